From an optimization exercise on the open Yosys and OpenROAD flow, aimed at small area, a short achievable clock period and few clock cycles per item; shortcuts taken in it are not production practice.
Where RTL was checked, it was by simulation tests only, not by an equivalence proof against the original.
Order is by start time. A run may have started before the one above it ended, and the first run may already hold edits.
Not every run is shown, and edits may drop behaviour that the tests do not exercise.
For runs 2 to 6, 11 to 14 and 17, only the layout was checked, not whether the RTL still works.

## flow/config.mk

```make
export PLATFORM = sky130hd
export DESIGN_NAME = systolic_array
export DESIGN_NICKNAME = systolic_array
export VERILOG_FILES = /design/flow/design.v
export SDC_FILE = /design/flow/constraint.sdc
export NUM_CORES = 4
export LEC_CHECK = 0
export CAP_MARGIN = 20
export CORE_MARGIN = 2
export CORE_UTILIZATION = 30
export SLEW_MARGIN = 20
```

## flow/constraint.sdc

```tcl
create_clock -name core_clock -period 10.0 [get_ports {clk_i}]
set_input_delay 2.0000 -clock core_clock [delete_from_list [all_inputs] [get_ports {clk_i}]]
set_output_delay 2.0000 -clock core_clock [all_outputs]
set_load 0.01 [all_outputs]
```

## flow/design.v

```verilog
module systolic_array #(
    parameter int width_p        = 8,
    parameter int array_width_p  = 8,
    parameter int array_height_p = 8
) (
    input  logic               clk_i,
    input  logic               reset_i,
    input  logic               en_i,
    input  logic               flush_i,
    input  logic               valid_i,
    input  logic [width_p-1:0] data_i,
    output logic               ready_o,
    output logic               valid_o,
    output logic [width_p-1:0] data_o,
    input  logic               yumi_i
);
    localparam int N  = 8;         
    localparam int NA = N * N;     
    logic       ld_q;              
    logic [7:0] cnt_q;             
    logic [7:0] r_q;               
    logic [6:0] k_q;               
    logic       dv_q;              
    logic [7:0] din_q;             
    logic       valid_q;
    logic [NA-1:0][7:0] a_q;       
    logic [N-1:0][N-1:0][7:0] c_q;   
    logic [7:0] data_q;
    logic ready_q;
    assign ready_q = ld_q & ~cnt_q[7];
    assign ready_o = reset_i & en_i & ready_q;
    assign valid_o = valid_q;
    assign data_o  = data_q;
    logic accept, accept_b, flush_take, take, avail, can_load, flushed, pre64, aligned;
    logic want_load, rot, load_out, shift_a, last;
    assign accept     = en_i & valid_i & ready_q;
    assign accept_b   = accept & cnt_q[6];
    assign flush_take = en_i & flush_i & ld_q;
    assign take       = en_i & yumi_i & valid_q;
    assign flushed    = ~ld_q | flush_i;
    assign avail      = dv_q | ~ld_q;
    assign can_load   = ~valid_q | yumi_i;
    assign pre64      = (r_q[7:6] == 2'd0);
    assign aligned    = (r_q[2:0] + 3'd2) == k_q[2:0];
    assign want_load  = flushed & ~k_q[6] & (r_q >= 8'd62) & aligned;
    assign rot        = en_i & (pre64 ? avail : (flushed & ~k_q[6])) & (~want_load | can_load);
    assign load_out   = rot & want_load;
    assign shift_a    = (accept & ~cnt_q[6]) | (rot & (r_q[2:0] == 3'd7));
    assign last       = take & k_q[6];
    always_ff @(posedge clk_i or negedge reset_i) begin
        if (!reset_i) begin
            ld_q    <= 1'b1;
            cnt_q   <= '0;
            r_q     <= '0;
            k_q     <= '0;
            dv_q    <= 1'b0;
            din_q   <= '0;
            valid_q <= 1'b0;
        end else begin
            if (accept) cnt_q <= cnt_q + 8'd1;
            if (flush_take) ld_q <= 1'b0;
            if (rot) r_q <= r_q + 8'd1;
            if (load_out) k_q <= k_q + 7'd1;
            if (accept_b) begin
                din_q <= data_i;
                dv_q  <= 1'b1;
            end else if (rot) begin
                din_q <= '0;
                dv_q  <= 1'b0;
            end
            if (load_out) valid_q <= 1'b1;
            else if (take) valid_q <= 1'b0;
            if (last) begin
                ld_q  <= 1'b1;
                cnt_q <= '0;
                r_q   <= '0;
                k_q   <= '0;
            end
        end
    end
    always_ff @(posedge clk_i) begin
        if (shift_a) begin
            a_q[0] <= data_i;
            for (int s = 1; s < NA; s++) a_q[s] <= a_q[s-1];
        end
    end
    logic [N-1:0][7:0] mac;
    always_comb begin
        for (int i = 0; i < N; i++) begin
            mac[i] = (r_q[7:3] == 5'd0 ? 8'd0 : c_q[i][N-1]) + a_q[NA-1-N*i] * din_q;
        end
    end
    always_ff @(posedge clk_i) begin
        if (rot) begin
            for (int i = 0; i < N; i++) begin
                c_q[i][0] <= mac[i];
                for (int n = 1; n < N; n++) c_q[i][n] <= c_q[i][n-1];
            end
        end
    end
    always_ff @(posedge clk_i) begin
        if (load_out) data_q <= c_q[k_q[5:3]][5];
    end
endmodule
```

## flow/run.sh

```bash
#!/bin/bash
# synth_recipe.tcl (not shown) runs the flow's synth.tcl, then flattens the netlist and writes it again
# the make line also repeats each setting of config.mk as NAME=value (left out here)
make -C /OpenROAD-flow-scripts/flow DESIGN_CONFIG=/design/flow/config.mk WORK_HOME=/design/flow/orfs CLKGATE_MAP_FILE= SYNTH_SCRIPT=/design/flow/synth_recipe.tcl finish
```

==> impl_metrics.ini, run 1 <==
[outcome]
outcome = timing/DRC/antenna clean

[timing]
min_period_ns = 5.88
worstMarginPinSlew_ns = 1.04
fin_tns_setup_ns = 0
setup_viol = 0
rsz0062_at_grt = no
fmax_mhz = 170
final.setup_skew_ns = 0.0419
slew_headroom = 0.305
drv_slew = 0
finalHoldViolCount = 0
min_period_over_period = 0.588

[die]
dieArea_um2 = 143000
start_util = 0.301
die_x_um = 378
rows = 137
die_h_um = 378
core_um2 = 139000
io_pins = 24

[yosys]
ys_warn_count = 1
avgSynthCellArea_um2 = 18.0
ys_types = 45
synthTopCellsByCount = edfxtp_1, nand2_1, inv_1
synth_area_leaders = edfxtp_1, fa_1, ha_1
ys_async_sr_fraction = 0.0319
yosys_register_bits = 1066
synth-edff-count = 1032
synth_nets = 2627
synth_flop_cell = edfxtp_1
yosys.area.top_type = edfxtp_1
syn_inst = 2327
syn_area_um2 = 41900
yosysSeqAreaShare = 0.760
synth_top_area_share = 0.740
yosysMostFrequentCell = edfxtp_1

[worst_setup_path]
crit_buf_inv = 4
crit_family = buffers and inverters
start_kind = input pin
cp_max_fo = 183
critPathSlowestCell = buf_4
slowest_delay_ns = 0.91
reg2reg_depth = 17
cpMostUsedCell = buf_12
crit_chain = clkdlybuf4s50_1, nor2b_1, o22ai_1, nand3_1, nor2_4, buf_12, buf_12, buf_4
worst_setup_path_end_kind = register
cp_data_arrival_time_ns = 6.17
critical_path_class = input pin to register
r2r-start = r_q[6]$_DFFE_PN0P_
cp.required_ns = 10.29
critPathLaunch = flush_i
cp_num_cells = 8

[global_routing]
antenna_found_initial = 1
gr-total-overflow = 0
grt_pass1_vias = 18800
grt_pass1_wl_um = 107000
grt_max_degree = 184
grt_use_total = 0.0979

[cells_and_area]
drive_above_1_share = 0.0777
n_antenna_cell = 0
nets = 2721
area_delta_synth_final_pct = 13.7

[detailed_routing]
vias_per_cell = 4.19
routed_wl_um = 68400
num_vias = 18300
drt-pass1-iter-count = 4
ant_nets = 0
drcViolationCount = 0
first_iter_violations = 1355
wire_per_inst_um = 15.6

[cts]
cts_tree = done
clk_path_buf_depth = 3
clk_latency_ns = 0.69
ctsHoldBuffers = 0
cts_buffers = 98
htreeDepth = 3
clock-sinks = 1066
post_cts_resize_count = 0
post_cts_buffers = 0
clkTransAtPathRegs_ns = 0.07
clock-root-buffer = clkbuf_16

[run]
maxCapViolCount = 0

[place]
hpwl_um = 41500
port_buffers = 23
place.gp.congestion = 0.751

[worst_hold_path]
hold_path_class = register to register
holdCritStartpoint = c_q[54]$_DFFE_PP_
hold_depth = 0
worst paths after layout:
path                                         to  slack (ns)
setup / recovery             c_q[401]$_DFFE_PP_        4.12
hold / removal                c_q[62]$_DFFE_PP_        0.40
setup reg to reg             c_q[263]$_DFFE_PP_        4.48
hold reg to reg               c_q[62]$_DFFE_PP_        0.40
max in group asynchronous  din_q[2]$_DFFE_PN0P_        8.18
min in group asynchronous    k_q[6]$_DFFE_PN0P_        1.40
worst register-to-register path, cell delays in order, from the launching register on:
cell	delay (ns)
dfrtp_1	0.44
or4_4	0.66
or2_2	0.32
buf_4	0.39
and2_1	0.34
fa_1	0.42
ha_1	0.30
ha_1	0.27
inv_1	0.04
fa_1	0.47
inv_1	0.04
ha_1	0.21
fa_1	0.47
a21o_1	0.19
a21oi_1	0.31
xor2_1	0.21
xnor2_1	0.15
xnor2_1	0.08
through the flow:
step	hold slack [ns]	setup slack, ns	instance area, um2	util	instances
2_1_floorplan	0.400	0.534	41900	-	2327
3_3_place_gp	0.400	3.44	44500	0.320	4197
3_5_place_dp	0.405	3.38	44500	0.320	4197
4_1_cts	0.395	4.15	47700	0.343	4373
5_1_grt	0.405	3.78	47700	0.343	4373
6_report	0.396	4.12	47700	0.343	4373
sequential cells by signal, indices dropped and copies added (netlist names):
register	count
valid_q	1
a_q	512
k_q	7
cnt_q	8
ld_q	1
r_q	8
din_q	8
data_q	8
c_q	512
dv_q	1
layout make-up:
type                       instances  area (um2)
clock inverter                    53         519
multi-input combinational        976        9000
fill                           13100       91400
inverter                         233         875
clock buffer                     123        2610
tap                             1876        2350
timing repair buffer              46         460
sequential                      1066       31800
layer usage:
metal	GRT usage	up-vias	routed length (um)
met5	0	-	0
met4	0.0307	0	1690
met3	0.0210	135	3030
met2	0.153	324	31700
met1	0.136	9471	32000
li1	-	8410	-
cell families after synthesis:
| group | count (synthesis) | share of synthesized area |
|---|---|---|
| compound gates | 80 | 0.0114 |
| xor+xnor | 150 | 0.0323 |
| fa+ha+maj | 286 | 0.111 |
| buf+inv | 285 | 0.0257 |
| flops | 1066 | 0.760 |
| mux | 26 | 0.0112 |
| simple gates | 434 | 0.0483 |
cell usage in the layout, fill, tap and decap left out, types with 3 or more instances in the layout:
cell	n
buf_4	18
dfrtp_1	30
inv_1	233
or4_1	5
xnor2_1	103
a21oi_1	28
and4_1	3
o21ai_0	22
dfrtp_2	3
nand4_1	7
xnor3_1	3
clkdlybuf4s50_1	22
ha_1	142
buf_12	5
clkbuf_16	101
mux2_2	8
nand3_1	11
xor2_1	44
clkinv_1	20
nand2_1	274
edfxtp_1	1032
nor2_1	13
a21o_1	18
o31ai_1	5
clkbuf_1	22
clkinv_2	13
clkinvlp_4	6
fa_1	144
bufinv_16	8
and2_1	103
mux4_2	16
Testbench counts, summed over its fixed seeds: cycles 12,288, jobs 64.
Power of run 1 is not shown: the default activity estimate is doubtful for this run.
==> run 2, diff against run 1 <==
==> flow/design.v (replaced) <==
module systolic_array #(
    parameter int width_p        = 8,
    parameter int array_width_p  = 8,
    parameter int array_height_p = 8
) (
    input  logic               clk_i,
    input  logic               reset_i,
    input  logic               en_i,
    input  logic               flush_i,
    input  logic               valid_i,
    input  logic [width_p-1:0] data_i,
    output logic               ready_o,
    output logic               valid_o,
    output logic [width_p-1:0] data_o,
    input  logic               yumi_i
);
    localparam int N  = 8;         
    localparam int NA = N * N;     
    logic       ld_q;              
    logic [7:0] cnt_q;             
    logic       av_q;              
    logic       sv_q;              
    logic [6:0] u_q;               
    logic       clr_q;             
    logic       pv_q;              
    logic       clr2_q;            
    logic [7:0] r_q;               
    logic [6:0] k_q;               
    logic       valid_q;
    logic [7:0] ain_q;
    logic [7:0] din_q;             
    logic [N-1:0][7:0] prod_q;     
    logic [NA-1:0][7:0] a_q;       
    logic [N-1:0][N-1:0][7:0] c_q;   
    logic [7:0] data_q;
    logic ready_q;
    assign ready_q = ld_q & ~cnt_q[7];
    assign ready_o = reset_i & en_i & ready_q;
    assign valid_o = valid_q;
    assign data_o  = data_q;
    logic accept, accept_a, accept_b, flush_take, take, virt, flushed, aligned, load_out;
    logic rot, shift_a, last;
    assign accept     = en_i & valid_i & ready_q;
    assign accept_a   = accept & ~cnt_q[6];
    assign accept_b   = accept & cnt_q[6];
    assign flush_take = en_i & flush_i & ld_q;
    assign take       = en_i & yumi_i & valid_q;
    assign virt       = ~ld_q & ~cnt_q[7];
    assign flushed    = ~ld_q | flush_i;
    assign aligned    = (r_q[2:0] + 3'd3 == k_q[2:0]) &
                        (r_q[6] | (r_q[5:2] == 4'b1111 & r_q[1:0] != 2'd0));
    assign load_out   = en_i & (~valid_q | yumi_i) & flushed & ~k_q[6] & aligned;
    assign rot        = pv_q | r_q[6];
    assign shift_a    = av_q | (sv_q & (u_q[2:0] == 3'd7));
    assign last       = take & k_q[6];
    logic [6:0] u_n;
    assign u_n = u_q + 7'(sv_q);
    always_ff @(posedge clk_i or negedge reset_i) begin
        if (!reset_i) begin
            ld_q    <= 1'b1;
            cnt_q   <= '0;
            av_q    <= 1'b0;
            sv_q    <= 1'b0;
            u_q     <= '0;
            clr_q   <= 1'b1;
            pv_q    <= 1'b0;
            clr2_q  <= 1'b0;
            r_q     <= '0;
            k_q     <= '0;
            valid_q <= 1'b0;
        end else begin
            av_q  <= accept_a;
            sv_q  <= accept_b | virt;
            u_q   <= u_n;
            clr_q <= (u_n[6:3] == 4'd0);
            pv_q   <= sv_q;
            clr2_q <= clr_q;
            if (accept | virt) cnt_q <= cnt_q + 8'd1;
            if (flush_take) begin
                ld_q <= 1'b0;
                if (cnt_q[7:6] == 2'd0) cnt_q <= 8'd64;
            end
            if (rot) begin
                if (r_q[6]) r_q[2:0] <= r_q[2:0] + 3'd1;
                else        r_q <= r_q + 8'd1;
            end
            if (load_out) begin
                k_q     <= k_q + 7'd1;
                valid_q <= 1'b1;
            end else if (take) begin
                valid_q <= 1'b0;
            end
            if (last) begin
                ld_q  <= 1'b1;
                cnt_q <= '0;
                u_q   <= '0;
                clr_q <= 1'b1;
                r_q   <= '0;
                k_q   <= '0;
            end
        end
    end
    always_ff @(posedge clk_i) begin
        ain_q <= data_i;
        din_q <= accept_b ? data_i : 8'd0;
    end
    always_ff @(posedge clk_i) begin
        if (shift_a) begin
            a_q[0] <= ain_q;
            for (int s = 1; s < NA; s++) a_q[s] <= a_q[s-1];
        end
    end
    always_ff @(posedge clk_i) begin
        for (int i = 0; i < N; i++) prod_q[i] <= a_q[NA-1-N*i] * din_q;
    end
    logic [N-1:0][7:0] mac;
    always_comb begin
        for (int i = 0; i < N; i++) begin
            mac[i] = (clr2_q ? 8'd0 : c_q[i][N-1]) + prod_q[i];
        end
    end
    always_ff @(posedge clk_i) begin
        if (rot) begin
            for (int i = 0; i < N; i++) begin
                c_q[i][0] <= mac[i];
                for (int n = 1; n < N; n++) c_q[i][n] <= c_q[i][n-1];
            end
        end
    end
    always_ff @(posedge clk_i) begin
        if (load_out) data_q <= c_q[k_q[5:3]][4];
    end
endmodule
--- a/flow/config.mk
+++ b/flow/config.mk
@@ -9,3 +9,4 @@
 export CORE_MARGIN = 2
-export CORE_UTILIZATION = 30
+export CORE_UTILIZATION = 50
+export SETUP_SLACK_MARGIN = 5
 export SLEW_MARGIN = 20
==> run 2 against run 1 <==
  * Synthesized cell count increased by 9.2%
  * Register-to-register slack improved by 1.3 ns
  * First-iteration DRC count increased by 12%
  * Clock skew decreased by 0.018 ns
  * Hold slack got worse by 0.0090 ns
  * Sequential cell count increased by 82
  * Synthesized area increased by 6.2%
  * Die area decreased by 36%
  * Cell area increased by 5.3%
  * Critical endpoint is now ready_o
==> impl_metrics.ini, run 2 <==
[outcome]
outcome = timing/DRC/antenna clean

[yosys]
synth-simple-area-share = 0.0581
syn_area_um2 = 44500
synthXorXnorAreaFrac = 0.0409
ys_types = 42
avgSynthCellArea_um2 = 17.5
yosys_register_bits = 1148
yosys.area.top_type = edfxtp_1
synth-edff-count = 1032
synthTopCellsByCount = edfxtp_1, inv_1, ha_1
synth_comb_area_leader = adder cells
synth-compound-area-share = 0.0143
synth_top_area_share = 0.697
synth_flop_cell = edfxtp_1
ys_async_sr_fraction = 0.0314
ys_warn_count = 1
muxShareOfSynthArea = 0.0106
yosysMostFrequentCell = edfxtp_1
synth_nets = 2848
synthAdderAreaFrac = 0.100
synth_area_leaders = edfxtp_1, ha_1, fa_1
yosysSeqAreaShare = 0.753
syn_inst = 2540

[worst_setup_path]
slowest_delay_ns = 0.28
cp.required_ns = 8.00
start_kind = input pin
critical_path_class = input pin to output port
cp_data_arrival_time_ns = 2.79
worst_setup_path_end_kind = output port
critPathSlowestCell = dlygate4sd2_1
cp_max_fo = 2
crit_chain = clkdlybuf4s15_2, buf_12, and3_1, dlygate4sd2_1

[cts]
clk_path_buf_depth = 3
cts_buffers = 113
clock-root-buffer = clkbuf_16
ctsHoldBuffers = 0
htreeDepth = 3
clk_latency_ns = 0.67
clock-sinks = 1148
cts_tree = done
clkTransAtPathRegs_ns = 0.06

[cells_and_area]
drive_above_1_share = 0.0862
area_delta_synth_final_pct = 12.8
multi_input_area_um2 = 9980
fillCellCount = 6682
nets = 2962
final_cell_mix = edfxtp_1, inv_1, ha_1
reg.largest.list = a_q: 512 flops, c_q: 512 flops, prod_q: 64 flops
seqCellArea_um2 = 33500
n_antenna_cell = 0
layout_commonest_cell = edfxtp_1

[timing]
min_period_ns = 4.79
fmax_mhz = 209
rsz0062_at_grt = no
drv_slew = 0
fin_tns_setup_ns = 0
worstMarginPinSlew_ns = 1.10
slew_headroom = 0.267
min_period_over_period = 0.479
finalHoldViolCount = 0
final.setup_skew_ns = 0.0239
setup_viol = 0

[detailed_routing]
first_iter_violations = 1515
drt-pass1-iter-count = 5
wire_per_inst_um = 18.0
ant_nets = 0
routed_wl_um = 70300
drcViolationCount = 0
vias_per_cell = 4.93
num_vias = 19300

[global_routing]
grt_max_degree = 251
grt_pass1_vias = 19800
grt_use_total = 0.159
gr-total-overflow = 0
grt_pass1_wl_um = 111000
antenna_found_initial = 1

[place]
port_buffers = 23
hpwl_um = 42200
place.gp.congestion = 0.777

[die]
core_um2 = 88200
io_pins = 24
die_x_um = 302
die_h_um = 302
rows = 109
start_util = 0.504
dieArea_um2 = 91400

[run]
maxCapViolCount = 0

[worst_hold_path]
hold_path_class = register to register
## run 2: cell type report
type | instances | share of cell area
flip-flops and latches | 1148 | 0.668
clock inverters | 70 | 0.0160
inverters | 225 | 0.0172
repair buffers | 44 | 0.00975
well taps | 1165 | 0.0291
clock buffers | 141 | 0.0615
multi-input cells | 1122 | 0.199
## run 2: per-layer routing
| metal | global-route usage | wire length [um] |
|---|---|---|
| met3 | 0.0277 | 2830 |
| met2 | 0.227 | 30500 |
| met5 | 0 | 0 |
| met4 | 0.0516 | 1520 |
| met1 | 0.250 | 35500 |
## run 2: path summary, 6_finish.rpt
check	end	cells past startpoint	slack, ns	start
worst max register to register	prod_q[7]$_DFF_P_	12	5.79	din_q[4]$_SDFF_PN0_
worst max-delay path	ready_o	4	5.21	reset_i
min in group asynchronous	k_q[3]$_DFFE_PN0P_	2	1.54	reset_i
worst min-delay path	clr2_q$_DFF_PN0_	0	0.39	clr_q$_DFF_PN1_
max in group asynchronous	ld_q$_DFFE_PN1P_	3	8.19	reset_i
worst min register to register	clr2_q$_DFF_PN0_	0	0.39	clr_q$_DFF_PN1_
## run 2: cell families after synthesis
group | after synthesis
flip-flops | 1148
buffers and inverters | 270
AND/OR/NAND/NOR | 494
XOR/XNOR | 208
adder cells (fa/ha/maj) | 294
AO/OA/AOI/OAI | 100
multiplexers | 26
## run 2: repair_timing
action                                 in CTS  in global routing
gates resized for setup                     8                  0
setup buffers                               1                  0
endpoints found under the hold margin       0                  0
setup endpoints to repair                   1                  0
## run 2: per-stage QoR
step | area [um2] | std cells | setup slack (ns) | hold slack [ns] | utilization
2_1_floorplan | 44500 | 2540 | 5.62 | 0.379 | -
6_report | 50200 | 3915 | 5.21 | 0.387 | 0.569
3_3_place_gp | 46200 | 3700 | 4.33 | 0.379 | 0.523
3_5_place_dp | 46200 | 3700 | 4.34 | 0.379 | 0.523
5_1_grt | 50200 | 3915 | 5.18 | 0.391 | 0.569
4_1_cts | 50100 | 3913 | 5.20 | 0.388 | 0.568
## run 2: critical path: cells and delay by family
kind | cells | cell delay [ns]
and+or+nand+nor | 1 | 0.15
buffers and inverters | 3 | 0.63
Power of run 2 is not shown: the default activity estimate is doubtful for this run.
==> run 3, diff against run 2 <==
--- a/flow/design.v
+++ b/flow/design.v
@@ -24,4 +24,2 @@
     logic       clr_q;             
-    logic       pv_q;              
-    logic       clr2_q;            
     logic [7:0] r_q;               
@@ -31,3 +29,2 @@
     logic [7:0] din_q;             
-    logic [N-1:0][7:0] prod_q;     
     logic [NA-1:0][7:0] a_q;       
@@ -49,6 +46,5 @@
     assign flushed    = ~ld_q | flush_i;
-    assign aligned    = (r_q[2:0] + 3'd3 == k_q[2:0]) &
-                        (r_q[6] | (r_q[5:2] == 4'b1111 & r_q[1:0] != 2'd0));
+    assign aligned    = (r_q[2:0] + 3'd2 == k_q[2:0]) & (r_q[6] | (r_q[5:1] == 5'b11111));
     assign load_out   = en_i & (~valid_q | yumi_i) & flushed & ~k_q[6] & aligned;
-    assign rot        = pv_q | r_q[6];
+    assign rot        = sv_q | r_q[6];
     assign shift_a    = av_q | (sv_q & (u_q[2:0] == 3'd7));
@@ -65,4 +61,2 @@
             clr_q   <= 1'b1;
-            pv_q    <= 1'b0;
-            clr2_q  <= 1'b0;
             r_q     <= '0;
@@ -75,4 +69,2 @@
             clr_q <= (u_n[6:3] == 4'd0);
-            pv_q   <= sv_q;
-            clr2_q <= clr_q;
             if (accept | virt) cnt_q <= cnt_q + 8'd1;
@@ -112,5 +104,2 @@
     end
-    always_ff @(posedge clk_i) begin
-        for (int i = 0; i < N; i++) prod_q[i] <= a_q[NA-1-N*i] * din_q;
-    end
     logic [N-1:0][7:0] mac;
@@ -118,3 +107,3 @@
         for (int i = 0; i < N; i++) begin
-            mac[i] = (clr2_q ? 8'd0 : c_q[i][N-1]) + prod_q[i];
+            mac[i] = (clr_q ? 8'd0 : c_q[i][N-1]) + a_q[NA-1-N*i] * din_q;
         end
@@ -130,3 +119,3 @@
     always_ff @(posedge clk_i) begin
-        if (load_out) data_q <= c_q[k_q[5:3]][4];
+        if (load_out) data_q <= c_q[k_q[5:3]][5];
     end
==> run 3 against run 2 <==
  * Still clean on timing, DRC and antenna
  * Hold slack improved by 0.013 ns
  * Count of clock-buffer cells in the layout is 6 lower
  * Sequential share of layout area is 0.69 points higher
  * Global-route usage up 0.65 points
  * Fmax rose by 2.5%
  * Synthesized cell count fell by 8.1%
  * Die area fell by 4.7%
  * Register-to-register slack worse by 0.46 ns
  * Critical endpoint is now c_q[71]$_DFFE_PP_
  * Largest cell class unchanged
==> impl_metrics.ini, run 3 <==
[outcome]
outcome = timing/DRC/antenna clean

[yosys]
yosys.area.top_type = edfxtp_1
syn_area_um2 = 42400
syn_inst = 2333
synth-edff-count = 1032
yosys_register_bits = 1082
synth_top_area_share = 0.732
synth_nets = 2633
ys_types = 45
yosysSeqAreaShare = 0.759
avgSynthCellArea_um2 = 18.2
ys_async_sr_fraction = 0.0314
yosysMostFrequentCell = edfxtp_1
synthTopCellsByCount = edfxtp_1, inv_1, nand2_1
ys_warn_count = 1
synth_area_leaders = edfxtp_1, fa_1, ha_1
synth_flop_cell = edfxtp_1

[timing]
finalHoldViolCount = 0
rsz0062_at_grt = no
worstMarginPinSlew_ns = 1.13
min_period_ns = 4.67
slew_headroom = 0.246
fmax_mhz = 214
fin_tns_setup_ns = 0
setup_viol = 0
final.setup_skew_ns = 0.0325
drv_slew = 0
min_period_over_period = 0.467

[worst_setup_path]
critPathLaunch = din_q[0]$_SDFF_PN0_
crit_family = adder cells
critPathSlowestCell = dfxtp_2
crit_chain = buf_12, nand2_1, fa_1, inv_1, fa_1, ha_1, inv_1, fa_1, inv_1, fa_1, a21o_1, a21oi_1, xnor2_1, xnor2_1, xnor2_1
worst_setup_path_end_kind = register
cp.required_ns = 10.40
critical_path_class = register to register
cp_max_fo = 48
start_kind = register
cpMostUsedCell = fa_1
slowest_delay_ns = 0.61
crit_buf_inv = 4
r2r-start = din_q[0]$_SDFF_PN0_
cp_data_arrival_time_ns = 5.07

[global_routing]
grt_pass1_vias = 19500
grt_use_total = 0.166
gr-total-overflow = 0
antenna_found_initial = 2
grt_pass1_wl_um = 110000
grt_max_degree = 217

[die]
die_x_um = 295
io_pins = 24
die_h_um = 295
core_um2 = 83800
start_util = 0.505
dieArea_um2 = 87100
rows = 106

[cells_and_area]
layout_commonest_cell = edfxtp_1
final_util = 0.569
final_cell_mix = edfxtp_1, inv_1, nand2_1
nets = 2748
drive_above_1_share = 0.0866
area_delta_synth_final_pct = 12.6
reg.largest.list = a_q: 512 flops, c_q: 512 flops
n_antenna_cell = 0

[cts]
clk_latency_ns = 0.68
htreeDepth = 3
cts_buffers = 106
clock-sinks = 1082
clock-root-buffer = clkbuf_16
clk_path_buf_depth = 3
ctsHoldBuffers = 0
clkTransAtPathRegs_ns = 0.07
cts_tree = done

[place]
hpwl_um = 41000
port_buffers = 23
place.gp.congestion = 0.768

[worst_hold_path]
hold_path_class = register to register
holdCritStartpoint = c_q[200]$_DFFE_PP_

[detailed_routing]
wire_per_inst_um = 18.7
drt-pass1-iter-count = 6
vias_per_cell = 4.99
num_vias = 18300
drcViolationCount = 0
ant_nets = 0
routed_wl_um = 68600
first_iter_violations = 1401

[run]
maxCapViolCount = 0
==> run 3: cell count changes in the layout (fill, tap and decap cells not counted), moves of 17 or more <==
cell	before	now
nor2b_1	59	19
nand2_1	156	216
nor2_1	52	29
ha_1	190	142
fa_1	104	144
nand2b_1	26	44
a21o_1	34	17
dfxtp_1	77	13
inv_1	221	251
xnor2_1	169	119
and2_1	169	95
==> run 3: cell families after synthesis <==
kind of cell    synth area share
simple gates              0.0497
buf+inv                   0.0269
flops                      0.759
fa+ha+maj                  0.110
xor+xnor                  0.0355
compound gates           0.00771
mux                       0.0109
==> run 3: repair_timing <==
item	4_1_cts	5_1_grt
gates cloned	1	0
setup buffers	1	0
resized for setup	8	8
setup endpoints to repair	2	3
==> run 3: per-stage QoR <==
step | area, um2 | instances | hold slack (ns) | setup slack (ns)
floorplan | 42400 | 2333 | 0.386 | 1.34
global placement | 44000 | 3471 | 0.391 | 4.37
detailed placement | 44000 | 3471 | 0.391 | 4.37
CTS | 47600 | 3672 | 0.397 | 4.95
global route | 47700 | 3673 | 0.407 | 5.07
finish | 47700 | 3673 | 0.401 | 5.33
==> run 3: worst paths after layout <==
kind	endpoint	depth (start not counted)	slack, ns
max	c_q[71]$_DFFE_PP_	15	5.33
min	c_q[208]$_DFFE_PP_	0	0.40
max reg2reg	c_q[71]$_DFFE_PP_	15	5.33
min reg2reg	c_q[208]$_DFFE_PP_	0	0.40
max in group asynchronous	clr_q$_DFF_PN1_	3	8.20
min in group asynchronous	r_q[3]$_DFFE_PN0P_	2	1.53
==> run 3: metal layers <==
| layer | up-vias | GRT usage | share of wire |
|---|---|---|---|
| li1 | 8423 | - | - |
| met2 | 301 | 0.276 | 0.50 |
| met3 | 151 | 0.0286 | 0.033 |
| met4 | 0 | 0.0555 | 0.029 |
| met1 | 9463 | 0.224 | 0.43 |
| met5 | - | 0 | 0 |
==> run 3: cell type report <==
type / instances / area (um2)
Sequential cell: 1082 / 32200
Fill cell: 6458 / 36100
Timing Repair Buffer: 48 / 527
Clock inverter: 64 / 761
Inverter: 252 / 950
Tap cell: 1134 / 1420
Multi-Input combinational cell: 958 / 9080
Clock buffer: 135 / 2780
Power of run 3 is not shown: the default activity estimate is doubtful for this run.
==> run 4, diff against run 3 <==
==> flow/design.v (replaced) <==
module systolic_array #(
    parameter int width_p        = 8,
    parameter int array_width_p  = 8,
    parameter int array_height_p = 8
) (
    input  logic               clk_i,
    input  logic               reset_i,
    input  logic               en_i,
    input  logic               flush_i,
    input  logic               valid_i,
    input  logic [width_p-1:0] data_i,
    output logic               ready_o,
    output logic               valid_o,
    output logic [width_p-1:0] data_o,
    input  logic               yumi_i
);
    localparam int N  = 8;         
    localparam int NA = N * N;     
    localparam int ND = 7;         
    logic          ld_q;           
    logic [7:0]    cnt_q;          
    logic          av_q;           
    logic          sv_q;           
    logic [6:0]    u_q;            
    logic [2:0]    ph_q;           
    logic [6:0]    k_q;            
    logic          valid_q;
    logic [ND-1:0] dv_q;           
    logic [7:0] ain_q;
    logic [7:0] din_q;             
    logic [ND-1:0][7:0] dd_q;      
    logic [ND-1:0][2:0] dt_q;      
    logic [NA-1:0][7:0] a_q;       
    logic [N-1:0][N-1:0][7:0] c_q;   
    logic [7:0] data_q;
    logic ready_q;
    assign ready_q = ld_q & ~cnt_q[7];
    assign ready_o = reset_i & en_i & ready_q;
    assign valid_o = valid_q;
    assign data_o  = data_q;
    logic accept, accept_a, accept_b, first_b, flush_take, take, flushed;
    logic aligned, done_ok, load_out, shift_a, last, clr;
    logic [2:0] ph_n;
    logic [6:0] nx;
    assign accept     = en_i & valid_i & ready_q;
    assign accept_a   = accept & ~cnt_q[6];
    assign accept_b   = accept & cnt_q[6];
    assign first_b    = accept_b & (cnt_q[5:0] == 6'd0);
    assign flush_take = en_i & flush_i & ld_q;
    assign take       = en_i & yumi_i & valid_q;
    assign flushed    = ~ld_q | flush_i;
    assign ph_n       = ph_q + 3'd1;
    assign nx         = u_q + 7'(sv_q);
    logic       pick;
    logic [7:0] pick_d;
    always_comb begin
        pick   = 1'b0;
        pick_d = '0;
        if (accept_b & ((cnt_q[2:0] == ph_n) | first_b)) begin
            pick   = 1'b1;
            pick_d = data_i;
        end
        for (int s = 0; s < ND; s++) begin
            if (dv_q[s] & (dt_q[s] == ph_n)) begin
                pick   = 1'b1;
                pick_d = pick_d | dd_q[s];
            end
        end
        if (~ld_q & ~nx[6] & (nx[2:0] == ph_n)) pick = 1'b1;
    end
    assign aligned  = (ph_q + 3'd2) == k_q[2:0];
    assign done_ok  = u_q[6] | ((u_q[5:3] == 3'd7) & (u_q[2:0] > k_q[2:0]));
    assign load_out = en_i & (~valid_q | yumi_i) & flushed & ~k_q[6] & (k_q[5:3] != 3'd0 | done_ok) &
                      aligned;
    assign shift_a  = av_q | (sv_q & (u_q[2:0] == 3'd7));
    assign last     = take & k_q[6];
    assign clr      = ~nx[6] & ~nx[5] & ~nx[4] & ~nx[3] & (ph_n >= nx[2:0]);
    always_ff @(posedge clk_i or negedge reset_i) begin
        if (!reset_i) begin
            ld_q    <= 1'b1;
            cnt_q   <= '0;
            av_q    <= 1'b0;
            sv_q    <= 1'b0;
            u_q     <= '0;
            ph_q    <= '0;
            k_q     <= '0;
            valid_q <= 1'b0;
            dv_q    <= '0;
        end else begin
            av_q <= accept_a;
            sv_q <= pick;
            u_q  <= nx;
            ph_q <= first_b ? 3'd0 : ph_n;
            dv_q <= {dv_q[ND-2:0], accept_b};
            if (accept) cnt_q <= cnt_q + 8'd1;
            if (flush_take) ld_q <= 1'b0;
            if (load_out) begin
                k_q     <= k_q + 7'd1;
                valid_q <= 1'b1;
            end else if (take) begin
                valid_q <= 1'b0;
            end
            if (last) begin
                ld_q  <= 1'b1;
                cnt_q <= '0;
                u_q   <= '0;
                k_q   <= '0;
            end
        end
    end
    always_ff @(posedge clk_i) begin
        ain_q <= data_i;
        din_q <= pick_d;
        dd_q  <= {dd_q[ND-2:0], data_i};
        dt_q  <= {dt_q[ND-2:0], cnt_q[2:0]};
    end
    always_ff @(posedge clk_i) begin
        if (shift_a) begin
            a_q[0] <= ain_q;
            for (int s = 1; s < NA; s++) a_q[s] <= a_q[s-1];
        end
    end
    always_ff @(posedge clk_i) begin
        for (int i = 0; i < N; i++) begin
            c_q[i][0] <= c_q[i][N-1] + a_q[NA-1-N*i] * din_q;
            for (int n = 1; n < N-1; n++) c_q[i][n] <= c_q[i][n-1];
            c_q[i][N-1] <= clr ? 8'd0 : c_q[i][N-2];
        end
    end
    always_ff @(posedge clk_i) begin
        if (load_out) data_q <= c_q[k_q[5:3]][5];
    end
endmodule
==> run 4 against run 3 <==
  * Count of clock-buffer cells in the layout increased by 22
  * Hold slack got worse by 0.088 ns
  * Global-route usage decreased by 0.55 points
  * First-iteration DRC count decreased by 28%
  * Wire length decreased by 9.1%
  * Sequential cell count increased by 71
  * Synthesized cell count increased by 9.5%
  * Die area decreased by 6.5%
  * Synthesized area decreased by 6.6%
  * Cell count increased by 3.5%
  * Critical path type is now input pin to output port
  * Largest cell class unchanged
==> impl_metrics.ini, run 4 <==
[timing]
fin_tns_setup_ns = 0
min_period_ns = 4.92
setup_viol = 0
finalHoldViolCount = 0
worstMarginPinSlew_ns = 1.06
min_period_over_period = 0.492
final.setup_skew_ns = 0.0308
drv_slew = 0
fmax_mhz = 203
rsz0062_at_grt = no
slew_headroom = 0.292

[cts]
cts_buffers = 109
ctsHoldBuffers = 0
post_cts_buffers = 0
htreeDepth = 3
post_cts_resize_count = 6
clock-sinks = 1153
clkTransAtPathRegs_ns = 0.06
clk_latency_ns = 0.68
cts_tree = done
clk_path_buf_depth = 3
clock-root-buffer = clkbuf_16

[yosys]
syn_inst = 2554
synthTopCellsByCount = dfxtp_1, edfxtp_1, inv_1
yosys_register_bits = 1153
ys_async_sr_fraction = 0.0312
yosys.area.top_type = edfxtp_1
ys_warn_count = 1
synth_area_leaders = edfxtp_1, dfxtp_1, fa_1
synth_nets = 2860
synth_top_area_share = 0.395
syn_area_um2 = 39600
avgSynthCellArea_um2 = 15.5
yosysMostFrequentCell = dfxtp_1
yosysSeqAreaShare = 0.720
synth-edff-count = 520
ys_types = 48
synth_flop_cell = dfxtp_1

[cells_and_area]
nets = 2961
final_util = 0.570
layout_commonest_cell = dfxtp_1
area_delta_synth_final_pct = 13.4
drive_above_1_share = 0.0865
final_cell_mix = dfxtp_1, edfxtp_1, inv_1
reg.largest.list = a_q: 512 flops, c_q: 512 flops, dd_q: 56 flops

[global_routing]
grtUsageMet3 = 0.0332
grt_use_met2 = 0.259
antenna_found_initial = 1
gr-total-overflow = 0
grt_pass1_vias = 19200
top_usage_layer = met2
grt_max_degree = 187
met1_usage = 0.215
grt_use_total = 0.160
grt_pass1_wl_um = 102000

[worst_setup_path]
critPathSlowestCell = clkdlybuf4s50_1
critical_path_class = input pin to output port
start_kind = input pin
worst_setup_path_end_kind = output port
reg2reg_depth = 13
cp.required_ns = 8.00
crit_chain = buf_12, and3_1, clkdlybuf4s50_1
slowest_delay_ns = 0.53
cp_data_arrival_time_ns = 2.92
cp_max_fo = 37

[run]
maxCapViolCount = 0

[die]
core_um2 = 78600
dieArea_um2 = 81400
start_util = 0.503
rows = 103
die_x_um = 285
io_pins = 24
die_h_um = 285

[detailed_routing]
drcViolationCount = 0
vias_per_cell = 4.74
routed_wl_um = 62400
wire_per_inst_um = 16.4
drt-pass1-iter-count = 6
ant_nets = 0
first_iter_violations = 1008
num_vias = 18000

[outcome]
outcome = timing/DRC/antenna clean

[place]
place.gp.congestion = 0.771
port_buffers = 23
hpwl_um = 38200

[worst_hold_path]
hold_depth = 0
hold_path_class = register to register
run 4: changes by cell type after synthesis, moves of 17 or more:
cell,previous run,this run
nand2b_1,44,2
dfxtp_1,16,597
nor2b_1,19,68
nand2_1,216,198
edfxtp_1,1032,520
inv_1,252,322
xnor2_1,119,153
and2_1,95,112
run 4: path summary, 6_finish.rpt:
check	start	end	slack (ns)
hold / removal	c_q[274]$_DFF_P_	c_q[282]$_DFF_P_	0.31
hold reg to reg	c_q[274]$_DFF_P_	c_q[282]$_DFF_P_	0.31
max in group asynchronous	reset_i	ld_q$_DFFE_PN1P_	8.59
min in group asynchronous	reset_i	cnt_q[1]$_DFFE_PN0P_	1.16
setup / recovery	reset_i	ready_o	5.08
setup reg to reg	din_q[0]$_DFF_P_	c_q[199]$_DFF_P_	5.55
run 4: critical path, delay by kind of cell:
family,cells,cell delay (ns)
AND/OR/NAND/NOR,1,0.18
buffers and inverters,2,0.72
run 4: final cells by class:
class / instances / area (um2)
flip-flops and latches: 1153 / 28500
clock inverters: 50 / 559
fillers: 6196 / 33800
diodes: 2 / 5.00
clock buffers: 157 / 3210
multi-input cells: 1032 / 9700
repair buffers: 37 / 365
well taps: 1050 / 1310
inverters: 322 / 1210
run 4: cell families after synthesis:
logic type / synth area share
AO/OA/AOI/OAI: 0.0133
buffers and inverters: 0.0354
AND/OR/NAND/NOR: 0.0577
multiplexers: 0.0119
flip-flops: 0.720
adder cells (fa/ha/maj): 0.120
XOR/XNOR: 0.0423
run 4: per-stage QoR:
step                      hold WS (ns)  std cells  setup WS [ns]  area, um2
after global routing             0.313       3801           5.02      44800
after CTS                        0.316       3801           5.03      44800
after detailed placement         0.312       3594           4.50      41100
after floorplan                  0.310       2554           5.63      39600
after global placement           0.310       3594           4.52      41000
final                            0.313       3803           5.08      44800
run 4: routing by layer:
layer / wire (um) / part of all wire / vias to the layer above
li1: - / - / 8565
met2: 29500 / 0.47 / 267
met5: 0 / 0 / -
met4: 2110 / 0.034 / 0
met3: 2390 / 0.038 / 137
met1: 28300 / 0.45 / 9064
Power of run 4 is not shown: the default activity estimate is doubtful for this run.
==> run 5, diff against run 4 <==
==> flow/flow/run.sh (new file) <==
#!/bin/bash
# The standard layout, with a tighter setup target for the repair steps and faster port buffers.
set -euo pipefail
bash standard.sh SETUP_SLACK_MARGIN=6.3 "BUFFER_PORTS_ARGS=-buffer_cell sky130_fd_sc_hd__buf_4" finish > make_finish.log 2>&1
==> flow/standard.sh (new file) <==
#!/bin/bash
# synth_recipe.tcl (not shown) runs the flow's synth.tcl, then flattens the netlist and writes it again
# the make line also repeats each setting of config.mk as NAME=value (left out here)
make -C /OpenROAD-flow-scripts/flow DESIGN_CONFIG=/design/flow/config.mk WORK_HOME=/design/flow/orfs CLKGATE_MAP_FILE= SYNTH_SCRIPT=/design/flow/synth_recipe.tcl "${@:-finish}"
removed: flow/run.sh
==> run 5 against run 4 <==
  * Still clean
  * Hold slack gained 0.0028 ns
  * Cell count grew 2.2%
  * Wire length is 13% higher
  * Fmax grew 13%
  * Utilization is 2.8 points higher
==> impl_metrics.ini, run 5 <==
[timing]
rsz0062_at_grt = yes
fin_tns_setup_ns = 0
min_period_ns = 4.36
fmax_mhz = 229
min_period_over_period = 0.436
worstMarginPinSlew_ns = 1.05
slew_headroom = 0.302
finalHoldViolCount = 0
final.setup_skew_ns = 0.0303
setup_viol = 0
drv_slew = 0

[detailed_routing]
first_iter_violations = 1032
routed_wl_um = 70500
ant_nets = 0
wire_per_inst_um = 18.1
drcViolationCount = 0
drt-pass1-iter-count = 5
vias_per_cell = 4.78
num_vias = 18600

[cts]
clock-root-buffer = clkbuf_16
clkTransAtPathRegs_ns = 0.06
clk_latency_ns = 0.69
clock-sinks = 1153
ctsHoldBuffers = 0
htreeDepth = 3
cts_buffers = 111
cts_tree = done
clk_path_buf_depth = 3

[place]
port_buffers = 23
place.gp.congestion = 0.769
hpwl_um = 38100

[die]
rows = 103
io_pins = 24
core_um2 = 78600
die_h_um = 285
start_util = 0.503
die_x_um = 285
dieArea_um2 = 81400

[yosys]
syn_inst = 2554
synth-edff-count = 520
muxShareOfSynthArea = 0.0119
synth_flop_cell = dfxtp_1
ys_types = 48
yosysMostFrequentCell = dfxtp_1
ys_async_sr_fraction = 0.0312
synthAdderAreaFrac = 0.120
yosys_register_bits = 1153
synthXorXnorAreaFrac = 0.0423
synth-simple-area-share = 0.0577
yosysSeqAreaShare = 0.720
avgSynthCellArea_um2 = 15.5
syn_area_um2 = 39600
synth_top_area_share = 0.395
yosys.area.top_type = edfxtp_1
synth_nets = 2860
synth_comb_area_leader = adder cells
ys_warn_count = 1
synthTopCellsByCount = dfxtp_1, edfxtp_1, inv_1
synth_area_leaders = edfxtp_1, dfxtp_1, fa_1
synth-compound-area-share = 0.0133

[worst_setup_path]
cp_data_arrival_time_ns = 2.36
slowest_delay_ns = 0.15
critPathLaunch = en_i
r2r-start = din_q[1]$_DFF_P_
critical_path_class = input pin to output port
crit_buf_inv = 2
r2r_end = c_q[263]$_DFF_P_
worst_setup_path_end_kind = output port
cp_num_cells = 3
start_kind = input pin
cp_max_fo = 2
crit_end = ready_o
cp.required_ns = 8.00
crit_family = buffers and inverters
reg2reg_depth = 15
r2r_slack_ns = 6.17
crit_chain = buf_8, and3_4, buf_6
critPathSlowestCell = and3_4

[global_routing]
grt_use_total = 0.179
grt_pass1_vias = 19700
antenna_found_initial = 2
grt_max_degree = 184
gr-total-overflow = 0
grt_pass1_wl_um = 111000

[cells_and_area]
layout_commonest_cell = dfxtp_1
nets = 3041
final_cell_mix = dfxtp_1, edfxtp_1, inv_1
reg.largest.list = a_q: 512 flops, c_q: 512 flops, dd_q: 56 flops
drive_above_1_share = 0.182
area_delta_synth_final_pct = 18.9
fillCellCount = 5925

[run]
maxCapViolCount = 0

[worst_hold_path]
hold_path_class = register to register

[outcome]
outcome = timing/DRC/antenna clean
-- run 5: cell types whose count changed in the layout (fill, tap and decap cells not counted), sizes merged, moves of 2 or more --
cell,delta
buf,+98
bufbuf,+2
bufinv,+2
clkdlybuf4s50,-21
inv,+5
-- run 5: cell families (layout without fill, tap and decap cells) --
logic type / Yosys count / after routing
DFF: 1153 / 1153
and+or+nand+nor: 453 / 453
buffers and inverters: 369 / 649
adders and majority gates: 292 / 292
xor gates and xnor gates: 187 / 187
AOI/OAI and AO/OA: 74 / 74
muxes: 26 / 26
other: 0 / 2
-- run 5: per-layer routing --
layer  GRT usage  vias up  wire length [um]
li1            -     8737                 -
met1       0.244     9374             31900
met2       0.290      319             33300
met3      0.0347      147              3020
met4      0.0637        0              2290
met5           0        -                 0
-- run 5: worst register-to-register path: stages, from the launching register on --
cell and delay [ns]:
dfxtp_4 0.39, buf_12 0.16, buf_16 0.16, buf_4 0.12
nand2_2 0.05, fa_1 0.52, inv_1 0.06, fa_1 0.52
inv_2 0.05, fa_1 0.47, fa_2 0.55, inv_2 0.05
ha_4 0.29, a21oi_4 0.06, xnor2_2 0.13, xnor2_1 0.14
-- run 5: worst min path at each step --
stage | start | end | slack (ns) | depth (start not counted)
finish | c_q[412]$_DFF_P_ | c_q[420]$_DFF_P_ | 0.32 | 0
global route | c_q[156]$_DFF_P_ | c_q[164]$_DFF_P_ | 0.32 | 0
CTS | c_q[412]$_DFF_P_ | c_q[420]$_DFF_P_ | 0.32 | 0
detailed placement | c_q[142]$_DFF_P_ | c_q[150]$_DFF_P_ | 0.31 | 0
global placement | c_q[354]$_DFF_P_ | c_q[362]$_DFF_P_ | 0.31 | 0
floorplan | c_q[92]$_DFF_P_ | c_q[100]$_DFF_P_ | 0.31 | 0
-- run 5: area by class of cell --
class	instances	area, um2	area share
sequential	1153	28500	0.606
clock inverter	55	667	0.0142
inverter	322	1210	0.0257
antenna	2	5.00	0.000106
multi-input combinational	1032	10500	0.223
clock buffer	157	3350	0.0712
tap	1050	1310	0.0279
timing repair buffer	115	1520	0.0323
-- run 5: through the flow --
stage	setup WS, ns	instance area, um2	utilization	hold slack (ns)	cells
6_report	5.64	47000	0.598	0.316	3886
3_3_place_gp	5.21	41000	0.522	0.309	3594
4_1_cts	5.64	46400	0.590	0.315	3860
2_1_floorplan	5.64	39600	-	0.310	2554
3_5_place_dp	5.18	41000	0.522	0.312	3594
5_1_grt	5.62	47000	0.598	0.316	3884
-- run 5: what timing repair did --
action | CTS | global route
resized for setup | 128 | 96
setup buffers | 42 | 24
gates cloned | 12 | 0
pin swaps | 92 | 111
setup endpoints to repair | 33 | 17
Power of run 5 is not shown: the default activity estimate is doubtful for this run.
==> run 6, diff against run 5 <==
==> flow/flow/run.sh (replaced) <==
#!/bin/bash
# The standard layout, with a tighter setup target for the repair steps and faster port buffers.
set -euo pipefail
bash standard.sh SETUP_SLACK_MARGIN=5.8 "BUFFER_PORTS_ARGS=-buffer_cell sky130_fd_sc_hd__buf_2" finish > make_finish.log 2>&1
==> run 6 against run 5 <==
  * Cell area shrank 4.9%
  * Die area stayed put
  * Non-clock buffer count is 76 lower
  * Fmax is 0.44% lower
  * Global-route usage decreased by 1.8 points
  * Hold slack worse by 0.0025 ns
  * Highest routed layer unchanged
==> impl_metrics.ini, run 6 <==
[outcome]
outcome = timing/DRC/antenna clean

[die]
start_util = 0.503
die_x_um = 285
dieArea_um2 = 81400
io_pins = 24
die_h_um = 285
rows = 103
core_um2 = 78600

[worst_setup_path]
critPathLaunch = reset_i
cp_max_fo = 2
r2r-start = din_q[0]$_DFF_P_
r2r_slack_ns = 5.96
critical_path_class = input pin to output port
worst_setup_path_end_kind = output port
cp_data_arrival_time_ns = 2.38
cp.required_ns = 8.00
critPathSlowestCell = and3_4
reg2reg_depth = 13
crit_chain = buf_16, and3_4, buf_6
slowest_delay_ns = 0.16
start_kind = input pin
r2r_end = c_q[199]$_DFF_P_
crit_end = ready_o

[timing]
whs_ns = 0.313
drv_slew = 0
min_period_over_period = 0.438
setup_ws_ns = 5.62
fmax_mhz = 228
final.setup_skew_ns = 0.0269
rsz0062_at_grt = yes
slew_headroom = 0.304
finalHoldViolCount = 0
min_period_ns = 4.38
setup_viol = 0
fin_tns_setup_ns = 0
worstMarginPinSlew_ns = 1.04

[yosys]
avgSynthCellArea_um2 = 15.5
ys_async_sr_fraction = 0.0312
synth_flop_cell = dfxtp_1
syn_inst = 2554
syn_area_um2 = 39600
ys_types = 48
synthTopCellsByCount = dfxtp_1, edfxtp_1, inv_1
synth_nets = 2860
synth_area_leaders = edfxtp_1, dfxtp_1, fa_1
ys_warn_count = 1
synth-edff-count = 520
yosysMostFrequentCell = dfxtp_1
yosys.area.top_type = edfxtp_1
yosys_register_bits = 1153
synth_top_area_share = 0.395
yosysSeqAreaShare = 0.720

[global_routing]
antenna_found_initial = 3
grt_pass1_vias = 19300
gr-total-overflow = 0
grt_use_total = 0.161
grt_max_degree = 182
grt_pass1_wl_um = 103000

[place]
hpwl_um = 38000
place.gp.congestion = 0.760
place_ws_ns = 4.91
port_buffers = 23

[cts]
clk_latency_ns = 0.66
clkTransAtPathRegs_ns = 0.06
cts_tree = done
htreeDepth = 3
clock-root-buffer = clkbuf_16
clk_path_buf_depth = 3
clock-sinks = 1153
cts_buffers = 110

[detailed_routing]
drcViolationCount = 0
vias_per_cell = 4.73
first_iter_violations = 1020
wire_per_inst_um = 16.5
routed_wl_um = 62900
num_vias = 18000
ant_nets = 0
drt-pass1-iter-count = 6

[cells_and_area]
layout_commonest_cell = dfxtp_1
drive_above_1_share = 0.0965
nets = 2964
area_delta_synth_final_pct = 13.0
final_cell_mix = dfxtp_1, edfxtp_1, inv_1
reg.largest.list = a_q: 512 flops, c_q: 512 flops, dd_q: 56 flops

[run]
maxCapViolCount = 0

[worst_hold_path]
hold_depth = 0
hold_path_class = register to register
[run 6: logic make-up (layout without fill, tap and decap cells)]
kind of cell | Yosys count | count (layout) | synth area share
DFF | 1153 | 1153 | 0.720
and+or+nand+nor | 453 | 453 | 0.0577
buffers and inverters | 369 | 571 | 0.0354
adders and majority gates | 292 | 292 | 0.120
xor gates and xnor gates | 187 | 187 | 0.0423
AOI/OAI and AO/OA | 74 | 74 | 0.0133
muxes | 26 | 26 | 0.0119
other | 0 | 2 | 0
[run 6: through the flow]
step / instances / utilization / instance area, um2
6_report: 3808 / 0.569 / 44700
5_1_grt: 3806 / 0.568 / 44700
4_1_cts: 3806 / 0.568 / 44700
3_5_place_dp: 3594 / 0.521 / 40900
3_3_place_gp: 3594 / 0.521 / 40900
2_1_floorplan: 2554 / - / 39600
[run 6: worst min-delay path by stage]
stage / to / from / slack, ns
after floorplan: c_q[100]$_DFF_P_ / c_q[92]$_DFF_P_ / 0.31
after CTS: c_q[410]$_DFF_P_ / c_q[402]$_DFF_P_ / 0.31
after global routing: c_q[159]$_DFF_P_ / c_q[151]$_DFF_P_ / 0.32
final: c_q[361]$_DFF_P_ / c_q[353]$_DFF_P_ / 0.31
after global placement: c_q[426]$_DFF_P_ / c_q[418]$_DFF_P_ / 0.31
after detailed placement: c_q[286]$_DFF_P_ / c_q[278]$_DFF_P_ / 0.31
[run 6: routing by layer]
layer  GRT usage  up-vias  part of all wire
met5           0        -                 0
met4      0.0641        0             0.035
met3      0.0337      135             0.046
met2       0.256      315              0.47
met1       0.219     8982              0.45
li1            -     8574                 -
[run 6: worst max-delay path: cells and delay by family]
family / cells / cell delay [ns]
buf+inv: 2 / 0.21
simple gates: 1 / 0.16
[run 6: final cells by class]
| type | count | area (um2) |
|---|---|---|
| well taps | 1050 | 1310 |
| flip-flops and latches | 1153 | 28500 |
| clock inverters | 48 | 413 |
| fillers | 6185 | 33900 |
| inverters | 322 | 1210 |
| multi-input cells | 1032 | 9700 |
| clock buffers | 162 | 3220 |
| diodes | 2 | 5.00 |
| repair buffers | 39 | 349 |
[run 6: timing repair]
action | 4_1_cts | 5_1_grt
hold endpoints to repair | 0 | 0
hold buffers | 0 | 0
resized for setup | 10 | 7
cloned | 1 | 0
setup buffers | 1 | 0
setup endpoints to repair | 10 | 10
Power of run 6 is not shown: the default activity estimate is doubtful for this run.
==> run 7, diff against run 6 <==
--- a/flow/design.v
+++ b/flow/design.v
@@ -122,5 +122,9 @@
     end
+    logic [N-1:0][7:0] mac;
+    for (genvar i = 0; i < N; i++) begin : g_mac
+        sa_mac u_mac (.a(a_q[NA-1-N*i]), .d(din_q), .c(c_q[i][N-1]), .y(mac[i]));
+    end
     always_ff @(posedge clk_i) begin
         for (int i = 0; i < N; i++) begin
-            c_q[i][0] <= c_q[i][N-1] + a_q[NA-1-N*i] * din_q;
+            c_q[i][0] <= mac[i];
             for (int n = 1; n < N-1; n++) c_q[i][n] <= c_q[i][n-1];
@@ -133 +137,106 @@
 endmodule
+module sa_mac (
+    input  logic [7:0] a,
+    input  logic [7:0] d,
+    input  logic [7:0] c,
+    output logic [7:0] y
+);
+    logic t1, t2, t3, t4, t5, t6, t7, t8, t9, t10, t11, t12, t13, t14, t15, t16, t17, t18, t19, t20, t21, t22, t23, t24, t25, t26, t27, t28, t29, t30, t31, t32, t33, t34, t35, t36, t37, t38, t39, t40, t41, t42, t43, t44, t45, t46, t47, t48, t49, t50, t51, t52, t53, t54, t55, t56, t57, t58, t59, t60, t61, t62, t63, t64, t65, t66, t67, t68, t69, t70, t71, t72, t73, t74, t75, t76, t77, t78, t79, t80, t81, t82, t83, t84, t85, t86, t87, t88, t89, t90, t91, t92, t93;
+    logic [7:0] x0, x1;
+    assign t1 = a[0] & d[0];
+    assign t2 = c[0];
+    assign t3 = a[0] & d[1];
+    assign t4 = a[1] & d[0];
+    assign t5 = c[1];
+    assign t6 = a[0] & d[2];
+    assign t7 = a[1] & d[1];
+    assign t8 = a[2] & d[0];
+    assign t9 = c[2];
+    assign t10 = a[0] & d[3];
+    assign t11 = a[1] & d[2];
+    assign t12 = a[2] & d[1];
+    assign t13 = a[3] & d[0];
+    assign t14 = c[3];
+    assign t15 = a[0] & d[4];
+    assign t16 = a[1] & d[3];
+    assign t17 = a[2] & d[2];
+    assign t18 = a[3] & d[1];
+    assign t19 = a[4] & d[0];
+    assign t20 = c[4];
+    assign t21 = a[0] & d[5];
+    assign t22 = a[1] & d[4];
+    assign t23 = a[2] & d[3];
+    assign t24 = a[3] & d[2];
+    assign t25 = a[4] & d[1];
+    assign t26 = a[5] & d[0];
+    assign t27 = c[5];
+    assign t28 = a[0] & d[6];
+    assign t29 = a[1] & d[5];
+    assign t30 = a[2] & d[4];
+    assign t31 = a[3] & d[3];
+    assign t32 = a[4] & d[2];
+    assign t33 = a[5] & d[1];
+    assign t34 = a[6] & d[0];
+    assign t35 = c[6];
+    assign t36 = a[0] & d[7];
+    assign t37 = a[1] & d[6];
+    assign t38 = a[2] & d[5];
+    assign t39 = a[3] & d[4];
+    assign t40 = a[4] & d[3];
+    assign t41 = a[5] & d[2];
+    assign t42 = a[6] & d[1];
+    assign t43 = a[7] & d[0];
+    assign t44 = c[7];
+    assign t45 = t21 ^ t22;
+    assign t46 = t21 & t22;
+    assign t47 = t28 ^ t29 ^ t30;
+    assign t48 = (t28 & t29) | (t28 & t30) | (t29 & t30);
+    assign t49 = t31 ^ t32;
+    assign t50 = t31 & t32;
+    assign t51 = t36 ^ t37 ^ t38;
+    assign t52 = t39 ^ t40 ^ t41;
+    assign t53 = t42 ^ t43;
+    assign t54 = t10 ^ t11;
+    assign t55 = t10 & t11;
+    assign t56 = t15 ^ t16 ^ t17;
+    assign t57 = (t15 & t16) | (t15 & t17) | (t16 & t17);
+    assign t58 = t18 ^ t19;
+    assign t59 = t18 & t19;
+    assign t60 = t45 ^ t23 ^ t24;
+    assign t61 = (t45 & t23) | (t45 & t24) | (t23 & t24);
+    assign t62 = t25 ^ t26 ^ t27;
+    assign t63 = (t25 & t26) | (t25 & t27) | (t26 & t27);
+    assign t64 = t47 ^ t49 ^ t33;
+    assign t65 = (t47 & t49) | (t47 & t33) | (t49 & t33);
+    assign t66 = t34 ^ t35 ^ t46;
+    assign t67 = (t34 & t35) | (t34 & t46) | (t35 & t46);
+    assign t68 = t51 ^ t52 ^ t53;
+    assign t69 = t44 ^ t48 ^ t50;
+    assign t70 = t6 ^ t7;
+    assign t71 = t6 & t7;
+    assign t72 = t54 ^ t12 ^ t13;
+    assign t73 = (t54 & t12) | (t54 & t13) | (t12 & t13);
+    assign t74 = t56 ^ t58 ^ t20;
+    assign t75 = (t56 & t58) | (t56 & t20) | (t58 & t20);
+    assign t76 = t60 ^ t62 ^ t57;
+    assign t77 = (t60 & t62) | (t60 & t57) | (t62 & t57);
+    assign t78 = t64 ^ t66 ^ t61;
+    assign t79 = (t64 & t66) | (t64 & t61) | (t66 & t61);
+    assign t80 = t68 ^ t69 ^ t65;
+    assign t81 = t3 ^ t4;
+    assign t82 = t3 & t4;
+    assign t83 = t70 ^ t8 ^ t9;
+    assign t84 = (t70 & t8) | (t70 & t9) | (t8 & t9);
+    assign t85 = t72 ^ t14 ^ t71;
+    assign t86 = (t72 & t14) | (t72 & t71) | (t14 & t71);
+    assign t87 = t74 ^ t55 ^ t73;
+    assign t88 = (t74 & t55) | (t74 & t73) | (t55 & t73);
+    assign t89 = t76 ^ t59 ^ t75;
+    assign t90 = (t76 & t59) | (t76 & t75) | (t59 & t75);
+    assign t91 = t78 ^ t63 ^ t77;
+    assign t92 = (t78 & t63) | (t78 & t77) | (t63 & t77);
+    assign t93 = t80 ^ t67 ^ t79;
+    assign x0 = {t93, t91, t89, t87, t85, t83, t81, t1};
+    assign x1 = {t92, t90, t88, t86, t84, t82, t5, t2};
+    assign y  = x0 + x1;
+endmodule
--- a/flow/config.mk
+++ b/flow/config.mk
@@ -10,2 +10,3 @@
 export CORE_UTILIZATION = 50
+export CTS_BUF_LIST = sky130_fd_sc_hd__clkbuf_4 sky130_fd_sc_hd__clkbuf_8
 export SETUP_SLACK_MARGIN = 5
==> run 7 against run 6 <==
  * Fmax rose by 0.42%
  * Largest cell class unchanged
  * Utilization up 0.50 points
  * Still clean
  * Cell count is 0.26% lower
  * Highest routed layer unchanged
  * Critical endpoint unchanged
  * Synthesized cell count down 4.8%
==> impl_metrics.ini, run 7 <==
[outcome]
outcome = timing/DRC/antenna clean

[worst_setup_path]
cp_max_fo = 2
r2r_end = c_q[7]$_DFF_P_
critical_path_class = input pin to output port
critPathLaunch = en_i
crit_chain = buf_8, and3_4, buf_6
worst_setup_path_end_kind = output port
crit_end = ready_o
cp.required_ns = 8.00
slowest_delay_ns = 0.15
reg2reg_depth = 13
critPathSlowestCell = and3_4
r2r_slack_ns = 5.97
start_kind = input pin
r2r-start = din_q[5]$_DFF_P_
cp_data_arrival_time_ns = 2.36

[yosys]
yosysMostFrequentCell = dfxtp_1
synth-edff-count = 520
synth_flop_cell = dfxtp_1
ys_async_sr_fraction = 0.0312
ys_warn_count = 1
synth_nets = 2689
avgSynthCellArea_um2 = 16.0
yosys_register_bits = 1153
syn_inst = 2431
ys_types = 53
yosysSeqAreaShare = 0.730
synth_top_area_share = 0.401
yosys.area.top_type = edfxtp_1
synthTopCellsByCount = dfxtp_1, edfxtp_1, and2_1
synth_area_leaders = edfxtp_1, dfxtp_1, fa_1
syn_area_um2 = 39000

[detailed_routing]
vias_per_cell = 4.76
ant_nets = 0
wire_per_inst_um = 17.1
drcViolationCount = 0
routed_wl_um = 64900
num_vias = 18100
drt-pass1-iter-count = 6
first_iter_violations = 1036

[cts]
clock-root-buffer = clkbuf_8
cts_buffers = 178
cts_tree = done
ctsHoldBuffers = 0
htreeDepth = 4
clock-sinks = 1153
clk_path_buf_depth = 3
clk_latency_ns = 0.82
clkTransAtPathRegs_ns = 0.06

[timing]
min_period_ns = 4.36
final.setup_skew_ns = 0.0426
slew_headroom = 0.256
fmax_mhz = 229
drv_slew = 0
finalHoldViolCount = 0
worstMarginPinSlew_ns = 1.12
fin_tns_setup_ns = 0
setup_viol = 0
rsz0062_at_grt = yes
min_period_over_period = 0.436

[cells_and_area]
drive_above_1_share = 0.143
area_delta_synth_final_pct = 13.8
final_cell_mix = dfxtp_1, edfxtp_1, clkbuf_8
layout_commonest_cell = dfxtp_1
multi_input_area_um2 = 9720
seqCellArea_um2 = 28500
reg.largest.list = a_q: 512 flops, c_q: 512 flops, dd_q: 56 flops
nets = 2863
fillCellCount = 6185

[place]
hpwl_um = 38500
place.gp.congestion = 0.755
port_buffers = 23

[global_routing]
antenna_found_initial = 4
gr-total-overflow = 0
grtUsageMet3 = 0.0363
grt_use_met2 = 0.269
grt_pass1_wl_um = 104000
grt_use_total = 0.168
top_usage_layer = met2
grt_max_degree = 208
grt_pass1_vias = 19400
met1_usage = 0.221

[die]
start_util = 0.504
rows = 102
dieArea_um2 = 80200
die_h_um = 283
die_x_um = 283
io_pins = 24
core_um2 = 77300

[worst_hold_path]
holdCritStartpoint = c_q[468]$_DFF_P_
hold_path_class = register to register

[run]
maxCapViolCount = 0
## run 7: cell types whose count changed in the layout (fill, tap and decap cells not counted), sizes merged, moves of 9 or more
cell	before	now
clkbuf	162	277
inv	334	171
nand2	198	121
and2b	0	15
and2	112	184
xor2	34	66
clkinv	26	35
ha	148	116
fa	144	128
nor2	28	38
a21oi	19	34
xnor2	153	138
## run 7: timing repair
action / 4_1_cts / 5_1_grt
hold endpoints to repair: 0 / 0
endpoints found under the setup margin: 1 / 2
resized for setup: 10 / 1
cloned: 1 / 0
setup buffers: 2 / 0
pin swaps: 1 / 0
## run 7: per-layer routing
metal / wire length (um) / vias to the layer above
met5: 0 / -
met4: 2100 / 0
met3: 2840 / 166
met2: 30700 / 349
met1: 29300 / 9012
li1: - / 8569
## run 7: worst min path at each step
stage / end / slack [ns] / cells after the start
floorplan: c_q[100]$_DFF_P_ / 0.31 / 0
global placement: c_q[421]$_DFF_P_ / 0.31 / 0
detailed placement: c_q[145]$_DFF_P_ / 0.31 / 0
CTS: c_q[476]$_DFF_P_ / 0.29 / 0
global route: c_q[476]$_DFF_P_ / 0.29 / 0
finish: c_q[476]$_DFF_P_ / 0.30 / 0
## run 7: worst max-delay path, delay by kind of cell
family / cells / cell delay, ns
buf+inv: 2 / 0.20
simple gates: 1 / 0.15
## run 7: layout make-up
class | instances | share of cell area
clock buffers | 277 | 0.0755
flip-flops and latches | 1153 | 0.642
well taps | 1040 | 0.0293
multi-input cells | 1069 | 0.219
inverters | 163 | 0.0138
clock inverters | 52 | 0.0126
diodes | 4 | 0.000226
repair buffers | 40 | 0.00756
## run 7: stage by stage
step                      area, um2  instances  setup WS [ns]  utilization  hold slack (ns)
final                         44400       3798           5.64        0.574            0.295
after global routing          44400       3796           5.63        0.573            0.290
after CTS                     44300       3794           5.64        0.573            0.290
after detailed placement      40300       3462           4.89        0.522            0.312
after global placement        40300       3462           4.94        0.522            0.310
after floorplan               39000       2431           5.63            -            0.310
## run 7: cells by family (layout without fill, tap and decap cells)
family	after synthesis	count (layout)	share of synthesized area
DFF	1153	1153	0.730
buffers and inverters	209	532	0.0206
and+or+nand+nor	481	481	0.0676
AOI/OAI and AO/OA	114	114	0.0197
other	0	4	0
muxes	26	26	0.0121
adders and majority gates	244	244	0.103
xor gates and xnor gates	204	204	0.0465
Testbench counts for the RTL of run 7, summed over its fixed seeds: cycles 12,288, jobs 64.
Power of run 7 is not shown: the default activity estimate is doubtful for this run.
==> run 8, diff against run 7 <==
--- a/flow/config.mk
+++ b/flow/config.mk
@@ -9,4 +9,4 @@
 export CORE_MARGIN = 2
-export CORE_UTILIZATION = 50
-export CTS_BUF_LIST = sky130_fd_sc_hd__clkbuf_4 sky130_fd_sc_hd__clkbuf_8
+export CORE_UTILIZATION = 65
+export CTS_BUF_LIST = sky130_fd_sc_hd__clkbuf_8
 export SETUP_SLACK_MARGIN = 5
==> run 8 against run 7 <==
  * Register-to-register slack about the same
  * Utilization is 16 points higher
  * Sequential cell count is the same
  * Worst setup slack got worse by 0.0067 ns
  * Still clean
  * Wire length fell by 1.1%
  * Non-clock buffer count unchanged
  * Count of clock-buffer cells in the layout shrank 71
  * Critical path type unchanged
  * Synthesized cell count stayed put
  * Sequential share of layout area increased by 1.1 points
  * Via count down 0.26%
  * First-iteration DRC count fell by 1.2%
==> impl_metrics.ini, run 8 <==
[outcome]
outcome = timing/DRC/antenna clean

[cells_and_area]
layout_commonest_cell = dfxtp_1
final_cell_mix = dfxtp_1, edfxtp_1, inv_1
reg.largest.list = a_q: 512 flops, c_q: 512 flops, dd_q: 56 flops
area_delta_synth_final_pct = 11.9
seqCellArea_um2 = 28500
fillCellCount = 3686
multi_input_area_um2 = 9720
drive_above_1_share = 0.118
nets = 2856

[global_routing]
grt_max_degree = 175
grt_pass1_vias = 19500
grt_pass1_wl_um = 103000
grt_use_total = 0.217
gr-total-overflow = 0
antenna_found_initial = 1

[worst_setup_path]
critPathLaunch = en_i
crit_chain = buf_8, and3_4, buf_6
worst_setup_path_end_kind = output port
crit_family = buffers and inverters
start_kind = input pin
critical_path_class = input pin to output port
r2r_slack_ns = 5.97
r2r-start = din_q[5]$_DFF_P_
crit_buf_inv = 2
critPathSlowestCell = and3_4
slowest_delay_ns = 0.16
cp_max_fo = 2
r2r_end = c_q[7]$_DFF_P_
cp.required_ns = 8.00
cp_data_arrival_time_ns = 2.37
reg2reg_depth = 13

[cts]
clk_path_buf_depth = 3
clock-sinks = 1153
cts_tree = done
clkTransAtPathRegs_ns = 0.06
cts_buffers = 171
htreeDepth = 4
clk_latency_ns = 0.80
clock-root-buffer = clkbuf_8
ctsHoldBuffers = 0

[yosys]
synth_top_area_share = 0.401
syn_inst = 2431
avgSynthCellArea_um2 = 16.0
yosys.area.top_type = edfxtp_1
synth_nets = 2689
yosysSeqAreaShare = 0.730
yosys_register_bits = 1153
ys_warn_count = 1
synth_flop_cell = dfxtp_1
synth-edff-count = 520
yosysMostFrequentCell = dfxtp_1
synth_area_leaders = edfxtp_1, dfxtp_1, fa_1
ys_types = 53
synthTopCellsByCount = dfxtp_1, edfxtp_1, and2_1
ys_async_sr_fraction = 0.0312
syn_area_um2 = 39000

[timing]
fin_tns_setup_ns = 0
worstMarginPinSlew_ns = 1.10
final.setup_skew_ns = 0.0339
finalHoldViolCount = 0
setup_viol = 0
drv_slew = 0
fmax_mhz = 229
min_period_over_period = 0.437
min_period_ns = 4.37
rsz0062_at_grt = yes
whs_ns = 0.311
slew_headroom = 0.265

[place]
place.gp.congestion = 0.799
hpwl_um = 39000
port_buffers = 23

[detailed_routing]
vias_per_cell = 5.13
drcViolationCount = 0
drt-pass1-iter-count = 5
ant_nets = 0
num_vias = 18000
first_iter_violations = 1024
wire_per_inst_um = 18.3
routed_wl_um = 64200

[die]
core_um2 = 59100
dieArea_um2 = 61900
start_util = 0.659
io_pins = 24
rows = 89
die_h_um = 249
die_x_um = 249

[worst_hold_path]
hold_path_class = register to register
whs_endpoint = c_q[44]$_DFF_P_
holdCritStartpoint = c_q[36]$_DFF_P_
hold_depth = 0

[run]
maxCapViolCount = 0
[run 8: cell count changes in the layout (fill, tap and decap cells not counted), sizes merged]
| cell | before | now |
|---|---|---|
| clkinv | 35 | 32 |
| inv | 171 | 227 |
| clkbuf | 277 | 206 |
| clkinvlp | 1 | 10 |
| diode | 4 | 1 |
| bufinv | 8 | 6 |
[run 8: per-stage QoR]
| stage | cell area (um2) | utilization | cells | worst slack [ns] |
|---|---|---|---|---|
| detailed placement | 40000 | 0.677 | 3195 | 4.92 |
| finish | 43600 | 0.738 | 3517 | 5.63 |
| global placement | 40000 | 0.677 | 3195 | 4.92 |
| CTS | 43600 | 0.738 | 3516 | 5.64 |
| floorplan | 39000 | - | 2431 | 5.63 |
| global route | 43600 | 0.738 | 3516 | 5.63 |
[run 8: per-layer routing]
metal / wire length (um) / track usage
met1: 28000 / 0.281
met2: 32200 / 0.364
met3: 2370 / 0.0439
met4: 1640 / 0.0883
met5: 0 / 0
[run 8: worst max path at each step]
stage	endpoint	slack (ns)	depth (start not counted)
after CTS	ready_o	5.64	3
after global placement	ready_o	4.92	3
after floorplan	a_q[0]$_DFFE_PP_	5.63	1
after global routing	ready_o	5.63	3
after detailed placement	ready_o	4.92	3
final	ready_o	5.63	3
[run 8: area by class of cell]
class | count | area share
diodes | 1 | 0.0000574
clock buffers | 206 | 0.0650
clock inverters | 112 | 0.0155
inverters | 163 | 0.0140
multi-input cells | 1069 | 0.223
flip-flops and latches | 1153 | 0.653
well taps | 773 | 0.0222
repair buffers | 40 | 0.00777
[run 8: cell families (layout without fill, tap and decap cells)]
logic type | count (synthesis) | in the layout | share of synthesized area
flip-flops | 1153 | 1153 | 0.730
other | 0 | 1 | 0
adder cells (fa/ha/maj) | 244 | 244 | 0.103
XOR/XNOR | 204 | 204 | 0.0465
buffers and inverters | 209 | 521 | 0.0206
AO/OA/AOI/OAI | 114 | 114 | 0.0197
multiplexers | 26 | 26 | 0.0121
AND/OR/NAND/NOR | 481 | 481 | 0.0676
[run 8: worst register-to-register path: cells and delay by family (launching register included)]
family	cells	cell delay, ns
fa+ha+maj	5	2.40
buf+inv	3	0.45
simple gates	2	0.41
flops	1	0.30
compound gates	2	0.20
xor+xnor	1	0.13
[run 8: what timing repair did]
item,CTS,global route
endpoints found under the setup margin,1,4
cloned,1,0
gates resized for setup,10,2
setup buffers,2,0
pin swaps,1,0
Power of run 8 is not shown: the default activity estimate is doubtful for this run.
==> run 9, diff against run 8 <==
--- a/flow/config.mk
+++ b/flow/config.mk
@@ -10,3 +10,5 @@
 export CORE_UTILIZATION = 65
-export CTS_BUF_LIST = sky130_fd_sc_hd__clkbuf_8
+export CTS_BUF_LIST = sky130_fd_sc_hd__clkbuf_16
+export CTS_CLUSTER_DIAMETER = 100
+export CTS_CLUSTER_SIZE = 30
 export SETUP_SLACK_MARGIN = 5
==> run 9 against run 8 <==
  * Cell area is 5.1% lower
  * Sequential cell count unchanged
  * Global-route usage fell by 1.3 points
  * Wire length is 4.7% lower
  * Largest cell class unchanged
  * Non-clock buffer count did not move
  * First-iteration DRC count decreased by 5.4%
  * Synthesized area did not move
  * Utilization down 3.7 points
  * Cell count fell by 6.8%
  * Via count shrank 4.4%
==> impl_metrics.ini, run 9 <==
[yosys]
synth_nets = 2689
synth_flop_cell = dfxtp_1
yosysSeqAreaShare = 0.730
synth-edff-count = 520
ys_warn_count = 1
ys_types = 53
synth_top_area_share = 0.401
synthTopCellsByCount = dfxtp_1, edfxtp_1, and2_1
ys_async_sr_fraction = 0.0312
synth_area_leaders = edfxtp_1, dfxtp_1, fa_1
syn_area_um2 = 39000
syn_inst = 2431
yosys.area.top_type = edfxtp_1
avgSynthCellArea_um2 = 16.0
yosysMostFrequentCell = dfxtp_1
yosys_register_bits = 1153

[timing]
slew_headroom = 0.267
final.setup_skew_ns = 0.0294
min_period_over_period = 0.436
worstMarginPinSlew_ns = 1.10
setup_viol = 0
drv_slew = 0
rsz0062_at_grt = yes
finalHoldViolCount = 0
fmax_mhz = 229
min_period_ns = 4.36
fin_tns_setup_ns = 0

[cells_and_area]
final_cell_mix = dfxtp_1, edfxtp_1, inv_1
reg.largest.list = a_q: 512 flops, c_q: 512 flops, dd_q: 56 flops
fillCellCount = 3924
post-route-cell-area_um2 = 41400
layout_commonest_cell = dfxtp_1
drive_above_1_share = 0.0511
area_delta_synth_final_pct = 6.25
nets = 2729

[detailed_routing]
wl_met1_um = 27100
num_vias = 17200
routed_wl_um = 61200
first_iter_violations = 969
ant_nets = 0
vias_per_cell = 5.26
drcViolationCount = 0
drt-pass1-iter-count = 5
dr_wl_met2_um = 30600
wire_per_inst_um = 18.7
met3_wirelength_um = 2190
highest_layer = met4

[die]
die_h_um = 249
die_x_um = 249
io_pins = 24
start_util = 0.659
dieArea_um2 = 61900
core_um2 = 59100
rows = 89

[place]
hpwl_um = 39000
place.gp.congestion = 0.799
port_buffers = 23
dpl_cell_area_um2 = 40000

[cts]
clkTransAtPathRegs_ns = 0.11
clk_path_buf_depth = 3
htreeDepth = 2
cts_buffers = 44
clk_latency_ns = 0.63
cts_tree = done
clock-root-buffer = clkbuf_16
clock-sinks = 1153

[global_routing]
grt_max_degree = 175
grt_pass1_vias = 17900
grt_use_total = 0.204
grt_pass1_wl_um = 97700
antenna_found_initial = 0
gr-total-overflow = 0

[run]
maxCapViolCount = 0

[worst_setup_path]
cp_data_arrival_time_ns = 2.36
crit_buf_inv = 2
cp_max_fo = 2
critPathSlowestCell = and3_4
slowest_delay_ns = 0.15
cp.required_ns = 8.00
critical_path_class = input pin to output port
start_kind = input pin
crit_chain = buf_8, and3_4, buf_6
crit_family = buffers and inverters
worst_setup_path_end_kind = output port

[worst_hold_path]
hold_path_class = register to register

[outcome]
outcome = timing/DRC/antenna clean
==> run 9: cells by family after synthesis <==
kind of cell | Yosys count | share of synthesized area
xor gates and xnor gates | 204 | 0.0465
AOI/OAI and AO/OA | 114 | 0.0197
DFF | 1153 | 0.730
buffers and inverters | 209 | 0.0206
muxes | 26 | 0.0121
adders and majority gates | 244 | 0.103
and+or+nand+nor | 481 | 0.0676
==> run 9: per-layer routing <==
metal  global-route usage  vias to the layer above
li1                     -                     8180
met1                0.277                     8725
met2                0.352                      251
met3               0.0303                       92
met4               0.0492                        0
met5                    0                        -
==> run 9: metrics by stage <==
stage | utilization | cells | worst slack [ns] | hold slack, ns
3_3_place_gp | 0.677 | 3195 | 4.92 | 0.310
2_1_floorplan | - | 2431 | 5.63 | 0.310
3_5_place_dp | 0.677 | 3195 | 4.92 | 0.312
5_1_grt | 0.700 | 3278 | 5.63 | 0.322
4_1_cts | 0.700 | 3278 | 5.64 | 0.316
6_report | 0.700 | 3279 | 5.64 | 0.317
==> run 9: repair_timing <==
item                                    CTS  global route
gates cloned                              1             0
pin swaps                                 1             0
hold buffers                              0             0
setup buffers                             2             0
resized for setup                        10             2
endpoints found under the setup margin    1             4
==> run 9: worst reg2reg max path: cells and delay by family (launching register included) <==
family | cells | cell delay [ns]
AO/OA/AOI/OAI | 2 | 0.19
XOR/XNOR | 1 | 0.13
adder cells (fa/ha/maj) | 5 | 2.16
buffers and inverters | 3 | 0.67
flip-flops | 1 | 0.33
AND/OR/NAND/NOR | 2 | 0.44
==> run 9: layout make-up <==
cell class | count | area (um2) | area share
Sequential cell | 1153 | 28500 | 0.688
Multi-Input combinational cell | 1069 | 9720 | 0.235
Inverter | 163 | 612 | 0.0148
Antenna cell | 1 | 2.50 | 0.0000604
Tap cell | 773 | 967 | 0.0234
Clock inverter | 34 | 150 | 0.00363
Clock buffer | 46 | 1150 | 0.0278
Timing Repair Buffer | 40 | 339 | 0.00819
==> run 9: path summary, 6_finish.rpt <==
| kind | end | cells after the start | slack [ns] | from |
|---|---|---|---|---|
| setup / recovery | ready_o | 3 | 5.64 | en_i |
| hold / removal | c_q[81]$_DFF_P_ | 0 | 0.32 | c_q[73]$_DFF_P_ |
| setup reg to reg | c_q[7]$_DFF_P_ | 13 | 6.00 | din_q[2]$_DFF_P_ |
| hold reg to reg | c_q[81]$_DFF_P_ | 0 | 0.32 | c_q[73]$_DFF_P_ |
| max in group asynchronous | ld_q$_DFFE_PN1P_ | 2 | 8.41 | reset_i |
| min in group asynchronous | ph_q[1]$_DFF_PN0_ | 1 | 1.30 | reset_i |
Power of run 9 is not shown: the default activity estimate is doubtful for this run.
==> run 10, diff against run 9 <==
--- a/flow/config.mk
+++ b/flow/config.mk
@@ -9,3 +9,3 @@
 export CORE_MARGIN = 2
-export CORE_UTILIZATION = 65
+export CORE_UTILIZATION = 75
 export CTS_BUF_LIST = sky130_fd_sc_hd__clkbuf_16
==> run 10 against run 9 <==
  * Global-route usage increased by 4.9 points
  * Cell count decreased by 2.8%
  * Still clean
  * Sequential share of layout area increased by 0.26 points
==> impl_metrics.ini, run 10 <==
[outcome]
outcome = timing/DRC/antenna clean

[worst_setup_path]
critical_path_class = input pin to output port
crit_buf_inv = 2
start_kind = input pin
worst_setup_path_end_kind = output port
slowest_delay_ns = 0.15
critPathSlowestCell = and3_4
cp_max_fo = 2
crit_chain = buf_8, and3_4, buf_6
cp_data_arrival_time_ns = 2.36
cp.required_ns = 8.00
crit_family = buffers and inverters

[timing]
worstMarginPinSlew_ns = 1.09
min_period_over_period = 0.436
fin_tns_setup_ns = 0
slew_headroom = 0.275
final.setup_skew_ns = 0.0234
drv_slew = 0
setup_viol = 0
min_period_ns = 4.36
finalHoldViolCount = 0
fmax_mhz = 229
rsz0062_at_grt = yes

[yosys]
avgSynthCellArea_um2 = 16.0
syn_inst = 2431
synth_flop_cell = dfxtp_1
ys_types = 53
synth_nets = 2689
syn_area_um2 = 39000
yosys_register_bits = 1153
ys_async_sr_fraction = 0.0312
yosysSeqAreaShare = 0.730
synth_area_leaders = edfxtp_1, dfxtp_1, fa_1
ys_warn_count = 1
yosysMostFrequentCell = dfxtp_1
synth-edff-count = 520
synthTopCellsByCount = dfxtp_1, edfxtp_1, and2_1
synth_top_area_share = 0.401
yosys.area.top_type = edfxtp_1

[cts]
clock-sinks = 1153
clock-root-buffer = clkbuf_16
cts_tree = done
clk_path_buf_depth = 3
clkTransAtPathRegs_ns = 0.11
ctsHoldBuffers = 0
htreeDepth = 2
clk_latency_ns = 0.62
cts_buffers = 44

[place]
place.gp.congestion = 0.816
hpwl_um = 39900
placed_cells = 3102
port_buffers = 23

[die]
dieArea_um2 = 53800
io_pins = 24
die_h_um = 232
core_um2 = 51300
die_x_um = 232
rows = 83
start_util = 0.760

[cells_and_area]
n_antenna_cell = 0
area_delta_synth_final_pct = 5.85
reg.largest.list = a_q: 512 flops, c_q: 512 flops, dd_q: 56 flops
final_cell_mix = dfxtp_1, edfxtp_1, inv_1
layout_commonest_cell = dfxtp_1
drive_above_1_share = 0.0511
multi_input_area_um2 = 9720
seqCellArea_um2 = 28500
nets = 2729
final_cells = 3186
fillCellCount = 2710

[detailed_routing]
vias_per_cell = 5.52
drt-pass1-iter-count = 6
first_iter_violations = 1149
routed_wl_um = 64700
ant_nets = 0
drcViolationCount = 0
wire_per_inst_um = 20.3
num_vias = 17600

[global_routing]
gr-total-overflow = 0
grt_pass1_vias = 18700
grt_use_total = 0.253
antenna_found_initial = 0
grt_pass1_wl_um = 103000
grt_max_degree = 207

[worst_hold_path]
hold_path_class = register to register

[run]
maxCapViolCount = 0
[run 10: cell counts after synthesis]
Identical to the previous run, type by type.
[run 10: layout make-up]
| cell class | instances | share of cell area |
|---|---|---|
| inverters | 163 | 0.0148 |
| clock inverters | 36 | 0.00382 |
| well taps | 680 | 0.0206 |
| repair buffers | 40 | 0.00773 |
| clock buffers | 45 | 0.0273 |
| multi-input cells | 1069 | 0.236 |
| flip-flops and latches | 1153 | 0.690 |
[run 10: cells by family (layout without fill, tap and decap cells)]
kind of cell               count (synthesis)  count (layout)  synth area share
and+or+nand+nor                          481             481            0.0676
xor gates and xnor gates                 204             204            0.0465
adders and majority gates                244             244             0.103
AOI/OAI and AO/OA                        114             114            0.0197
muxes                                     26              26            0.0121
DFF                                     1153            1153             0.730
buffers and inverters                    209             284            0.0206
[run 10: repair_timing]
action                                  4_1_cts  5_1_grt
setup buffers                                 2        0
pin swaps                                     1        0
gates resized for setup                      11        0
endpoints found under the setup margin        4        1
gates cloned                                  1        0
[run 10: path summary, 6_finish.rpt]
path | startpoint | endpoint | slack, ns | depth (start not counted)
max | en_i | ready_o | 5.64 | 3
min | dd_q[10]$_DFF_P_ | dd_q[18]$_DFF_P_ | 0.33 | 0
max reg2reg | din_q[4]$_DFF_P_ | c_q[7]$_DFF_P_ | 5.98 | 13
min reg2reg | dd_q[10]$_DFF_P_ | dd_q[18]$_DFF_P_ | 0.33 | 0
max in group asynchronous | reset_i | ld_q$_DFFE_PN1P_ | 8.42 | 2
min in group asynchronous | reset_i | dv_q[5]$_DFF_PN0_ | 1.31 | 1
[run 10: metal layers]
metal / vias up / global-route usage / wire [um]
li1: 8173 / - / -
met5: - / 0 / 0
met2: 364 / 0.433 / 33000
met4: 0 / 0.0803 / 1840
met1: 8927 / 0.346 / 27500
met3: 134 / 0.0302 / 2400
[run 10: metrics by stage]
step / hold WS, ns / setup WS (ns) / area (um2) / util
after floorplan: 0.310 / 5.63 / 39000 / -
after global placement: 0.310 / 4.97 / 39900 / 0.777
after detailed placement: 0.312 / 4.93 / 39900 / 0.777
after CTS: 0.330 / 5.64 / 41300 / 0.804
after global routing: 0.334 / 5.63 / 41300 / 0.804
final: 0.328 / 5.64 / 41300 / 0.804
Power of run 10 is not shown: the default activity estimate is doubtful for this run.
==> run 11, diff against run 10 <==
--- a/flow/design.v
+++ b/flow/design.v
@@ -30,2 +30,3 @@
     logic [7:0] din_q;             
+    logic [7:0] din3_q;            
     logic [ND-1:0][7:0] dd_q;      
@@ -112,3 +113,4 @@
         ain_q <= data_i;
-        din_q <= pick_d;
+        din_q  <= pick_d;
+        din3_q <= pick_d + {pick_d[6:0], 1'b0};
         dd_q  <= {dd_q[ND-2:0], data_i};
@@ -124,3 +126,3 @@
     for (genvar i = 0; i < N; i++) begin : g_mac
-        sa_mac u_mac (.a(a_q[NA-1-N*i]), .d(din_q), .c(c_q[i][N-1]), .y(mac[i]));
+        sa_mac u_mac (.a(a_q[NA-1-N*i]), .d(din_q), .d3(din3_q), .c(c_q[i][N-1]), .y(mac[i]));
     end
@@ -140,2 +142,3 @@
     input  logic [7:0] d,
+    input  logic [7:0] d3,
     input  logic [7:0] c,
@@ -143,99 +146,53 @@
 );
-    logic t1, t2, t3, t4, t5, t6, t7, t8, t9, t10, t11, t12, t13, t14, t15, t16, t17, t18, t19, t20, t21, t22, t23, t24, t25, t26, t27, t28, t29, t30, t31, t32, t33, t34, t35, t36, t37, t38, t39, t40, t41, t42, t43, t44, t45, t46, t47, t48, t49, t50, t51, t52, t53, t54, t55, t56, t57, t58, t59, t60, t61, t62, t63, t64, t65, t66, t67, t68, t69, t70, t71, t72, t73, t74, t75, t76, t77, t78, t79, t80, t81, t82, t83, t84, t85, t86, t87, t88, t89, t90, t91, t92, t93;
+    logic [3:0] s1, s2, s3;
+    logic t1, t2, t3, t4, t5, t6, t7, t8, t9, t10, t11, t12, t13, t14, t15, t16, t17, t18, t19, t20, t21, t22, t23, t24, t25, t26, t27, t28, t29, t30, t31, t32, t33, t34, t35, t36, t37, t38, t39, t40, t41;
     logic [7:0] x0, x1;
-    assign t1 = a[0] & d[0];
-    assign t2 = c[0];
-    assign t3 = a[0] & d[1];
-    assign t4 = a[1] & d[0];
-    assign t5 = c[1];
-    assign t6 = a[0] & d[2];
-    assign t7 = a[1] & d[1];
-    assign t8 = a[2] & d[0];
-    assign t9 = c[2];
-    assign t10 = a[0] & d[3];
-    assign t11 = a[1] & d[2];
-    assign t12 = a[2] & d[1];
-    assign t13 = a[3] & d[0];
-    assign t14 = c[3];
-    assign t15 = a[0] & d[4];
-    assign t16 = a[1] & d[3];
-    assign t17 = a[2] & d[2];
-    assign t18 = a[3] & d[1];
-    assign t19 = a[4] & d[0];
-    assign t20 = c[4];
-    assign t21 = a[0] & d[5];
-    assign t22 = a[1] & d[4];
-    assign t23 = a[2] & d[3];
-    assign t24 = a[3] & d[2];
-    assign t25 = a[4] & d[1];
-    assign t26 = a[5] & d[0];
-    assign t27 = c[5];
-    assign t28 = a[0] & d[6];
-    assign t29 = a[1] & d[5];
-    assign t30 = a[2] & d[4];
-    assign t31 = a[3] & d[3];
-    assign t32 = a[4] & d[2];
-    assign t33 = a[5] & d[1];
-    assign t34 = a[6] & d[0];
-    assign t35 = c[6];
-    assign t36 = a[0] & d[7];
-    assign t37 = a[1] & d[6];
-    assign t38 = a[2] & d[5];
-    assign t39 = a[3] & d[4];
-    assign t40 = a[4] & d[3];
-    assign t41 = a[5] & d[2];
-    assign t42 = a[6] & d[1];
-    assign t43 = a[7] & d[0];
-    assign t44 = c[7];
-    assign t45 = t21 ^ t22;
-    assign t46 = t21 & t22;
-    assign t47 = t28 ^ t29 ^ t30;
-    assign t48 = (t28 & t29) | (t28 & t30) | (t29 & t30);
-    assign t49 = t31 ^ t32;
-    assign t50 = t31 & t32;
-    assign t51 = t36 ^ t37 ^ t38;
-    assign t52 = t39 ^ t40 ^ t41;
-    assign t53 = t42 ^ t43;
-    assign t54 = t10 ^ t11;
-    assign t55 = t10 & t11;
-    assign t56 = t15 ^ t16 ^ t17;
-    assign t57 = (t15 & t16) | (t15 & t17) | (t16 & t17);
-    assign t58 = t18 ^ t19;
-    assign t59 = t18 & t19;
-    assign t60 = t45 ^ t23 ^ t24;
-    assign t61 = (t45 & t23) | (t45 & t24) | (t23 & t24);
-    assign t62 = t25 ^ t26 ^ t27;
-    assign t63 = (t25 & t26) | (t25 & t27) | (t26 & t27);
-    assign t64 = t47 ^ t49 ^ t33;
-    assign t65 = (t47 & t49) | (t47 & t33) | (t49 & t33);
-    assign t66 = t34 ^ t35 ^ t46;
-    assign t67 = (t34 & t35) | (t34 & t46) | (t35 & t46);
-    assign t68 = t51 ^ t52 ^ t53;
-    assign t69 = t44 ^ t48 ^ t50;
-    assign t70 = t6 ^ t7;
-    assign t71 = t6 & t7;
-    assign t72 = t54 ^ t12 ^ t13;
-    assign t73 = (t54 & t12) | (t54 & t13) | (t12 & t13);
-    assign t74 = t56 ^ t58 ^ t20;
-    assign t75 = (t56 & t58) | (t56 & t20) | (t58 & t20);
-    assign t76 = t60 ^ t62 ^ t57;
-    assign t77 = (t60 & t62) | (t60 & t57) | (t62 & t57);
-    assign t78 = t64 ^ t66 ^ t61;
-    assign t79 = (t64 & t66) | (t64 & t61) | (t66 & t61);
-    assign t80 = t68 ^ t69 ^ t65;
-    assign t81 = t3 ^ t4;
-    assign t82 = t3 & t4;
-    assign t83 = t70 ^ t8 ^ t9;
-    assign t84 = (t70 & t8) | (t70 & t9) | (t8 & t9);
-    assign t85 = t72 ^ t14 ^ t71;
-    assign t86 = (t72 & t14) | (t72 & t71) | (t14 & t71);
-    assign t87 = t74 ^ t55 ^ t73;
-    assign t88 = (t74 & t55) | (t74 & t73) | (t55 & t73);
-    assign t89 = t76 ^ t59 ^ t75;
-    assign t90 = (t76 & t59) | (t76 & t75) | (t59 & t75);
-    assign t91 = t78 ^ t63 ^ t77;
-    assign t92 = (t78 & t63) | (t78 & t77) | (t63 & t77);
-    assign t93 = t80 ^ t67 ^ t79;
-    assign x0 = {t93, t91, t89, t87, t85, t83, t81, t1};
-    assign x1 = {t92, t90, t88, t86, t84, t82, t5, t2};
+    for (genvar m = 0; m < 4; m++) begin : g_dig
+        assign s1[m] = ~a[2*m+1] &  a[2*m];
+        assign s2[m] =  a[2*m+1] & ~a[2*m];
+        assign s3[m] =  a[2*m+1] &  a[2*m];
+    end
+    assign t1 = (s1[0] & d[0]) | (s3[0] & d3[0]);
+    assign t2 = (s1[0] & d[1]) | (s2[0] & d[0]) | (s3[0] & d3[1]);
+    assign t3 = (s1[0] & d[2]) | (s2[0] & d[1]) | (s3[0] & d3[2]);
+    assign t4 = (s1[0] & d[3]) | (s2[0] & d[2]) | (s3[0] & d3[3]);
+    assign t5 = (s1[0] & d[4]) | (s2[0] & d[3]) | (s3[0] & d3[4]);
+    assign t6 = (s1[0] & d[5]) | (s2[0] & d[4]) | (s3[0] & d3[5]);
+    assign t7 = (s1[0] & d[6]) | (s2[0] & d[5]) | (s3[0] & d3[6]);
+    assign t8 = (s1[0] & d[7]) | (s2[0] & d[6]) | (s3[0] & d3[7]);
+    assign t9 = (s1[1] & d[0]) | (s3[1] & d3[0]);
+    assign t10 = (s1[1] & d[1]) | (s2[1] & d[0]) | (s3[1] & d3[1]);
+    assign t11 = (s1[1] & d[2]) | (s2[1] & d[1]) | (s3[1] & d3[2]);
+    assign t12 = (s1[1] & d[3]) | (s2[1] & d[2]) | (s3[1] & d3[3]);
+    assign t13 = (s1[1] & d[4]) | (s2[1] & d[3]) | (s3[1] & d3[4]);
+    assign t14 = (s1[1] & d[5]) | (s2[1] & d[4]) | (s3[1] & d3[5]);
+    assign t15 = (s1[2] & d[0]) | (s3[2] & d3[0]);
+    assign t16 = (s1[2] & d[1]) | (s2[2] & d[0]) | (s3[2] & d3[1]);
+    assign t17 = (s1[2] & d[2]) | (s2[2] & d[1]) | (s3[2] & d3[2]);
+    assign t18 = (s1[2] & d[3]) | (s2[2] & d[2]) | (s3[2] & d3[3]);
+    assign t19 = (s1[3] & d[0]) | (s3[3] & d3[0]);
+    assign t20 = (s1[3] & d[1]) | (s2[3] & d[0]) | (s3[3] & d3[1]);
+    assign t21 = t7 ^ t13;
+    assign t22 = t7 & t13;
+    assign t23 = t8 ^ t14 ^ t18;
+    assign t24 = t5 ^ t11;
+    assign t25 = t5 & t11;
+    assign t26 = t6 ^ t12 ^ t16;
+    assign t27 = (t6 & t12) | (t6 & t16) | (t12 & t16);
+    assign t28 = t21 ^ t17 ^ t19;
+    assign t29 = (t21 & t17) | (t21 & t19) | (t17 & t19);
+    assign t30 = t23 ^ t20 ^ c[7];
+    assign t31 = t3 ^ t9;
+    assign t32 = t3 & t9;
+    assign t33 = t4 ^ t10 ^ c[3];
+    assign t34 = (t4 & t10) | (t4 & c[3]) | (t10 & c[3]);
+    assign t35 = t24 ^ t15 ^ c[4];
+    assign t36 = (t24 & t15) | (t24 & c[4]) | (t15 & c[4]);
+    assign t37 = t26 ^ c[5] ^ t25;
+    assign t38 = (t26 & c[5]) | (t26 & t25) | (c[5] & t25);
+    assign t39 = t28 ^ c[6] ^ t27;
+    assign t40 = (t28 & c[6]) | (t28 & t27) | (c[6] & t27);
+    assign t41 = t30 ^ t22 ^ t29;
+    assign x0 = {t41, t39, t37, t35, t33, t31, t2, t1};
+    assign x1 = {t40, t38, t36, t34, t32, c[2], c[1], c[0]};
     assign y  = x0 + x1;
--- a/flow/config.mk
+++ b/flow/config.mk
@@ -9,3 +9,3 @@
 export CORE_MARGIN = 2
-export CORE_UTILIZATION = 75
+export CORE_UTILIZATION = 65
 export CTS_BUF_LIST = sky130_fd_sc_hd__clkbuf_16
==> run 11 against run 10 <==
  * Hold slack is essentially flat
  * Worst setup slack lost 0.061 ns
  * Fmax shrank 1.4%
  * Die area grew 13%
  * Via count shrank 1.7%
  * Non-clock buffer count grew 7
  * Cell count shrank 1.9%
  * Critical path depth is the same
  * Synthesized cell count shrank 4.3%
  * Critical endpoint unchanged
  * Highest routed layer unchanged
==> impl_metrics.ini, run 11 <==
[timing]
final.setup_skew_ns = 0.0290
rsz0062_at_grt = yes
setup_viol = 0
setup_ws_ns = 5.58
fmax_mhz = 226
slew_headroom = 0.297
min_period_over_period = 0.442
worstMarginPinSlew_ns = 1.05
finalHoldViolCount = 0
fin_tns_setup_ns = 0
min_period_ns = 4.42
drv_slew = 0

[detailed_routing]
vias_per_cell = 5.54
ant_nets = 0
routed_wl_um = 64000
num_vias = 17300
wire_per_inst_um = 20.5
drt-pass1-iter-count = 5
first_iter_violations = 980
drcViolationCount = 0

[cells_and_area]
nets = 2493
drive_above_1_share = 0.108
multi_input_area_um2 = 9030
area_delta_synth_final_pct = 6.02
fillCellCount = 3796
n_antenna_cell = 0
reg.largest.list = a_q: 512 flops, c_q: 512 flops, dd_q: 56 flops
seqCellArea_um2 = 28600
final_cell_mix = dfxtp_1, edfxtp_1, mux2_2, inv_1, xnor2_1
layout_commonest_cell = dfxtp_1

[die]
io_pins = 24
die_x_um = 247
dieArea_um2 = 61000
rows = 89
start_util = 0.654
die_h_um = 247
core_um2 = 58700

[run]
maxCapViolCount = 0

[yosys]
yosys_register_bits = 1160
ys_async_sr_fraction = 0.0310
synth-edff-count = 520
synth_area_leaders = edfxtp_1, dfxtp_1, mux2_2
yosysSeqAreaShare = 0.746
ys_types = 50
yosysMostFrequentCell = dfxtp_1
syn_area_um2 = 38400
synth_flop_cell = dfxtp_1
avgSynthCellArea_um2 = 16.5
synth_nets = 2495
syn_inst = 2326
synth_top_area_share = 0.407
yosys.area.top_type = edfxtp_1
ys_warn_count = 1
synthTopCellsByCount = dfxtp_1, edfxtp_1, mux2_2

[global_routing]
grtUsageMet3 = 0.0249
grt_pass1_wl_um = 98600
grt_use_met2 = 0.370
met1_usage = 0.279
top_usage_layer = met2
grt_pass1_vias = 17700
grt_use_total = 0.213
gr-total-overflow = 0
grt_max_degree = 180
antenna_found_initial = 0

[worst_setup_path]
critPathLaunch = en_i
slowest_delay_ns = 0.19
r2r_end = din3_q[7]$_DFF_P_
start_kind = input pin
crit_chain = buf_8, and4b_1, buf_2
crit_buf_inv = 2
cp.required_ns = 8.00
cp_max_fo = 4
worst_setup_path_end_kind = output port
critical_path_class = input pin to output port
r2r-start = ph_q[2]$_DFF_PN0_
critPathSlowestCell = and4b_1
crit_family = buffers and inverters
cp_data_arrival_time_ns = 2.42
reg2reg_depth = 13
r2r_slack_ns = 6.09

[cts]
htreeDepth = 2
ctsHoldBuffers = 0
clock-sinks = 1160
clk_latency_ns = 0.62
cts_buffers = 45
clkTransAtPathRegs_ns = 0.12
cts_tree = done
clk_path_buf_depth = 3
clock-root-buffer = clkbuf_16

[worst_hold_path]
hold_path_class = register to register
holdCritStartpoint = c_q[407]$_DFF_P_
hold_depth = 0
whs_endpoint = c_q[415]$_DFF_P_

[place]
place.gp.congestion = 0.827
hpwl_um = 40500
port_buffers = 23
place_ws_ns = 4.89

[outcome]
outcome = timing/DRC/antenna clean
==> run 11: cell count changes in the layout (fill, tap and decap cells not counted), moves of 23 or more <==
cell / before / now
inv_1: 195 / 131
xor2_1: 64 / 35
and2_1: 184 / 24
fa_1: 128 / 57
nand2_1: 121 / 49
xnor2_1: 138 / 108
mux2_2: 8 / 131
a22o_1: 0 / 93
nor2b_1: 71 / 94
==> run 11: worst max-delay path by stage <==
stage,end,cells past startpoint
finish,ready_o,3
global route,ready_o,3
CTS,ready_o,3
detailed placement,ready_o,3
global placement,ready_o,3
floorplan,a_q[0]$_DFFE_PP_,1
==> run 11: repair_timing <==
item	CTS	global route
setup buffers	1	4
setup endpoints to repair	2	2
gates resized for setup	9	4
cloned	1	0
pin swaps	1	1
==> run 11: stage by stage <==
stage / instances / hold WS (ns) / util / area [um2]
detailed placement: 3044 / 0.312 / 0.669 / 39200
finish: 3124 / 0.328 / 0.693 / 40700
floorplan: 2326 / 0.310 / - / 38400
global route: 3124 / 0.337 / 0.693 / 40700
global placement: 3044 / 0.310 / 0.669 / 39200
CTS: 3120 / 0.332 / 0.692 / 40600
==> run 11: cell families (layout without fill, tap and decap cells) <==
group	count (synthesis)	after routing	share of synthesized area
compound gates	251	251	0.0486
fa+ha+maj	155	155	0.0617
xor+xnor	151	151	0.0373
simple gates	250	250	0.0354
buf+inv	201	226	0.0204
mux	158	158	0.0507
flops	1160	1160	0.746
==> run 11: area by class of cell <==
type / instances / area share
clock inverter: 29 / 0.00428
sequential: 1160 / 0.704
tap: 773 / 0.0238
inverter: 105 / 0.00969
multi-input combinational: 965 / 0.222
clock buffer: 45 / 0.0277
timing repair buffer: 47 / 0.00898
==> run 11: metal layers <==
layer | vias to the layer above | share of wire
met5 | - | 0
met4 | 0 | 0.033
met3 | 130 | 0.032
met2 | 289 | 0.51
met1 | 8721 | 0.43
li1 | 8166 | -
Power of run 11 is not shown: the default activity estimate is doubtful for this run.
==> run 12, diff against run 11 <==
--- a/flow/design.v
+++ b/flow/design.v
@@ -197,3 +197,10 @@
     assign x1 = {t40, t38, t36, t34, t32, c[2], c[1], c[0]};
-    assign y  = x0 + x1;
+    logic [3:0] cy;
+    assign y[0] = x0[0] ^ x1[0];
+    assign cy[0] = x0[0] & x1[0];
+    for (genvar b = 1; b < 4; b++) begin : g_rc
+        assign y[b] = x0[b] ^ x1[b] ^ cy[b-1];
+        assign cy[b] = (x0[b] & x1[b]) | (x0[b] & cy[b-1]) | (x1[b] & cy[b-1]);
+    end
+    assign y[7:4] = x0[7:4] + x1[7:4] + {3'd0, cy[3]};
 endmodule
==> run 12 against run 11 <==
  * Sequential share of layout area grew 0.65 points
  * Cell count shrank 2.5%
  * First-iteration DRC count increased by 2.9%
  * Synthesized cell count decreased by 2.9%
  * Critical path depth unchanged
  * Die area down 0.82%
  * Clock skew decreased by 0.0076 ns
  * Critical path type unchanged
  * Count of clock-buffer cells in the layout stayed put
  * Via count down 4.5%
==> impl_metrics.ini, run 12 <==
[cells_and_area]
reg.largest.list = a_q: 512 flops, c_q: 512 flops, dd_q: 56 flops
drive_above_1_share = 0.113
fillCellCount = 3834
n_antenna_cell = 0
final_cell_mix = dfxtp_1, edfxtp_1, inv_1
nets = 2420
final_cells = 3046
post-route-cell-area_um2 = 40300
layout_commonest_cell = dfxtp_1
area_delta_synth_final_pct = 5.92

[yosys]
avgSynthCellArea_um2 = 16.8
synth_top_area_share = 0.410
synth_nets = 2428
synth_flop_cell = dfxtp_1
ys_warn_count = 1
synthTopCellsByCount = dfxtp_1, edfxtp_1, inv_1
synth_area_leaders = edfxtp_1, dfxtp_1, fa_1
yosysSeqAreaShare = 0.752
synth-edff-count = 520
syn_area_um2 = 38000
syn_inst = 2259
ys_async_sr_fraction = 0.0310
yosysMostFrequentCell = dfxtp_1
yosys_register_bits = 1160
ys_types = 52
yosys.area.top_type = edfxtp_1

[worst_setup_path]
r2r-start = ph_q[0]$_DFF_PN0_
start_kind = input pin
worst_setup_path_end_kind = output port
r2r_slack_ns = 6.08
reg2reg_depth = 13
cp_data_arrival_time_ns = 2.42
cp.required_ns = 8.00
r2r_end = din3_q[7]$_DFF_P_
critical_path_class = input pin to output port
cp_max_fo = 3

[detailed_routing]
routed_wl_um = 61400
drt-pass1-iter-count = 6
first_iter_violations = 1008
wire_per_inst_um = 20.2
ant_nets = 0
vias_per_cell = 5.43
drcViolationCount = 0
num_vias = 16500

[die]
start_util = 0.658
io_pins = 24
die_h_um = 246
die_x_um = 246
rows = 88
core_um2 = 57800
dieArea_um2 = 60500

[cts]
clock-root-buffer = clkbuf_16
cts_tree = done
clk_path_buf_depth = 3
clock-sinks = 1160
clk_latency_ns = 0.61
cts_buffers = 44
clkTransAtPathRegs_ns = 0.11
htreeDepth = 2

[timing]
rsz0062_at_grt = yes
fin_tns_setup_ns = 0
slew_headroom = 0.286
finalHoldViolCount = 0
setup_viol = 0
drv_slew = 0
fmax_mhz = 226
worstMarginPinSlew_ns = 1.07
final.setup_skew_ns = 0.0213
min_period_ns = 4.42
min_period_over_period = 0.442

[global_routing]
grtUsageMet3 = 0.0237
grt_use_total = 0.209
antenna_found_initial = 0
grt_pass1_vias = 17100
top_usage_layer = met2
grt_pass1_wl_um = 96100
grt_max_degree = 219
grt_use_met2 = 0.359
met1_usage = 0.284
gr-total-overflow = 0

[place]
place.gp.congestion = 0.793
dpl_cell_area_um2 = 38900
port_buffers = 23
hpwl_um = 37900
placed_cells = 2966

[run]
maxCapViolCount = 0

[worst_hold_path]
hold_path_class = register to register
whs_endpoint = c_q[238]$_DFF_P_
holdCritStartpoint = c_q[230]$_DFF_P_
hold_depth = 0

[outcome]
outcome = timing/DRC/antenna clean
[run 12: changes by cell type after synthesis, sizes merged, moves of 10 or more]
cell	delta
a21oi	-35
a22o	-25
fa	+32
a22oi	+33
mux2i	-10
nor2	-15
ha	-32
o21bai	-17
nand2	-12
xnor2	-35
inv	+43
[run 12: repair_timing]
item                       in CTS  in global routing
hold buffers                    0                  0
setup endpoints to repair       1                  2
gates cloned                    1                  0
hold endpoints to repair        0                  0
pin swaps                       1                  1
setup buffers                   1                  1
gates resized for setup         7                  2
[run 12: final cells by class]
| type | count | area, um2 | share of cell area |
|---|---|---|---|
| clock buffers | 45 | 1130 | 0.0279 |
| inverters | 148 | 556 | 0.0138 |
| flip-flops and latches | 1160 | 28600 | 0.710 |
| clock inverters | 31 | 121 | 0.00301 |
| well taps | 765 | 957 | 0.0238 |
| multi-input cells | 854 | 8550 | 0.212 |
| repair buffers | 43 | 368 | 0.00913 |
[run 12: worst max path at each step]
stage / cells past startpoint / from / slack (ns) / to
floorplan: 15 / valid_i / 5.62 / din3_q[7]$_DFF_P_
global placement: 3 / reset_i / 4.91 / ready_o
detailed placement: 3 / reset_i / 4.87 / ready_o
CTS: 3 / reset_i / 5.57 / ready_o
global route: 3 / en_i / 5.57 / ready_o
finish: 3 / en_i / 5.58 / ready_o
[run 12: cells by family (layout without fill, tap and decap cells)]
logic type	count (synthesis)	count (layout)	synth area share
adders and majority gates	155	155	0.0685
AOI/OAI and AO/OA	197	197	0.0400
DFF	1160	1160	0.752
and+or+nand+nor	228	228	0.0340
xor gates and xnor gates	121	121	0.0306
buffers and inverters	245	267	0.0247
muxes	153	153	0.0500
[run 12: worst max-delay path, stage by stage]
cell and delay (ns):
buf_8 0.10, and4b_1 0.19, buf_2 0.13
[run 12: through the flow]
step           utilization  setup WS, ns  hold WS (ns)
2_1_floorplan            -          5.62         0.310
3_3_place_gp         0.674          4.91         0.310
3_5_place_dp         0.674          4.87         0.312
4_1_cts              0.696          5.57         0.332
5_1_grt              0.697          5.57         0.332
6_report             0.697          5.58         0.325
[run 12: routing by layer]
| metal | vias up | wire length [um] |
|---|---|---|
| li1 | 7821 | - |
| met1 | 8330 | 27400 |
| met2 | 255 | 30700 |
| met3 | 119 | 1730 |
| met4 | 0 | 1550 |
| met5 | - | 0 |
Power of run 12 is not shown: the default activity estimate is doubtful for this run.
==> run 13, diff against run 12 <==
--- a/flow/design.v
+++ b/flow/design.v
@@ -17,7 +17,7 @@
     localparam int N  = 8;         
-    localparam int NA = N * N;     
     localparam int ND = 7;         
     logic          ld_q;           
+    logic          rdy_q;          
     logic [7:0]    cnt_q;          
-    logic          av_q;           
+    logic [7:0]    p_q;            
     logic          sv_q;           
@@ -28,8 +28,8 @@
     logic [ND-1:0] dv_q;           
-    logic [7:0] ain_q;
     logic [7:0] din_q;             
     logic [7:0] din3_q;            
+    logic [N-1:0] sel_q;           
     logic [ND-1:0][7:0] dd_q;      
     logic [ND-1:0][2:0] dt_q;      
-    logic [NA-1:0][7:0] a_q;       
+    logic [N-1:0][N-1:0][7:0] a_q;   
     logic [N-1:0][N-1:0][7:0] c_q;   
@@ -37,3 +37,3 @@
     logic ready_q;
-    assign ready_q = ld_q & ~cnt_q[7];
+    assign ready_q = rdy_q;
     assign ready_o = reset_i & en_i & ready_q;
@@ -41,10 +41,7 @@
     assign data_o  = data_q;
-    logic accept, accept_a, accept_b, first_b, flush_take, take, flushed;
-    logic aligned, done_ok, load_out, shift_a, last, clr;
+    logic accept, first, flush_take, take, flushed, aligned, done_ok, load_out, last, clr;
     logic [2:0] ph_n;
-    logic [6:0] nx;
+    logic [6:0] ub;
     assign accept     = en_i & valid_i & ready_q;
-    assign accept_a   = accept & ~cnt_q[6];
-    assign accept_b   = accept & cnt_q[6];
-    assign first_b    = accept_b & (cnt_q[5:0] == 6'd0);
+    assign first      = accept & (cnt_q == 8'd0);
     assign flush_take = en_i & flush_i & ld_q;
@@ -53,3 +50,3 @@
     assign ph_n       = ph_q + 3'd1;
-    assign nx         = u_q + 7'(sv_q);
+    assign ub         = u_q + 7'(sv_q);
     logic       pick;
@@ -59,3 +56,3 @@
         pick_d = '0;
-        if (accept_b & ((cnt_q[2:0] == ph_n) | first_b)) begin
+        if (accept & ((cnt_q[2:0] == ph_n) | first)) begin
             pick   = 1'b1;
@@ -69,4 +66,7 @@
         end
-        if (~ld_q & ~nx[6] & (nx[2:0] == ph_n)) pick = 1'b1;
-    end
+        if (~ld_q & ~p_q[7] & (p_q[2:0] == ph_n)) pick = 1'b1;
+    end
+    logic pick_a, pick_b;
+    assign pick_a = pick & ~p_q[7] & ~p_q[6];
+    assign pick_b = pick & ~p_q[7] &  p_q[6];
     assign aligned  = (ph_q + 3'd2) == k_q[2:0];
@@ -75,5 +75,4 @@
                       aligned;
-    assign shift_a  = av_q | (sv_q & (u_q[2:0] == 3'd7));
     assign last     = take & k_q[6];
-    assign clr      = ~nx[6] & ~nx[5] & ~nx[4] & ~nx[3] & (ph_n >= nx[2:0]);
+    assign clr      = (ub[6:3] == 4'd0) & (ph_n >= ub[2:0]);
     always_ff @(posedge clk_i or negedge reset_i) begin
@@ -81,4 +80,5 @@
             ld_q    <= 1'b1;
+            rdy_q   <= 1'b1;
             cnt_q   <= '0;
-            av_q    <= 1'b0;
+            p_q     <= '0;
             sv_q    <= 1'b0;
@@ -90,9 +90,13 @@
         end else begin
-            av_q <= accept_a;
-            sv_q <= pick;
-            u_q  <= nx;
-            ph_q <= first_b ? 3'd0 : ph_n;
-            dv_q <= {dv_q[ND-2:0], accept_b};
+            sv_q <= pick_b;
+            u_q  <= ub;
+            ph_q <= first ? 3'd0 : ph_n;
+            dv_q <= {dv_q[ND-2:0], accept};
+            if (pick) p_q <= p_q + 8'd1;
             if (accept) cnt_q <= cnt_q + 8'd1;
-            if (flush_take) ld_q <= 1'b0;
+            if (flush_take) begin
+                ld_q  <= 1'b0;
+                rdy_q <= 1'b0;
+            end
+            if (accept & (cnt_q[6:0] == 7'd127)) rdy_q <= 1'b0;
             if (load_out) begin
@@ -105,3 +109,5 @@
                 ld_q  <= 1'b1;
+                rdy_q <= 1'b1;
                 cnt_q <= '0;
+                p_q   <= '0;
                 u_q   <= '0;
@@ -111,13 +117,22 @@
     end
-    always_ff @(posedge clk_i) begin
-        ain_q <= data_i;
-        din_q  <= pick_d;
-        din3_q <= pick_d + {pick_d[6:0], 1'b0};
-        dd_q  <= {dd_q[ND-2:0], data_i};
-        dt_q  <= {dt_q[ND-2:0], cnt_q[2:0]};
-    end
-    always_ff @(posedge clk_i) begin
-        if (shift_a) begin
-            a_q[0] <= ain_q;
-            for (int s = 1; s < NA; s++) a_q[s] <= a_q[s-1];
+    logic [2:0] sel_n;
+    assign sel_n = ph_n - p_q[5:3];
+    always_ff @(posedge clk_i) begin
+        din_q  <= pick_b ? pick_d : 8'd0;
+        din3_q <= pick_b ? pick_d + {pick_d[6:0], 1'b0} : 8'd0;
+        for (int n = 0; n < N; n++) sel_q[n] <= (sel_n == 3'(n));
+        dd_q   <= {dd_q[ND-2:0], data_i};
+        dt_q   <= {dt_q[ND-2:0], cnt_q[2:0]};
+    end
+    always_ff @(posedge clk_i) begin
+        for (int i = 0; i < N; i++) begin
+            a_q[i][0] <= (pick_a & (p_q[5:3] == 3'(i))) ? pick_d : a_q[i][N-1];
+            for (int n = 1; n < N; n++) a_q[i][n] <= a_q[i][n-1];
+        end
+    end
+    logic [N-1:0][7:0] a_rd;
+    always_comb begin
+        for (int i = 0; i < N; i++) begin
+            a_rd[i] = '0;
+            for (int n = 0; n < N; n++) a_rd[i] = a_rd[i] | ({8{sel_q[n]}} & a_q[i][n]);
         end
@@ -126,3 +141,3 @@
     for (genvar i = 0; i < N; i++) begin : g_mac
-        sa_mac u_mac (.a(a_q[NA-1-N*i]), .d(din_q), .d3(din3_q), .c(c_q[i][N-1]), .y(mac[i]));
+        sa_mac u_mac (.a(a_rd[i]), .d(din_q), .d3(din3_q), .c(c_q[i][N-1]), .y(mac[i]));
     end
==> run 13 against run 12 <==
  * Hold slack gained 0.0019 ns
  * Cell count grew 23%
  * Synthesized cell count increased by 27%
  * Non-clock buffer count is 147 higher
  * Wire length is 39% higher
  * Critical path type unchanged
  * Critical endpoint unchanged
  * Worst setup slack better by 0.022 ns
  * Clock skew grew 0.013 ns
  * Synthesized area fell by 2.6%
  * Utilization is 3.4 points higher
  * Die area fell by 2.6%
==> impl_metrics.ini, run 13 <==
[worst_setup_path]
critPathLaunch = en_i
worst_setup_path_end_kind = output port
cp_max_fo = 5
start_kind = input pin
cp_data_arrival_time_ns = 2.39
crit_family = buffers and inverters
cp.required_ns = 8.00
crit_buf_inv = 2
critPathSlowestCell = and3_4
slowest_delay_ns = 0.17
r2r-start = sel_q[1]$_DFF_P_
crit_chain = buf_12, and3_4, buf_6
critical_path_class = input pin to output port

[worst_hold_path]
holdCritStartpoint = c_q[1]$_DFF_P_
hold_path_class = register to register

[cts]
clk_path_buf_depth = 3
ctsHoldBuffers = 0
htreeDepth = 2
clk_latency_ns = 0.63
cts_buffers = 46
cts_tree = done
clock-root-buffer = clkbuf_16
clock-sinks = 1176
clkTransAtPathRegs_ns = 0.10

[run]
maxCapViolCount = 0

[die]
die_x_um = 243
start_util = 0.657
rows = 87
die_h_um = 243
io_pins = 24
dieArea_um2 = 58900
core_um2 = 56400

[cells_and_area]
area_delta_synth_final_pct = 11.3
drive_above_1_share = 0.161
nets = 3144
final_cell_mix = dfxtp_1, a22oi_1, buf_4
layout_commonest_cell = dfxtp_1
fillCellCount = 3876
reg.largest.list = a_q: 512 flops, c_q: 512 flops, dd_q: 56 flops

[yosys]
ys_warn_count = 1
syn_inst = 2872
synth_area_leaders = dfxtp_1, a22oi_1, fa_1
ys_types = 63
syn_area_um2 = 37000
synth_flop_cell = dfxtp_1
synth-edff-count = 8
yosys.area.top_type = dfxtp_1
yosysMostFrequentCell = dfxtp_1
synth_nets = 3044
yosysSeqAreaShare = 0.644
ys_async_sr_fraction = 0.0374
synth_top_area_share = 0.608
yosys_register_bits = 1176
avgSynthCellArea_um2 = 12.9
synthTopCellsByCount = dfxtp_1, a22oi_1, inv_1

[detailed_routing]
drcViolationCount = 0
first_iter_violations = 1796
vias_per_cell = 5.78
ant_nets = 0
num_vias = 21700
routed_wl_um = 85100
drt-pass1-iter-count = 5
wire_per_inst_um = 22.7

[global_routing]
antenna_found_initial = 1
gr-total-overflow = 0
grt_use_total = 0.281
grt_pass1_vias = 21200
grt_max_degree = 65
grt_pass1_wl_um = 127000

[place]
hpwl_um = 51300
place.gp.congestion = 0.824
port_buffers = 23

[timing]
final.setup_skew_ns = 0.0338
drv_slew = 0
finalHoldViolCount = 0
slew_headroom = 0.283
worstMarginPinSlew_ns = 1.07
fin_tns_setup_ns = 0
rsz0062_at_grt = yes
setup_viol = 0
min_period_ns = 4.39
min_period_over_period = 0.439
fmax_mhz = 228

[outcome]
outcome = timing/DRC/antenna clean
run 13: path summary, 6_finish.rpt:
path,endpoint,slack (ns),cells after the start
min reg2reg,c_q[9]$_DFF_P_,0.33,0
max,ready_o,5.61,3
max reg2reg,c_q[327]$_DFF_P_,5.87,19
min,c_q[9]$_DFF_P_,0.33,0
min in group asynchronous,p_q[3]$_DFFE_PN0P_,1.29,1
max in group asynchronous,valid_q$_DFFE_PN0P_,8.55,1
run 13: worst register-to-register path, delay by kind of cell, from the launching register on:
| family | cells | cell delay, ns |
|---|---|---|
| fa+ha+maj | 4 | 1.43 |
| xor+xnor | 4 | 0.60 |
| buf+inv | 5 | 0.65 |
| simple gates | 3 | 0.63 |
| compound gates | 3 | 0.33 |
| flops | 1 | 0.37 |
run 13: logic make-up after synthesis:
logic type	share of synthesized area
flip-flops	0.644
buffers and inverters	0.0286
XOR/XNOR	0.0313
AND/OR/NAND/NOR	0.0678
multiplexers	0.0671
AO/OA/AOI/OAI	0.0897
adder cells (fa/ha/maj)	0.0716
run 13: what timing repair did:
action / 4_1_cts / 5_1_grt
resized for setup: 96 / 106
setup endpoints to repair: 70 / 13
pin swaps: 15 / 61
cloned: 6 / 7
setup buffers: 54 / 76
run 13: per-layer routing:
layer,vias up,track usage,wire (um)
met3,126,0.0373,4700
met1,10800,0.420,39900
met4,0,0.0787,2110
li1,10100,-,-
met2,638,0.432,38300
met5,-,0,0
run 13: cell type report:
cell class	instances	area, um2	area share
Antenna cell	2	5.00	0.000121
Clock buffer	49	1230	0.0298
Clock inverter	13	88.8	0.00216
Inverter	124	465	0.0113
Multi-Input combinational cell	1434	12700	0.308
Sequential cell	1176	23900	0.580
Tap cell	756	946	0.0230
Timing Repair Buffer	190	1890	0.0460
run 13: per-stage QoR:
stage | std cells | hold WS [ns] | utilization | setup WS [ns] | instance area [um2]
2_1_floorplan | 2872 | 0.310 | - | 5.71 | 37100
3_3_place_gp | 3537 | 0.309 | 0.670 | 4.81 | 37800
3_5_place_dp | 3537 | 0.312 | 0.670 | 4.76 | 37800
4_1_cts | 3659 | 0.329 | 0.711 | 5.56 | 40100
5_1_grt | 3742 | 0.332 | 0.731 | 5.60 | 41200
6_report | 3744 | 0.326 | 0.731 | 5.61 | 41200
Power of run 13 is not shown: the default activity estimate is doubtful for this run.
==> run 14, diff against run 13 <==
==> flow/flow/run.sh (replaced) <==
#!/bin/bash
# The standard layout, with a tighter setup target for the repair steps and faster port buffers.
set -euo pipefail
bash standard.sh SETUP_SLACK_MARGIN=5.6 "BUFFER_PORTS_ARGS=-buffer_cell sky130_fd_sc_hd__buf_2" finish > make_finish.log 2>&1
==> run 14 against run 13 <==
  * Critical path depth did not move
  * Sequential share of layout area is 1.3 points higher
  * Critical endpoint unchanged
  * Synthesized area unchanged
  * Utilization is 1.6 points lower
  * Via count down 1.9%
  * Worst setup slack barely moved
  * Still clean on timing, DRC and antenna
  * Count of clock-buffer cells in the layout shrank 4
  * Synthesized cell count unchanged
  * Fmax barely moved
==> impl_metrics.ini, run 14 <==
[yosys]
synth-edff-count = 8
ys_types = 63
synth_flop_cell = dfxtp_1
yosys_register_bits = 1176
syn_area_um2 = 37000
yosys.area.top_type = dfxtp_1
ys_warn_count = 1
synth_top_area_share = 0.608
synth_area_leaders = dfxtp_1, a22oi_1, fa_1
yosysMostFrequentCell = dfxtp_1
syn_inst = 2872
avgSynthCellArea_um2 = 12.9
yosysSeqAreaShare = 0.644
synthTopCellsByCount = dfxtp_1, a22oi_1, inv_1
ys_async_sr_fraction = 0.0374
synth_nets = 3044

[worst_setup_path]
cp.required_ns = 8.00
worst_setup_path_end_kind = output port
r2r_slack_ns = 5.75
critPathSlowestCell = and3_4
slowest_delay_ns = 0.17
cp_data_arrival_time_ns = 2.39
crit_chain = buf_12, and3_4, buf_6
start_kind = input pin
crit_buf_inv = 2
cp_max_fo = 8
critical_path_class = input pin to output port
crit_family = buffers and inverters

[detailed_routing]
first_iter_violations = 1506
vias_per_cell = 5.77
wire_per_inst_um = 22.3
routed_wl_um = 82100
drt-pass1-iter-count = 7
num_vias = 21200
ant_nets = 0
drcViolationCount = 0

[global_routing]
gr-total-overflow = 0
grt_pass1_wl_um = 124000
grt_max_degree = 65
antenna_found_initial = 1
grt_pass1_vias = 21200
grt_use_total = 0.274

[cts]
htreeDepth = 2
clock-sinks = 1176
cts_buffers = 45
clk_path_buf_depth = 3
clock-root-buffer = clkbuf_16
clk_latency_ns = 0.65
cts_tree = done
clkTransAtPathRegs_ns = 0.11

[run]
maxCapViolCount = 0

[timing]
drv_slew = 0
min_period_over_period = 0.439
finalHoldViolCount = 0
final.setup_skew_ns = 0.0510
fmax_mhz = 228
setup_viol = 0
slew_headroom = 0.256
min_period_ns = 4.39
rsz0062_at_grt = yes
fin_tns_setup_ns = 0
worstMarginPinSlew_ns = 1.11

[worst_hold_path]
hold_path_class = register to register

[die]
die_x_um = 243
io_pins = 24
start_util = 0.657
dieArea_um2 = 58900
rows = 87
core_um2 = 56400
die_h_um = 243

[cells_and_area]
fillCellCount = 4008
nets = 3087
reg.largest.list = a_q: 512 flops, c_q: 512 flops, dd_q: 56 flops
area_delta_synth_final_pct = 8.77
layout_commonest_cell = dfxtp_1
seqCellArea_um2 = 23900
multi_input_area_um2 = 12400
final_cell_mix = dfxtp_1, a22oi_1, inv_1
drive_above_1_share = 0.127

[place]
place.gp.congestion = 0.844
hpwl_um = 50400
port_buffers = 23

[outcome]
outcome = timing/DRC/antenna clean
-- run 14: kinds of logic after synthesis --
| family | synth area share |
|---|---|
| AO/OA/AOI/OAI | 0.0897 |
| XOR/XNOR | 0.0313 |
| adder cells (fa/ha/maj) | 0.0716 |
| buffers and inverters | 0.0286 |
| flip-flops | 0.644 |
| multiplexers | 0.0671 |
| AND/OR/NAND/NOR | 0.0678 |
-- run 14: per-stage QoR --
step	hold slack [ns]	instances	cell area [um2]	util	setup slack, ns
after global placement	0.310	3537	37700	0.669	4.83
after global routing	0.330	3680	40300	0.714	5.55
after floorplan	0.310	2872	37000	-	5.62
final	0.318	3682	40300	0.714	5.61
after CTS	0.329	3627	39500	0.701	5.45
after detailed placement	0.312	3537	37700	0.669	4.79
-- run 14: path summary, 6_finish.rpt --
| path | startpoint | endpoint | cells after the start |
|---|---|---|---|
| max | en_i | ready_o | 3 |
| min | c_q[159]$_DFF_P_ | c_q[167]$_DFF_P_ | 0 |
| max reg2reg | sel_q[2]$_DFF_P_ | c_q[455]$_DFF_P_ | 17 |
| min reg2reg | c_q[159]$_DFF_P_ | c_q[167]$_DFF_P_ | 0 |
| max in group asynchronous | reset_i | rdy_q$_DFFE_PN1P_ | 2 |
| min in group asynchronous | reset_i | ph_q[0]$_DFF_PN0_ | 1 |
-- run 14: cell type report --
cell class / count / share of cell area
Timing Repair Buffer: 135 / 0.0343
Antenna cell: 2 / 0.000124
Inverter: 124 / 0.0116
Tap cell: 756 / 0.0235
Multi-Input combinational cell: 1433 / 0.308
Clock buffer: 45 / 0.0280
Sequential cell: 1176 / 0.593
Clock inverter: 11 / 0.00177
-- run 14: routing by layer --
metal,GRT usage,part of all wire,up-vias
li1,-,-,9929
met1,0.411,0.48,10600
met2,0.415,0.44,611
met3,0.0383,0.056,120
met4,0.0870,0.028,0
met5,0,0,-
-- run 14: timing repair --
action / CTS / global route
hold endpoints to repair: 0 / 0
hold buffers: 0 / 0
cloned: 4 / 6
pin swaps: 10 / 18
setup buffers: 30 / 47
resized for setup: 59 / 69
setup endpoints to repair: 27 / 10
Power of run 14 is not shown: the default activity estimate is doubtful for this run.
==> run 15, diff against run 14 <==
--- a/flow/design.v
+++ b/flow/design.v
@@ -17,2 +17,3 @@
     localparam int N  = 8;         
+    localparam int NA = N * N;     
     localparam int ND = 7;         
@@ -21,3 +22,3 @@
     logic [7:0]    cnt_q;          
-    logic [7:0]    p_q;            
+    logic          av_q;           
     logic          sv_q;           
@@ -28,8 +29,8 @@
     logic [ND-1:0] dv_q;           
+    logic [7:0] ain_q;
     logic [7:0] din_q;             
     logic [7:0] din3_q;            
-    logic [N-1:0] sel_q;           
     logic [ND-1:0][7:0] dd_q;      
     logic [ND-1:0][2:0] dt_q;      
-    logic [N-1:0][N-1:0][7:0] a_q;   
+    logic [NA-1:0][7:0] a_q;       
     logic [N-1:0][N-1:0][7:0] c_q;   
@@ -41,7 +42,10 @@
     assign data_o  = data_q;
-    logic accept, first, flush_take, take, flushed, aligned, done_ok, load_out, last, clr;
+    logic accept, accept_a, accept_b, first_b, flush_take, take, flushed;
+    logic aligned, done_ok, load_out, shift_a, last, clr;
     logic [2:0] ph_n;
-    logic [6:0] ub;
+    logic [6:0] nx;
     assign accept     = en_i & valid_i & ready_q;
-    assign first      = accept & (cnt_q == 8'd0);
+    assign accept_a   = accept & ~cnt_q[6];
+    assign accept_b   = accept & cnt_q[6];
+    assign first_b    = accept_b & (cnt_q[5:0] == 6'd0);
     assign flush_take = en_i & flush_i & ld_q;
@@ -50,3 +54,3 @@
     assign ph_n       = ph_q + 3'd1;
-    assign ub         = u_q + 7'(sv_q);
+    assign nx         = u_q + 7'(sv_q);
     logic       pick;
@@ -56,3 +60,3 @@
         pick_d = '0;
-        if (accept & ((cnt_q[2:0] == ph_n) | first)) begin
+        if (accept_b & ((cnt_q[2:0] == ph_n) | first_b)) begin
             pick   = 1'b1;
@@ -66,7 +70,4 @@
         end
-        if (~ld_q & ~p_q[7] & (p_q[2:0] == ph_n)) pick = 1'b1;
-    end
-    logic pick_a, pick_b;
-    assign pick_a = pick & ~p_q[7] & ~p_q[6];
-    assign pick_b = pick & ~p_q[7] &  p_q[6];
+        if (~ld_q & ~nx[6] & (nx[2:0] == ph_n)) pick = 1'b1;
+    end
     assign aligned  = (ph_q + 3'd2) == k_q[2:0];
@@ -75,4 +76,5 @@
                       aligned;
+    assign shift_a  = av_q | (sv_q & (u_q[2:0] == 3'd7));
     assign last     = take & k_q[6];
-    assign clr      = (ub[6:3] == 4'd0) & (ph_n >= ub[2:0]);
+    assign clr      = ~nx[6] & ~nx[5] & ~nx[4] & ~nx[3] & (ph_n >= nx[2:0]);
     always_ff @(posedge clk_i or negedge reset_i) begin
@@ -82,3 +84,3 @@
             cnt_q   <= '0;
-            p_q     <= '0;
+            av_q    <= 1'b0;
             sv_q    <= 1'b0;
@@ -90,7 +92,7 @@
         end else begin
-            sv_q <= pick_b;
-            u_q  <= ub;
-            ph_q <= first ? 3'd0 : ph_n;
-            dv_q <= {dv_q[ND-2:0], accept};
-            if (pick) p_q <= p_q + 8'd1;
+            av_q <= accept_a;
+            sv_q <= pick;
+            u_q  <= nx;
+            ph_q <= first_b ? 3'd0 : ph_n;
+            dv_q <= {dv_q[ND-2:0], accept_b};
             if (accept) cnt_q <= cnt_q + 8'd1;
@@ -111,3 +113,2 @@
                 cnt_q <= '0;
-                p_q   <= '0;
                 u_q   <= '0;
@@ -117,22 +118,13 @@
     end
-    logic [2:0] sel_n;
-    assign sel_n = ph_n - p_q[5:3];
-    always_ff @(posedge clk_i) begin
-        din_q  <= pick_b ? pick_d : 8'd0;
-        din3_q <= pick_b ? pick_d + {pick_d[6:0], 1'b0} : 8'd0;
-        for (int n = 0; n < N; n++) sel_q[n] <= (sel_n == 3'(n));
-        dd_q   <= {dd_q[ND-2:0], data_i};
-        dt_q   <= {dt_q[ND-2:0], cnt_q[2:0]};
-    end
-    always_ff @(posedge clk_i) begin
-        for (int i = 0; i < N; i++) begin
-            a_q[i][0] <= (pick_a & (p_q[5:3] == 3'(i))) ? pick_d : a_q[i][N-1];
-            for (int n = 1; n < N; n++) a_q[i][n] <= a_q[i][n-1];
-        end
-    end
-    logic [N-1:0][7:0] a_rd;
-    always_comb begin
-        for (int i = 0; i < N; i++) begin
-            a_rd[i] = '0;
-            for (int n = 0; n < N; n++) a_rd[i] = a_rd[i] | ({8{sel_q[n]}} & a_q[i][n]);
+    always_ff @(posedge clk_i) begin
+        ain_q <= data_i;
+        din_q  <= pick_d;
+        din3_q <= pick_d + {pick_d[6:0], 1'b0};
+        dd_q  <= {dd_q[ND-2:0], data_i};
+        dt_q  <= {dt_q[ND-2:0], cnt_q[2:0]};
+    end
+    always_ff @(posedge clk_i) begin
+        if (shift_a) begin
+            a_q[0] <= ain_q;
+            for (int s = 1; s < NA; s++) a_q[s] <= a_q[s-1];
         end
@@ -141,3 +133,3 @@
     for (genvar i = 0; i < N; i++) begin : g_mac
-        sa_mac u_mac (.a(a_rd[i]), .d(din_q), .d3(din3_q), .c(c_q[i][N-1]), .y(mac[i]));
+        sa_mac u_mac (.a(a_q[NA-1-N*i]), .d(din_q), .d3(din3_q), .c(c_q[i][N-1]), .y(mac[i]));
     end
==> flow/flow/run.sh (replaced) <==
#!/bin/bash
# The standard layout, with a tighter setup target for the repair steps and faster port buffers.
set -euo pipefail
bash standard.sh SETUP_SLACK_MARGIN=5.8 "BUFFER_PORTS_ARGS=-buffer_cell sky130_fd_sc_hd__buf_2" finish > make_finish.log 2>&1
==> run 15 against run 14 <==
  * Hold slack better by 0.0049 ns
  * Die area up 2.6%
  * Worst setup slack better by 0.027 ns
  * Synthesized area up 2.6%
  * Sequential cell count down 16
  * Synthesized cell count down 21%
  * Wire length down 23%
  * Register-to-register slack better by 0.30 ns
  * Cell count down 17%
  * Largest cell class unchanged
  * First-iteration DRC count down 22%
  * Global-route usage down 5.8 points
==> impl_metrics.ini, run 15 <==
[timing]
setup_viol = 0
fmax_mhz = 229
whs_ns = 0.323
slew_headroom = 0.305
worstMarginPinSlew_ns = 1.04
final.setup_skew_ns = 0.0161
finalHoldViolCount = 0
rsz0062_at_grt = yes
min_period_over_period = 0.437
drv_slew = 0
fin_tns_setup_ns = 0
min_period_ns = 4.37

[worst_setup_path]
cp_data_arrival_time_ns = 2.37
worst_setup_path_end_kind = output port
critical_path_class = input pin to output port
start_kind = input pin
r2r_end = c_q[327]$_DFF_P_
r2r_slack_ns = 6.05
crit_end = ready_o
r2r-start = din3_q[0]$_DFF_P_
crit_buf_inv = 2
cp.required_ns = 8.00
critPathLaunch = reset_i
cp_max_fo = 2
crit_family = buffers and inverters
critPathSlowestCell = and3_4
reg2reg_depth = 13
cp_num_cells = 3
crit_chain = buf_16, and3_4, buf_6
slowest_delay_ns = 0.15

[detailed_routing]
num_vias = 16800
wire_per_inst_um = 20.6
drt-pass1-iter-count = 5
routed_wl_um = 63100
first_iter_violations = 1182
vias_per_cell = 5.47
drcViolationCount = 0
ant_nets = 0

[cts]
cts_tree = done
clkTransAtPathRegs_ns = 0.11
clk_path_buf_depth = 3
htreeDepth = 2
clk_latency_ns = 0.61
clock-root-buffer = clkbuf_16
cts_buffers = 44
clock-sinks = 1160

[yosys]
ys_async_sr_fraction = 0.0310
synth_flop_cell = dfxtp_1
synthTopCellsByCount = dfxtp_1, edfxtp_1, inv_1
avgSynthCellArea_um2 = 16.7
ys_warn_count = 1
yosys.area.top_type = edfxtp_1
synth_area_leaders = edfxtp_1, dfxtp_1, fa_1
synth_nets = 2441
ys_types = 53
synth-edff-count = 520
yosys_register_bits = 1160
syn_inst = 2272
syn_area_um2 = 38000
synth_top_area_share = 0.411
yosysMostFrequentCell = dfxtp_1
yosysSeqAreaShare = 0.753

[place]
hpwl_um = 39200
port_buffers = 23
place.gp.congestion = 0.856

[outcome]
outcome = timing/DRC/antenna clean

[global_routing]
grt_max_degree = 186
gr-total-overflow = 0
grt_pass1_wl_um = 98900
antenna_found_initial = 0
grt_pass1_vias = 17600
grt_use_total = 0.216

[worst_hold_path]
hold_path_class = register to register

[die]
io_pins = 24
start_util = 0.659
dieArea_um2 = 60400
rows = 88
die_x_um = 246
die_h_um = 246
core_um2 = 57700

[cells_and_area]
layout_commonest_cell = dfxtp_1
n_antenna_cell = 0
final_util = 0.698
fillCellCount = 3793
reg.largest.list = a_q: 512 flops, c_q: 512 flops, dd_q: 56 flops
final_cell_mix = dfxtp_1, edfxtp_1, inv_1
area_delta_synth_final_pct = 5.93
nets = 2442
drive_above_1_share = 0.115
multi_input_area_um2 = 8550
seqCellArea_um2 = 28600

[run]
maxCapViolCount = 0
==> run 15: changes by cell type in the layout (fill, tap and decap cells not counted), moves of 31 or more <==
cell / delta
buf_4: -71
nand2_1: -47
inv_1: +45
nand4_1: -53
a22oi_1: -207
o21ai_0: -64
mux2_2: +45
a21oi_1: -49
nor2_1: -31
a22o_1: +68
edfxtp_1: +512
mux2i_1: -110
dfxtp_1: -512
==> run 15: logic make-up (layout without fill, tap and decap cells) <==
family          after synthesis  after routing  synth area share
flops                      1160           1160             0.753
buf+inv                     233            264            0.0239
mux                         145            145            0.0477
simple gates                262            262            0.0373
compound gates              195            195            0.0397
fa+ha+maj                   155            155            0.0686
xor+xnor                    122            122            0.0299
==> run 15: what timing repair did <==
| action | in CTS | in global routing |
|---|---|---|
| hold buffers | 0 | 0 |
| gates cloned | 1 | 0 |
| gates resized for setup | 9 | 1 |
| setup endpoints to repair | 1 | 2 |
| pin swaps | 0 | 0 |
| setup buffers | 1 | 0 |
==> run 15: metrics by stage <==
step                cell area, um2  instances  setup WS (ns)
floorplan                    38100       2272           5.54
global placement             38900       2990           4.95
detailed placement           38900       2990           4.93
CTS                          40300       3068           5.63
global route                 40300       3068           5.63
finish                       40300       3068           5.63
==> run 15: how the worst min path moves through the flow <==
stage	from	end	slack, ns	cells past startpoint
2_1_floorplan	c_q[92]$_DFF_P_	c_q[100]$_DFF_P_	0.31	0
3_3_place_gp	c_q[456]$_DFF_P_	c_q[464]$_DFF_P_	0.31	0
3_5_place_dp	c_q[2]$_DFF_P_	c_q[10]$_DFF_P_	0.31	0
4_1_cts	c_q[420]$_DFF_P_	c_q[428]$_DFF_P_	0.33	0
5_1_grt	c_q[420]$_DFF_P_	c_q[428]$_DFF_P_	0.32	0
6_report	c_q[420]$_DFF_P_	c_q[428]$_DFF_P_	0.32	0
==> run 15: area by class of cell <==
type                    instances  share of cell area
flip-flops and latches       1160               0.711
inverters                     144              0.0134
clock buffers                  45              0.0280
multi-input cells             879               0.212
well taps                     765              0.0238
clock inverters                31             0.00301
repair buffers                 44             0.00858
==> run 15: layer usage <==
layer,GRT usage,up-vias,part of all wire
met1,0.288,8509,0.44
met2,0.373,271,0.50
met5,0,-,0
met4,0.0688,0,0.025
met3,0.0263,116,0.034
li1,-,7877,-
Testbench counts for the RTL of run 15, summed over its fixed seeds: cycles 12,288, jobs 64.
Power of run 15 is not shown: the default activity estimate is doubtful for this run.
==> run 16, diff against run 15 <==
==> flow/flow/run.sh (replaced) <==
#!/bin/bash
# The standard layout, with a tighter setup target for the repair steps and faster port buffers.
set -euo pipefail
bash standard.sh SETUP_SLACK_MARGIN=5.66 "BUFFER_PORTS_ARGS=-buffer_cell sky130_fd_sc_hd__buf_2" finish > make_finish.log 2>&1
--- a/flow/config.mk
+++ b/flow/config.mk
@@ -7,3 +7,3 @@
 export LEC_CHECK = 0
-export CAP_MARGIN = 20
+export CAP_MARGIN = 5
 export CORE_MARGIN = 2
@@ -14,2 +14,2 @@
 export SETUP_SLACK_MARGIN = 5
-export SLEW_MARGIN = 20
+export SLEW_MARGIN = 5
==> run 16 against run 15 <==
  * Non-clock buffer count did not move
  * Global-route usage stayed put
  * Clock skew barely moved
  * First-iteration DRC count unchanged
  * Synthesized area did not move
  * Critical endpoint unchanged
==> impl_metrics.ini, run 16 <==
[outcome]
outcome = timing/DRC/antenna clean

[cells_and_area]
seqCellArea_um2 = 28600
drive_above_1_share = 0.114
layout_commonest_cell = dfxtp_1
fillCellCount = 3794
final_cell_mix = dfxtp_1, edfxtp_1, inv_1
area_delta_synth_final_pct = 5.92
nets = 2442
multi_input_area_um2 = 8550
reg.largest.list = a_q: 512 flops, c_q: 512 flops, dd_q: 56 flops
n_antenna_cell = 0

[die]
die_h_um = 246
rows = 88
die_x_um = 246
core_um2 = 57700
io_pins = 24
dieArea_um2 = 60400
start_util = 0.659

[yosys]
yosys_register_bits = 1160
syn_inst = 2272
synth_flop_cell = dfxtp_1
ys_warn_count = 1
ys_types = 53
synthTopCellsByCount = dfxtp_1, edfxtp_1, inv_1
ys_async_sr_fraction = 0.0310
synth_nets = 2441
avgSynthCellArea_um2 = 16.7
yosysSeqAreaShare = 0.753
yosysMostFrequentCell = dfxtp_1
syn_area_um2 = 38000
synth_top_area_share = 0.411
synth-edff-count = 520
yosys.area.top_type = edfxtp_1
synth_area_leaders = edfxtp_1, dfxtp_1, fa_1

[worst_setup_path]
cp_max_fo = 2
slowest_delay_ns = 0.15
start_kind = input pin
critPathSlowestCell = and3_4
critical_path_class = input pin to output port
cp.required_ns = 8.00
r2r_slack_ns = 6.05
cp_data_arrival_time_ns = 2.37
crit_chain = buf_16, and3_4, buf_6
worst_setup_path_end_kind = output port

[cts]
cts_tree = done
htreeDepth = 2
clock-root-buffer = clkbuf_16
clk_latency_ns = 0.61
clock-sinks = 1160
clk_path_buf_depth = 3
cts_buffers = 44
clkTransAtPathRegs_ns = 0.11

[detailed_routing]
ant_nets = 0
drt-pass1-iter-count = 5
wire_per_inst_um = 20.6
vias_per_cell = 5.47
drcViolationCount = 0
num_vias = 16800
routed_wl_um = 63100
first_iter_violations = 1182

[place]
place.gp.congestion = 0.856
port_buffers = 23
hpwl_um = 39200

[timing]
rsz0062_at_grt = yes
worstMarginPinSlew_ns = 1.04
fmax_mhz = 229
slew_headroom = 0.305
min_period_ns = 4.37
min_period_over_period = 0.437
drv_slew = 0
final.setup_skew_ns = 0.0160
finalHoldViolCount = 0
fin_tns_setup_ns = 0
setup_viol = 0

[global_routing]
grt_max_degree = 186
antenna_found_initial = 0
grt_pass1_vias = 17600
gr-total-overflow = 0
grt_use_total = 0.216
grt_pass1_wl_um = 98900

[run]
maxCapViolCount = 0

[worst_hold_path]
hold_path_class = register to register
[run 16: cell counts after synthesis]
Identical to the previous run, type by type.
[run 16: what timing repair did]
item	4_1_cts	5_1_grt
gates resized for setup	9	0
endpoints found under the setup margin	1	1
setup buffers	1	0
cloned	1	0
hold buffers	0	0
[run 16: path summary, 6_finish.rpt]
check                      cells after the start                 end         startpoint
min in group asynchronous                      1  k_q[0]$_DFFE_PN0P_            reset_i
min                                            0    c_q[428]$_DFF_P_   c_q[420]$_DFF_P_
min reg2reg                                    0    c_q[428]$_DFF_P_   c_q[420]$_DFF_P_
max in group asynchronous                      2    ld_q$_DFFE_PN1P_            reset_i
max reg2reg                                   15   din3_q[7]$_DFF_P_  ph_q[0]$_DFF_PN0_
max                                            3             ready_o            reset_i
[run 16: final cells by class]
class | instances | area share
Sequential cell | 1160 | 0.711
Multi-Input combinational cell | 879 | 0.212
Clock buffer | 45 | 0.0280
Tap cell | 765 | 0.0238
Inverter | 144 | 0.0134
Timing Repair Buffer | 44 | 0.00858
Clock inverter | 31 | 0.00302
[run 16: layer usage]
| metal | share of wire | vias to the layer above | track usage |
|---|---|---|---|
| met4 | 0.025 | 0 | 0.0688 |
| met1 | 0.44 | 8510 | 0.288 |
| li1 | - | 7877 | - |
| met2 | 0.50 | 272 | 0.373 |
| met5 | 0 | - | 0 |
| met3 | 0.033 | 116 | 0.0263 |
[run 16: logic make-up (layout without fill, tap and decap cells)]
kind of cell	after synthesis	count (layout)	share of synthesized area
muxes	145	145	0.0477
buffers and inverters	233	264	0.0239
adders and majority gates	155	155	0.0686
DFF	1160	1160	0.753
and+or+nand+nor	262	262	0.0373
AOI/OAI and AO/OA	195	195	0.0397
xor gates and xnor gates	122	122	0.0299
[run 16: worst max-delay path, delay by kind of cell]
| family | cells | cell delay, ns |
|---|---|---|
| AND/OR/NAND/NOR | 1 | 0.15 |
| buffers and inverters | 2 | 0.21 |
[run 16: metrics by stage]
step | cells | worst slack, ns | instance area, um2 | util | hold WS, ns
6_report | 3068 | 5.63 | 40300 | 0.698 | 0.323
2_1_floorplan | 2272 | 5.54 | 38100 | - | 0.310
3_3_place_gp | 2990 | 4.95 | 38900 | 0.675 | 0.310
3_5_place_dp | 2990 | 4.93 | 38900 | 0.675 | 0.312
5_1_grt | 3068 | 5.63 | 40300 | 0.698 | 0.325
4_1_cts | 3068 | 5.63 | 40300 | 0.698 | 0.325
Power of run 16 is not shown: the default activity estimate is doubtful for this run.
==> run 17, diff against run 16 <==
--- a/flow/design.v
+++ b/flow/design.v
@@ -204,6 +204,6 @@
     assign x1 = {t40, t38, t36, t34, t32, c[2], c[1], c[0]};
-    logic [3:0] cy;
+    logic [7:0] cy;
     assign y[0] = x0[0] ^ x1[0];
     assign cy[0] = x0[0] & x1[0];
-    for (genvar b = 1; b < 4; b++) begin : g_rc
+    for (genvar b = 1; b < 8; b++) begin : g_rc
         assign y[b] = x0[b] ^ x1[b] ^ cy[b-1];
@@ -211,3 +211,2 @@
     end
-    assign y[7:4] = x0[7:4] + x1[7:4] + {3'd0, cy[3]};
 endmodule
==> flow/flow/run.sh (replaced) <==
#!/bin/bash
# The standard layout, with a tighter setup target for the repair steps and faster port buffers.
set -euo pipefail
bash standard.sh SETUP_SLACK_MARGIN=5.8 "BUFFER_PORTS_ARGS=-buffer_cell sky130_fd_sc_hd__buf_2" finish > make_finish.log 2>&1
--- a/flow/config.mk
+++ b/flow/config.mk
@@ -7,3 +7,3 @@
 export LEC_CHECK = 0
-export CAP_MARGIN = 5
+export CAP_MARGIN = 20
 export CORE_MARGIN = 2
@@ -14,2 +14,2 @@
 export SETUP_SLACK_MARGIN = 5
-export SLEW_MARGIN = 5
+export SLEW_MARGIN = 20
==> run 17 against run 16 <==
  * Critical path type unchanged
  * Synthesized cell count down 2.7%
  * Cell count down 1.1%
  * Cell area up 0.58%
  * Worst setup slack worse by 0.011 ns
  * Die area down 0.55%
  * Utilization up 0.54 points
  * Still clean on timing, DRC and antenna
  * Critical endpoint unchanged
  * Global-route usage down 0.74 points
  * Register-to-register slack worse by 0.20 ns
  * Count of clock-buffer cells in the layout up 1
==> impl_metrics.ini, run 17 <==
[yosys]
syn_area_um2 = 37800
yosysMostFrequentCell = dfxtp_1
synth_nets = 2372
ys_types = 55
synth_flop_cell = dfxtp_1
avgSynthCellArea_um2 = 17.1
synth-edff-count = 520
synthTopCellsByCount = dfxtp_1, edfxtp_1, mux2_2
ys_async_sr_fraction = 0.0310
ys_warn_count = 1
synth_top_area_share = 0.413
yosys.area.top_type = edfxtp_1
yosys_register_bits = 1160
synth_area_leaders = edfxtp_1, dfxtp_1, fa_1
yosysSeqAreaShare = 0.757
syn_inst = 2211

[outcome]
outcome = timing/DRC/antenna clean

[run]
maxCapViolCount = 0

[detailed_routing]
first_iter_violations = 931
num_vias = 16600
routed_wl_um = 61600
drcViolationCount = 0
wire_per_inst_um = 20.3
vias_per_cell = 5.46
ant_nets = 0
drt-pass1-iter-count = 5

[cells_and_area]
nets = 2404
multi_input_area_um2 = 8510
fillCellCount = 3715
seqCellArea_um2 = 28600
n_antenna_cell = 0
reg.largest.list = a_q: 512 flops, c_q: 512 flops, dd_q: 56 flops
area_delta_synth_final_pct = 7.14
layout_commonest_cell = dfxtp_1
final_cell_mix = dfxtp_1, edfxtp_1, inv_1
drive_above_1_share = 0.141

[timing]
final.setup_skew_ns = 0.0275
min_period_ns = 4.38
whs_ns = 0.322
slew_headroom = 0.290
min_period_over_period = 0.438
drv_slew = 0
fmax_mhz = 228
worstMarginPinSlew_ns = 1.06
rsz0062_at_grt = yes
fin_tns_setup_ns = 0
finalHoldViolCount = 0
setup_viol = 0

[worst_hold_path]
hold_path_class = register to register
hold_depth = 0
whs_endpoint = c_q[83]$_DFF_P_
holdCritStartpoint = c_q[75]$_DFF_P_

[worst_setup_path]
cp_data_arrival_time_ns = 2.38
r2r-start = a_q[506]$_DFFE_PP_
crit_family = buffers and inverters
slowest_delay_ns = 0.17
reg2reg_depth = 13
crit_buf_inv = 2
start_kind = input pin
crit_chain = buf_8, and3_4, buf_6
critPathSlowestCell = and3_4
r2r_end = c_q[7]$_DFF_P_
r2r_slack_ns = 5.85
cp_max_fo = 2
worst_setup_path_end_kind = output port
critical_path_class = input pin to output port
cp.required_ns = 8.00

[global_routing]
grt_max_degree = 183
top_usage_layer = met2
grt_use_met2 = 0.357
antenna_found_initial = 1
met1_usage = 0.280
grt_pass1_wl_um = 95200
grt_pass1_vias = 17000
gr-total-overflow = 0
grtUsageMet3 = 0.0243
grt_use_total = 0.209

[die]
die_x_um = 245
rows = 88
core_um2 = 57600
start_util = 0.656
die_h_um = 245
io_pins = 24
dieArea_um2 = 60100

[cts]
clk_path_buf_depth = 3
clk_latency_ns = 0.63
clock-sinks = 1160
clkTransAtPathRegs_ns = 0.11
htreeDepth = 2
cts_buffers = 45
clock-root-buffer = clkbuf_16
cts_tree = done

[place]
hpwl_um = 37800
place.gp.congestion = 0.816
port_buffers = 23
-- run 17: cell count changes after synthesis, sizes merged, moves of 6 or more --
| cell | previous run | this run |
|---|---|---|
| nand2 | 64 | 42 |
| nor2 | 33 | 26 |
| ha | 66 | 50 |
| inv | 144 | 135 |
| a21oi | 14 | 8 |
| fa | 89 | 97 |
| mux2 | 128 | 136 |
| a21o | 13 | 4 |
| xnor2 | 84 | 72 |
-- run 17: cell type report --
| class | instances | area share |
|---|---|---|
| Sequential cell | 1160 | 0.707 |
| Multi-Input combinational cell | 831 | 0.210 |
| Clock buffer | 46 | 0.0284 |
| Tap cell | 765 | 0.0236 |
| Timing Repair Buffer | 70 | 0.0149 |
| Inverter | 135 | 0.0125 |
| Clock inverter | 28 | 0.00343 |
-- run 17: cells by family (layout without fill, tap and decap cells) --
| family | Yosys count | count (layout) | synth area share |
|---|---|---|---|
| xor gates and xnor gates | 110 | 110 | 0.0281 |
| DFF | 1160 | 1160 | 0.757 |
| AOI/OAI and AO/OA | 184 | 184 | 0.0382 |
| and+or+nand+nor | 235 | 235 | 0.0352 |
| buffers and inverters | 220 | 279 | 0.0225 |
| adders and majority gates | 147 | 147 | 0.0679 |
| muxes | 155 | 155 | 0.0509 |
-- run 17: how the worst max path moves through the flow --
stage                                   to  depth (start not counted)              from
final                              ready_o                          3              en_i
after global routing               ready_o                          3              en_i
after CTS                          ready_o                          3              en_i
after detailed placement           ready_o                          3           reset_i
after global placement             ready_o                          3           reset_i
after floorplan           a_q[0]$_DFFE_PP_                          1  u_q[2]$_DFF_PN0_
-- run 17: timing repair --
action                                  in CTS  in global routing
gates resized for setup                     25                 21
hold buffers                                 0                  0
cloned                                       1                  1
pin swaps                                    1                  5
endpoints found under the setup margin      11                 10
setup buffers                               12                 19
-- run 17: per-layer routing --
metal / share of wire / vias to the layer above
met5: 0 / -
li1: - / 7761
met2: 0.50 / 254
met3: 0.031 / 103
met4: 0.028 / 0
met1: 0.44 / 8439
-- run 17: metrics by stage --
step	instance area, um2	utilization	worst slack, ns	std cells
after floorplan	37900	-	5.64	2211
after global placement	38700	0.673	4.93	2928
after detailed placement	38700	0.673	4.92	2928
after CTS	40300	0.699	5.63	3015
after global routing	40500	0.703	5.61	3035
final	40500	0.703	5.62	3035
Power of run 17 is not shown: the default activity estimate is doubtful for this run.

==> what the ideal ports hide <==
Ports are ideal in the flow. The routed layouts listed here were re-timed in OpenROAD. Step 1 (the two cells are an assumption about what drives the block):
set clk [get_ports {clk_i}]
set_driving_cell -lib_cell sky130_fd_sc_hd__clkbuf_16 $clk
set_driving_cell -lib_cell sky130_fd_sc_hd__buf_2 [delete_from_list [all_inputs] $clk]
Step 2 times the ports against the registers' clock, not the clock port: input delays grow and output delays shrink by t, the midpoint of the rising clock arrivals with the driver on. Three values: ideal, step 1, step 2; two values: the first two.
run	t (ns)	slack for setup (ns)	latest minus earliest clock arrival (ns)	worst slew at a driven data input, ns
run 1	0.735	4.125 / 4.161 / 3.426	0.047 / 0.048	0.04
run 2	0.716	5.211 / 5.189 / 5.189	0.027 / 0.027	0.03
run 3	0.723	5.329 / 5.318 / 5.318	0.034 / 0.034	0.04
run 4	0.730	5.081 / 5.019 / 5.019	0.033 / 0.033	0.06
run 5	0.732	5.641 / 5.547 / 5.547	0.035 / 0.035	0.12
run 6	0.712	5.622 / 5.528 / 5.528	0.028 / 0.028	0.12
run 7	0.862	5.640 / 5.533 / 5.533	0.049 / 0.050	0.13
run 8	0.837	5.633 / 5.533 / 5.533	0.038 / 0.038	0.12
run 9	0.673	5.642 / 5.531 / 5.531	0.029 / 0.030	0.14
run 10	0.665	5.640 / 5.521 / 5.521	0.027 / 0.027	0.15
run 11	0.661	5.579 / 5.502 / 5.401	0.029 / 0.029	0.12
run 12	0.659	5.585 / 5.507 / 5.265	0.024 / 0.023	0.12
run 13	0.675	5.607 / 5.477 / 5.477	0.033 / 0.034	0.17
run 14	0.686	5.607 / 5.432 / 5.252	0.051 / 0.051	0.25
run 15	0.667	5.634 / 5.549 / 5.384	0.017 / 0.017	0.12
run 16	0.667	5.634 / 5.549 / 5.383	0.017 / 0.017	0.12
run 17	0.671	5.623 / 5.538 / 5.412	0.028 / 0.028	0.12
After both steps every run listed still meets setup and hold. For run 1, which loses most, drivers alone change the setup slack by +0.036 ns; drivers and shift together by -0.699 ns.
